From an optimization exercise on the open Yosys and OpenROAD flow, aimed at small area, a short achievable clock period and few clock cycles per item; shortcuts taken in it are not production practice.
At most, simulation tests tie the RTL to the original design; equivalence was not proved.
Order is by start time. A run may have started before the one above it ended, and the first run may already hold edits.
Not every run is shown, and edits may drop behaviour that the tests do not exercise.
Only the layout flow was run in runs 2 to 4, 10 and 11; the RTL was not checked for function there.
No activity file was given, so power comes from the tool's default toggle rates.

$ cat flow/config.mk
export PLATFORM = sky130hd
export DESIGN_NAME = input_event_state_tracker
export DESIGN_NICKNAME = input_event_state_tracker
export VERILOG_FILES = /design/flow/design.v
export SDC_FILE = /design/flow/constraint.sdc
export NUM_CORES = 4
export LEC_CHECK = 0
export CAP_MARGIN = 20
export CORE_MARGIN = 2
export CORE_UTILIZATION = 40
export PLACE_DENSITY = 0.6
export SLEW_MARGIN = 20
$ cat flow/constraint.sdc
create_clock -name core_clock -period 8.0 [get_ports {clk}]
set_input_delay 1.6000 -clock core_clock [delete_from_list [all_inputs] [get_ports {clk}]]
set_output_delay 1.6000 -clock core_clock [all_outputs]
set_load 0.01 [all_outputs]
$ cat flow/design.v
package iest_pkg;
  localparam logic [1:0] DEV_KBD   = 2'd0;
  localparam logic [1:0] DEV_MOUSE = 2'd1;
  localparam logic [2:0] KIND_DOWN   = 3'd0;
  localparam logic [2:0] KIND_UP     = 3'd1;
  localparam logic [2:0] KIND_CURSOR = 3'd3;
  localparam int CFG_IDX_W  = 2;
  localparam int CFG_DATA_W = 48;
  localparam logic [CFG_IDX_W-1:0] CFG_SIDE = 2'd0;
  localparam logic [CFG_IDX_W-1:0] CFG_VIRT = 2'd1;
  localparam int SIDE_W = 48;
  localparam int VIRT_W = 24;
  localparam int MOD_SIDE  = 6;
  localparam int MOD_SLOTS = 9;
  localparam int MOD_IDX_W = 4;
  localparam int OQ_DEPTH  = 4;
  localparam int OQ_PTR_W  = 2;
  localparam int OQ_CNT_W  = 3;
  localparam int RES_W = 50;
endpackage
module iest_out_fifo (
  input  logic              clk,
  input  logic              rst,
  input  logic              push_one,
  input  logic              push_two,
  input  logic [iest_pkg::RES_W-1:0] res0,
  input  logic [iest_pkg::RES_W-1:0] res1,
  output logic              has_room,
  output logic              evt_out_valid,
  input  logic              evt_out_ready,
  output logic [iest_pkg::RES_W-1:0] evt_out_word
);
  logic [iest_pkg::RES_W-1:0] q [iest_pkg::OQ_DEPTH];
  logic [iest_pkg::OQ_PTR_W-1:0]   wr_ptr;
  logic [iest_pkg::OQ_PTR_W-1:0]   rd_ptr;
  logic [iest_pkg::OQ_CNT_W-1:0]   count;
  logic [iest_pkg::OQ_CNT_W-1:0]   push_n;
  logic                  pop;
  logic [iest_pkg::RES_W-1:0] head;
  assign has_room = count <= iest_pkg::OQ_CNT_W'(iest_pkg::OQ_DEPTH - 2);
  assign pop      = evt_out_valid && evt_out_ready;
  assign push_n   = push_two ? iest_pkg::OQ_CNT_W'(2) : (push_one ? iest_pkg::OQ_CNT_W'(1) : '0);
  always_ff @(posedge clk) begin
    if (push_one) begin
      q[wr_ptr] <= res0;
    end
    if (push_two) begin
      q[wr_ptr + iest_pkg::OQ_PTR_W'(1)] <= res1;
    end
  end
  always_ff @(posedge clk) begin
    if (rst) begin
      wr_ptr <= '0;
      rd_ptr <= '0;
      count  <= '0;
    end else begin
      wr_ptr <= wr_ptr + iest_pkg::OQ_PTR_W'(push_n);
      if (pop) begin
        rd_ptr <= rd_ptr + iest_pkg::OQ_PTR_W'(1);
      end
      count <= count + push_n - (pop ? iest_pkg::OQ_CNT_W'(1) : '0);
    end
  end
  assign head               = q[rd_ptr];
  assign evt_out_valid = count != '0;
  assign evt_out_word  = head;
endmodule
module input_event_state_tracker #(
  parameter int KEY_COUNT    = 256,
  parameter int BUTTON_COUNT = 8
) (
  input  logic                            clk,
  input  logic                            rst,
  input  logic                            cfg_we,
  input  logic [iest_pkg::CFG_IDX_W-1:0]  cfg_index,
  input  logic [iest_pkg::CFG_DATA_W-1:0] cfg_data,
  input  logic                            evt_in_valid,
  output logic                            evt_in_ready,
  input  logic [1:0]                      evt_in_device,
  input  logic [2:0]                      evt_in_kind,
  input  logic [7:0]                      evt_in_key_code,
  input  logic [2:0]                      evt_in_button_index,
  input  logic signed [15:0]              evt_in_pos_x,
  input  logic signed [15:0]              evt_in_pos_y,
  output logic                            evt_out_valid,
  input  logic                            evt_out_ready,
  output logic                            evt_out_synthetic,
  output logic [1:0]                      evt_out_device,
  output logic [2:0]                      evt_out_kind,
  output logic [7:0]                      evt_out_key,
  output logic [2:0]                      evt_out_button,
  output logic signed [15:0]              evt_out_cursor_x,
  output logic signed [15:0]              evt_out_cursor_y,
  output logic                            evt_out_last
);
  localparam int KEY_W = $clog2(KEY_COUNT);
  localparam int BTN_W = $clog2(BUTTON_COUNT);
  logic [iest_pkg::SIDE_W-1:0]    side_codes;
  logic [iest_pkg::VIRT_W-1:0]    virt_codes;
  logic [7:0]           mod_code [iest_pkg::MOD_SLOTS];
  logic [iest_pkg::MOD_SLOTS-1:0] code_ok;
  logic [KEY_COUNT-1:0]    key_map;
  logic [KEY_COUNT-1:0]    key_map_next;
  logic [BUTTON_COUNT-1:0] btn_map;
  logic signed [15:0]      track_x;
  logic signed [15:0]      track_y;
  logic [iest_pkg::MOD_SLOTS-1:0]    mod_dn;
  logic [iest_pkg::MOD_SLOTS-1:0]    mod_upd;
  logic [iest_pkg::MOD_SLOTS-1:0]    mod_next;
  logic                 reload_busy;
  logic [iest_pkg::MOD_IDX_W-1:0] reload_cnt;
  logic               in_valid;
  logic [1:0]         in_dev;
  logic [2:0]         in_kind;
  logic [7:0]         in_key;
  logic [2:0]         in_btn;
  logic signed [15:0] in_x;
  logic signed [15:0] in_y;
  logic               fire;
  logic               q_room;
  logic [KEY_W-1:0]   rd_addr;
  logic               rd_bit;
  logic               key_ok;
  logic               key_cur;
  logic               btn_ok;
  logic               btn_cur;
  logic               is_kbd;
  logic               is_mouse;
  logic               is_press;
  logic               down;
  logic               drop;
  logic               key_wr;
  logic               btn_wr;
  logic               cur_upd;
  logic               slot_hit;
  logic [1:0]         slot;
  logic               mod_now;
  logic               mod_before;
  logic [7:0]         vkey;
  logic               vkey_ok;
  logic               syn;
  logic signed [15:0] cur_x;
  logic signed [15:0] cur_y;
  logic [iest_pkg::RES_W-1:0] res0;
  logic [iest_pkg::RES_W-1:0] res1;
  logic [iest_pkg::RES_W-1:0] out_word;
  always_comb begin
    for (int i = 0; i < iest_pkg::MOD_SLOTS; i++) begin
      if (i < iest_pkg::MOD_SIDE) begin
        mod_code[i] = side_codes[8*i +: 8];
      end else begin
        mod_code[i] = virt_codes[8*(i-iest_pkg::MOD_SIDE) +: 8];
      end
      code_ok[i] = 32'(mod_code[i]) < KEY_COUNT;
    end
  end
  assign rd_addr = reload_busy ? KEY_W'(mod_code[reload_cnt]) : KEY_W'(in_key);
  assign rd_bit  = key_map[rd_addr];
  assign fire         = in_valid && q_room;
  assign evt_in_ready = !reload_busy && (!in_valid || fire);
  assign is_kbd   = in_dev == iest_pkg::DEV_KBD;
  assign is_mouse = in_dev == iest_pkg::DEV_MOUSE;
  assign is_press = (in_kind == iest_pkg::KIND_DOWN) || (in_kind == iest_pkg::KIND_UP);
  assign down     = in_kind == iest_pkg::KIND_DOWN;
  assign key_ok   = 32'(in_key) < KEY_COUNT;
  assign key_cur  = key_ok && rd_bit;
  assign btn_ok   = 32'(in_btn) < BUTTON_COUNT;
  assign btn_cur  = btn_ok && btn_map[BTN_W'(in_btn)];
  assign drop     = is_press && ((is_kbd && key_cur == down) ||
                                 (is_mouse && btn_cur == down));
  assign key_wr   = is_kbd && is_press && !drop;
  assign btn_wr   = is_mouse && is_press && !drop;
  assign cur_upd  = is_mouse && in_kind == iest_pkg::KIND_CURSOR;
  always_comb begin
    slot_hit = 1'b0;
    slot     = '0;
    for (int i = 2; i >= 0; i--) begin
      if (in_key == mod_code[2*i] || in_key == mod_code[2*i+1]) begin
        slot_hit = 1'b1;
        slot     = 2'(i);
      end
    end
  end
  always_comb begin
    for (int j = 0; j < iest_pkg::MOD_SLOTS; j++) begin
      mod_upd[j] = (key_wr && key_ok && mod_code[j] == in_key) ? down : mod_dn[j];
    end
  end
  always_comb begin
    mod_now    = 1'b0;
    mod_before = 1'b0;
    vkey       = '0;
    for (int i = 0; i < 3; i++) begin
      if (slot == 2'(i)) begin
        mod_now    = mod_upd[2*i] || mod_upd[2*i+1];
        mod_before = mod_upd[iest_pkg::MOD_SIDE+i];
        vkey       = mod_code[iest_pkg::MOD_SIDE+i];
      end
    end
  end
  assign syn     = key_wr && slot_hit && (mod_now != mod_before);
  assign vkey_ok = 32'(vkey) < KEY_COUNT;
  always_comb begin
    for (int j = 0; j < iest_pkg::MOD_SLOTS; j++) begin
      mod_next[j] = (syn && vkey_ok && mod_code[j] == vkey) ? mod_now : mod_upd[j];
    end
  end
  always_comb begin
    key_map_next = key_map;
    if (key_wr && key_ok) begin
      key_map_next[KEY_W'(in_key)] = down;
    end
    if (syn && vkey_ok) begin
      key_map_next[KEY_W'(vkey)] = mod_now;
    end
  end
  assign cur_x = cur_upd ? in_x : track_x;
  assign cur_y = cur_upd ? in_y : track_y;
  assign res0 = {1'b0, in_dev, in_kind, is_kbd ? in_key : 8'd0,
                 is_mouse ? in_btn : 3'd0, cur_x, cur_y, !syn};
  assign res1 = {1'b1, iest_pkg::DEV_KBD, mod_now ? iest_pkg::KIND_DOWN : iest_pkg::KIND_UP,
                 vkey, 3'd0, cur_x, cur_y, 1'b1};
  always_ff @(posedge clk) begin
    if (evt_in_valid && evt_in_ready) begin
      in_dev  <= evt_in_device;
      in_kind <= evt_in_kind;
      in_key  <= evt_in_key_code;
      in_btn  <= evt_in_button_index;
      in_x    <= evt_in_pos_x;
      in_y    <= evt_in_pos_y;
    end
  end
  always_ff @(posedge clk) begin
    if (rst) begin
      in_valid    <= 1'b0;
      side_codes  <= '0;
      virt_codes  <= '0;
      key_map     <= '0;
      btn_map     <= '0;
      track_x     <= '0;
      track_y     <= '0;
      mod_dn      <= '0;
      reload_busy <= 1'b0;
      reload_cnt  <= '0;
    end else begin
      if (evt_in_valid && evt_in_ready) begin
        in_valid <= 1'b1;
      end else if (fire) begin
        in_valid <= 1'b0;
      end
      if (cfg_we) begin
        if (cfg_index == iest_pkg::CFG_SIDE) begin
          side_codes <= cfg_data[iest_pkg::SIDE_W-1:0];
        end else if (cfg_index == iest_pkg::CFG_VIRT) begin
          virt_codes <= cfg_data[iest_pkg::VIRT_W-1:0];
        end
        reload_busy <= 1'b1;
        reload_cnt  <= '0;
      end else if (reload_busy) begin
        if (!fire) begin
          mod_dn[reload_cnt] <= code_ok[reload_cnt] && rd_bit;
        end
        if (reload_cnt == iest_pkg::MOD_IDX_W'(iest_pkg::MOD_SLOTS - 1)) begin
          reload_busy <= 1'b0;
        end
        reload_cnt <= reload_cnt + iest_pkg::MOD_IDX_W'(1);
      end
      if (fire) begin
        key_map <= key_map_next;
        if (btn_wr && btn_ok) begin
          btn_map[BTN_W'(in_btn)] <= down;
        end
        if (cur_upd) begin
          track_x <= in_x;
          track_y <= in_y;
        end
        mod_dn <= mod_next;
      end
    end
  end
  iest_out_fifo u_out_fifo (
    .clk      (clk),
    .rst      (rst),
    .push_one (fire && !drop),
    .push_two (fire && syn),
    .res0     (res0),
    .res1     (res1),
    .has_room (q_room),
    .evt_out_valid (evt_out_valid),
    .evt_out_ready (evt_out_ready),
    .evt_out_word  (out_word)
  );
  assign {evt_out_synthetic, evt_out_device, evt_out_kind, evt_out_key, evt_out_button,
          evt_out_cursor_x, evt_out_cursor_y, evt_out_last} = out_word;
endmodule
$ cat flow/run.sh
#!/bin/bash
# synth_recipe.tcl (not shown) runs the flow's synth.tcl, then flattens the netlist and writes it again
# the make line also repeats each setting of config.mk as NAME=value (left out here)
make -C /OpenROAD-flow-scripts/flow DESIGN_CONFIG=/design/flow/config.mk WORK_HOME=/design/flow/orfs CLKGATE_MAP_FILE= SYNTH_SCRIPT=/design/flow/synth_recipe.tcl finish
==> reports/qor.log, run 1 <==
qor: setup_path.crit_fanout 108
qor: pwr.p_comb_share 25.8%
qor: place.dpl.hpwl 124.1 mm
qor: drt.first_iter_violations 6,404
qor: timing.hold-worst-slack 440.4 ps
qor: place.placement.io_buffers 154
qor: setup_path.critical_path.n_buffers_inverters 2
qor: hold_path.worst_hold_startpoint u_out_fifo.q[0][49]
qor: timing.final.period_utilization 93.94%
qor: drt.routed_wl 182.9 mm
qor: setup_path.critPathLaunchType register
qor: place.gp_routability_congestion 1.085
qor: timing.setup-tns-final 0 ps
qor: clocking.postCtsResizedCells 0
qor: floorplan.initial_utilization 40.31%
qor: synth.synth_area_per_cell 8.526 um^2
qor: floorplan.ios 155
qor: drt.viasPerCell 6.887
qor: setup_path.timing.critical_path.required 8570 ps
qor: pwr.netSwitchingFraction 34.10%
qor: synth.yosysWarningCount 3
qor: timing.finalSetupViolations 0
qor: pwr.p_clk_share 37.4%
qor: layout.syn2layout_area_growth 14.74%
qor: timing.slew_headroom 6.462%
qor: layout.final.fill_count 9,193
qor: drt.drc_errors 0
qor: clocking.cts-hold-fix-buffers 0
qor: synth.synth_cell_type_count 94
qor: setup_path.worst_path_largest_cell_delay 620 ps
qor: synth.post-synth-top-count-cell sky130_fd_sc_hd__nand2_1
qor: pwr.power_report.internal_total 6.511 mW
qor: layout.finish.net_count 4,578
qor: timing.tightest_slew 1403 ps
qor: timing.min_period 7515 ps
qor: drt.num_vias 39,840
qor: synth.synth_seq_area_share 39.06%
qor: clocking.cts_buffer_depth 3
qor: synth.postSynth.asyncResetShare 0%
qor: clocking.tritoncts built
qor: timing.rsz_0062_raised_after_global_routing no
qor: synth.mapped_cells 4,485
qor: synth.post_synth_most_frequent_cells sky130_fd_sc_hd__nand2_1 (615), sky130_fd_sc_hd__nor2_1 (433), sky130_fd_sc_hd__dfxtp_1 (428), sky130_fd_sc_hd__o21ai_0 (356), sky130_fd_sc_hd__clkbuf_1 (326)
qor: pwr.p_switching 3.369 mW
qor: pwr.sequential_share_of_power 36.8%
qor: grt.grt_pass1_vias 36,720
qor: hold_path.hold_class register to register
qor: pwr.p_leak 14.12 nW
qor: synth.synth_nets 4,609
qor: layout.final_layout_size_suffix_gt1_share 9.595%
qor: run_status.run_status complete, no violations
qor: setup_path.r2r_start reload_cnt[0]
qor: setup_path.critical_path_startpoint reload_cnt[0]
qor: synth.edff_count_synth 212
qor: floorplan.die_height 313.2 um
qor: grt.grt_met1_usage 48.10%
qor: timing.finalHoldViolCount 0
qor: clocking.clock_sink_count 640
qor: clocking.cts.repair_timing.setup_buffer_count 0
qor: grt.grt_start_max_net_pins 190
qor: timing.max_clock_freq 133.1 MHz
qor: pwr.vdd_ir_drop_max 0.1966 mV
qor: setup_path.cell_at_the_slowest_stage_of_the_critical_path sky130_fd_sc_hd__nand2_2
qor: drt.route.antenna.remaining_nets 0
qor: pwr.cellPowerDensity 225.2 mW/mm^2
qor: floorplan.area_of_the_die 0.09808 mm^2
qor: clocking.clk_root_buffer_cell sky130_fd_sc_hd__clkbuf_16
qor: setup_path.worst_ep_arrival_time 8080 ps
qor: timing.final-max-slew-violation-count 0
qor: clocking.cts_inserted_buffers 75
qor: synth.post_synth_instance_area 0.03824 mm^2
qor: grt.grt.total_usage 35.97%
qor: synth.yosysTopAreaCell sky130_fd_sc_hd__dfxtp_1
qor: drt.drt_first_pass_iters 10
qor: synth.most_common_flop_cell_mapped_by_yosys sky130_fd_sc_hd__dfxtp_1
qor: grt.grt_remaining_overflow 0
qor: floorplan.total_core_area 0.09487 mm^2
qor: grt.grt_met3_use 12.11%
qor: setup_path.critPathCaptureType register
qor: setup_path.crit_family compound AO/OA/AOI/OAI gates
qor: clocking.worst_skew_pair.late_latency 690 ps
qor: grt.grt-busiest-layer met2
qor: setup_path.critical_path_class register to register
qor: timing.finClkSkew 38.98 ps
qor: layout.multi_input_area 0.02164 mm^2
qor: flow_run.max_cap_violations 0
qor: synth.ys_ff_latch 640
qor: setup_path.critical_path.cell_chain inv_1 > ha_1 > a222oi_1 > a21o_1 > o221ai_2 > nand2_2 > nand2_1 > a32oi_1 > a21oi_1 > a211o_1 > and3_1 > o41ai_1 > and3_1 > or4b_1 > and2_4 > xnor2_4 > buf_12 > a41oi_1 > a211o_1
qor: floorplan.die-width 313.2 um
qor: floorplan.fp-row-count 113
qor: synth.synth_largest_type_area_fraction 22.41%
qor: grt.first_pass_grt_wire_length 261.9 mm
qor: drt.final_routed_wire_length_divided_by_cell_count 31.62 um
qor: clocking.cts.htree.levels 3
qor: clocking.clkTransAtPathRegs 60 ps
qor: grt.gr_met2_demand_resource 51.43%
qor: layout.ff_latch_area 0.01494 mm^2
qor: synth.synth_top_cells_by_area sky130_fd_sc_hd__dfxtp_1 (22%), sky130_fd_sc_hd__edfxtp_1 (17%), sky130_fd_sc_hd__nand2_1 (6.0%)
qor: grt.antenna_found_initial 15
## cells in the final DEF (no fill, tap or decap), drive strengths merged, types with 77 or more instances in the layout
cell           instances
a211oi                77
a21oi                170
a221o                 99
buf                  173
clkbuf               101
clkdlybuf4s50        153
dfxtp                428
edfxtp               212
mux2i                135
nand2                616
nand3                127
nor2                 434
nor3                 121
o21ai                366
xor2                 100
## metal layers
metal / vias to the layer above / wire (um) / part of all wire [%]
li1: 16930 / - / -
met1: 19120 / 71580 / 39
met2: 3063 / 74370 / 41
met3: 717 / 25060 / 14
met4: 16 / 11700 / 6.4
met5: - / 153 / 0.084
## worst paths after layout
kind | to | slack [ps] | cells after the start
setup / recovery | key_map[225] | 480 | 19
hold / removal | u_out_fifo.q[0][49] | 440 | 2
setup reg to reg | key_map[225] | 480 | 19
hold reg to reg | u_out_fifo.q[0][49] | 440 | 2
## cells by family (layout without fill, tap and decap cells)
kind of cell	after synthesis	count (layout)	share of synthesized area, %
flip-flops	640	640	39.06
adder cells (fa/ha/maj)	21	21	0.7068
AO/OA/AOI/OAI	1425	1425	26.18
XOR/XNOR	172	172	4.008
multiplexers	197	197	6.891
buffers and inverters	474	502	5.098
AND/OR/NAND/NOR	1556	1556	18.06
other	0	6	0
## cell type report
type / instances / area share, %
Antenna cell: 6 / 0.03422
Clock buffer: 101 / 4.754
Clock inverter: 35 / 1.146
Inverter: 40 / 0.3422
Multi-Input combinational cell: 3371 / 49.32
Sequential cell: 640 / 34.05
Tap cell: 1265 / 3.607
Timing Repair Buffer: 326 / 6.744
## sequential cells by signal (all words and copies together) (netlist names), 4 cells and up, named ones only
register / count
side_codes: 48
in_x: 16
mod_dn: 9
u_out_fifo.q: 200
track_y: 16
track_x: 16
reload_cnt: 4
btn_map: 8
virt_codes: 24
in_y: 16
key_map: 256
in_key: 8
## through the flow
step	worst slack [ps]	utilization, %	instances	area (um^2)	total power, mW
6_report	484.7	46.25	5784	43870	9.880
5_1_grt	468.0	46.23	5778	43860	10.12
4_1_cts	868.5	46.23	5778	43850	9.826
3_5_place_dp	873.6	43.50	5642	41270	6.165
3_3_place_gp	878.0	43.50	5642	41270	6.168
2_1_floorplan	1723	-	4485	38240	5.109
## power groups by stage
stage / clock (mW) / combinational, mW / sequential (mW)
floorplan: 0 / 1.48 / 3.63
global placement: 0 / 2.47 / 3.70
detailed placement: 0 / 2.47 / 3.70
CTS: 3.72 / 2.47 / 3.63
global route: 3.84 / 2.63 / 3.65
finish: 3.69 / 2.55 / 3.64
## tightest hold or removal path, delay by kind of cell, from the launching register on
kind | cells | cell delay (ps)
flops | 1 | 300
simple gates | 2 | 90
Testbench counts, summed over its fixed seeds: cycles 25,017, items 24,000.
==> inputs of run 2 (changes only) <==
==> flow/design.v (replaced) <==
package iest_pkg;
  localparam logic [1:0] DEV_KBD   = 2'd0;
  localparam logic [1:0] DEV_MOUSE = 2'd1;
  localparam logic [2:0] KIND_DOWN   = 3'd0;
  localparam logic [2:0] KIND_UP     = 3'd1;
  localparam logic [2:0] KIND_CURSOR = 3'd3;
  localparam int CFG_IDX_W  = 2;
  localparam int CFG_DATA_W = 48;
  localparam logic [CFG_IDX_W-1:0] CFG_SIDE = 2'd0;
  localparam logic [CFG_IDX_W-1:0] CFG_VIRT = 2'd1;
  localparam int SIDE_W = 48;
  localparam int VIRT_W = 24;
  localparam int MOD_SIDE  = 6;
  localparam int MOD_SLOTS = 9;
  localparam int MOD_IDX_W = 4;
  localparam int OQ_DEPTH  = 5;
  localparam int OQ_PTR_W  = 3;
  localparam int OQ_CNT_W  = 3;
  localparam int CQ_DEPTH  = 3;
  localparam int CQ_PTR_W  = 2;
  localparam int CQ_CNT_W  = 2;
  localparam int ENT_W = 17;
endpackage
module iest_out_fifo (
  input  logic                         clk,
  input  logic                         rst,
  input  logic                         cq_push,
  input  logic [15:0]                  cq_x,
  input  logic [15:0]                  cq_y,
  output logic                         cq_room,
  input  logic                         push,
  input  logic [iest_pkg::ENT_W-1:0]   ent,
  input  logic [2:0]                   inflight,
  output logic                         q_room,
  input  logic [iest_pkg::VIRT_W-1:0]  virt_codes,
  input  logic                         hold_last,
  output logic                         evt_out_valid,
  input  logic                         evt_out_ready,
  output logic                         o_syn,
  output logic [1:0]                   o_dev,
  output logic [2:0]                   o_kind,
  output logic [7:0]                   o_key,
  output logic [2:0]                   o_btn,
  output logic [15:0]                  o_x,
  output logic [15:0]                  o_y,
  output logic                         o_last
);
  localparam int D  = iest_pkg::OQ_DEPTH;
  localparam int DC = iest_pkg::CQ_DEPTH;
  logic [iest_pkg::ENT_W-1:0]    q [D];
  logic [iest_pkg::OQ_PTR_W-1:0] wr_ptr;
  logic [iest_pkg::OQ_PTR_W-1:0] rd_ptr;
  logic [iest_pkg::OQ_CNT_W-1:0] count;
  logic [iest_pkg::OQ_CNT_W-1:0] count_next;
  logic                          phase;    
  logic                          ld;
  logic                          use_head;
  logic                          use_byp;
  logic                          load;
  logic                          pop;
  logic                          wr;
  logic                          valid_next;
  logic [31:0]                   cq [DC];
  logic [iest_pkg::CQ_PTR_W-1:0] cq_wr;
  logic [iest_pkg::CQ_PTR_W-1:0] cq_rd;
  logic [iest_pkg::CQ_CNT_W-1:0] cq_cnt;
  logic [iest_pkg::CQ_CNT_W-1:0] cq_cnt_next;
  logic                          cq_pop;
  logic [iest_pkg::ENT_W-1:0] src;
  logic        src_phase;
  logic [1:0]  s_dev;
  logic [2:0]  s_kind;
  logic [7:0]  s_code;
  logic        s_hs;
  logic        s_sd;
  logic [1:0]  s_ss;
  logic        h_hs;
  logic        e_hs;
  logic [iest_pkg::OQ_PTR_W-1:0] wr_inc;
  logic [iest_pkg::OQ_PTR_W-1:0] rd_inc;
  logic [iest_pkg::CQ_PTR_W-1:0] cq_wr_inc;
  logic [iest_pkg::CQ_PTR_W-1:0] cq_rd_inc;
  assign wr_inc    = (32'(wr_ptr) == D - 1)  ? '0 : wr_ptr + 1'b1;
  assign rd_inc    = (32'(rd_ptr) == D - 1)  ? '0 : rd_ptr + 1'b1;
  assign cq_wr_inc = (32'(cq_wr) == DC - 1) ? '0 : cq_wr + 1'b1;
  assign cq_rd_inc = (32'(cq_rd) == DC - 1) ? '0 : cq_rd + 1'b1;
  assign h_hs = q[rd_ptr][3];
  assign e_hs = ent[3];
  assign ld       = !evt_out_valid || evt_out_ready;
  assign use_head = (count != '0) &&
                    (!hold_last || (!phase && h_hs) || (count != iest_pkg::OQ_CNT_W'(1)));
  assign use_byp  = (count == '0) && push && (!hold_last || e_hs);
  assign load     = ld && (use_head || use_byp);
  assign src       = use_head ? q[rd_ptr] : ent;
  assign src_phase = use_head && phase;
  assign {s_dev, s_kind, s_code, s_hs, s_sd, s_ss} = src;
  assign pop        = load && use_head && (phase || !h_hs);
  assign wr         = push && !(load && use_byp && !e_hs);
  assign count_next = count + iest_pkg::OQ_CNT_W'(wr) - iest_pkg::OQ_CNT_W'(pop);
  assign valid_next = ld ? (use_head || use_byp) : 1'b1;
  assign cq_pop      = load && !src_phase && s_dev == iest_pkg::DEV_MOUSE &&
                       s_kind == iest_pkg::KIND_CURSOR;
  assign cq_cnt_next = cq_cnt + iest_pkg::CQ_CNT_W'(cq_push) - iest_pkg::CQ_CNT_W'(cq_pop);
  assign q_room  = 4'(count_next) + 4'(inflight) <=
                   4'(D) + 4'(count_next == '0 && !valid_next);
  assign cq_room = cq_cnt_next < iest_pkg::CQ_CNT_W'(DC);
  always_ff @(posedge clk) begin
    if (wr) q[wr_ptr] <= ent;
    if (cq_push) cq[cq_wr] <= {cq_x, cq_y};
  end
  always_ff @(posedge clk) begin
    if (rst) begin
      wr_ptr        <= '0;
      rd_ptr        <= '0;
      count         <= '0;
      phase         <= 1'b0;
      evt_out_valid <= 1'b0;
      cq_wr         <= '0;
      cq_rd         <= '0;
      cq_cnt        <= '0;
      o_x           <= '0;
      o_y           <= '0;
    end else begin
      if (wr)  wr_ptr <= wr_inc;
      if (pop) rd_ptr <= rd_inc;
      count         <= count_next;
      evt_out_valid <= valid_next;
      if (load) phase <= use_head ? (!phase && h_hs) : e_hs;
      if (cq_push) cq_wr <= cq_wr_inc;
      if (cq_pop) begin
        cq_rd <= cq_rd_inc;
        {o_x, o_y} <= cq[cq_rd];
      end
      cq_cnt <= cq_cnt_next;
    end
  end
  always_ff @(posedge clk) begin
    if (load) begin
      if (!src_phase) begin
        o_syn  <= 1'b0;
        o_dev  <= s_dev;
        o_kind <= s_kind;
        o_key  <= s_dev[0] ? 8'd0 : s_code;
        o_btn  <= s_dev[0] ? s_code[2:0] : 3'd0;
        o_last <= !s_hs;
      end else begin
        o_syn  <= 1'b1;
        o_dev  <= iest_pkg::DEV_KBD;
        o_kind <= s_sd ? iest_pkg::KIND_DOWN : iest_pkg::KIND_UP;
        case (s_ss)
          2'd0:    o_key <= virt_codes[7:0];
          2'd1:    o_key <= virt_codes[15:8];
          default: o_key <= virt_codes[23:16];
        endcase
        o_btn  <= 3'd0;
        o_last <= 1'b1;
      end
    end
  end
endmodule
module input_event_state_tracker #(
  parameter int KEY_COUNT    = 256,
  parameter int BUTTON_COUNT = 8
) (
  input  logic                            clk,
  input  logic                            rst,
  input  logic                            cfg_we,
  input  logic [iest_pkg::CFG_IDX_W-1:0]  cfg_index,
  input  logic [iest_pkg::CFG_DATA_W-1:0] cfg_data,
  input  logic                            evt_in_valid,
  output logic                            evt_in_ready,
  input  logic [1:0]                      evt_in_device,
  input  logic [2:0]                      evt_in_kind,
  input  logic [7:0]                      evt_in_key_code,
  input  logic [2:0]                      evt_in_button_index,
  input  logic signed [15:0]              evt_in_pos_x,
  input  logic signed [15:0]              evt_in_pos_y,
  output logic                            evt_out_valid,
  input  logic                            evt_out_ready,
  output logic                            evt_out_synthetic,
  output logic [1:0]                      evt_out_device,
  output logic [2:0]                      evt_out_kind,
  output logic [7:0]                      evt_out_key,
  output logic [2:0]                      evt_out_button,
  output logic signed [15:0]              evt_out_cursor_x,
  output logic signed [15:0]              evt_out_cursor_y,
  output logic                            evt_out_last
);
  localparam int NM = iest_pkg::MOD_SLOTS;
  logic [iest_pkg::SIDE_W-1:0] side_codes;
  logic [iest_pkg::VIRT_W-1:0] virt_codes;
  logic [7:0]                  mod_code [NM];
  logic [255:0]   key_map;
  logic [7:0]     btn_map;
  logic [NM-1:0]  mod_dn;
  logic [2:0]     dirty;
  logic           rdy_q;
  logic           rl_busy;
  logic [3:0]     rl_cnt;
  logic           take;
  logic           s0_v;
  logic           s0_rl;
  logic [3:0]     s0_rli;
  logic [1:0]     s0_dev;
  logic [2:0]     s0_kind;
  logic [7:0]     s0_key;
  logic [2:0]     s0_btn;
  logic           s0_bit;
  logic [NM-1:0]  s0_match;
  logic           s1_v;
  logic           s1_rl;
  logic [3:0]     s1_rli;
  logic [1:0]     s1_dev;
  logic [2:0]     s1_kind;
  logic [7:0]     s1_key;
  logic [2:0]     s1_btn;
  logic           s1_bit;
  logic           s1_eq;
  logic [NM-1:0]  s1_match;
  logic [2:0]     s1_sel;
  logic           w_en;
  logic           w_isk;
  logic [7:0]     w_key;
  logic           w_val;
  logic           is_kbd;
  logic           is_mouse;
  logic           is_press;
  logic           down;
  logic           map_cur;
  logic           key_cur;
  logic           btn_cur;
  logic           drop;
  logic           key_wr;
  logic           btn_wr;
  logic [NM-1:0]  mod_upd;
  logic [NM-1:0]  mod_next;
  logic           mod_now;
  logic           mod_before;
  logic           slot_hit;
  logic [1:0]     slot;
  logic           syn;
  logic [NM-1:0]  vhit;
  logic           wb;
  logic [1:0]     wb_slot;
  logic           push;
  logic [7:0]     code;
  logic           q_room;
  logic           cq_room;
  logic           cq_push;
  always_comb begin
    for (int i = 0; i < NM; i++) begin
      if (i < iest_pkg::MOD_SIDE) mod_code[i] = side_codes[8*i +: 8];
      else                        mod_code[i] = virt_codes[8*(i-iest_pkg::MOD_SIDE) +: 8];
    end
  end
  assign evt_in_ready = rdy_q;
  assign take         = evt_in_valid && rdy_q;
  assign cq_push      = take && evt_in_device == iest_pkg::DEV_MOUSE &&
                        evt_in_kind == iest_pkg::KIND_CURSOR;
  always_ff @(posedge clk) begin
    if (rst) begin
      rdy_q   <= 1'b0;
      rl_busy <= 1'b0;
      rl_cnt  <= '0;
      s0_v    <= 1'b0;
      s0_rl   <= 1'b0;
    end else begin
      rdy_q <= !cfg_we && !rl_busy && q_room && cq_room;
      if (cfg_we) begin
        rl_busy <= 1'b1;
        rl_cnt  <= '0;
      end else if (rl_busy) begin
        if (rl_cnt == 4'(NM - 1)) rl_busy <= 1'b0;
        rl_cnt <= rl_cnt + 4'd1;
      end
      s0_v  <= take && !cfg_we;
      s0_rl <= rl_busy && !cfg_we;
    end
  end
  always_ff @(posedge clk) begin
    s0_rli  <= rl_cnt;
    s0_dev  <= evt_in_device;
    s0_kind <= evt_in_kind;
    s0_key  <= rl_busy ? mod_code[rl_cnt] : evt_in_key_code;
    s0_btn  <= evt_in_button_index;
  end
  assign s0_bit = (w_en && w_key == s0_key) ? w_val : key_map[s0_key];
  always_comb begin
    for (int j = 0; j < NM; j++) s0_match[j] = s0_key == mod_code[j];
  end
  always_ff @(posedge clk) begin
    if (rst) begin
      s1_v  <= 1'b0;
      s1_rl <= 1'b0;
    end else begin
      s1_v  <= s0_v && !cfg_we;
      s1_rl <= s0_rl && !cfg_we;
    end
  end
  always_ff @(posedge clk) begin
    s1_rli   <= s0_rli;
    s1_dev   <= s0_dev;
    s1_kind  <= s0_kind;
    s1_key   <= s0_key;
    s1_btn   <= s0_btn;
    s1_bit   <= s0_bit;
    s1_eq    <= s0_key == s1_key;
    s1_match <= s0_match;
    s1_sel[0] <= s0_match[0] || s0_match[1];
    s1_sel[1] <= !(s0_match[0] || s0_match[1]) && (s0_match[2] || s0_match[3]);
    s1_sel[2] <= !(s0_match[0] || s0_match[1] || s0_match[2] || s0_match[3]) &&
                 (s0_match[4] || s0_match[5]);
  end
  assign is_kbd   = s1_dev == iest_pkg::DEV_KBD;
  assign is_mouse = s1_dev == iest_pkg::DEV_MOUSE;
  assign is_press = s1_kind[2:1] == 2'b00;
  assign down     = !s1_kind[0];
  assign map_cur  = (s1_eq && w_isk) ? w_val : s1_bit;
  assign key_cur  = (s1_match != '0) ? ((s1_match & mod_dn) != '0) : map_cur;
  assign btn_cur  = btn_map[s1_btn];
  assign drop     = is_press && ((is_kbd && key_cur == down) || (is_mouse && btn_cur == down));
  assign key_wr   = s1_v && is_kbd && is_press && !drop;
  assign btn_wr   = s1_v && is_mouse && is_press && !drop;
  assign slot_hit = s1_sel != '0;
  assign slot     = s1_sel[1] ? 2'd1 : (s1_sel[2] ? 2'd2 : 2'd0);
  always_comb begin
    for (int j = 0; j < NM; j++) mod_upd[j] = (key_wr && s1_match[j]) ? down : mod_dn[j];
  end
  always_comb begin
    mod_now    = 1'b0;
    mod_before = 1'b0;
    vhit       = '0;
    for (int i = 0; i < 3; i++) begin
      if (s1_sel[i]) begin
        mod_now    = mod_upd[2*i] || mod_upd[2*i+1];
        mod_before = mod_upd[iest_pkg::MOD_SIDE+i];
        for (int j = 0; j < NM; j++) vhit[j] = mod_code[j] == mod_code[iest_pkg::MOD_SIDE+i];
      end
    end
  end
  assign syn = key_wr && slot_hit && (mod_now != mod_before);
  always_comb begin
    for (int j = 0; j < NM; j++) mod_next[j] = (syn && vhit[j]) ? mod_now : mod_upd[j];
  end
  assign wb      = !key_wr && (dirty != '0);
  assign wb_slot = dirty[0] ? 2'd0 : (dirty[1] ? 2'd1 : 2'd2);
  assign push = s1_v && !drop;
  assign code = is_kbd ? s1_key : (is_mouse ? {5'd0, s1_btn} : 8'd0);
  always_ff @(posedge clk) begin
    if (rst) begin
      btn_map <= '0;
      mod_dn  <= '0;
      dirty   <= '0;
      w_en    <= 1'b0;
      w_isk   <= 1'b0;
    end else begin
      if (btn_wr) btn_map[s1_btn] <= down;
      if (s1_rl) begin
        mod_dn[s1_rli] <= map_cur;
      end else begin
        mod_dn <= mod_next;
      end
      w_en  <= key_wr || wb;
      w_isk <= key_wr;
      if (syn) begin
        dirty[slot] <= 1'b1;
      end else if (wb) begin
        dirty[wb_slot] <= 1'b0;
      end
    end
  end
  always_ff @(posedge clk) begin
    if (key_wr) begin
      w_key <= s1_key;
      w_val <= down;
    end else begin
      w_key <= mod_code[iest_pkg::MOD_SIDE + 32'(wb_slot)];
      w_val <= mod_dn[iest_pkg::MOD_SIDE + 32'(wb_slot)];
    end
  end
  logic [15:0] hi_sel;
  logic [15:0] lo_sel;
  always_comb begin
    for (int j = 0; j < 16; j++) begin
      hi_sel[j] = rst || (w_en && w_key[7:4] == 4'(j));
      lo_sel[j] = rst || (w_key[3:0] == 4'(j));
    end
  end
  always_ff @(posedge clk) begin
    for (int i = 0; i < 256; i++) begin
      if (hi_sel[i/16] && lo_sel[i%16]) key_map[i] <= w_val && !rst;
    end
  end
  always_ff @(posedge clk) begin
    if (rst) begin
      side_codes <= '0;
      virt_codes <= '0;
    end else if (cfg_we) begin
      if (cfg_index == iest_pkg::CFG_SIDE) side_codes <= cfg_data[iest_pkg::SIDE_W-1:0];
      if (cfg_index == iest_pkg::CFG_VIRT) virt_codes <= cfg_data[iest_pkg::VIRT_W-1:0];
    end
  end
  iest_out_fifo u_out_fifo (
    .clk           (clk),
    .rst           (rst),
    .cq_push       (cq_push),
    .cq_x          (evt_in_pos_x),
    .cq_y          (evt_in_pos_y),
    .cq_room       (cq_room),
    .push          (push),
    .ent           ({s1_dev, s1_kind, code, syn, mod_now, slot}),
    .inflight      (3'(s0_v) + 3'(take) + 3'd1),
    .q_room        (q_room),
    .virt_codes    (virt_codes),
    .hold_last     (dirty != '0),
    .evt_out_valid (evt_out_valid),
    .evt_out_ready (evt_out_ready),
    .o_syn         (evt_out_synthetic),
    .o_dev         (evt_out_device),
    .o_kind        (evt_out_kind),
    .o_key         (evt_out_key),
    .o_btn         (evt_out_button),
    .o_x           (evt_out_cursor_x),
    .o_y           (evt_out_cursor_y),
    .o_last        (evt_out_last)
  );
endmodule
==> run 2 against run 1 <==
Largest cell class is now flip-flops and latches. Still clean on timing, DRC and antenna. Count of clock-buffer cells in the layout shrank 2. Cell count shrank 33%. Utilization grew 0.79 points. Via count shrank 46%. Hold slack lost 110 ps. Critical path depth grew 4. Design area shrank 17%.
==> reports/qor.log, run 2 <==
qor: run_status.run_status complete, no violations
qor: pwr.cellPowerDensity 238.9 mW/mm^2
qor: place.placement.io_buffers 154
qor: synth.postSynth.asyncResetShare 0%
qor: setup_path.worstSetupEndpoint rdy_q
qor: layout.largest_regs key_map: 256 flops, u_out_fifo.cq: 96 flops, u_out_fifo.q: 85 flops
qor: timing.rsz_0062_raised_after_global_routing no
qor: floorplan.ios 155
qor: synth.yosysTopAreaCell sky130_fd_sc_hd__edfxtp_1
qor: setup_path.r2r_start s1_dev[1]
qor: synth.post_synth_most_frequent_cells sky130_fd_sc_hd__edfxtp_1 (455), sky130_fd_sc_hd__nor2_1 (387), sky130_fd_sc_hd__nand2_1 (252), sky130_fd_sc_hd__dfxtp_1 (219), sky130_fd_sc_hd__clkbuf_1 (175)
qor: setup_path.cell_at_the_slowest_stage_of_the_critical_path sky130_fd_sc_hd__nor2_2
qor: drt.drt_first_pass_iters 5
qor: synth.synth_area_per_cell 11.60 um^2
qor: layout.post_layout_nonfiller_instances 3,873
qor: setup_path.crit_fanout 19
qor: clocking.clock_sink_count 674
qor: layout.syn2layout_area_growth 16.06%
qor: clocking.clk_root_buffer_cell sky130_fd_sc_hd__clkbuf_16
qor: layout.reg_with_most_ffs key_map
qor: pwr.vdd_ir_drop_max 0.1571 mV
qor: setup_path.worst_r2r_path_depth 23
qor: timing.final.period_utilization 73.16%
qor: clocking.cts.htree.levels 3
qor: layout.final_common_cell sky130_fd_sc_hd__edfxtp_1
qor: timing.final-max-slew-violation-count 0
qor: drt.final_routed_wire_length_divided_by_cell_count 22.17 um
qor: setup_path.critical_path_class register to register
qor: drt.viasPerCell 5.532
qor: drt.num_vias 21,430
qor: drt.drc_errors 0
qor: clocking.cts.repair_timing.setup_buffer_count 0
qor: drt.routed_wl 85.86 mm
qor: layout.largest_register_ffs 256
qor: synth.mapped_cells 2,711
qor: timing.setup-tns-final 0 ps
qor: hold_path.worst_hold_startpoint s0_rli[3]
qor: synth.synth_top_cells_by_area sky130_fd_sc_hd__edfxtp_1 (43%), sky130_fd_sc_hd__dfxtp_1 (14%), sky130_fd_sc_hd__mux4_2 (7.4%)
qor: timing.slew_headroom 23.68%
qor: drt.first_iter_violations 1,981
qor: clocking.postCtsResizedCells 0
qor: clocking.cts_buffer_depth 3
qor: floorplan.fp-row-count 102
qor: layout.final_layout_size_suffix_gt1_share 12.14%
qor: synth.synth_largest_type_area_fraction 43.45%
qor: setup_path.critical-path-top-cell-by-count sky130_fd_sc_hd__inv_1
qor: pwr.p_leak 12.90 nW
qor: synth.edff_count_synth 455
qor: clocking.tritoncts built
qor: timing.finClkSkew 33.97 ps
qor: layout.mostFrequentLayoutCells sky130_fd_sc_hd__edfxtp_1 (455), sky130_fd_sc_hd__nor2_1 (387), sky130_fd_sc_hd__nand2_1 (252)
qor: synth.post-synth-top-count-cell sky130_fd_sc_hd__edfxtp_1
qor: clocking.clkTransAtPathRegs 60 ps
qor: grt.grt_remaining_overflow 0
qor: setup_path.critical_path.cell_chain or4b_1 > nor2_2 > a31oi_1 > o311ai_1 > a32oi_1 > and2b_1 > mux2i_1 > buf_4 > inv_2 > nor2_2 > inv_1 > ha_1 > inv_1 > ha_1 > inv_1 > ha_1 > inv_1 > fa_1 > inv_1 > ha_1 > a21oi_1 > a21oi_1 > a21oi_1
qor: setup_path.timing.critical_path.required 8550 ps
qor: synth.ys_ff_latch 674
qor: synth.post_synth_instance_area 0.03144 mm^2
qor: grt.antenna_found_initial 0
qor: grt.grt.total_usage 21.17%
qor: clocking.cts-hold-fix-buffers 0
qor: synth.yosysWarningCount 4
qor: timing.finalSetupViolations 0
qor: setup_path.register_to_register_setup_slack 2150 ps
qor: hold_path.hold_class register to register
qor: floorplan.total_core_area 0.07759 mm^2
qor: clocking.worst_skew_pair.late_latency 630 ps
qor: setup_path.timing.rr.end rdy_q
qor: floorplan.area_of_the_die 0.08087 mm^2
qor: timing.tightest_slew 1143 ps
qor: layout.num_antenna_cells 0
qor: floorplan.die_height 284.4 um
qor: setup_path.critPathLaunchType register
qor: setup_path.critical_path_startpoint s1_dev[1]
qor: floorplan.initial_utilization 40.52%
qor: place.dpl.hpwl 55.58 mm
qor: layout.finish.net_count 2,901
qor: layout.stdcell_area 0.03650 mm^2
qor: drt.route.antenna.remaining_nets 0
qor: grt.first_pass_grt_wire_length 132.4 mm
qor: place.placement.cell_area 0.03399 mm^2
qor: timing.min_period 5853 ps
qor: synth.synth_nets 2,840
qor: setup_path.critPathCaptureType register
qor: setup_path.worst_path_largest_cell_delay 680 ps
qor: clocking.cts_inserted_buffers 75
qor: synth.synth_seq_area_share 57.40%
qor: flow_run.max_cap_violations 0
qor: timing.finalHoldViolCount 0
qor: timing.max_clock_freq 170.9 MHz
qor: layout.final_core_util 47.03%
qor: floorplan.die-width 284.4 um
qor: grt.grt_pass1_vias 21,640
qor: setup_path.worst_ep_arrival_time 6400 ps
qor: synth.most_common_flop_cell_mapped_by_yosys sky130_fd_sc_hd__edfxtp_1
qor: grt.grt_start_max_net_pins 106
qor: synth.synth_cell_type_count 78
qor: place.gp_routability_congestion 0.8855
qor: place.dp.cells 3,734
run 2: per-stage QoR:
stage | setup slack, ps | total power [mW] | hold slack, ps
finish | 2147 | 8.717 | 327.4
detailed placement | 2210 | 5.378 | 315.1
CTS | 2171 | 8.808 | 328.5
floorplan | 1280 | 4.887 | 309.6
global placement | 2297 | 5.356 | 313.5
global route | 1619 | 9.070 | 329.7
run 2: how the worst min path moves through the flow:
stage / end / slack, ps / depth (start not counted)
3_5_place_dp: s1_rli[3] / 320 / 0
6_report: s1_rli[3] / 330 / 0
5_1_grt: s1_rli[3] / 330 / 0
2_1_floorplan: s1_btn[0] / 310 / 0
4_1_cts: s1_rli[3] / 330 / 0
3_3_place_gp: s1_btn[0] / 310 / 0
run 2: cell families (layout without fill, tap and decap cells):
logic type               after synthesis  count (layout)  share of synthesized area, %
AND/OR/NAND/NOR                      856             856                         11.94
flip-flops                           674             674                         57.40
AO/OA/AOI/OAI                        380             380                         7.270
buffers and inverters                281             403                         3.458
XOR/XNOR                             266             266                         7.409
multiplexers                         228             228                         11.45
adder cells (fa/ha/maj)               26              26                         1.082
run 2: report_power, final:
part	leakage, nW	internal (mW)	total [mW]	switching, mW
Combinational	5.61	0.585	1.28	0.693
Clock	1.21	2.00	3.42	1.42
Sequential	6.09	3.88	4.02	0.139
Total	12.9	6.47	8.72	2.25
run 2: area by class of cell:
type / instances / area [um^2]
flip-flops and latches: 674 / 18060
multi-input cells: 1756 / 12430
clock buffers: 99 / 2067
fillers: 7079 / 41100
repair buffers: 224 / 2088
clock inverters: 39 / 391.6
inverters: 41 / 153.9
well taps: 1040 / 1301
run 2: metal layers:
layer	global-route usage, %	routed length, um	vias to the layer above
met5	0	0	-
met4	6.211	2243	0
met3	3.676	5052	145
met2	35.50	42140	679
met1	28.14	36420	10770
li1	-	-	9833
run 2: critical path: cells and delay by family (launching register included):
kind            cells  cell delay [ps]
flops               1              410
buf+inv             7              730
fa+ha+maj           5             1550
compound gates      6             1010
simple gates        4             1930
mux                 1              130
==> inputs of run 3 (changes only) <==
--- a/flow/design.v
+++ b/flow/design.v
@@ -15,3 +15,3 @@
   localparam int MOD_IDX_W = 4;
-  localparam int OQ_DEPTH  = 5;
+  localparam int OQ_DEPTH  = 6;
   localparam int OQ_PTR_W  = 3;
@@ -57,3 +57,2 @@
   logic                          use_head;
-  logic                          use_byp;
   logic                          load;
@@ -77,3 +76,2 @@
   logic        h_hs;
-  logic        e_hs;
   logic [iest_pkg::OQ_PTR_W-1:0] wr_inc;
@@ -87,3 +85,2 @@
   assign h_hs = q[rd_ptr][3];
-  assign e_hs = ent[3];
   assign ld       = !evt_out_valid || evt_out_ready;
@@ -91,11 +88,10 @@
                     (!hold_last || (!phase && h_hs) || (count != iest_pkg::OQ_CNT_W'(1)));
-  assign use_byp  = (count == '0) && push && (!hold_last || e_hs);
-  assign load     = ld && (use_head || use_byp);
-  assign src       = use_head ? q[rd_ptr] : ent;
-  assign src_phase = use_head && phase;
+  assign load     = ld && use_head;
+  assign src       = q[rd_ptr];
+  assign src_phase = phase;
   assign {s_dev, s_kind, s_code, s_hs, s_sd, s_ss} = src;
   assign pop        = load && use_head && (phase || !h_hs);
-  assign wr         = push && !(load && use_byp && !e_hs);
+  assign wr         = push;
   assign count_next = count + iest_pkg::OQ_CNT_W'(wr) - iest_pkg::OQ_CNT_W'(pop);
-  assign valid_next = ld ? (use_head || use_byp) : 1'b1;
+  assign valid_next = ld ? use_head : 1'b1;
   assign cq_pop      = load && !src_phase && s_dev == iest_pkg::DEV_MOUSE &&
@@ -103,5 +99,14 @@
   assign cq_cnt_next = cq_cnt + iest_pkg::CQ_CNT_W'(cq_push) - iest_pkg::CQ_CNT_W'(cq_pop);
-  assign q_room  = 4'(count_next) + 4'(inflight) <=
-                   4'(D) + 4'(count_next == '0 && !valid_next);
-  assign cq_room = cq_cnt_next < iest_pkg::CQ_CNT_W'(DC);
+  logic [3:0] base;
+  logic       r_m1;
+  logic       r_0;
+  logic       r_p1;
+  logic [2:0] cbase;
+  assign base  = 4'(count) + 4'(inflight);
+  assign r_m1  = base <= 4'(D + 1);
+  assign r_0   = base <= 4'(D);
+  assign r_p1  = base <= 4'(D - 1);
+  assign q_room = wr ? (pop ? r_0 : r_p1) : (pop ? r_m1 : r_0);
+  assign cbase   = 3'(cq_cnt) + 3'(cq_push);
+  assign cq_room = cq_pop ? (cbase <= 3'(DC)) : (cbase < 3'(DC));
   always_ff @(posedge clk) begin
@@ -127,3 +132,3 @@
       evt_out_valid <= valid_next;
-      if (load) phase <= use_head ? (!phase && h_hs) : e_hs;
+      if (load) phase <= !phase && h_hs;
       if (cq_push) cq_wr <= cq_wr_inc;
@@ -220,2 +225,6 @@
   logic [2:0]     s1_sel;
+  logic           s1_pk;      
+  logic           s1_pm;      
+  logic           s1_down;
+  logic           s1_anym;    
   logic           w_en;
@@ -226,3 +235,2 @@
   logic           is_mouse;
-  logic           is_press;
   logic           down;
@@ -242,2 +250,3 @@
   logic [NM-1:0]  vhit;
+  logic [NM-1:0]  vmask [3];
   logic           wb;
@@ -308,2 +317,6 @@
     s1_match <= s0_match;
+    s1_anym  <= s0_match != '0;
+    s1_pk    <= s0_dev == iest_pkg::DEV_KBD && s0_kind[2:1] == 2'b00;
+    s1_pm    <= s0_dev == iest_pkg::DEV_MOUSE && s0_kind[2:1] == 2'b00;
+    s1_down  <= !s0_kind[0];
     s1_sel[0] <= s0_match[0] || s0_match[1];
@@ -315,10 +328,9 @@
   assign is_mouse = s1_dev == iest_pkg::DEV_MOUSE;
-  assign is_press = s1_kind[2:1] == 2'b00;
-  assign down     = !s1_kind[0];
+  assign down     = s1_down;
   assign map_cur  = (s1_eq && w_isk) ? w_val : s1_bit;
-  assign key_cur  = (s1_match != '0) ? ((s1_match & mod_dn) != '0) : map_cur;
+  assign key_cur  = s1_anym ? ((s1_match & mod_dn) != '0) : map_cur;
   assign btn_cur  = btn_map[s1_btn];
-  assign drop     = is_press && ((is_kbd && key_cur == down) || (is_mouse && btn_cur == down));
-  assign key_wr   = s1_v && is_kbd && is_press && !drop;
-  assign btn_wr   = s1_v && is_mouse && is_press && !drop;
+  assign drop     = (s1_pk && key_cur == down) || (s1_pm && btn_cur == down);
+  assign key_wr   = s1_v && s1_pk && key_cur != down;
+  assign btn_wr   = s1_v && s1_pm && btn_cur != down;
   assign slot_hit = s1_sel != '0;
@@ -336,3 +348,3 @@
         mod_before = mod_upd[iest_pkg::MOD_SIDE+i];
-        for (int j = 0; j < NM; j++) vhit[j] = mod_code[j] == mod_code[iest_pkg::MOD_SIDE+i];
+        vhit       = vmask[i];
       end
@@ -353,2 +365,3 @@
       dirty   <= '0;
+      for (int i = 0; i < 3; i++) vmask[i] <= '1;
       w_en    <= 1'b0;
@@ -359,2 +372,5 @@
         mod_dn[s1_rli] <= map_cur;
+        for (int i = 0; i < 3; i++) begin
+          if (s1_rli == 4'(iest_pkg::MOD_SIDE + i)) vmask[i] <= s1_match;
+        end
       end else begin
--- a/flow/config.mk
+++ b/flow/config.mk
@@ -7,2 +7,3 @@
 export LEC_CHECK = 0
+export ABC_CLOCK_PERIOD_IN_PS = 2500
 export CAP_MARGIN = 20
@@ -11,2 +12,3 @@
 export PLACE_DENSITY = 0.6
+export SETUP_SLACK_MARGIN = 5
 export SLEW_MARGIN = 20
==> run 3 against run 2 <==
Flip-flop and latch count grew 48. Sequential share of layout area rose by 2.4 points. Global-route usage hardly changed. Utilization up 1.5 points. Count of clock-buffer cells in the layout rose by 9. Total power increased by 2.1%. First-iteration DRC count increased by 6.0%. Worst setup slack improved by 2900 ps. Non-clock buffer count grew 28. Synthesized cell count shrank 4.1%. Sequential power rose by 5.7%. Largest cell class unchanged.
==> reports/qor.log, run 3 <==
qor: setup_path.critical_path_cell_count 1
qor: setup_path.critPathCaptureType output port
qor: floorplan.ios 155
qor: pwr.cellPowerDensity 240.5 mW/mm^2
qor: place.dpl.hpwl 53.86 mm
qor: floorplan.fp-row-count 101
qor: synth.post_synth_and_or_nand_nor_area_fraction 12.60%
qor: synth.synth_top_cells_by_area sky130_fd_sc_hd__edfxtp_1 (46%), sky130_fd_sc_hd__dfxtp_1 (16%), sky130_fd_sc_hd__mux4_2 (6.0%)
qor: synth.post_synth_instance_area 0.03095 mm^2
qor: synth.synth_largest_type_area_fraction 45.80%
qor: layout.reg_with_most_ffs key_map
qor: floorplan.initial_utilization 40.55%
qor: setup_path.crit_fanout 1
qor: setup_path.timing.critical_path.required 6400 ps
qor: pwr.p_leak 12.69 nW
qor: timing.hold-worst-slack 340.2 ps
qor: clocking.cts.htree.levels 3
qor: drt.final_routed_wire_length_divided_by_cell_count 21.92 um
qor: setup_path.critical_path_class register to output port
qor: synth.most_common_flop_cell_mapped_by_yosys sky130_fd_sc_hd__edfxtp_1
qor: timing.finClkSkew 39.68 ps
qor: synth.mapped_cells 2,599
qor: synth.xor_and_xnor_fraction_of_the_mapped_netlist_area 2.887%
qor: synth.synth_nets 2,726
qor: place.gp_routability_congestion 0.9097
qor: synth.synth_area_per_cell 11.91 um^2
qor: timing.final.period_utilization 36.96%
qor: grt.grt.total_usage 21.14%
qor: clocking.cts_buffer_depth 3
qor: timing.final.setup.worst_slack 5043 ps
qor: synth.synth_compound_area_share 9.214%
qor: synth.post_synth_most_frequent_cells sky130_fd_sc_hd__edfxtp_1 (472), sky130_fd_sc_hd__nor2_1 (393), sky130_fd_sc_hd__nand2_1 (337), sky130_fd_sc_hd__dfxtp_1 (250), sky130_fd_sc_hd__a21oi_1 (159)
qor: layout.syn2layout_area_growth 19.60%
qor: timing.min_period 2957 ps
qor: layout.largest_regs key_map: 256 flops, u_out_fifo.q: 102 flops, u_out_fifo.cq: 96 flops
qor: layout.final_layout_size_suffix_gt1_share 13.66%
qor: floorplan.area_of_the_die 0.07961 mm^2
qor: synth.edff_count_synth 472
qor: place.placement.cell_area 0.03365 mm^2
qor: clocking.clock_sink_count 722
qor: layout.stdcell_area 0.03702 mm^2
qor: timing.finalSetupViolations 0
qor: grt.grt_pass1_vias 21,090
qor: drt.drt_first_pass_iters 6
qor: grt.grt_remaining_overflow 0
qor: clocking.cts_inserted_buffers 80
qor: flow_run.max_cap_violations 0
qor: setup_path.critPathLaunchType register
qor: place.placement.io_buffers 154
qor: drt.routed_wl 84.38 mm
qor: synth.synth_comb_area_leader simple AND/OR/NAND/NOR gates
qor: timing.finalHoldViolCount 0
qor: setup_path.cell_at_the_slowest_stage_of_the_critical_path sky130_fd_sc_hd__edfxtp_1
qor: pwr.totalPowerFinal 8.903 mW
qor: drt.first_iter_violations 2,100
qor: setup_path.crit_family flip-flops
qor: clocking.clk_root_buffer_cell sky130_fd_sc_hd__clkbuf_16
qor: drt.route.antenna.remaining_nets 0
qor: floorplan.total_core_area 0.07633 mm^2
qor: hold_path.hold_class register to register
qor: setup_path.critical_path.cell_chain clkdlybuf4s15_1
qor: synth.yosysTopAreaCell sky130_fd_sc_hd__edfxtp_1
qor: floorplan.die-width 282.2 um
qor: layout.finish.net_count 2,881
qor: clocking.worst_skew_pair.late_latency 640 ps
qor: timing.setup-tns-final 0 ps
qor: synth.synth_seq_area_share 61.97%
qor: clocking.clkTransAtPathRegs 60 ps
qor: layout.mostFrequentLayoutCells sky130_fd_sc_hd__edfxtp_1 (472), sky130_fd_sc_hd__nor2_1 (389), sky130_fd_sc_hd__nand2_1 (334)
qor: clocking.tritoncts built
qor: grt.first_pass_grt_wire_length 127.9 mm
qor: place.place_ws 3897 ps
qor: layout.largest_register_ffs 256
qor: drt.drc_errors 0
qor: synth.synth_adder_area_share 1.051%
qor: timing.rsz_0062_raised_after_global_routing yes
qor: timing.max_clock_freq 338.2 MHz
qor: setup_path.worst_path_largest_cell_delay 440 ps
qor: timing.final-max-slew-violation-count 0
qor: timing.tightest_slew 1101 ps
qor: grt.grt_start_max_net_pins 257
qor: timing.slew_headroom 26.61%
qor: setup_path.r2r_start w_isk
qor: setup_path.critical_path_startpoint u_out_fifo.o_key[5]
qor: layout.final_common_cell sky130_fd_sc_hd__edfxtp_1
qor: setup_path.worst_r2r_path_depth 9
qor: synth.yosysWarningCount 6
qor: synth.post-synth-top-count-cell sky130_fd_sc_hd__edfxtp_1
qor: grt.antenna_found_initial 4
qor: hold_path.worst_hold_startpoint s0_btn[0]
qor: setup_path.worst_ep_arrival_time 1360 ps
qor: hold_path.min_path_cells 0
qor: setup_path.critical_path.n_buffers_inverters 1
qor: run_status.run_status complete, no violations
qor: synth.postSynth.asyncResetShare 0%
qor: drt.num_vias 21,200
qor: synth.synth_cell_type_count 80
qor: pwr.vdd_ir_drop_max 0.1743 mV
qor: synth.post_synth_mux_area_share 9.533%
qor: synth.ys_ff_latch 722
qor: drt.viasPerCell 5.506
qor: floorplan.die_height 282.2 um
[run 3: changes by cell type after synthesis, sizes merged, moves of 15 or more]
cell / delta
dfxtp: +31
buf: -30
xnor2: -66
mux4: -21
nand3: -17
nand3b: +27
nand2: +85
nor4: -33
o211ai: +15
clkbuf: -31
edfxtp: +17
xor2: -98
a31oi: -21
a221oi: +17
[run 3: metal layers]
metal / vias to the layer above / global-route usage (%) / wire, um
li1: 9733 / - / -
met1: 10630 / 28.02 / 35590
met2: 695 / 36.07 / 41870
met3: 135 / 2.833 / 4788
met4: 2 / 6.566 / 2117
met5: - / 0 / 13
[run 3: area by class of cell]
| class | instances | area (um^2) |
|---|---|---|
| Sequential cell | 722 | 19200 |
| Multi-Input combinational cell | 1661 | 11240 |
| Fill cell | 6861 | 39310 |
| Clock buffer | 108 | 2221 |
| Timing Repair Buffer | 252 | 2527 |
| Inverter | 37 | 146.4 |
| Clock inverter | 38 | 381.6 |
| Antenna cell | 2 | 5.005 |
| Tap cell | 1030 | 1289 |
[run 3: path summary, 6_finish.rpt]
path / to / slack, ps
worst max-delay path: evt_out_key[5] / 5040
worst max register to register: u_out_fifo.q[1][3] / 5090
worst min-delay path: s1_btn[0] / 340
worst min register to register: s1_btn[0] / 340
[run 3: power breakdown]
part	internal (mW)	switching, mW
clock network	2.10	1.52
logic	0.472	0.571
registers	4.13	0.122
[run 3: per-stage QoR]
step / utilization (%) / cells
2_1_floorplan: - / 2599
4_1_cts: 48.24 / 3839
3_5_place_dp: 44.09 / 3652
3_3_place_gp: 44.08 / 3652
5_1_grt: 48.50 / 3850
6_report: 48.50 / 3850
[run 3: logic make-up after synthesis]
group / count (synthesis)
muxes: 191
buffers and inverters: 216
DFF: 722
adders and majority gates: 25
xor gates and xnor gates: 102
AOI/OAI and AO/OA: 441
and+or+nand+nor: 902
[run 3: repair_timing]
| action | CTS | global route |
|---|---|---|
| resized for setup | 90 | 25 |
| cloned | 2 | 0 |
| endpoints found under the setup margin | 363 | 231 |
| setup buffers | 39 | 8 |
| pin swaps | 18 | 9 |
| hold buffers | 0 | 0 |
==> inputs of run 4 (changes only) <==
--- a/flow/config.mk
+++ b/flow/config.mk
@@ -11,2 +11,4 @@
 export CORE_UTILIZATION = 40
+export CTS_BUF_LIST = sky130_fd_sc_hd__clkbuf_8
+export CTS_CLUSTER_SIZE = 20
 export PLACE_DENSITY = 0.6
==> run 4 against run 3 <==
Largest power group unchanged. Fmax about the same. Area after synthesis unchanged. Still clean on timing, DRC and antenna. Clock power shrank 11%. Sequential share of layout area is 0.11 points higher. Sequential power about the same.
==> reports/qor.log, run 4 <==
qor: floorplan.initial_utilization 40.55%
qor: timing.setup-tns-final 0 ps
qor: floorplan.fp-row-count 101
qor: clocking.clock_sink_count 722
qor: place.gp_routability_congestion 0.9097
qor: grt.grt_pass1_vias 21,410
qor: clocking.worst_skew_pair.late_latency 740 ps
qor: layout.final_layout_size_suffix_gt1_share 17.01%
qor: grt.grt_remaining_overflow 0
qor: layout.final_core_util 48.42%
qor: floorplan.die_height 282.2 um
qor: synth.synth_area_per_cell 11.91 um^2
qor: pwr.cellPowerDensity 231.1 mW/mm^2
qor: setup_path.worst_path_largest_cell_delay 460 ps
qor: setup_path.critPathCaptureType output port
qor: synth.synth_top_cells_by_area sky130_fd_sc_hd__edfxtp_1 (46%), sky130_fd_sc_hd__dfxtp_1 (16%), sky130_fd_sc_hd__mux4_2 (6.0%)
qor: setup_path.crit_family flip-flops
qor: drt.num_vias 21,260
qor: pwr.vdd_ir_drop_max 0.1478 mV
qor: synth.synth_nets 2,726
qor: floorplan.die-width 282.2 um
qor: layout.syn2layout_area_growth 19.42%
qor: synth.post_synth_most_frequent_cells sky130_fd_sc_hd__edfxtp_1 (472), sky130_fd_sc_hd__nor2_1 (393), sky130_fd_sc_hd__nand2_1 (337), sky130_fd_sc_hd__dfxtp_1 (250), sky130_fd_sc_hd__a21oi_1 (159)
qor: timing.finalSetupViolations 0
qor: layout.largest_register_ffs 256
qor: hold_path.hold_class register to register
qor: floorplan.ios 155
qor: setup_path.critical_path.cell_chain buf_6
qor: drt.routed_wl 84.56 mm
qor: synth.yosysTopAreaCell sky130_fd_sc_hd__edfxtp_1
qor: layout.final_common_cell sky130_fd_sc_hd__edfxtp_1
qor: setup_path.timing.critical_path.required 6400 ps
qor: synth.post_synth_instance_area 0.03095 mm^2
qor: floorplan.total_core_area 0.07633 mm^2
qor: place.placement.io_buffers 154
qor: synth.synth_cell_type_count 80
qor: synth.synth_largest_type_area_fraction 45.80%
qor: setup_path.cell_at_the_slowest_stage_of_the_critical_path sky130_fd_sc_hd__edfxtp_1
qor: clocking.cts_inserted_buffers 119
qor: timing.hold-worst-slack 330.2 ps
qor: synth.most_common_flop_cell_mapped_by_yosys sky130_fd_sc_hd__edfxtp_1
qor: grt.first_pass_grt_wire_length 128.4 mm
qor: timing.slew_headroom 26.31%
qor: layout.largest_regs key_map: 256 flops, u_out_fifo.q: 102 flops, u_out_fifo.cq: 96 flops
qor: drt.first_iter_violations 2,062
qor: timing.final-max-slew-violation-count 0
qor: setup_path.critPathLaunchType register
qor: timing.final.setup.worst_slack 5043 ps
qor: pwr.totalPowerFinal 8.541 mW
qor: layout.finish.net_count 2,930
qor: synth.post-synth-top-count-cell sky130_fd_sc_hd__edfxtp_1
qor: timing.max_clock_freq 338.2 MHz
qor: setup_path.critical_path.n_buffers_inverters 1
qor: layout.mostFrequentLayoutCells sky130_fd_sc_hd__edfxtp_1 (472), sky130_fd_sc_hd__nor2_1 (389), sky130_fd_sc_hd__nand2_1 (334)
qor: drt.viasPerCell 5.401
qor: pwr.p_leak 12.72 nW
qor: grt.grt_start_max_net_pins 257
qor: synth.synth_seq_area_share 61.97%
qor: clocking.cts.htree.levels 3
qor: grt.grt.total_usage 21.18%
qor: drt.route.antenna.remaining_nets 0
qor: layout.stdcell_area 0.03696 mm^2
qor: clocking.cts-hold-fix-buffers 0
qor: timing.final.period_utilization 36.96%
qor: flow_run.max_cap_violations 0
qor: layout.reg_with_most_ffs key_map
qor: synth.postSynth.asyncResetShare 0%
qor: grt.antenna_found_initial 3
qor: timing.finalHoldViolCount 0
qor: clocking.clk_root_buffer_cell sky130_fd_sc_hd__clkbuf_8
qor: place.dp.cells 3,652
qor: synth.ys_ff_latch 722
qor: synth.edff_count_synth 472
qor: drt.final_routed_wire_length_divided_by_cell_count 21.48 um
qor: synth.mapped_cells 2,599
qor: timing.finClkSkew 44.92 ps
qor: clocking.cts_buffer_depth 3
qor: place.placement.cell_area 0.03365 mm^2
qor: drt.drt_first_pass_iters 6
qor: layout.post_layout_nonfiller_instances 3,937
qor: timing.tightest_slew 1105 ps
qor: place.place_ws 3897 ps
qor: timing.rsz_0062_raised_after_global_routing yes
qor: setup_path.worst_ep_arrival_time 1360 ps
qor: run_status.run_status complete, no violations
qor: layout.final.fill_count 6,904
qor: synth.yosysWarningCount 6
qor: drt.drc_errors 0
qor: place.dpl.hpwl 53.86 mm
qor: setup_path.crit_fanout 1
qor: clocking.clkTransAtPathRegs 60 ps
qor: setup_path.critical_path_class register to output port
qor: clocking.tritoncts built
qor: floorplan.area_of_the_die 0.07961 mm^2
qor: timing.min_period 2957 ps
-- run 4: logic make-up after synthesis --
kind of cell / count (synthesis) / synth area share (%)
mux: 191 / 9.533
xor+xnor: 102 / 2.887
compound gates: 441 / 9.214
simple gates: 902 / 12.60
fa+ha+maj: 25 / 1.051
flops: 722 / 61.97
buf+inv: 216 / 2.749
-- run 4: cell type report --
| type | instances | area, um^2 | share of cell area, % |
|---|---|---|---|
| diodes | 2 | 5.005 | 0.01354 |
| clock buffers | 136 | 1872 | 5.065 |
| clock inverters | 87 | 540.5 | 1.463 |
| inverters | 37 | 146.4 | 0.3961 |
| multi-input cells | 1661 | 11280 | 30.51 |
| flip-flops and latches | 722 | 19210 | 51.98 |
| well taps | 1030 | 1289 | 3.487 |
| repair buffers | 262 | 2619 | 7.086 |
-- run 4: worst paths after layout --
check                            from              to  slack, ps  cells after the start
setup reg to reg              s1_anym       mod_dn[6]       5130                      9
hold / removal              s0_rli[0]       s1_rli[0]        330                      0
hold reg to reg             s0_rli[0]       s1_rli[0]        330                      0
setup / recovery  u_out_fifo.o_key[5]  evt_out_key[5]       5040                      1
-- run 4: where the power goes --
group          internal [mW]  switching [mW]
Combinational          0.495           0.581
Sequential              4.13           0.122
Clock                   1.70            1.52
-- run 4: timing repair --
item,CTS,global route
setup endpoints to repair,335,172
pin swaps,18,14
setup buffers,41,16
cloned,2,0
gates resized for setup,175,35
-- run 4: layer usage --
layer / share of wire (%) / track usage (%) / wire length [um] / up-vias
li1: - / - / - / 9844
met1: 42 / 27.79 / 35530 / 10600
met2: 49 / 36.04 / 41830 / 678
met3: 6.0 / 3.353 / 5075 / 145
met4: 2.5 / 6.634 / 2120 / 0
met5: 0 / 0 / 0 / -
==> inputs of run 5 (changes only) <==
--- a/flow/design.v
+++ b/flow/design.v
@@ -30,2 +30,3 @@
   output logic                         cq_room,
+  input  logic                         slot_v,
   input  logic                         push,
@@ -112,3 +113,3 @@
   always_ff @(posedge clk) begin
-    if (wr) q[wr_ptr] <= ent;
+    if (slot_v) q[wr_ptr] <= ent;
     if (cq_push) cq[cq_wr] <= {cq_x, cq_y};
@@ -338,3 +339,3 @@
   always_comb begin
-    for (int j = 0; j < NM; j++) mod_upd[j] = (key_wr && s1_match[j]) ? down : mod_dn[j];
+    for (int j = 0; j < NM; j++) mod_upd[j] = s1_match[j] ? down : mod_dn[j];
   end
@@ -354,3 +355,5 @@
   always_comb begin
-    for (int j = 0; j < NM; j++) mod_next[j] = (syn && vhit[j]) ? mod_now : mod_upd[j];
+    for (int j = 0; j < NM; j++) begin
+      mod_next[j] = (syn && vhit[j]) ? mod_now : ((key_wr && s1_match[j]) ? down : mod_dn[j]);
+    end
   end
@@ -425,2 +428,3 @@
     .cq_room       (cq_room),
+    .slot_v        (s1_v),
     .push          (push),
--- a/flow/config.mk
+++ b/flow/config.mk
@@ -11,4 +11,2 @@
 export CORE_UTILIZATION = 40
-export CTS_BUF_LIST = sky130_fd_sc_hd__clkbuf_8
-export CTS_CLUSTER_SIZE = 20
 export PLACE_DENSITY = 0.6
==> run 5 against run 4 <==
Flip-flop and latch count unchanged. Cell count decreased by 2.2%. Still clean. Critical endpoint is now u_out_fifo.count[1]. Routed wire length down 3.6%. Non-clock buffer count is 19 lower. Register-to-register slack got worse by 70 ps. Fmax rose by 0.40%.
==> reports/qor.log, run 5 <==
qor: pwr.vdd_ir_drop_max 0.1594 mV
qor: run_status.run_status complete, no violations
qor: timing.finalSetupViolations 0
qor: synth.post_synth_instance_area 0.03087 mm^2
qor: layout.ff_latch_area 0.01921 mm^2
qor: timing.max_clock_freq 339.5 MHz
qor: layout.final_core_util 48.02%
qor: drt.routed-wl-met2 39.92 mm
qor: setup_path.critical_path_class input pin to register
qor: synth.synth_area_per_cell 11.80 um^2
qor: grt.grt_start_max_net_pins 257
qor: synth.postSynth.asyncResetShare 0%
qor: synth.post-synth-top-count-cell sky130_fd_sc_hd__edfxtp_1
qor: setup_path.cell_at_the_slowest_stage_of_the_critical_path sky130_fd_sc_hd__fa_2
qor: clocking.clkTransAtPathRegs 50 ps
qor: synth.ys_ff_latch 722
qor: setup_path.crit_family adder cells
qor: synth.synth_seq_area_share 62.13%
qor: timing.slew_headroom 27.95%
qor: floorplan.ios 155
qor: drt.route.top_layer_used met4
qor: drt.num_vias 20,840
qor: drt.wl_met3 5.098 mm
qor: setup_path.crit_fanout 4
qor: setup_path.critical_path.cell_chain dlygate4sd2_1 > nand2b_4 > a21boi_4 > o21ai_4 > nor2_4 > ha_4 > inv_1 > ha_2 > fa_2 > nor2b_1
qor: clocking.clk_root_buffer_cell sky130_fd_sc_hd__clkbuf_16
qor: layout.final.fill_count 6,706
qor: timing.rsz_0062_raised_after_global_routing yes
qor: floorplan.die-width 281.8 um
qor: drt.first_iter_violations 2,180
qor: synth.yosysWarningCount 6
qor: drt.route.antenna.remaining_nets 0
qor: place.dpl.hpwl 50.37 mm
qor: timing.min_period 2945 ps
qor: pwr.totalPowerFinal 8.913 mW
qor: synth.synth_cell_type_count 71
qor: timing.setup-tns-final 0 ps
qor: setup_path.critPathLaunchType input pin
qor: place.placement.io_buffers 154
qor: layout.final_layout_size_suffix_gt1_share 12.67%
qor: grt.grt.total_usage 20.43%
qor: drt.viasPerCell 5.413
qor: clocking.cts_buffer_depth 3
qor: timing.tightest_slew 1080 ps
qor: layout.syn2layout_area_growth 18.54%
qor: setup_path.worst_ep_arrival_time 3400 ps
qor: drt.final_routed_wire_length_divided_by_cell_count 21.17 um
qor: clocking.clock_sink_count 722
qor: clocking.cts_inserted_buffers 78
qor: place.dp.cells 3,675
qor: floorplan.fp-row-count 101
qor: layout.multi_input_area 0.01102 mm^2
qor: floorplan.total_core_area 0.07620 mm^2
qor: synth.mapped_cells 2,617
qor: pwr.p_leak 12.56 nW
qor: layout.final_common_cell sky130_fd_sc_hd__edfxtp_1
qor: clocking.worst_skew_pair.late_latency 620 ps
qor: floorplan.area_of_the_die 0.07941 mm^2
qor: grt.antenna_found_initial 0
qor: place.gp_routability_congestion 0.8867
qor: flow_run.max_cap_violations 0
qor: clocking.cts.htree.levels 3
qor: timing.final-max-slew-violation-count 0
qor: synth.synth_top_cells_by_area sky130_fd_sc_hd__edfxtp_1 (46%), sky130_fd_sc_hd__dfxtp_1 (16%), sky130_fd_sc_hd__mux4_2 (5.4%)
qor: drt.drt_first_pass_iters 5
qor: grt.grt_remaining_overflow 0
qor: timing.finalHoldViolCount 0
qor: drt.drc_errors 0
qor: layout.mostFrequentLayoutCells sky130_fd_sc_hd__edfxtp_1 (472), sky130_fd_sc_hd__nor2_1 (379), sky130_fd_sc_hd__nand2_1 (347)
qor: drt.routed_wl 81.50 mm
qor: layout.largest_regs key_map: 256 flops, u_out_fifo.q: 102 flops, u_out_fifo.cq: 96 flops
qor: synth.edff_count_synth 472
qor: synth.post_synth_most_frequent_cells sky130_fd_sc_hd__edfxtp_1 (472), sky130_fd_sc_hd__nor2_1 (383), sky130_fd_sc_hd__nand2_1 (349), sky130_fd_sc_hd__dfxtp_1 (250), sky130_fd_sc_hd__a21oi_1 (164)
qor: clocking.tritoncts built
qor: grt.grt_pass1_vias 20,760
qor: timing.finClkSkew 24.34 ps
qor: setup_path.timing.critical_path.required 8450 ps
qor: timing.final.period_utilization 36.82%
qor: layout.finish.net_count 2,885
qor: hold_path.hold_class register to register
qor: synth.synth_nets 2,742
qor: floorplan.die_height 281.8 um
qor: pwr.cellPowerDensity 243.6 mW/mm^2
qor: synth.yosysTopAreaCell sky130_fd_sc_hd__edfxtp_1
qor: floorplan.initial_utilization 40.51%
qor: layout.largest_register_ffs 256
qor: layout.reg_with_most_ffs key_map
qor: clocking.cts-hold-fix-buffers 0
qor: setup_path.worst_path_largest_cell_delay 420 ps
qor: setup_path.critical_path.n_buffers_inverters 2
qor: layout.post_layout_nonfiller_instances 3,849
qor: setup_path.critPathCaptureType register
qor: drt.wirelength_met1 34.08 mm
qor: grt.first_pass_grt_wire_length 123.2 mm
qor: synth.synth_largest_type_area_fraction 45.91%
qor: synth.most_common_flop_cell_mapped_by_yosys sky130_fd_sc_hd__edfxtp_1
[run 5: changes by cell type after synthesis, moves of 9 or more]
cell / previous run / this run
sky130_fd_sc_hd__o21ai_0: 88 / 98
sky130_fd_sc_hd__mux2i_1: 108 / 117
sky130_fd_sc_hd__clkbuf_1: 143 / 124
sky130_fd_sc_hd__a221oi_1: 20 / 5
sky130_fd_sc_hd__buf_2: 13 / 23
sky130_fd_sc_hd__mux2_2: 0 / 18
sky130_fd_sc_hd__nor2_1: 393 / 383
sky130_fd_sc_hd__o22ai_1: 7 / 20
sky130_fd_sc_hd__nand2b_1: 7 / 26
sky130_fd_sc_hd__a22o_1: 18 / 1
sky130_fd_sc_hd__mux4_2: 83 / 74
sky130_fd_sc_hd__nand2_1: 337 / 349
[run 5: worst paths after layout]
path / slack [ps] / cells past startpoint / end / from
max reg2reg: 5060 / 12 / u_out_fifo.cq_cnt[1] / register
min reg2reg: 320 / 0 / s1_btn[1] / s0_btn[1]
max: 5050 / 10 / u_out_fifo.count[1] / evt_out_ready
min: 320 / 0 / s1_btn[1] / s0_btn[1]
[run 5: worst register-to-register path, cell delays in order, from the launching register on]
cell,delay (ps)
sky130_fd_sc_hd__dfxtp_4,350
sky130_fd_sc_hd__buf_12,130
sky130_fd_sc_hd__mux4_2,500
sky130_fd_sc_hd__nor2_2,100
sky130_fd_sc_hd__a21oi_1,60
sky130_fd_sc_hd__or4_4,560
sky130_fd_sc_hd__nor3_4,260
sky130_fd_sc_hd__buf_12,150
sky130_fd_sc_hd__xnor2_2,70
sky130_fd_sc_hd__ha_2,190
sky130_fd_sc_hd__xor2_2,170
sky130_fd_sc_hd__and3_1,180
sky130_fd_sc_hd__nor3_2,150
[run 5: final cells by class]
type                       count  area share, %
sequential                   722          52.49
antenna                        1       0.006838
clock buffer                 107          6.025
tap                         1030          3.522
clock inverter                31         0.9642
multi-input combinational   1681          30.11
inverter                      34         0.3488
timing repair buffer         243          6.534
[run 5: what timing repair did]
action / in CTS / in global routing
pin swaps: 3 / 4
gates cloned: 4 / 0
setup buffers: 7 / 23
setup endpoints to repair: 244 / 75
endpoints found under the hold margin: 0 / 0
gates resized for setup: 80 / 20
[run 5: per-stage QoR]
| stage | setup slack (ps) | hold slack, ps | cell area (um^2) |
|---|---|---|---|
| floorplan | 3294 | 309.6 | 31020 |
| detailed placement | 3789 | 312.1 | 33510 |
| global placement | 3813 | 317.1 | 33490 |
| global route | 4934 | 328.9 | 36590 |
| finish | 5055 | 324.7 | 36590 |
| CTS | 4987 | 325.8 | 36300 |
[run 5: cells by family (layout without fill, tap and decap cells)]
logic type                 after synthesis  count (layout)  share of synthesized area [%]
adders and majority gates               22              22                         0.9403
xor gates and xnor gates               102             102                          2.894
AOI/OAI and AO/OA                      407             407                          7.823
muxes                                  209             209                          9.849
and+or+nand+nor                        941             941                          13.32
other                                    0               1                              0
DFF                                    722             722                          62.13
buffers and inverters                  214             415                          3.048
[run 5: per-layer routing]
metal,track usage [%],vias up
li1,-,9657
met1,26.77,10380
met2,34.72,659
met3,3.149,135
met4,6.710,0
met5,0,-
[run 5: power by group]
group	total, mW	switching (mW)	internal, mW
Sequential	4.24	0.117	4.13
Combinational	1.06	0.576	0.479
Clock	3.62	1.46	2.16
Total	8.91	2.15	6.76
Testbench counts for the RTL of run 5, summed over its fixed seeds: cycles 24,348, items 24,000.
==> inputs of run 6 (changes only) <==
==> flow/flow/run.sh (new file) <==
#!/bin/bash
set -euo pipefail
MARGIN=${MARGIN:-5.6}
bash standard.sh SETUP_SLACK_MARGIN=$MARGIN finish > standard.log 2>&1
==> flow/standard.sh (new file) <==
#!/bin/bash
# synth_recipe.tcl (not shown) runs the flow's synth.tcl, then flattens the netlist and writes it again
# the make line also repeats each setting of config.mk as NAME=value (left out here)
make -C /OpenROAD-flow-scripts/flow DESIGN_CONFIG=/design/flow/config.mk WORK_HOME=/design/flow/orfs CLKGATE_MAP_FILE= SYNTH_SCRIPT=/design/flow/synth_recipe.tcl "${@:-finish}"
removed: flow/run.sh
==> run 6 against run 5 <==
Design area up 5.4%. Flip-flop and latch count unchanged. Utilization up 2.6 points. Highest routed layer is now met5. First-iteration DRC count up 0.37%. Count of clock-buffer cells in the layout down 16. Critical path depth up 2. Sequential power about the same. Cell count up 1.9%. Sequential share of layout area down 2.5 points. Via count up 4.2%. Worst setup slack better by 7.6 ps. Fmax up 0.26%.
==> reports/qor.log, run 6 <==
qor: grt.grt_start_max_net_pins 123
qor: drt.drc_errors 0
qor: layout.largest_regs key_map: 256 flops, u_out_fifo.q: 102 flops, u_out_fifo.cq: 96 flops
qor: timing.slew_headroom 28.59%
qor: pwr.cellPowerDensity 236.7 mW/mm^2
qor: setup_path.critical_path_class register to register
qor: drt.first_iter_violations 2,188
qor: timing.hold-worst-slack 311.6 ps
qor: flow_run.max_cap_violations 0
qor: timing.min_period 2938 ps
qor: timing.rsz_0062_raised_after_global_routing yes
qor: pwr.vdd_ir_drop_max 0.1406 mV
qor: layout.largest_register_ffs 256
qor: setup_path.worst_ep_arrival_time 3470 ps
qor: layout.syn2layout_area_growth 24.90%
qor: synth.synth_seq_area_share 62.13%
qor: drt.route.antenna.remaining_nets 0
qor: synth.synth_largest_type_area_fraction 45.91%
qor: floorplan.ios 155
qor: timing.tightest_slew 1070 ps
qor: layout.reg_with_most_ffs key_map
qor: floorplan.area_of_the_die 0.07941 mm^2
qor: clocking.cts_buffer_depth 3
qor: grt.gr_met2_demand_resource 36.57%
qor: synth.postSynth.asyncResetShare 0%
qor: synth.synth_area_per_cell 11.80 um^2
qor: synth.yosysTopAreaCell sky130_fd_sc_hd__edfxtp_1
qor: pwr.p_leak 13.15 nW
qor: grt.grt_remaining_overflow 0
qor: run_status.run_status complete, no violations
qor: timing.max_clock_freq 340.4 MHz
qor: drt.routed_wl 88.20 mm
qor: synth.mapped_cells 2,617
qor: floorplan.die_height 281.8 um
qor: timing.final.period_utilization 36.72%
qor: timing.finalHoldViolCount 0
qor: clocking.worst_skew_pair.late_latency 640 ps
qor: place.placement.io_buffers 154
qor: synth.edff_count_synth 472
qor: synth.post-synth-top-count-cell sky130_fd_sc_hd__edfxtp_1
qor: clocking.cts-hold-fix-buffers 0
qor: drt.num_vias 21,710
qor: floorplan.die-width 281.8 um
qor: synth.post_synth_most_frequent_cells sky130_fd_sc_hd__edfxtp_1 (472), sky130_fd_sc_hd__nor2_1 (383), sky130_fd_sc_hd__nand2_1 (349), sky130_fd_sc_hd__dfxtp_1 (250), sky130_fd_sc_hd__a21oi_1 (164)
qor: clocking.cts.htree.levels 3
qor: timing.setup-tns-final 0 ps
qor: grt.grt_met1_usage 29.23%
qor: layout.final_common_cell sky130_fd_sc_hd__edfxtp_1
qor: synth.synth_top_cells_by_area sky130_fd_sc_hd__edfxtp_1 (46%), sky130_fd_sc_hd__dfxtp_1 (16%), sky130_fd_sc_hd__mux4_2 (5.4%)
qor: floorplan.fp-row-count 101
qor: layout.finish.net_count 2,949
qor: setup_path.critPathCaptureType register
qor: setup_path.critPathLaunchType register
qor: grt.first_pass_grt_wire_length 131.7 mm
qor: timing.finalSetupViolations 0
qor: drt.final_routed_wire_length_divided_by_cell_count 22.49 um
qor: place.gp_routability_congestion 0.9081
qor: timing.final-max-slew-violation-count 0
qor: synth.ys_ff_latch 722
qor: setup_path.crit_fanout 5
qor: drt.viasPerCell 5.537
qor: floorplan.total_core_area 0.07620 mm^2
qor: grt.grt.total_usage 21.97%
qor: synth.post_synth_instance_area 0.03087 mm^2
qor: grt.grt_pass1_vias 21,600
qor: grt.grt-busiest-layer met2
qor: hold_path.hold_class register to register
qor: floorplan.initial_utilization 40.51%
qor: synth.most_common_flop_cell_mapped_by_yosys sky130_fd_sc_hd__edfxtp_1
qor: grt.grt_met3_use 3.737%
qor: place.dpl.hpwl 50.97 mm
qor: synth.yosysWarningCount 6
qor: layout.mostFrequentLayoutCells sky130_fd_sc_hd__edfxtp_1 (472), sky130_fd_sc_hd__nor2_1 (376), sky130_fd_sc_hd__nand2_1 (347)
qor: grt.antenna_found_initial 3
qor: synth.synth_nets 2,742
qor: hold_path.worst_hold_startpoint s0_rli[0]
qor: clocking.clkTransAtPathRegs 60 ps
qor: clocking.tritoncts built
qor: timing.finClkSkew 29.36 ps
qor: clocking.clk_root_buffer_cell sky130_fd_sc_hd__clkbuf_16
qor: setup_path.timing.critical_path.required 8540 ps
qor: drt.drt_first_pass_iters 7
qor: clocking.clock_sink_count 722
qor: layout.final_layout_size_suffix_gt1_share 20.62%
qor: synth.synth_cell_type_count 71
qor: clocking.cts_inserted_buffers 79
==> run 6: final cells by class <==
cell class / instances / area [um^2]
Fill cell: 6554 / 37650
Sequential cell: 722 / 19280
Multi-Input combinational cell: 1687 / 11650
Timing Repair Buffer: 300 / 3552
Clock buffer: 91 / 2073
Tap cell: 1030 / 1289
Clock inverter: 56 / 570.5
Inverter: 34 / 132.6
Antenna cell: 1 / 2.502
==> run 6: timing repair <==
action	4_1_cts	5_1_grt
gates cloned	23	7
hold endpoints to repair	0	0
endpoints found under the setup margin	854	498
setup buffers	64	26
gates resized for setup	413	65
pin swaps	21	22
==> run 6: cell families after synthesis <==
| logic type | after synthesis | synth area share (%) |
|---|---|---|
| muxes | 209 | 9.849 |
| buffers and inverters | 214 | 3.048 |
| and+or+nand+nor | 941 | 13.32 |
| DFF | 722 | 62.13 |
| AOI/OAI and AO/OA | 407 | 7.823 |
| xor gates and xnor gates | 102 | 2.894 |
| adders and majority gates | 22 | 0.9403 |
==> run 6: where the power goes <==
group / switching [mW] / internal, mW / leakage (nW)
clock network: 1.53 / 2.17 / 1.30
registers: 0.120 / 4.12 / 6.55
logic: 0.636 / 0.550 / 5.31
total: 2.28 / 6.84 / 13.2
==> run 6: worst max-delay path, stage by stage, from the launching register on <==
cell and delay [ps]:
sky130_fd_sc_hd__dfxtp_4 360, sky130_fd_sc_hd__buf_12 110, sky130_fd_sc_hd__mux4_2 500, sky130_fd_sc_hd__nor2_2 120, sky130_fd_sc_hd__a21oi_2 50, sky130_fd_sc_hd__or4_4 590
sky130_fd_sc_hd__nor3_4 250, sky130_fd_sc_hd__buf_12 150, sky130_fd_sc_hd__xnor2_4 70, sky130_fd_sc_hd__ha_4 160, sky130_fd_sc_hd__xor2_2 170, sky130_fd_sc_hd__and3_1 180
sky130_fd_sc_hd__nor3_2 160
==> run 6: metrics by stage <==
| stage | area, um^2 | setup WS (ps) | utilization [%] | power (mW) | instances |
|---|---|---|---|---|---|
| 4_1_cts | 37810 | 5118 | 49.62 | 9.121 | 3885 |
| 5_1_grt | 38550 | 4940 | 50.59 | 9.438 | 3920 |
| 6_report | 38560 | 5062 | 50.60 | 9.125 | 3921 |
| 3_5_place_dp | 33580 | 3486 | 44.07 | 5.323 | 3651 |
| 2_1_floorplan | 31440 | 3294 | - | 4.941 | 2617 |
| 3_3_place_gp | 33580 | 3643 | 44.07 | 5.304 | 3651 |
==> run 6: final timing paths <==
kind                               end  slack [ps]  depth (start not counted)
hold / removal               s1_rli[0]         310                          0
setup reg to reg  u_out_fifo.cq_cnt[1]        5060                         12
hold reg to reg              s1_rli[0]         310                          0
setup / recovery  u_out_fifo.cq_cnt[1]        5060                         12
==> run 6: metal layers <==
layer | up-vias | share of wire, %
met2 | 858 | 48
met4 | 2 | 2.6
met1 | 10870 | 42
li1 | 9834 | -
met5 | - | 0.015
met3 | 143 | 7.4
==> inputs of run 7 (changes only) <==
--- a/flow/design.v
+++ b/flow/design.v
@@ -33,3 +33,4 @@
   input  logic [iest_pkg::ENT_W-1:0]   ent,
-  input  logic [2:0]                   inflight,
+  input  logic                         in_s0,      
+  input  logic                         in_take,    
   output logic                         q_room,
@@ -51,4 +52,4 @@
   logic [iest_pkg::ENT_W-1:0]    q [D];
-  logic [iest_pkg::OQ_PTR_W-1:0] wr_ptr;
-  logic [iest_pkg::OQ_PTR_W-1:0] rd_ptr;
+  logic [D-1:0]                  wr_ptr;    
+  logic [D-1:0]                  rd_ptr;    
   logic [iest_pkg::OQ_CNT_W-1:0] count;
@@ -63,4 +64,6 @@
   logic [31:0]                   cq [DC];
-  logic [iest_pkg::CQ_PTR_W-1:0] cq_wr;
-  logic [iest_pkg::CQ_PTR_W-1:0] cq_rd;
+  logic [DC-1:0]                 cq_wr;     
+  logic [DC-1:0]                 cq_rd;     
+  logic [iest_pkg::ENT_W-1:0]    head;
+  logic [31:0]                   cq_head;
   logic [iest_pkg::CQ_CNT_W-1:0] cq_cnt;
@@ -77,11 +80,9 @@
   logic        h_hs;
-  logic [iest_pkg::OQ_PTR_W-1:0] wr_inc;
-  logic [iest_pkg::OQ_PTR_W-1:0] rd_inc;
-  logic [iest_pkg::CQ_PTR_W-1:0] cq_wr_inc;
-  logic [iest_pkg::CQ_PTR_W-1:0] cq_rd_inc;
-  assign wr_inc    = (32'(wr_ptr) == D - 1)  ? '0 : wr_ptr + 1'b1;
-  assign rd_inc    = (32'(rd_ptr) == D - 1)  ? '0 : rd_ptr + 1'b1;
-  assign cq_wr_inc = (32'(cq_wr) == DC - 1) ? '0 : cq_wr + 1'b1;
-  assign cq_rd_inc = (32'(cq_rd) == DC - 1) ? '0 : cq_rd + 1'b1;
-  assign h_hs = q[rd_ptr][3];
+  always_comb begin
+    head    = '0;
+    cq_head = '0;
+    for (int i = 0; i < D; i++)  head    = head    | (q[i]  & {iest_pkg::ENT_W{rd_ptr[i]}});
+    for (int i = 0; i < DC; i++) cq_head = cq_head | (cq[i] & {32{cq_rd[i]}});
+  end
+  assign h_hs = head[3];
   assign ld       = !evt_out_valid || evt_out_ready;
@@ -90,3 +91,3 @@
   assign load     = ld && use_head;
-  assign src       = q[rd_ptr];
+  assign src       = head;
   assign src_phase = phase;
@@ -95,3 +96,7 @@
   assign wr         = push;
-  assign count_next = count + iest_pkg::OQ_CNT_W'(wr) - iest_pkg::OQ_CNT_W'(pop);
+  logic [iest_pkg::OQ_CNT_W-1:0] count_inc;
+  logic [iest_pkg::OQ_CNT_W-1:0] count_dec;
+  assign count_inc  = count + 1'b1;
+  assign count_dec  = count - 1'b1;
+  assign count_next = (wr == pop) ? count : (wr ? count_inc : count_dec);
   assign valid_next = ld ? use_head : 1'b1;
@@ -99,3 +104,7 @@
                        s_kind == iest_pkg::KIND_CURSOR;
-  assign cq_cnt_next = cq_cnt + iest_pkg::CQ_CNT_W'(cq_push) - iest_pkg::CQ_CNT_W'(cq_pop);
+  logic [iest_pkg::CQ_CNT_W-1:0] cq_cnt_inc;
+  logic [iest_pkg::CQ_CNT_W-1:0] cq_cnt_dec;
+  assign cq_cnt_inc  = cq_cnt + 1'b1;
+  assign cq_cnt_dec  = cq_cnt - 1'b1;
+  assign cq_cnt_next = (cq_push == cq_pop) ? cq_cnt : (cq_push ? cq_cnt_inc : cq_cnt_dec);
   logic [3:0] base;
@@ -104,4 +113,7 @@
   logic       r_p1;
-  logic [2:0] cbase;
-  assign base  = 4'(count) + 4'(inflight);
+  logic       r_p2;
+  logic       c_m1;
+  logic       c_0;
+  logic       c_p1;
+  assign base  = 4'(count) + 4'(in_s0) + 4'd1;
   assign r_m1  = base <= 4'(D + 1);
@@ -109,8 +121,16 @@
   assign r_p1  = base <= 4'(D - 1);
-  assign q_room = wr ? (pop ? r_0 : r_p1) : (pop ? r_m1 : r_0);
-  assign cbase   = 3'(cq_cnt) + 3'(cq_push);
-  assign cq_room = cq_pop ? (cbase <= 3'(DC)) : (cbase < 3'(DC));
+  assign r_p2  = base <= 4'(D - 2);
+  assign q_room = in_take ? (wr ? (pop ? r_p1 : r_p2) : (pop ? r_0 : r_p1))
+                          : (wr ? (pop ? r_0 : r_p1) : (pop ? r_m1 : r_0));
+  assign c_m1    = 32'(cq_cnt) <= DC;
+  assign c_0     = 32'(cq_cnt) < DC;
+  assign c_p1    = 32'(cq_cnt) + 1 < DC;
+  assign cq_room = cq_push ? (cq_pop ? c_0 : c_p1) : (cq_pop ? c_m1 : c_0);
   always_ff @(posedge clk) begin
-    if (slot_v) q[wr_ptr] <= ent;
-    if (cq_push) cq[cq_wr] <= {cq_x, cq_y};
+    for (int i = 0; i < D; i++) begin
+      if (slot_v && wr_ptr[i]) q[i] <= ent;
+    end
+    for (int i = 0; i < DC; i++) begin
+      if (cq_cnt != iest_pkg::CQ_CNT_W'(DC) && cq_wr[i]) cq[i] <= {cq_x, cq_y};
+    end
   end
@@ -118,4 +138,4 @@
     if (rst) begin
-      wr_ptr        <= '0;
-      rd_ptr        <= '0;
+      wr_ptr        <= D'(1);
+      rd_ptr        <= D'(1);
       count         <= '0;
@@ -123,4 +143,4 @@
       evt_out_valid <= 1'b0;
-      cq_wr         <= '0;
-      cq_rd         <= '0;
+      cq_wr         <= DC'(1);
+      cq_rd         <= DC'(1);
       cq_cnt        <= '0;
@@ -129,4 +149,4 @@
     end else begin
-      if (wr)  wr_ptr <= wr_inc;
-      if (pop) rd_ptr <= rd_inc;
+      if (wr)  wr_ptr <= {wr_ptr[D-2:0], wr_ptr[D-1]};
+      if (pop) rd_ptr <= {rd_ptr[D-2:0], rd_ptr[D-1]};
       count         <= count_next;
@@ -134,6 +154,6 @@
       if (load) phase <= !phase && h_hs;
-      if (cq_push) cq_wr <= cq_wr_inc;
+      if (cq_push) cq_wr <= {cq_wr[DC-2:0], cq_wr[DC-1]};
       if (cq_pop) begin
-        cq_rd <= cq_rd_inc;
-        {o_x, o_y} <= cq[cq_rd];
+        cq_rd <= {cq_rd[DC-2:0], cq_rd[DC-1]};
+        {o_x, o_y} <= cq_head;
       end
@@ -213,2 +233,6 @@
   logic [2:0]     s0_btn;
+  logic [15:0]    s0_hhi;     
+  logic [15:0]    s0_hlo;     
+  logic [7:0]     rd_key;
+  logic [15:0]    rd_row;
   logic           s0_bit;
@@ -234,2 +258,4 @@
   logic           w_val;
+  logic           w_clr;      
+  logic           w_dval;     
   logic           is_kbd;
@@ -267,2 +293,3 @@
   assign take         = evt_in_valid && rdy_q;
+  assign rd_key       = rl_busy ? mod_code[rl_cnt] : evt_in_key_code;
   assign cq_push      = take && evt_in_device == iest_pkg::DEV_MOUSE &&
@@ -293,6 +320,13 @@
     s0_kind <= evt_in_kind;
-    s0_key  <= rl_busy ? mod_code[rl_cnt] : evt_in_key_code;
+    s0_key  <= rd_key;
+    for (int j = 0; j < 16; j++) begin
+      s0_hhi[j] <= rd_key[7:4] == 4'(j);
+      s0_hlo[j] <= rd_key[3:0] == 4'(j);
+    end
     s0_btn  <= evt_in_button_index;
   end
-  assign s0_bit = (w_en && w_key == s0_key) ? w_val : key_map[s0_key];
+  always_comb begin
+    for (int j = 0; j < 16; j++) rd_row[j] = (key_map[16*j +: 16] & s0_hlo) != '0;
+  end
+  assign s0_bit = (w_en && w_key == s0_key) ? w_val : ((rd_row & s0_hhi) != '0);
   always_comb begin
@@ -371,3 +405,7 @@
       w_isk   <= 1'b0;
+      w_clr   <= 1'b1;
+      w_dval  <= 1'b0;
     end else begin
+      w_clr   <= 1'b0;
+      w_dval  <= key_wr ? down : mod_dn[iest_pkg::MOD_SIDE + 32'(wb_slot)];
       if (btn_wr) btn_map[s1_btn] <= down;
@@ -403,4 +441,4 @@
     for (int j = 0; j < 16; j++) begin
-      hi_sel[j] = rst || (w_en && w_key[7:4] == 4'(j));
-      lo_sel[j] = rst || (w_key[3:0] == 4'(j));
+      hi_sel[j] = w_clr || (w_en && w_key[7:4] == 4'(j));
+      lo_sel[j] = w_clr || (w_key[3:0] == 4'(j));
     end
@@ -409,3 +447,3 @@
     for (int i = 0; i < 256; i++) begin
-      if (hi_sel[i/16] && lo_sel[i%16]) key_map[i] <= w_val && !rst;
+      if (hi_sel[i/16] && lo_sel[i%16]) key_map[i] <= w_dval;
     end
@@ -431,3 +469,4 @@
     .ent           ({s1_dev, s1_kind, code, syn, mod_now, slot}),
-    .inflight      (3'(s0_v) + 3'(take) + 3'd1),
+    .in_s0         (s0_v),
+    .in_take       (take),
     .q_room        (q_room),
==> flow/run.sh (new file) <==
#!/bin/bash
# synth_recipe.tcl (not shown) runs the flow's synth.tcl, then flattens the netlist and writes it again
# the make line also repeats each setting of config.mk as NAME=value (left out here)
make -C /OpenROAD-flow-scripts/flow DESIGN_CONFIG=/design/flow/config.mk WORK_HOME=/design/flow/orfs CLKGATE_MAP_FILE= SYNTH_SCRIPT=/design/flow/synth_recipe.tcl finish
removed: flow/flow/run.sh
removed: flow/standard.sh
==> run 7 against run 6 <==
Register-to-register slack worse by 90 ps. Clock power shrank 5.4%. Synthesized cell count is 2.1% higher. Critical path type unchanged. Critical path depth is 5 lower. Hold slack better by 13 ps. Routed wire length grew 1.3%. Worst setup slack worse by 87 ps. Non-clock buffer count down 85. Flip-flop and latch count is 39 higher. Largest power group unchanged. Global-route usage is 0.34 points higher. Still clean on timing, DRC and antenna. First-iteration DRC count increased by 3.8%.
==> reports/qor.log, run 7 <==
qor: drt.routed_wl 89.34 mm
qor: layout.final_layout_size_suffix_gt1_share 8.277%
qor: layout.mostFrequentLayoutCells sky130_fd_sc_hd__edfxtp_1 (472), sky130_fd_sc_hd__nor2_1 (411), sky130_fd_sc_hd__nand2_1 (285)
qor: synth.synth_nets 2,793
qor: setup_path.register_to_register_setup_slack 4980 ps
qor: place.dpl.hpwl 57.23 mm
qor: drt.drt_first_pass_iters 6
qor: flow_run.max_cap_violations 0
qor: setup_path.cell_at_the_slowest_stage_of_the_critical_path sky130_fd_sc_hd__dfxtp_1
qor: clocking.clock_sink_count 761
qor: setup_path.timing.critical_path.required 8480 ps
qor: pwr.p_leak 12.31 nW
qor: timing.finalSetupViolations 0
qor: setup_path.timing.rr.end s0_hhi[0]
qor: grt.grt.total_usage 22.30%
qor: synth.synth_area_per_cell 11.47 um^2
qor: timing.final-max-slew-violation-count 0
qor: setup_path.worst_ep_arrival_time 3510 ps
qor: synth.synth_cell_type_count 66
qor: timing.min_period 3025 ps
qor: clocking.tritoncts built
qor: grt.antenna_found_initial 6
qor: grt.grt_remaining_overflow 0
qor: floorplan.area_of_the_die 0.07880 mm^2
qor: synth.edff_count_synth 472
qor: setup_path.critical_path.cell_chain inv_1 > a31oi_1 > o22ai_1 > a221oi_1 > a21o_1 > nand2b_1 > nor3_1
qor: hold_path.hold_class register to register
qor: synth.synth_largest_type_area_fraction 46.28%
qor: setup_path.critPathCaptureType register
qor: clocking.clkTransAtPathRegs 60 ps
qor: grt.first_pass_grt_wire_length 133.1 mm
qor: drt.route.antenna.remaining_nets 0
qor: layout.post_layout_nonfiller_instances 3,807
qor: clocking.cts_buffer_depth 3
qor: timing.final.period_utilization 37.81%
qor: timing.finalHoldViolCount 0
qor: place.gp_routability_congestion 0.9081
qor: synth.yosysTopAreaCell sky130_fd_sc_hd__edfxtp_1
qor: layout.finish.net_count 2,887
qor: layout.largest_regs key_map: 256 flops, u_out_fifo.q: 102 flops, u_out_fifo.cq: 96 flops
qor: timing.max_clock_freq 330.6 MHz
qor: place.dp.cells 3,660
qor: grt.grt_start_max_net_pins 132
qor: synth.postSynth.asyncResetShare 0%
qor: layout.reg_with_most_ffs key_map
qor: synth.most_common_flop_cell_mapped_by_yosys sky130_fd_sc_hd__edfxtp_1
qor: synth.synth_top_cells_by_area sky130_fd_sc_hd__edfxtp_1 (46%), sky130_fd_sc_hd__dfxtp_1 (19%), sky130_fd_sc_hd__nor2_1 (5.1%)
qor: setup_path.critical_path_cell_count 7
qor: drt.num_vias 21,960
qor: setup_path.critical_path_class register to register
qor: setup_path.critical_path.n_buffers_inverters 1
qor: synth.post-synth-top-count-cell sky130_fd_sc_hd__edfxtp_1
qor: place.placement.io_buffers 154
qor: setup_path.crit_family compound AO/OA/AOI/OAI gates
qor: layout.final_core_util 47.12%
qor: layout.final_common_cell sky130_fd_sc_hd__edfxtp_1
qor: hold_path.worst_hold_path.endpoint s1_btn[2]
qor: floorplan.fp-row-count 101
qor: clocking.cts_inserted_buffers 77
qor: setup_path.critPathLaunchType register
qor: timing.setup-tns-final 0 ps
qor: setup_path.r2r_start rl_cnt[3]
qor: synth.synth_seq_area_share 65.17%
qor: floorplan.initial_utilization 40.39%
qor: synth.mapped_cells 2,671
qor: timing.slew_headroom 17.82%
qor: timing.hold-worst-slack 324.7 ps
qor: synth.ys_ff_latch 761
qor: pwr.cellPowerDensity 247.0 mW/mm^2
qor: clocking.cts.htree.levels 3
qor: grt.grt_pass1_vias 21,500
qor: timing.final.setup.worst_slack 4975 ps
qor: setup_path.worst_r2r_path_depth 7
qor: floorplan.die_height 280.7 um
qor: synth.post_synth_instance_area 0.03063 mm^2
qor: layout.multi_input_area 0.009971 mm^2
qor: synth.post_synth_most_frequent_cells sky130_fd_sc_hd__edfxtp_1 (472), sky130_fd_sc_hd__nor2_1 (413), sky130_fd_sc_hd__dfxtp_1 (289), sky130_fd_sc_hd__nand2_1 (285), sky130_fd_sc_hd__clkbuf_1 (176)
qor: synth.yosysWarningCount 8
qor: timing.rsz_0062_raised_after_global_routing yes
qor: place.placement.cell_area 0.03317 mm^2
qor: setup_path.crit_fanout 22
qor: run_status.run_status complete, no violations
qor: clocking.worst_skew_pair.late_latency 630 ps
qor: clocking.clk_root_buffer_cell sky130_fd_sc_hd__clkbuf_16
qor: drt.drc_errors 0
qor: timing.tightest_slew 1231 ps
qor: drt.viasPerCell 5.769
qor: drt.final_routed_wire_length_divided_by_cell_count 23.47 um
qor: layout.syn2layout_area_growth 16.65%
qor: hold_path.min_path_cells 0
qor: floorplan.ios 155
qor: pwr.totalPowerFinal 8.825 mW
qor: drt.first_iter_violations 2,272
qor: layout.stdcell_area 0.03573 mm^2
qor: layout.largest_register_ffs 256
qor: layout.final.fill_count 6,792
qor: floorplan.die-width 280.7 um
qor: pwr.vdd_ir_drop_max 0.1834 mV
qor: floorplan.total_core_area 0.07582 mm^2
qor: setup_path.worst_path_largest_cell_delay 790 ps
qor: hold_path.worst_hold_startpoint s0_btn[2]
qor: layout.ff_latch_area 0.01997 mm^2
qor: place.place_ws 4107 ps
qor: timing.finClkSkew 22.70 ps
-- run 7: worst max-delay path by stage --
| stage | end | start | slack, ps |
|---|---|---|---|
| after floorplan | u_out_fifo.cq_cnt[1] | evt_in_valid | 5030 |
| after global placement | u_out_fifo.cq_cnt[1] | evt_out_ready | 4080 |
| after detailed placement | u_out_fifo.cq_cnt[1] | evt_out_ready | 4110 |
| after CTS | u_out_fifo.count[2] | evt_out_ready | 4800 |
| after global routing | u_out_fifo.cq_cnt[1] | u_out_fifo.rd_ptr[0] | 4920 |
| final | s0_hhi[0] | rl_cnt[3] | 4980 |
-- run 7: layer usage --
layer / part of all wire [%] / vias up / wire length, um / track usage (%)
met3: 8.1 / 148 / 7229 / 4.065
li1: - / 9965 / - / -
met2: 47 / 920 / 41710 / 36.34
met1: 43 / 10920 / 38180 / 30.37
met5: 0.060 / - / 54 / 0
met4: 2.4 / 8 / 2160 / 6.609
-- run 7: cell families (layout without fill, tap and decap cells) --
group | Yosys count | after routing | synth area share [%]
other | 0 | 2 | 0
flip-flops | 761 | 761 | 65.17
adder cells (fa/ha/maj) | 19 | 19 | 0.7762
XOR/XNOR | 100 | 100 | 2.884
AO/OA/AOI/OAI | 573 | 573 | 12.98
buffers and inverters | 233 | 389 | 2.949
multiplexers | 57 | 57 | 1.961
AND/OR/NAND/NOR | 928 | 928 | 13.28
-- run 7: final cells by class --
cell class,count,area share [%]
antenna,2,0.01401
clock buffer,120,6.409
clock inverter,21,0.4553
inverter,33,0.3467
multi-input combinational,1677,27.91
sequential,761,55.90
tap,978,3.425
timing repair buffer,215,5.540
-- run 7: repair_timing --
item,in CTS,in global routing
hold buffers,0,0
hold endpoints to repair,0,0
setup buffers,0,2
setup endpoints to repair,121,117
gates resized for setup,66,15
pin swaps,0,2
-- run 7: power breakdown --
| part | internal [mW] | switching (mW) | leakage (nW) | total, mW |
|---|---|---|---|---|
| Clock | 2.01 | 1.49 | 1.20 | 3.50 |
| Combinational | 0.337 | 0.518 | 4.24 | 0.855 |
| Sequential | 4.32 | 0.144 | 6.87 | 4.47 |
| Total | 6.67 | 2.15 | 12.3 | 8.83 |
Testbench counts for the RTL of run 7, summed over its fixed seeds: cycles 24,348, items 24,000.
==> inputs of run 8 (changes only) <==
==> flow/flow/run.sh (new file) <==
#!/bin/bash
set -euo pipefail
MARGIN=${MARGIN:-5.4}
bash standard.sh SETUP_SLACK_MARGIN=$MARGIN finish > standard.log 2>&1
==> flow/standard.sh (new file) <==
#!/bin/bash
# synth_recipe.tcl (not shown) runs the flow's synth.tcl, then flattens the netlist and writes it again
# the make line also repeats each setting of config.mk as NAME=value (left out here)
make -C /OpenROAD-flow-scripts/flow DESIGN_CONFIG=/design/flow/config.mk WORK_HOME=/design/flow/orfs CLKGATE_MAP_FILE= SYNTH_SCRIPT=/design/flow/synth_recipe.tcl "${@:-finish}"
removed: flow/run.sh
==> run 8 against run 7 <==
Design area increased by 2.9%. Still clean on timing, DRC and antenna. Via count increased by 2.3%. Sequential power about the same. Flip-flop and latch count unchanged. Routed wire length increased by 4.1%. Synthesized cell count unchanged. Global-route usage increased by 0.92 points. Largest cell class unchanged. Critical path type is now register to output port. Clock skew increased by 8.7 ps.
==> reports/qor.log, run 8 <==
qor: setup_path.critical_path_class register to output port
qor: clocking.clk_root_buffer_cell sky130_fd_sc_hd__clkbuf_16
qor: layout.final_common_cell sky130_fd_sc_hd__edfxtp_1
qor: grt.grt_pass1_vias 21,910
qor: drt.routed_wl 92.98 mm
qor: timing.finalHoldViolCount 0
qor: timing.min_period 2771 ps
qor: synth.synth_largest_type_area_fraction 46.28%
qor: timing.setup-tns-final 0 ps
qor: place.dpl.hpwl 56.91 mm
qor: layout.final_core_util 48.49%
qor: synth.most_common_flop_cell_mapped_by_yosys sky130_fd_sc_hd__edfxtp_1
qor: synth.post_synth_most_frequent_cells sky130_fd_sc_hd__edfxtp_1 (472), sky130_fd_sc_hd__nor2_1 (413), sky130_fd_sc_hd__dfxtp_1 (289), sky130_fd_sc_hd__nand2_1 (285), sky130_fd_sc_hd__clkbuf_1 (176)
qor: floorplan.total_core_area 0.07582 mm^2
qor: clocking.clock_sink_count 761
qor: pwr.cellPowerDensity 242.6 mW/mm^2
qor: pwr.p_leak 12.75 nW
qor: synth.ys_ff_latch 761
qor: place.gp_routability_congestion 0.9220
qor: run_status.run_status complete, no violations
qor: grt.antenna_found_initial 4
qor: synth.synth_area_per_cell 11.47 um^2
qor: synth.synth_top_cells_by_area sky130_fd_sc_hd__edfxtp_1 (46%), sky130_fd_sc_hd__dfxtp_1 (19%), sky130_fd_sc_hd__nor2_1 (5.1%)
qor: setup_path.worst_ep_arrival_time 1170 ps
qor: drt.drt_first_pass_iters 6
qor: setup_path.critical_path_startpoint u_out_fifo.o_key[0]
qor: setup_path.cell_at_the_slowest_stage_of_the_critical_path sky130_fd_sc_hd__edfxtp_1
qor: timing.rsz_0062_raised_after_global_routing yes
qor: setup_path.timing.critical_path.required 6400 ps
qor: setup_path.r2r_start s0_hlo[1]
qor: clocking.cts-hold-fix-buffers 0
qor: synth.synth_seq_area_share 65.17%
qor: synth.synth_nets 2,793
qor: floorplan.ios 155
qor: setup_path.critical_path.n_buffers_inverters 1
qor: drt.num_vias 22,470
qor: synth.postSynth.asyncResetShare 0%
qor: layout.finish.net_count 2,946
qor: setup_path.critical_path_cell_count 1
qor: grt.grt_start_max_net_pins 109
qor: hold_path.hold_class register to register
qor: clocking.cts_buffer_depth 3
qor: drt.first_iter_violations 2,353
qor: drt.route.antenna.remaining_nets 0
qor: hold_path.min_path_cells 0
qor: setup_path.worst_r2r_path_depth 8
qor: floorplan.die-width 280.7 um
qor: clocking.clkTransAtPathRegs 60 ps
qor: timing.tightest_slew 1042 ps
qor: drt.drc_errors 0
qor: layout.final_layout_size_suffix_gt1_share 15.14%
qor: grt.grt.total_usage 23.23%
qor: layout.final.fill_count 6,733
qor: setup_path.timing.rr.end s1_bit
qor: timing.max_clock_freq 360.9 MHz
qor: floorplan.initial_utilization 40.39%
qor: layout.largest_regs key_map: 256 flops, u_out_fifo.q: 102 flops, u_out_fifo.cq: 96 flops
qor: flow_run.max_cap_violations 0
qor: timing.final.setup.worst_slack 5229 ps
qor: grt.first_pass_grt_wire_length 137.8 mm
qor: setup_path.critPathCaptureType output port
qor: layout.largest_register_ffs 256
qor: layout.stdcell_area 0.03676 mm^2
qor: place.placement.io_buffers 154
qor: synth.yosysTopAreaCell sky130_fd_sc_hd__edfxtp_1
qor: setup_path.crit_fanout 1
qor: synth.edff_count_synth 472
qor: synth.post-synth-top-count-cell sky130_fd_sc_hd__edfxtp_1
qor: clocking.worst_skew_pair.late_latency 630 ps
qor: hold_path.worst_hold_path.endpoint s1_btn[0]
qor: synth.synth_cell_type_count 66
qor: clocking.cts.htree.levels 3
qor: timing.final-max-slew-violation-count 0
qor: setup_path.crit_family flip-flops
qor: pwr.vdd_ir_drop_max 0.1685 mV
qor: layout.mostFrequentLayoutCells sky130_fd_sc_hd__edfxtp_1 (472), sky130_fd_sc_hd__nor2_1 (410), sky130_fd_sc_hd__nand2_1 (283)
qor: timing.finalSetupViolations 0
qor: synth.post_synth_instance_area 0.03063 mm^2
qor: hold_path.worst_hold_startpoint s0_btn[0]
qor: drt.viasPerCell 5.811
qor: place.placement.cell_area 0.03319 mm^2
qor: drt.final_routed_wire_length_divided_by_cell_count 24.05 um
qor: synth.mapped_cells 2,671
qor: layout.reg_with_most_ffs key_map
qor: timing.final.period_utilization 34.64%
qor: setup_path.critical_path.cell_chain buf_6
qor: clocking.tritoncts built
qor: timing.finClkSkew 31.44 ps
qor: setup_path.register_to_register_setup_slack 5460 ps
qor: floorplan.fp-row-count 101
qor: grt.grt_remaining_overflow 0
qor: layout.syn2layout_area_growth 20.03%
qor: floorplan.die_height 280.7 um
qor: setup_path.critPathLaunchType register
qor: synth.yosysWarningCount 8
qor: place.place_ws 4129 ps
qor: timing.slew_headroom 30.51%
qor: setup_path.worst_path_largest_cell_delay 420 ps
qor: floorplan.area_of_the_die 0.07880 mm^2
qor: clocking.cts_inserted_buffers 77
[run 8: changes by cell type in the layout (fill, tap and decap cells not counted), moves of 15 or more]
cell,previous run,this run
sky130_fd_sc_hd__dlygate4sd2_1,52,1
sky130_fd_sc_hd__buf_6,4,48
sky130_fd_sc_hd__buf_4,56,94
sky130_fd_sc_hd__buf_2,0,15
sky130_fd_sc_hd__dfxtp_1,280,231
sky130_fd_sc_hd__dfxtp_2,8,47
[run 8: cell families after synthesis]
| family | synth area share [%] |
|---|---|
| and+or+nand+nor | 13.28 |
| DFF | 65.17 |
| AOI/OAI and AO/OA | 12.98 |
| buffers and inverters | 2.949 |
| xor gates and xnor gates | 2.884 |
| muxes | 1.961 |
| adders and majority gates | 0.7762 |
[run 8: metrics by stage]
stage | hold slack [ps] | total power, mW | cells
floorplan | 309.6 | 5.012 | 2671
global placement | 309.6 | 5.402 | 3662
detailed placement | 312.1 | 5.426 | 3664
CTS | 326.4 | 8.937 | 3833
global route | 328.4 | 9.216 | 3865
finish | 325.5 | 8.920 | 3866
[run 8: per-layer routing]
layer	track usage [%]	vias to the layer above	routed length (um)
met5	0	-	52
met2	37.78	989	43530
met1	31.62	11210	39290
met4	7.116	8	2658
li1	-	10080	-
met3	4.190	184	7449
[run 8: area by class of cell]
cell class,instances,area [um^2],area share (%)
inverter,33,125.1,0.3403
clock buffer,108,2190,5.956
sequential,761,20060,54.56
tap,978,1224,3.329
antenna,1,2.502,0.006807
clock inverter,34,262.8,0.7147
timing repair buffer,270,2628,7.147
multi-input combinational,1681,10270,27.94
[run 8: how the worst max path moves through the flow]
stage | endpoint
floorplan | u_out_fifo.cq_cnt[1]
global placement | u_out_fifo.cq_cnt[1]
CTS | evt_out_key[0]
global route | evt_out_key[0]
finish | evt_out_key[0]
detailed placement | u_out_fifo.cq_cnt[1]
[run 8: what timing repair did]
item / 4_1_cts / 5_1_grt
setup buffers: 19 / 31
pin swaps: 12 / 14
endpoints found under the setup margin: 353 / 257
cloned: 8 / 1
resized for setup: 351 / 72
[run 8: where the power goes]
part | total, mW | switching, mW | internal, mW | leakage, nW
combinational | 0.944 | 0.550 | 0.394 | 4.63
clock | 3.50 | 1.51 | 1.99 | 1.21
sequential | 4.48 | 0.155 | 4.32 | 6.90
==> inputs of run 9 (changes only) <==
--- a/flow/config.mk
+++ b/flow/config.mk
@@ -10,4 +10,4 @@
 export CORE_MARGIN = 2
-export CORE_UTILIZATION = 40
-export PLACE_DENSITY = 0.6
+export CORE_UTILIZATION = 60
+export PLACE_DENSITY = 0.75
 export SETUP_SLACK_MARGIN = 5
==> run 9 against run 8 <==
Synthesized cell count unchanged. Flip-flop and latch count stayed put. Cell count is 8.0% lower. Register-to-register slack lost 40 ps. Worst setup slack better by 39 ps. Hold slack worse by 1.5 ps. Global-route usage increased by 9.1 points. Routed wire length down 6.9%. Critical path depth stayed put. First-iteration DRC count grew 28%. Non-clock buffer count is the same. Clock skew is 1.4 ps higher. Still clean.
==> reports/qor.log, run 9 <==
qor: place.dpl.hpwl 51.80 mm
qor: place.dp.cells 3,352
qor: clocking.cts_inserted_buffers 77
qor: drt.drt_first_pass_iters 6
qor: layout.largest_regs key_map: 256 flops, u_out_fifo.q: 102 flops, u_out_fifo.cq: 96 flops
qor: timing.min_period 2732 ps
qor: synth.postSynth.asyncResetShare 0%
qor: drt.first_iter_violations 3,005
qor: synth.post-synth-top-count-cell sky130_fd_sc_hd__edfxtp_1
qor: timing.slew_headroom 26.32%
qor: synth.mapped_cells 2,671
qor: timing.rsz_0062_raised_after_global_routing yes
qor: synth.synth_top_cells_by_area sky130_fd_sc_hd__edfxtp_1 (46%), sky130_fd_sc_hd__dfxtp_1 (19%), sky130_fd_sc_hd__nor2_1 (5.1%)
qor: hold_path.worst_hold_path.endpoint s1_rli[2]
qor: setup_path.critical_path_class register to output port
qor: pwr.vdd_ir_drop_max 0.1895 mV
qor: hold_path.hold_class register to register
qor: synth.xor_and_xnor_fraction_of_the_mapped_netlist_area 2.884%
qor: place.placement.io_buffers 154
qor: layout.largest_register_ffs 256
qor: layout.final_core_util 72.15%
qor: synth.synth_compound_area_share 12.98%
qor: layout.mostFrequentLayoutCells sky130_fd_sc_hd__edfxtp_1 (472), sky130_fd_sc_hd__nor2_1 (411), sky130_fd_sc_hd__nand2_1 (284)
qor: layout.finish.net_count 2,944
qor: setup_path.r2r_start s0_hlo[0]
qor: setup_path.timing.critical_path.required 6400 ps
qor: hold_path.min_path_cells 0
qor: floorplan.die_height 229.9 um
qor: synth.edff_count_synth 472
qor: layout.reg_with_most_ffs key_map
qor: layout.post_layout_nonfiller_instances 3,556
qor: setup_path.register_to_register_setup_slack 5420 ps
qor: layout.final_common_cell sky130_fd_sc_hd__edfxtp_1
qor: hold_path.worst_hold_startpoint s0_rli[2]
qor: timing.final.period_utilization 34.15%
qor: clocking.clk_root_buffer_cell sky130_fd_sc_hd__clkbuf_16
qor: drt.num_vias 22,600
qor: grt.grt_start_max_net_pins 144
qor: floorplan.ios 155
qor: pwr.p_leak 12.75 nW
qor: timing.finalHoldViolCount 0
qor: timing.finClkSkew 32.87 ps
qor: setup_path.timing.rr.end s1_bit
qor: grt.grt_remaining_overflow 0
qor: synth.post_synth_and_or_nand_nor_area_fraction 13.28%
qor: grt.antenna_found_initial 0
qor: setup_path.crit_family flip-flops
qor: synth.synth_seq_area_share 65.17%
qor: setup_path.critPathLaunchType register
qor: flow_run.max_cap_violations 0
qor: synth.synth_nets 2,793
qor: floorplan.total_core_area 0.05027 mm^2
qor: synth.synth_largest_type_area_fraction 46.28%
qor: pwr.cellPowerDensity 247.4 mW/mm^2
qor: layout.final_layout_size_suffix_gt1_share 14.74%
qor: synth.post_synth_instance_area 0.03063 mm^2
qor: timing.finalSetupViolations 0
qor: setup_path.worst_path_largest_cell_delay 370 ps
qor: setup_path.critPathCaptureType output port
qor: grt.grt.total_usage 32.34%
qor: synth.synth_cell_type_count 66
qor: synth.synth_comb_area_leader simple AND/OR/NAND/NOR gates
qor: timing.hold-worst-slack 324.0 ps
qor: synth.post_synth_most_frequent_cells sky130_fd_sc_hd__edfxtp_1 (472), sky130_fd_sc_hd__nor2_1 (413), sky130_fd_sc_hd__dfxtp_1 (289), sky130_fd_sc_hd__nand2_1 (285), sky130_fd_sc_hd__clkbuf_1 (176)
qor: synth.most_common_flop_cell_mapped_by_yosys sky130_fd_sc_hd__edfxtp_1
qor: setup_path.worst_ep_arrival_time 1130 ps
qor: timing.final-max-slew-violation-count 0
qor: drt.routed_wl 86.53 mm
qor: timing.setup-tns-final 0 ps
qor: clocking.clock_sink_count 761
qor: place.gp_routability_congestion 0.9486
qor: clocking.cts.htree.levels 3
qor: synth.ys_ff_latch 761
qor: floorplan.fp-row-count 82
qor: setup_path.critical_path.n_buffers_inverters 1
qor: clocking.worst_skew_pair.late_latency 630 ps
qor: setup_path.worst_r2r_path_depth 8
qor: layout.final.fill_count 3,422
qor: synth.yosysWarningCount 8
qor: setup_path.critical_path.cell_chain buf_2
qor: timing.tightest_slew 1105 ps
qor: timing.max_clock_freq 366.1 MHz
qor: run_status.run_status complete, no violations
qor: pwr.totalPowerFinal 8.974 mW
qor: floorplan.area_of_the_die 0.05287 mm^2
qor: synth.synth_adder_area_share 0.7762%
qor: synth.post_synth_mux_area_share 1.961%
qor: drt.final_routed_wire_length_divided_by_cell_count 24.33 um
qor: clocking.clkTransAtPathRegs 60 ps
qor: clocking.tritoncts built
qor: layout.syn2layout_area_growth 18.43%
qor: setup_path.crit_fanout 1
qor: floorplan.initial_utilization 60.92%
qor: floorplan.die-width 229.9 um
qor: drt.viasPerCell 6.356
qor: grt.grt_pass1_vias 21,880
qor: clocking.cts_buffer_depth 3
qor: drt.drc_errors 0
qor: synth.synth_area_per_cell 11.47 um^2
qor: synth.yosysTopAreaCell sky130_fd_sc_hd__edfxtp_1
qor: layout.num_antenna_cells 0
qor: grt.first_pass_grt_wire_length 130.0 mm
qor: drt.route.antenna.remaining_nets 0
qor: setup_path.cell_at_the_slowest_stage_of_the_critical_path sky130_fd_sc_hd__edfxtp_1
## run 9: routing by layer
metal  part of all wire [%]  routed length (um)  up-vias  GRT usage, %
li1                       -                   -    10080             -
met3                     11                9875      205         6.895
met5                      0                   0        -             0
met2                     46               39520     1354         49.88
met1                     40               34200    10970         45.50
met4                    3.4                2936        0         11.96
## run 9: logic make-up after synthesis
group,Yosys count
fa+ha+maj,19
mux,57
flops,761
xor+xnor,100
simple gates,928
compound gates,573
buf+inv,233
## run 9: what timing repair did
action                                  in CTS  in global routing
gates resized for setup                    340                 59
gates cloned                                 6                  1
setup buffers                               28                 28
hold buffers                                 0                  0
pin swaps                                   10                 18
endpoints found under the setup margin     250                190
## run 9: power breakdown
| part | switching [mW] | internal (mW) | total (mW) |
|---|---|---|---|
| Sequential | 0.147 | 4.32 | 4.47 |
| Clock | 1.52 | 2.07 | 3.59 |
| Combinational | 0.536 | 0.375 | 0.911 |
| Total | 2.20 | 6.77 | 8.97 |
## run 9: worst reg2reg max path, delay by kind of cell, from the launching register on
kind	cells	cell delay [ps]
AO/OA/AOI/OAI	4	830
buffers and inverters	1	300
flip-flops	1	480
AND/OR/NAND/NOR	3	840
## run 9: cell type report
cell class / instances / area (um^2) / area share (%)
sequential: 761 / 20060 / 55.30
multi-input combinational: 1679 / 10160 / 28.00
timing repair buffer: 270 / 2545 / 7.016
clock buffer: 102 / 2186 / 6.026
tap: 672 / 840.8 / 2.318
clock inverter: 39 / 362.8 / 1.000
inverter: 33 / 125.1 / 0.3449
## run 9: per-stage QoR
step / worst slack [ps] / instance area, um^2
2_1_floorplan: 5236 / 30710
3_3_place_gp: 4124 / 32750
3_5_place_dp: 4100 / 32760
4_1_cts: 5229 / 35830
5_1_grt: 5223 / 36270
6_report: 5268 / 36270
## run 9: worst max-delay path by stage
stage	from	slack [ps]	end	cells after the start
after global placement	evt_out_ready	4120	u_out_fifo.cq_cnt[1]	6
after CTS	u_out_fifo.o_key[0]	5230	evt_out_key[0]	1
final	u_out_fifo.o_key[5]	5270	evt_out_key[5]	1
after floorplan	evt_in_valid	5240	u_out_fifo.cq_cnt[1]	5
after global routing	u_out_fifo.o_key[5]	5220	evt_out_key[5]	1
after detailed placement	evt_out_ready	4100	u_out_fifo.cq_cnt[1]	6
==> inputs of run 10 (changes only) <==
--- a/flow/design.v
+++ b/flow/design.v
@@ -162,25 +162,27 @@
   end
+  logic [17:0] n_word;
+  logic [17:0] o_word;
+  logic [7:0]  n_vkey;
+  always_comb begin
+    case (s_ss)
+      2'd0:    n_vkey = virt_codes[7:0];
+      2'd1:    n_vkey = virt_codes[15:8];
+      default: n_vkey = virt_codes[23:16];
+    endcase
+    if (!src_phase) begin
+      n_word = {1'b0, s_dev, s_kind, s_dev[0] ? 8'd0 : s_code,
+                s_dev[0] ? s_code[2:0] : 3'd0, !s_hs};
+    end else begin
+      n_word = {1'b1, iest_pkg::DEV_KBD, s_sd ? iest_pkg::KIND_DOWN : iest_pkg::KIND_UP,
+                n_vkey, 3'd0, 1'b1};
+    end
+  end
   always_ff @(posedge clk) begin
-    if (load) begin
-      if (!src_phase) begin
-        o_syn  <= 1'b0;
-        o_dev  <= s_dev;
-        o_kind <= s_kind;
-        o_key  <= s_dev[0] ? 8'd0 : s_code;
-        o_btn  <= s_dev[0] ? s_code[2:0] : 3'd0;
-        o_last <= !s_hs;
-      end else begin
-        o_syn  <= 1'b1;
-        o_dev  <= iest_pkg::DEV_KBD;
-        o_kind <= s_sd ? iest_pkg::KIND_DOWN : iest_pkg::KIND_UP;
-        case (s_ss)
-          2'd0:    o_key <= virt_codes[7:0];
-          2'd1:    o_key <= virt_codes[15:8];
-          default: o_key <= virt_codes[23:16];
-        endcase
-        o_btn  <= 3'd0;
-        o_last <= 1'b1;
-      end
+    if (rst) begin
+      o_word <= '0;
+    end else if (load) begin
+      o_word <= n_word;
     end
   end
+  assign {o_syn, o_dev, o_kind, o_key, o_btn, o_last} = o_word;
 endmodule
@@ -225,2 +227,5 @@
   logic [3:0]     rl_cnt;
+  logic           rl_v;       
+  logic [3:0]     rl_i;
+  logic [7:0]     rl_key;
   logic           take;
@@ -293,3 +298,3 @@
   assign take         = evt_in_valid && rdy_q;
-  assign rd_key       = rl_busy ? mod_code[rl_cnt] : evt_in_key_code;
+  assign rd_key       = rl_v ? rl_key : evt_in_key_code;
   assign cq_push      = take && evt_in_device == iest_pkg::DEV_MOUSE &&
@@ -301,2 +306,3 @@
       rl_cnt  <= '0;
+      rl_v    <= 1'b0;
       s0_v    <= 1'b0;
@@ -304,3 +310,4 @@
     end else begin
-      rdy_q <= !cfg_we && !rl_busy && q_room && cq_room;
+      rdy_q <= !cfg_we && !rl_busy && !rl_v && q_room && cq_room;
+      rl_v  <= rl_busy && !cfg_we;
       if (cfg_we) begin
@@ -313,3 +320,3 @@
       s0_v  <= take && !cfg_we;
-      s0_rl <= rl_busy && !cfg_we;
+      s0_rl <= rl_v && !cfg_we;
     end
@@ -317,3 +324,5 @@
   always_ff @(posedge clk) begin
-    s0_rli  <= rl_cnt;
+    rl_i    <= rl_cnt;
+    rl_key  <= mod_code[rl_cnt];
+    s0_rli  <= rl_i;
     s0_dev  <= evt_in_device;
@@ -387,6 +396,10 @@
   end
-  assign syn = key_wr && slot_hit && (mod_now != mod_before);
+  assign syn = key_wr && syn_if_wr;
+  logic          syn_if_wr;
+  logic [NM-1:0] mod_alt;
+  assign syn_if_wr = slot_hit && (mod_now != mod_before);
   always_comb begin
     for (int j = 0; j < NM; j++) begin
-      mod_next[j] = (syn && vhit[j]) ? mod_now : ((key_wr && s1_match[j]) ? down : mod_dn[j]);
+      mod_alt[j]  = (syn_if_wr && vhit[j]) ? mod_now : mod_upd[j];
+      mod_next[j] = key_wr ? mod_alt[j] : mod_dn[j];
     end
==> flow/flow/run.sh (replaced) <==
#!/bin/bash
set -euo pipefail
MARGIN=${MARGIN:-5.5}
bash standard.sh SETUP_SLACK_MARGIN=$MARGIN finish > standard.log 2>&1
==> run 10 against run 9 <==
Hold slack lost 1.7 ps. Via count up 1.7%. Die area grew 0.82%. Routed wire length increased by 1.4%. Synthesized cell count rose by 1.2%. Utilization decreased by 0.96 points. Register-to-register slack better by 70 ps. Global-route usage up 0.19 points. First-iteration DRC count fell by 12%. Clock skew down 9.7 ps. Critical endpoint is now evt_out_valid. Worst setup slack gained 47 ps.
==> reports/qor.log, run 10 <==
qor: synth.synth_area_per_cell 11.43 um^2
qor: floorplan.initial_utilization 60.44%
qor: synth.synth_nets 2,824
qor: place.gp_routability_congestion 0.9096
qor: drt.viasPerCell 6.423
qor: drt.num_vias 22,980
qor: floorplan.die_height 230.9 um
qor: timing.finClkSkew 23.21 ps
qor: synth.synth_top_cells_by_area sky130_fd_sc_hd__edfxtp_1 (44%), sky130_fd_sc_hd__dfxtp_1 (21%), sky130_fd_sc_hd__nor2_1 (5.3%)
qor: synth.post-synth-top-count-cell sky130_fd_sc_hd__edfxtp_1
qor: grt.antenna_found_initial 7
qor: setup_path.critical_path_class register to output port
qor: drt.drt_first_pass_iters 8
qor: synth.synth_seq_area_share 64.89%
qor: flow_run.max_cap_violations 0
qor: drt.routed-wl-met2 41.06 mm
qor: floorplan.die-width 230.9 um
qor: layout.finish.net_count 2,957
qor: drt.route.top_layer_used met5
qor: layout.largest_regs key_map: 256 flops, u_out_fifo.q: 102 flops, u_out_fifo.cq: 96 flops
qor: pwr.cellPowerDensity 253.7 mW/mm^2
qor: layout.largest_register_ffs 256
qor: setup_path.crit_family flip-flops
qor: timing.slew_headroom 17.69%
qor: floorplan.fp-row-count 83
qor: pwr.p_leak 12.83 nW
qor: grt.first_pass_grt_wire_length 131.6 mm
qor: grt.grt_pass1_vias 22,620
qor: setup_path.worst_ep_arrival_time 1090 ps
qor: place.dpl.hpwl 52.54 mm
qor: floorplan.total_core_area 0.05109 mm^2
qor: clocking.clk_root_buffer_cell sky130_fd_sc_hd__clkbuf_16
qor: layout.final.fill_count 3,480
qor: drt.wl_met3 9.492 mm
qor: clocking.clkTransAtPathRegs 60 ps
qor: synth.postSynth.asyncResetShare 0%
qor: setup_path.critical_path.cell_chain buf_6
qor: setup_path.timing.critical_path.required 6400 ps
qor: hold_path.hold_class register to register
qor: synth.edff_count_synth 454
qor: timing.min_period 2685 ps
qor: place.dp.cells 3,388
qor: setup_path.crit_fanout 2
qor: setup_path.worst_path_largest_cell_delay 350 ps
qor: grt.grt_remaining_overflow 0
qor: drt.drc_errors 0
qor: timing.setup-tns-final 0 ps
qor: layout.mostFrequentLayoutCells sky130_fd_sc_hd__edfxtp_1 (454), sky130_fd_sc_hd__nor2_1 (432), sky130_fd_sc_hd__nand2_1 (301)
qor: clocking.clock_sink_count 774
qor: drt.final_routed_wire_length_divided_by_cell_count 24.54 um
qor: synth.most_common_flop_cell_mapped_by_yosys sky130_fd_sc_hd__edfxtp_1
qor: clocking.cts.htree.levels 3
qor: setup_path.critPathLaunchType register
qor: setup_path.critical_path.n_buffers_inverters 1
qor: timing.final-max-slew-violation-count 0
qor: synth.synth_cell_type_count 68
qor: drt.routed_wl 87.79 mm
qor: setup_path.register_to_register_setup_slack 5490 ps
qor: clocking.cts_buffer_depth 3
qor: timing.hold-worst-slack 322.3 ps
qor: floorplan.ios 155
qor: place.place_ws 3881 ps
qor: grt.grt_start_max_net_pins 139
qor: layout.post_layout_nonfiller_instances 3,578
qor: layout.reg_with_most_ffs key_map
qor: synth.yosysWarningCount 8
qor: layout.multi_input_area 0.01036 mm^2
qor: timing.final.setup.worst_slack 5315 ps
qor: synth.ys_ff_latch 774
qor: setup_path.critPathCaptureType output port
qor: timing.rsz_0062_raised_after_global_routing yes
qor: layout.syn2layout_area_growth 17.78%
qor: timing.max_clock_freq 372.4 MHz
qor: drt.first_iter_violations 2,654
qor: timing.final.period_utilization 33.56%
qor: layout.ff_latch_area 0.02014 mm^2
qor: clocking.worst_skew_pair.late_latency 620 ps
qor: timing.finalHoldViolCount 0
qor: layout.final_layout_size_suffix_gt1_share 13.88%
qor: grt.grt.total_usage 32.53%
qor: clocking.cts_inserted_buffers 78
qor: timing.finalSetupViolations 0
qor: synth.synth_largest_type_area_fraction 44.14%
qor: place.placement.io_buffers 154
qor: timing.tightest_slew 1233 ps
qor: clocking.tritoncts built
qor: setup_path.cell_at_the_slowest_stage_of_the_critical_path sky130_fd_sc_hd__dfxtp_4
qor: synth.mapped_cells 2,702
qor: run_status.run_status complete, no violations
qor: pwr.vdd_ir_drop_max 0.1869 mV
qor: synth.post_synth_instance_area 0.03088 mm^2
qor: drt.wirelength_met1 33.86 mm
qor: synth.post_synth_most_frequent_cells sky130_fd_sc_hd__edfxtp_1 (454), sky130_fd_sc_hd__nor2_1 (435), sky130_fd_sc_hd__dfxtp_1 (320), sky130_fd_sc_hd__nand2_1 (302), sky130_fd_sc_hd__clkbuf_1 (173)
qor: floorplan.area_of_the_die 0.05330 mm^2
qor: synth.yosysTopAreaCell sky130_fd_sc_hd__edfxtp_1
qor: layout.final_common_cell sky130_fd_sc_hd__edfxtp_1
qor: drt.route.antenna.remaining_nets 0
-- run 10: worst paths after layout --
check | to | cells past startpoint | from
hold reg to reg | s1_rli[2] | 0 | s0_rli[2]
setup reg to reg | s1_bit | 7 | s0_hlo[15]
hold / removal | s1_rli[2] | 0 | s0_rli[2]
setup / recovery | evt_out_valid | 1 | u_out_fifo.evt_out_valid
-- run 10: layer usage --
metal,global-route usage (%),up-vias
li1,-,10150
met1,43.37,11230
met2,51.82,1339
met3,7.288,254
met4,13.41,10
met5,0,-
-- run 10: cell families after synthesis --
logic type	Yosys count	synth area share [%]
and+or+nand+nor	961	13.49
adders and majority gates	20	0.8022
DFF	774	64.89
buffers and inverters	222	2.795
muxes	56	2.005
xor gates and xnor gates	102	2.893
AOI/OAI and AO/OA	567	13.13
-- run 10: per-stage QoR --
stage / area (um^2) / total power, mW / util [%]
after floorplan: 31130 / 5.189 / -
after detailed placement: 33050 / 5.571 / 64.68
after global routing: 36370 / 9.495 / 71.19
final: 36370 / 9.227 / 71.19
after CTS: 36130 / 9.201 / 70.71
after global placement: 33010 / 5.530 / 64.61
-- run 10: layout make-up --
cell class,count,area share (%)
Inverter,27,0.2786
Clock inverter,30,0.6742
Tap cell,680,2.339
Antenna cell,1,0.006880
Timing Repair Buffer,244,6.721
Sequential cell,774,55.36
Multi-Input combinational cell,1710,28.48
Clock buffer,112,6.137
-- run 10: where the power goes --
| group | leakage (nW) | total [mW] | internal (mW) | switching (mW) |
|---|---|---|---|---|
| clock | 1.22 | 3.55 | 2.04 | 1.50 |
| sequential | 6.98 | 4.54 | 4.37 | 0.170 |
| combinational | 4.64 | 1.15 | 0.501 | 0.645 |
| total | 12.8 | 9.23 | 6.91 | 2.32 |
-- run 10: repair_timing --
item                                    CTS  global route
cloned                                    7             0
hold buffers                              0             0
resized for setup                       375            36
pin swaps                                10             6
setup buffers                            26            13
endpoints found under the setup margin  228           178
==> inputs of run 11 (changes only) <==
--- a/flow/config.mk
+++ b/flow/config.mk
@@ -11,2 +11,4 @@
 export CORE_UTILIZATION = 60
+export CTS_CLUSTER_DIAMETER = 80
+export CTS_CLUSTER_SIZE = 25
 export PLACE_DENSITY = 0.75
==> run 11 against run 10 <==
Die area stayed put. Sequential share of layout area increased by 1.7 points. Count of clock-buffer cells in the layout shrank 49. Clock power is 38% lower. Cell count decreased by 1.8%. Critical path type unchanged. Critical endpoint unchanged.
==> reports/qor.log, run 11 <==
qor: timing.min_period 2693 ps
qor: drt.first_iter_violations 2,572
qor: setup_path.cell_at_the_slowest_stage_of_the_critical_path sky130_fd_sc_hd__dfxtp_4
qor: grt.grt_start_max_net_pins 139
qor: synth.post_synth_most_frequent_cells sky130_fd_sc_hd__edfxtp_1 (454), sky130_fd_sc_hd__nor2_1 (435), sky130_fd_sc_hd__dfxtp_1 (320), sky130_fd_sc_hd__nand2_1 (302), sky130_fd_sc_hd__clkbuf_1 (173)
qor: setup_path.r2r_start s0_hlo[2]
qor: clocking.cts_buffer_depth 3
qor: drt.routed_wl 87.18 mm
qor: place.placement.io_buffers 154
qor: setup_path.crit_family flip-flops
qor: synth.synth_seq_area_share 64.89%
qor: synth.ys_ff_latch 774
qor: pwr.p_leak 12.24 nW
qor: clocking.tritoncts built
qor: floorplan.total_core_area 0.05109 mm^2
qor: setup_path.timing.critical_path.required 6400 ps
qor: grt.antenna_found_initial 8
qor: pwr.cellPowerDensity 224.1 mW/mm^2
qor: floorplan.die-width 230.9 um
qor: timing.finClkSkew 28.96 ps
qor: synth.synth_area_per_cell 11.43 um^2
qor: setup_path.worst_ep_arrival_time 1090 ps
qor: pwr.vdd_ir_drop_max 0.2325 mV
qor: clocking.cts.htree.levels 2
qor: synth.edff_count_synth 454
qor: timing.finalHoldViolCount 0
qor: drt.num_vias 22,730
qor: synth.synth_largest_type_area_fraction 44.14%
qor: layout.largest_regs key_map: 256 flops, u_out_fifo.q: 102 flops, u_out_fifo.cq: 96 flops
qor: clocking.worst_skew_pair.late_latency 610 ps
qor: synth.post-synth-top-count-cell sky130_fd_sc_hd__edfxtp_1
qor: timing.finalSetupViolations 0
qor: layout.finish.net_count 2,924
qor: floorplan.area_of_the_die 0.05330 mm^2
qor: synth.most_common_flop_cell_mapped_by_yosys sky130_fd_sc_hd__edfxtp_1
qor: clocking.cts_inserted_buffers 38
qor: layout.final_layout_size_suffix_gt1_share 12.68%
qor: place.placement.cell_area 0.03305 mm^2
qor: floorplan.fp-row-count 83
qor: clocking.clk_root_buffer_cell sky130_fd_sc_hd__clkbuf_16
qor: synth.synth_cell_type_count 68
qor: timing.tightest_slew 1229 ps
qor: hold_path.hold_class register to register
qor: hold_path.worst_hold_startpoint rl_i[3]
qor: setup_path.critical_path.n_buffers_inverters 1
qor: drt.route.antenna.remaining_nets 0
qor: timing.slew_headroom 17.96%
qor: setup_path.crit_fanout 2
qor: grt.grt.total_usage 32.07%
qor: synth.post_synth_instance_area 0.03088 mm^2
qor: grt.first_pass_grt_wire_length 129.8 mm
qor: layout.final_common_cell sky130_fd_sc_hd__edfxtp_1
qor: drt.viasPerCell 6.469
qor: timing.max_clock_freq 371.3 MHz
qor: synth.yosysTopAreaCell sky130_fd_sc_hd__edfxtp_1
qor: setup_path.critical_path.cell_chain buf_6
qor: layout.reg_with_most_ffs key_map
qor: place.gp_routability_congestion 0.9096
qor: timing.final-max-slew-violation-count 0
qor: synth.postSynth.asyncResetShare 0%
qor: synth.yosysWarningCount 8
qor: layout.syn2layout_area_growth 14.21%
qor: setup_path.critPathLaunchType register
qor: floorplan.initial_utilization 60.44%
qor: drt.drc_errors 0
qor: floorplan.die_height 230.9 um
qor: clocking.clkTransAtPathRegs 100 ps
qor: drt.final_routed_wire_length_divided_by_cell_count 24.82 um
qor: setup_path.critical_path_startpoint u_out_fifo.evt_out_valid
qor: layout.mostFrequentLayoutCells sky130_fd_sc_hd__edfxtp_1 (454), sky130_fd_sc_hd__nor2_1 (432), sky130_fd_sc_hd__nand2_1 (301)
qor: setup_path.worst_path_largest_cell_delay 370 ps
qor: timing.final.period_utilization 33.67%
qor: synth.mapped_cells 2,702
qor: run_status.run_status complete, no violations
qor: setup_path.critPathCaptureType output port
qor: place.dpl.hpwl 52.54 mm
qor: flow_run.max_cap_violations 0
qor: layout.largest_register_ffs 256
qor: clocking.clock_sink_count 774
qor: synth.synth_top_cells_by_area sky130_fd_sc_hd__edfxtp_1 (44%), sky130_fd_sc_hd__dfxtp_1 (21%), sky130_fd_sc_hd__nor2_1 (5.3%)
qor: grt.grt_remaining_overflow 0
qor: layout.stdcell_area 0.03527 mm^2
qor: clocking.cts-hold-fix-buffers 0
qor: grt.grt_pass1_vias 22,020
qor: floorplan.ios 155
qor: drt.drt_first_pass_iters 7
qor: timing.setup-tns-final 0 ps
qor: synth.synth_nets 2,824
qor: timing.rsz_0062_raised_after_global_routing yes
qor: timing.hold-worst-slack 334.0 ps
qor: setup_path.critical_path_class register to output port
## run 11: changes by cell type in the layout (fill, tap and decap cells not counted), moves of 2 or more
| cell | change |
|---|---|
| sky130_fd_sc_hd__clkbuf_1 | +2 |
| sky130_fd_sc_hd__a211oi_1 | -17 |
| sky130_fd_sc_hd__buf_16 | +2 |
| sky130_fd_sc_hd__clkinvlp_4 | -2 |
| sky130_fd_sc_hd__bufinv_16 | -3 |
| sky130_fd_sc_hd__buf_12 | +2 |
| sky130_fd_sc_hd__inv_6 | -2 |
| sky130_fd_sc_hd__clkbuf_16 | -40 |
| sky130_fd_sc_hd__clkbuf_8 | -10 |
| sky130_fd_sc_hd__a211oi_2 | +17 |
| sky130_fd_sc_hd__clkinv_1 | -9 |
| sky130_fd_sc_hd__clkinv_2 | -11 |
## run 11: area by class of cell
cell class                 instances  area [um^2]
antenna                            2        5.005
clock buffer                      63         1076
clock inverter                     6        70.07
fill                            3641        15820
inverter                          27        101.3
multi-input combinational       1712        10470
sequential                       774        20140
tap                              680        850.8
timing repair buffer             249         2561
## run 11: timing repair
item / in CTS / in global routing
setup endpoints to repair: 228 / 171
pin swaps: 13 / 7
hold endpoints to repair: 0 / 0
setup buffers: 27 / 14
cloned: 11 / 1
resized for setup: 390 / 43
## run 11: routing by layer
layer  up-vias  GRT usage, %  wire length [um]
met1     11120         43.42             33480
li1      10040             -                 -
met3       233         6.423              9421
met2      1325         51.55             40820
met5         -             0                79
met4        12         11.83              3374
## run 11: through the flow
stage | power, mW | std cells | worst slack [ps] | utilization, %
after CTS | 7.854 | 3495 | 5286 | 68.42
after floorplan | 5.189 | 2702 | 5125 | -
after detailed placement | 5.571 | 3388 | 3881 | 64.68
after global placement | 5.530 | 3387 | 3918 | 64.61
after global routing | 8.145 | 3512 | 5278 | 69.03
final | 7.904 | 3513 | 5307 | 69.03
## run 11: path summary, 6_finish.rpt
path | to | slack (ps) | depth (start not counted)
max reg2reg | s1_bit | 5500 | 7
min reg2reg | s0_rli[3] | 330 | 0
min | s0_rli[3] | 330 | 0
max | evt_out_valid | 5310 | 1
## run 11: power by group
group,switching [mW],internal [mW]
logic,0.657,0.512
clock network,1.26,0.951
registers,0.168,4.36
## run 11: cell families (layout without fill, tap and decap cells)
group | Yosys count | count (layout) | share of synthesized area, %
AND/OR/NAND/NOR | 961 | 966 | 13.49
flip-flops | 774 | 774 | 64.89
AO/OA/AOI/OAI | 567 | 568 | 13.13
buffers and inverters | 222 | 345 | 2.795
XOR/XNOR | 102 | 102 | 2.893
multiplexers | 56 | 56 | 2.005
adder cells (fa/ha/maj) | 20 | 20 | 0.8022
other | 0 | 2 | 0
==> inputs of run 12 (changes only) <==
--- a/flow/design.v
+++ b/flow/design.v
@@ -15,4 +15,4 @@
   localparam int MOD_IDX_W = 4;
-  localparam int OQ_DEPTH  = 6;
-  localparam int OQ_PTR_W  = 3;
+  localparam int OQ_DEPTH  = 4;
+  localparam int OQ_PTR_W  = 2;
   localparam int OQ_CNT_W  = 3;
@@ -33,5 +33,4 @@
   input  logic [iest_pkg::ENT_W-1:0]   ent,
-  input  logic                         in_s0,      
-  input  logic                         in_take,    
-  output logic                         q_room,
+  output logic                         full,
+  output logic                         full_next,
   input  logic [iest_pkg::VIRT_W-1:0]  virt_codes,
@@ -109,7 +108,4 @@
   assign cq_cnt_next = (cq_push == cq_pop) ? cq_cnt : (cq_push ? cq_cnt_inc : cq_cnt_dec);
-  logic [3:0] base;
-  logic       r_m1;
-  logic       r_0;
-  logic       r_p1;
-  logic       r_p2;
+  assign full      = count == iest_pkg::OQ_CNT_W'(D);
+  assign full_next = (wr == pop) ? full : (wr && count == iest_pkg::OQ_CNT_W'(D - 1));
   logic       c_m1;
@@ -117,9 +113,2 @@
   logic       c_p1;
-  assign base  = 4'(count) + 4'(in_s0) + 4'd1;
-  assign r_m1  = base <= 4'(D + 1);
-  assign r_0   = base <= 4'(D);
-  assign r_p1  = base <= 4'(D - 1);
-  assign r_p2  = base <= 4'(D - 2);
-  assign q_room = in_take ? (wr ? (pop ? r_p1 : r_p2) : (pop ? r_0 : r_p1))
-                          : (wr ? (pop ? r_0 : r_p1) : (pop ? r_m1 : r_0));
   assign c_m1    = 32'(cq_cnt) <= DC;
@@ -287,3 +276,7 @@
   logic [7:0]     code;
-  logic           q_room;
+  logic           q_full_next;
+  logic           q_full;
+  logic           stuck1;     
+  logic           stuck0;     
+  logic           s1_go;      
   logic           cq_room;
@@ -299,2 +292,5 @@
   assign rd_key       = rl_v ? rl_key : evt_in_key_code;
+  assign stuck1       = s1_v && q_full;
+  assign stuck0       = stuck1 && s0_v;
+  assign s1_go        = s1_v && !q_full;
   assign cq_push      = take && evt_in_device == iest_pkg::DEV_MOUSE &&
@@ -310,3 +306,4 @@
     end else begin
-      rdy_q <= !cfg_we && !rl_busy && !rl_v && q_room && cq_room;
+      rdy_q <= !cfg_we && !rl_busy && !rl_v && cq_room &&
+               !((take || stuck0) && (stuck1 || s0_v) && q_full_next);
       rl_v  <= rl_busy && !cfg_we;
@@ -319,3 +316,3 @@
       end
-      s0_v  <= take && !cfg_we;
+      s0_v  <= (take || stuck0) && !cfg_we;
       s0_rl <= rl_v && !cfg_we;
@@ -326,11 +323,13 @@
     rl_key  <= mod_code[rl_cnt];
-    s0_rli  <= rl_i;
-    s0_dev  <= evt_in_device;
-    s0_kind <= evt_in_kind;
-    s0_key  <= rd_key;
-    for (int j = 0; j < 16; j++) begin
-      s0_hhi[j] <= rd_key[7:4] == 4'(j);
-      s0_hlo[j] <= rd_key[3:0] == 4'(j);
+    if (!stuck0) begin
+      s0_rli  <= rl_i;
+      s0_dev  <= evt_in_device;
+      s0_kind <= evt_in_kind;
+      s0_key  <= rd_key;
+      for (int j = 0; j < 16; j++) begin
+        s0_hhi[j] <= rd_key[7:4] == 4'(j);
+        s0_hlo[j] <= rd_key[3:0] == 4'(j);
+      end
+      s0_btn  <= evt_in_button_index;
     end
-    s0_btn  <= evt_in_button_index;
   end
@@ -348,3 +347,3 @@
     end else begin
-      s1_v  <= s0_v && !cfg_we;
+      s1_v  <= (stuck1 || s0_v) && !cfg_we;
       s1_rl <= s0_rl && !cfg_we;
@@ -353,18 +352,22 @@
   always_ff @(posedge clk) begin
-    s1_rli   <= s0_rli;
-    s1_dev   <= s0_dev;
-    s1_kind  <= s0_kind;
-    s1_key   <= s0_key;
-    s1_btn   <= s0_btn;
-    s1_bit   <= s0_bit;
-    s1_eq    <= s0_key == s1_key;
-    s1_match <= s0_match;
-    s1_anym  <= s0_match != '0;
-    s1_pk    <= s0_dev == iest_pkg::DEV_KBD && s0_kind[2:1] == 2'b00;
-    s1_pm    <= s0_dev == iest_pkg::DEV_MOUSE && s0_kind[2:1] == 2'b00;
-    s1_down  <= !s0_kind[0];
-    s1_sel[0] <= s0_match[0] || s0_match[1];
-    s1_sel[1] <= !(s0_match[0] || s0_match[1]) && (s0_match[2] || s0_match[3]);
-    s1_sel[2] <= !(s0_match[0] || s0_match[1] || s0_match[2] || s0_match[3]) &&
-                 (s0_match[4] || s0_match[5]);
+    if (stuck1) begin
+      s1_bit   <= map_cur;
+    end else begin
+      s1_rli   <= s0_rli;
+      s1_dev   <= s0_dev;
+      s1_kind  <= s0_kind;
+      s1_key   <= s0_key;
+      s1_btn   <= s0_btn;
+      s1_bit   <= s0_bit;
+      s1_eq    <= s0_key == s1_key;
+      s1_match <= s0_match;
+      s1_anym  <= s0_match != '0;
+      s1_pk    <= s0_dev == iest_pkg::DEV_KBD && s0_kind[2:1] == 2'b00;
+      s1_pm    <= s0_dev == iest_pkg::DEV_MOUSE && s0_kind[2:1] == 2'b00;
+      s1_down  <= !s0_kind[0];
+      s1_sel[0] <= s0_match[0] || s0_match[1];
+      s1_sel[1] <= !(s0_match[0] || s0_match[1]) && (s0_match[2] || s0_match[3]);
+      s1_sel[2] <= !(s0_match[0] || s0_match[1] || s0_match[2] || s0_match[3]) &&
+                   (s0_match[4] || s0_match[5]);
+    end
   end
@@ -377,4 +380,4 @@
   assign drop     = (s1_pk && key_cur == down) || (s1_pm && btn_cur == down);
-  assign key_wr   = s1_v && s1_pk && key_cur != down;
-  assign btn_wr   = s1_v && s1_pm && btn_cur != down;
+  assign key_wr   = s1_go && s1_pk && key_cur != down;
+  assign btn_wr   = s1_go && s1_pm && btn_cur != down;
   assign slot_hit = s1_sel != '0;
@@ -408,3 +411,3 @@
   assign wb_slot = dirty[0] ? 2'd0 : (dirty[1] ? 2'd1 : 2'd2);
-  assign push = s1_v && !drop;
+  assign push = s1_go && !drop;
   assign code = is_kbd ? s1_key : (is_mouse ? {5'd0, s1_btn} : 8'd0);
@@ -479,8 +482,7 @@
     .cq_room       (cq_room),
-    .slot_v        (s1_v),
+    .slot_v        (s1_go),
     .push          (push),
     .ent           ({s1_dev, s1_kind, code, syn, mod_now, slot}),
-    .in_s0         (s0_v),
-    .in_take       (take),
-    .q_room        (q_room),
+    .full          (q_full),
+    .full_next     (q_full_next),
     .virt_codes    (virt_codes),
==> flow/flow/run.sh (replaced) <==
#!/bin/bash
set -euo pipefail
MARGIN=${MARGIN:-5.65}
bash standard.sh SETUP_SLACK_MARGIN=$MARGIN finish > standard.log 2>&1
==> run 12 against run 11 <==
Still clean on timing, DRC and antenna. Count of clock-buffer cells in the layout down 8. Combinational power down 8%. Fmax down 0.54%. Flip-flop and latch count down 38. Synthesized cell count down 3.5%. Sequential share of layout area down 0.80 points. Die area down 1.7%. Clock skew up 12 ps. Hold slack better by 93 ps. Critical path depth unchanged. Clock power about the same.
==> reports/qor.log, run 12 <==
qor: hold_path.worst_hold_path.endpoint s0_rli[0]
qor: grt.grt_pass1_vias 21,430
qor: drt.wl_met3 10.10 mm
qor: timing.min_period 2708 ps
qor: timing.max_clock_freq 369.3 MHz
qor: grt.grt_remaining_overflow 0
qor: layout.num_antenna_cells 0
qor: synth.postSynth.asyncResetShare 0%
qor: floorplan.ios 155
qor: timing.setup-tns-final 0 ps
qor: drt.drc_errors 0
qor: setup_path.critPathCaptureType output port
qor: layout.final_layout_size_suffix_gt1_share 15.40%
qor: drt.routed_wl 85.83 mm
qor: timing.slew_headroom 32.06%
qor: drt.drt_first_pass_iters 8
qor: setup_path.timing.critical_path.required 6400 ps
qor: grt.grt.total_usage 31.43%
qor: synth.yosysTopAreaCell sky130_fd_sc_hd__edfxtp_1
qor: drt.num_vias 22,360
qor: floorplan.fp-row-count 82
qor: setup_path.critical_path.cell_chain buf_6
qor: layout.final_core_util 70.70%
qor: setup_path.cell_at_the_slowest_stage_of_the_critical_path sky130_fd_sc_hd__dfxtp_4
qor: setup_path.register_to_register_setup_slack 5470 ps
qor: drt.first_iter_violations 3,140
qor: clocking.cts_inserted_buffers 38
qor: layout.reg_with_most_ffs key_map
qor: place.placement.io_buffers 154
qor: hold_path.hold_class register to register
qor: timing.tightest_slew 1019 ps
qor: setup_path.crit_fanout 2
qor: grt.first_pass_grt_wire_length 125.9 mm
qor: setup_path.critical_path_class register to output port
qor: synth.post_synth_mux_area_share 2.346%
qor: setup_path.crit_family flip-flops
qor: drt.route.top_layer_used met5
qor: hold_path.min_path_cells 0
qor: timing.hold-worst-slack 427.3 ps
qor: place.dpl.hpwl 49.88 mm
qor: pwr.vdd_ir_drop_max 0.1759 mV
qor: synth.synth_top_cells_by_area sky130_fd_sc_hd__edfxtp_1 (50%), sky130_fd_sc_hd__dfxtp_1 (15%), sky130_fd_sc_hd__nor2_1 (5.2%)
qor: synth.synth_nets 2,728
qor: synth.synth_area_per_cell 11.64 um^2
qor: synth.synth_cell_type_count 72
qor: setup_path.r2r_start u_out_fifo.count[0]
qor: floorplan.total_core_area 0.05007 mm^2
qor: run_status.run_status complete, no violations
qor: grt.antenna_found_initial 2
qor: timing.finClkSkew 40.61 ps
qor: timing.finalSetupViolations 0
qor: drt.viasPerCell 6.443
qor: clocking.cts-hold-fix-buffers 0
qor: layout.largest_register_ffs 256
qor: place.place_ws 3550 ps
qor: layout.syn2layout_area_growth 16.66%
qor: synth.yosysWarningCount 8
qor: synth.post_synth_and_or_nand_nor_area_fraction 12.61%
qor: setup_path.worst_r2r_path_depth 9
qor: setup_path.critPathLaunchType register
qor: timing.rsz_0062_raised_after_global_routing yes
qor: grt.grt_start_max_net_pins 145
qor: drt.final_routed_wire_length_divided_by_cell_count 24.73 um
qor: pwr.p_leak 12.40 nW
qor: floorplan.area_of_the_die 0.05239 mm^2
qor: synth.synth_comb_area_leader compound AO/OA/AOI/OAI gates
qor: hold_path.worst_hold_startpoint rl_i[0]
qor: clocking.worst_skew_pair.late_latency 610 ps
qor: clocking.tritoncts built
qor: synth.synth_seq_area_share 65.35%
qor: floorplan.initial_utilization 60.61%
qor: setup_path.critical_path.n_buffers_inverters 1
qor: clocking.cts_buffer_depth 3
qor: clocking.clock_sink_count 736
qor: synth.xor_and_xnor_fraction_of_the_mapped_netlist_area 2.886%
qor: clocking.clk_root_buffer_cell sky130_fd_sc_hd__clkbuf_16
qor: timing.final.setup.worst_slack 5292 ps
qor: timing.final.period_utilization 33.85%
qor: clocking.cts.htree.levels 2
qor: setup_path.worst_path_largest_cell_delay 380 ps
qor: drt.wirelength_met1 32.35 mm
qor: flow_run.max_cap_violations 0
qor: setup_path.timing.rr.end u_out_fifo.cq_cnt[1]
qor: layout.largest_regs key_map: 256 flops, u_out_fifo.cq: 96 flops, u_out_fifo.q: 68 flops
qor: synth.post-synth-top-count-cell sky130_fd_sc_hd__edfxtp_1
qor: layout.mostFrequentLayoutCells sky130_fd_sc_hd__edfxtp_1 (509), sky130_fd_sc_hd__nor2_1 (416), sky130_fd_sc_hd__nand2_1 (287)
qor: drt.routed-wl-met2 40.34 mm
qor: floorplan.die_height 228.9 um
qor: layout.final_common_cell sky130_fd_sc_hd__edfxtp_1
qor: timing.final-max-slew-violation-count 0
qor: clocking.clkTransAtPathRegs 100 ps
qor: synth.synth_compound_area_share 13.19%
qor: timing.finalHoldViolCount 0
qor: layout.stdcell_area 0.03540 mm^2
qor: synth.synth_adder_area_share 0.8041%
qor: synth.post_synth_instance_area 0.03034 mm^2
qor: synth.edff_count_synth 509
qor: synth.ys_ff_latch 736
qor: synth.mapped_cells 2,608
qor: synth.synth_largest_type_area_fraction 50.37%
qor: place.placement.cell_area 0.03248 mm^2
qor: layout.finish.net_count 2,889
qor: place.gp_routability_congestion 0.9161
qor: synth.post_synth_most_frequent_cells sky130_fd_sc_hd__edfxtp_1 (509), sky130_fd_sc_hd__nor2_1 (420), sky130_fd_sc_hd__nand2_1 (289), sky130_fd_sc_hd__dfxtp_1 (227), sky130_fd_sc_hd__clkbuf_1 (154)
qor: pwr.cellPowerDensity 216.2 mW/mm^2
qor: synth.most_common_flop_cell_mapped_by_yosys sky130_fd_sc_hd__edfxtp_1
qor: layout.final.fill_count 3,519
qor: floorplan.die-width 228.9 um
qor: drt.route.antenna.remaining_nets 0
qor: setup_path.worst_ep_arrival_time 1110 ps
run 12: cell types whose count changed in the layout (fill, tap and decap cells not counted), moves of 16 or more:
cell / previous run / this run
sky130_fd_sc_hd__nand3b_1: 38 / 5
sky130_fd_sc_hd__o21ai_0: 37 / 54
sky130_fd_sc_hd__a211oi_1: 11 / 29
sky130_fd_sc_hd__a21oi_1: 153 / 134
sky130_fd_sc_hd__buf_6: 55 / 75
sky130_fd_sc_hd__a221oi_1: 74 / 52
sky130_fd_sc_hd__buf_4: 79 / 110
sky130_fd_sc_hd__edfxtp_1: 454 / 509
sky130_fd_sc_hd__nor2_1: 432 / 416
sky130_fd_sc_hd__dfxtp_1: 253 / 166
run 12: cell type report:
cell class | count | area (um^2) | area share [%]
multi-input combinational | 1655 | 10230 | 28.91
clock inverter | 14 | 146.4 | 0.4135
sequential | 736 | 19930 | 56.29
inverter | 33 | 136.4 | 0.3853
timing repair buffer | 305 | 3082 | 8.706
clock buffer | 55 | 1036 | 2.927
tap | 672 | 840.8 | 2.375
run 12: repair_timing:
| action | 4_1_cts | 5_1_grt |
|---|---|---|
| setup buffers | 66 | 26 |
| hold endpoints to repair | 0 | 0 |
| setup endpoints to repair | 445 | 216 |
| resized for setup | 389 | 93 |
| pin swaps | 18 | 52 |
| gates cloned | 6 | 7 |
run 12: per-stage QoR:
stage | total power [mW] | std cells
6_report | 7.652 | 3470
2_1_floorplan | 4.942 | 2608
3_5_place_dp | 5.299 | 3296
4_1_cts | 7.569 | 3437
5_1_grt | 7.881 | 3470
3_3_place_gp | 5.270 | 3296
run 12: worst max path at each step:
stage,depth (start not counted),endpoint,slack [ps],start
after CTS,1,evt_in_ready,5260,rdy_q
after detailed placement,7,rdy_q,3550,evt_out_ready
final,1,evt_out_last,5290,u_out_fifo.o_word[0]
after floorplan,7,u_out_fifo.cq_cnt[1],5020,evt_out_ready
after global routing,1,evt_out_last,5260,u_out_fifo.o_word[0]
after global placement,8,u_out_fifo.cq_cnt[1],3580,evt_out_ready
run 12: report_power, final:
group	internal (mW)	leakage [nW]	total (mW)	switching, mW
clock network	0.943	0.560	2.18	1.24
registers	4.21	6.93	4.38	0.176
logic	0.498	4.91	1.08	0.587
total	5.65	12.4	7.65	2.00
run 12: cells by family after synthesis:
kind of cell,after synthesis
flip-flops,736
XOR/XNOR,100
adder cells (fa/ha/maj),20
multiplexers,67
AO/OA/AOI/OAI,566
buffers and inverters,220
AND/OR/NAND/NOR,899
run 12: layer usage:
layer | up-vias | global-route usage, %
met3 | 218 | 6.949
li1 | 9897 | -
met5 | - | 0
met1 | 10900 | 42.79
met4 | 4 | 10.71
met2 | 1343 | 50.40
Testbench counts for the RTL of run 12, summed over its fixed seeds: cycles 24,365, items 24,000.
==> inputs of run 13 (changes only) <==
==> flow/flow/run.sh (replaced) <==
#!/bin/bash
set -euo pipefail
MARGIN=${MARGIN:-5.5}
bash standard.sh SETUP_SLACK_MARGIN=$MARGIN finish > standard.log 2>&1
==> run 13 against run 12 <==
Sequential share of layout area rose by 1.1 points. Area after synthesis did not move. Fmax rose by 0.41%. Largest power group unchanged. Cell count fell by 0.98%. Design area fell by 1.9%. Register-to-register slack barely moved. First-iteration DRC count fell by 7.5%. Critical path depth did not move. Synthesized cell count did not move. Count of clock-buffer cells in the layout rose by 2. Utilization fell by 1.4 points. Still clean on timing, DRC and antenna.
==> reports/qor.log, run 13 <==
qor: run_status.run_status complete, no violations
qor: synth.synth_seq_area_share 65.35%
qor: layout.num_antenna_cells 0
qor: floorplan.die_height 228.9 um
qor: layout.stdcell_area 0.03472 mm^2
qor: synth.postSynth.asyncResetShare 0%
qor: pwr.cellPowerDensity 219.0 mW/mm^2
qor: setup_path.worst_ep_arrival_time 1100 ps
qor: timing.final.setup.worst_slack 5303 ps
qor: synth.most_common_flop_cell_mapped_by_yosys sky130_fd_sc_hd__edfxtp_1
qor: drt.routed_wl 84.83 mm
qor: pwr.sequential_share_of_power 57.6%
qor: synth.synth_area_per_cell 11.64 um^2
qor: setup_path.critPathLaunchType register
qor: setup_path.critical_path_class register to output port
qor: layout.final_layout_size_suffix_gt1_share 12.41%
qor: drt.viasPerCell 6.493
qor: drt.drc_errors 0
qor: clocking.clkTransAtPathRegs 90 ps
qor: timing.max_clock_freq 370.8 MHz
qor: synth.ys_ff_latch 736
qor: setup_path.critical_path.n_buffers_inverters 1
qor: drt.route.antenna.remaining_nets 0
qor: layout.syn2layout_area_growth 14.42%
qor: pwr.p_leak 12.08 nW
qor: place.place_ws 3585 ps
qor: synth.post_synth_most_frequent_cells sky130_fd_sc_hd__edfxtp_1 (509), sky130_fd_sc_hd__nor2_1 (420), sky130_fd_sc_hd__nand2_1 (289), sky130_fd_sc_hd__dfxtp_1 (227), sky130_fd_sc_hd__clkbuf_1 (154)
qor: setup_path.critPathCaptureType output port
qor: synth.yosysTopAreaCell sky130_fd_sc_hd__edfxtp_1
qor: pwr.netSwitchingFraction 25.75%
qor: synth.edff_count_synth 509
qor: pwr.p_switching 1.958 mW
qor: timing.slew_headroom 33.85%
qor: drt.first_iter_violations 2,904
qor: timing.final-max-slew-violation-count 0
qor: pwr.p_clk_share 28.9%
qor: layout.mostFrequentLayoutCells sky130_fd_sc_hd__edfxtp_1 (509), sky130_fd_sc_hd__nor2_1 (419), sky130_fd_sc_hd__nand2_1 (286)
qor: synth.mapped_cells 2,608
qor: synth.synth_top_cells_by_area sky130_fd_sc_hd__edfxtp_1 (50%), sky130_fd_sc_hd__dfxtp_1 (15%), sky130_fd_sc_hd__nor2_1 (5.2%)
qor: synth.post-synth-top-count-cell sky130_fd_sc_hd__edfxtp_1
qor: floorplan.total_core_area 0.05007 mm^2
qor: floorplan.ios 155
qor: drt.route.top_layer_used met5
qor: place.gp_routability_congestion 0.9348
qor: pwr.power_report.internal_total 5.646 mW
qor: drt.num_vias 22,310
qor: floorplan.fp-row-count 82
qor: layout.final.fill_count 3,649
qor: timing.finalHoldViolCount 0
qor: place.dp.cells 3,297
qor: setup_path.timing.critical_path.required 6400 ps
qor: synth.yosysWarningCount 8
qor: setup_path.critical_path.cell_chain buf_6
qor: clocking.clk_root_buffer_cell sky130_fd_sc_hd__clkbuf_16
qor: drt.wl_met3 9.864 mm
qor: drt.drt_first_pass_iters 9
qor: place.dpl.hpwl 51.06 mm
qor: place.placement.cell_area 0.03246 mm^2
qor: timing.min_period 2697 ps
qor: drt.final_routed_wire_length_divided_by_cell_count 24.69 um
qor: drt.routed-wl-met2 39.68 mm
qor: synth.synth_largest_type_area_fraction 50.37%
qor: setup_path.worst_path_largest_cell_delay 400 ps
qor: setup_path.crit_fanout 2
qor: clocking.cts-hold-fix-buffers 0
qor: timing.finClkSkew 15.97 ps
qor: setup_path.cell_at_the_slowest_stage_of_the_critical_path sky130_fd_sc_hd__dfxtp_4
qor: hold_path.hold_class register to register
qor: layout.largest_regs key_map: 256 flops, u_out_fifo.cq: 96 flops, u_out_fifo.q: 68 flops
qor: timing.tightest_slew 992.3 ps
qor: grt.grt_remaining_overflow 0
qor: setup_path.crit_family flip-flops
qor: floorplan.die-width 228.9 um
qor: clocking.tritoncts built
qor: layout.reg_with_most_ffs key_map
qor: layout.final_common_cell sky130_fd_sc_hd__edfxtp_1
qor: timing.setup-tns-final 0 ps
qor: grt.grt_pass1_vias 21,800
qor: grt.grt.total_usage 31.87%
qor: layout.finish.net_count 2,855
qor: grt.antenna_found_initial 2
qor: pwr.p_comb_share 13.4%
qor: place.placement.io_buffers 154
qor: layout.final_core_util 69.35%
qor: grt.grt_start_max_net_pins 153
qor: floorplan.area_of_the_die 0.05239 mm^2
qor: synth.synth_cell_type_count 72
qor: timing.final.period_utilization 33.71%
qor: grt.first_pass_grt_wire_length 127.9 mm
qor: clocking.cts.htree.levels 2
qor: clocking.cts_buffer_depth 3
qor: floorplan.initial_utilization 60.61%
qor: synth.synth_nets 2,728
qor: layout.largest_register_ffs 256
qor: pwr.vdd_ir_drop_max 0.1861 mV
qor: setup_path.register_to_register_setup_slack 5460 ps
qor: flow_run.max_cap_violations 0
qor: clocking.worst_skew_pair.late_latency 600 ps
qor: clocking.cts_inserted_buffers 37
qor: synth.post_synth_instance_area 0.03034 mm^2
qor: timing.finalSetupViolations 0
qor: clocking.clock_sink_count 736
qor: timing.rsz_0062_raised_after_global_routing yes
qor: drt.wirelength_met1 32.14 mm
qor: layout.post_layout_nonfiller_instances 3,436
## run 13: cell counts after synthesis
Identical to the previous run, type by type.
## run 13: final timing paths
| kind | from | to | depth (start not counted) |
|---|---|---|---|
| min | rl_i[3] | s0_rli[3] | 0 |
| max reg2reg | u_out_fifo.rd_ptr[3] | u_out_fifo.cq_cnt[1] | 8 |
| min reg2reg | rl_i[3] | s0_rli[3] | 0 |
| max | rdy_q | evt_in_ready | 1 |
## run 13: power by group through the flow
stage / combinational, mW / clock (mW) / sequential (mW)
after global routing: 1.09 / 2.34 / 4.40
final: 1.02 / 2.20 / 4.38
after global placement: 0.826 / 0 / 4.44
after detailed placement: 0.854 / 0 / 4.45
after floorplan: 0.582 / 0 / 4.36
after CTS: 0.982 / 2.21 / 4.37
## run 13: timing repair
action | CTS | global route
setup buffers | 51 | 11
endpoints found under the setup margin | 322 | 197
cloned | 8 | 1
resized for setup | 366 | 27
pin swaps | 11 | 6
endpoints found under the hold margin | 0 | 0
## run 13: final cells by class
| class | count | area [um^2] | area share, % |
|---|---|---|---|
| Sequential cell | 736 | 19920 | 57.38 |
| Timing Repair Buffer | 269 | 2668 | 7.683 |
| Clock buffer | 57 | 1065 | 3.067 |
| Inverter | 33 | 148.9 | 0.4288 |
| Tap cell | 672 | 840.8 | 2.422 |
| Multi-Input combinational cell | 1657 | 9956 | 28.67 |
| Clock inverter | 11 | 111.4 | 0.3207 |
| Timing Repair inverter | 1 | 8.758 | 0.02523 |
## run 13: cell families after synthesis
group | after synthesis | synth area share (%)
compound gates | 566 | 13.19
buf+inv | 220 | 2.816
flops | 736 | 65.35
simple gates | 899 | 12.61
fa+ha+maj | 20 | 0.8040
xor+xnor | 100 | 2.886
mux | 67 | 2.346
## run 13: routing by layer
| metal | vias to the layer above | GRT usage [%] |
|---|---|---|
| met5 | - | 0 |
| met4 | 4 | 11.32 |
| li1 | 9831 | - |
| met2 | 1401 | 51.10 |
| met3 | 236 | 7.036 |
| met1 | 10840 | 43.21 |
## run 13: per-stage QoR
step                total power, mW  hold slack (ps)
CTS                           7.569            418.9
finish                        7.603            416.7
global placement              5.271            400.8
global route                  7.820            427.6
floorplan                     4.940            329.0
detailed placement            5.304            397.2
==> inputs of run 14 (changes only) <==
--- a/flow/config.mk
+++ b/flow/config.mk
@@ -10,6 +10,6 @@
 export CORE_MARGIN = 2
-export CORE_UTILIZATION = 60
+export CORE_UTILIZATION = 75
 export CTS_CLUSTER_DIAMETER = 80
 export CTS_CLUSTER_SIZE = 25
-export PLACE_DENSITY = 0.75
+export PLACE_DENSITY = 0.85
 export SETUP_SLACK_MARGIN = 5
==> run 14 against run 13 <==
Clock skew up 11 ps. Fmax up 0.40%. Largest power group unchanged. Sequential power about the same. Cell count down 3.5%. Total power down 1.6%. Largest cell class unchanged. Hold slack worse by 1.7 ps. Highest routed layer is now met4.
==> reports/qor.log, run 14 <==
qor: drt.viasPerCell 7.109
qor: layout.post_layout_nonfiller_instances 3,316
qor: place.dpl.hpwl 51.06 mm
qor: timing.hold-worst-slack 415.0 ps
qor: floorplan.ios 155
qor: clocking.worst_skew_pair.late_latency 600 ps
qor: flow_run.max_cap_violations 0
qor: synth.xor_and_xnor_fraction_of_the_mapped_netlist_area 2.886%
qor: synth.synth_comb_area_leader compound AO/OA/AOI/OAI gates
qor: floorplan.initial_utilization 76.20%
qor: timing.final.period_utilization 33.58%
qor: synth.edff_count_synth 509
qor: pwr.vdd_ir_drop_max 0.2346 mV
qor: place.gp_routability_congestion 0.9648
qor: grt.grt_remaining_overflow 0
qor: synth.mapped_cells 2,608
qor: setup_path.critical_path.cell_chain buf_6
qor: synth.synth_largest_type_area_fraction 50.37%
qor: timing.final.setup.worst_slack 5314 ps
qor: floorplan.area_of_the_die 0.04208 mm^2
qor: timing.finClkSkew 26.93 ps
qor: drt.first_iter_violations 3,528
qor: clocking.cts-hold-fix-buffers 0
qor: synth.ys_ff_latch 736
qor: timing.setup-tns-final 0 ps
qor: grt.grt_pass1_vias 22,600
qor: drt.final_routed_wire_length_divided_by_cell_count 27.55 um
qor: setup_path.worst_path_largest_cell_delay 380 ps
qor: synth.synth_nets 2,728
qor: setup_path.worst_ep_arrival_time 1090 ps
qor: grt.grt.total_usage 42.57%
qor: timing.final-max-slew-violation-count 0
qor: setup_path.critPathCaptureType output port
qor: drt.num_vias 23,570
qor: drt.drt_first_pass_iters 11
qor: timing.min_period 2686 ps
qor: clocking.clk_root_buffer_cell sky130_fd_sc_hd__clkbuf_16
qor: timing.slew_headroom 26.79%
qor: setup_path.critical_path.n_buffers_inverters 1
qor: grt.antenna_found_initial 3
qor: synth.post_synth_and_or_nand_nor_area_fraction 12.61%
qor: clocking.cts_buffer_depth 3
qor: hold_path.hold_class register to register
qor: setup_path.critPathLaunchType register
qor: grt.grt-busiest-layer met2
qor: setup_path.crit_fanout 2
qor: layout.syn2layout_area_growth 14.17%
qor: clocking.clock_sink_count 736
qor: setup_path.cell_at_the_slowest_stage_of_the_critical_path sky130_fd_sc_hd__dfxtp_4
qor: layout.final_layout_size_suffix_gt1_share 13.20%
qor: pwr.totalPowerFinal 7.484 mW
qor: layout.largest_register_ffs 256
qor: synth.postSynth.asyncResetShare 0%
qor: place.placement.io_buffers 154
qor: drt.route.antenna.remaining_nets 0
qor: grt.grt_met3_use 10.20%
qor: layout.final.fill_count 1,841
qor: setup_path.crit_family flip-flops
qor: drt.routed_wl 91.35 mm
qor: synth.yosysWarningCount 8
qor: synth.synth_top_cells_by_area sky130_fd_sc_hd__edfxtp_1 (50%), sky130_fd_sc_hd__dfxtp_1 (15%), sky130_fd_sc_hd__nor2_1 (5.2%)
qor: synth.synth_seq_area_share 65.35%
qor: synth.synth_compound_area_share 13.19%
qor: grt.grt_met1_usage 51.30%
qor: timing.max_clock_freq 372.3 MHz
qor: clocking.clkTransAtPathRegs 100 ps
qor: synth.post-synth-top-count-cell sky130_fd_sc_hd__edfxtp_1
qor: floorplan.die_height 205.1 um
qor: floorplan.fp-row-count 73
qor: clocking.cts.htree.levels 2
qor: synth.yosysTopAreaCell sky130_fd_sc_hd__edfxtp_1
qor: layout.largest_regs key_map: 256 flops, u_out_fifo.cq: 96 flops, u_out_fifo.q: 68 flops
qor: synth.post_synth_mux_area_share 2.346%
qor: drt.drc_errors 0
qor: synth.post_synth_most_frequent_cells sky130_fd_sc_hd__edfxtp_1 (509), sky130_fd_sc_hd__nor2_1 (420), sky130_fd_sc_hd__nand2_1 (289), sky130_fd_sc_hd__dfxtp_1 (227), sky130_fd_sc_hd__clkbuf_1 (154)
qor: pwr.p_leak 12.20 nW
qor: place.dp.cells 3,146
qor: synth.synth_cell_type_count 72
qor: run_status.run_status complete, no violations
qor: timing.tightest_slew 1098 ps
qor: timing.finalSetupViolations 0
qor: grt.gr_met2_demand_resource 69.14%
qor: floorplan.die-width 205.1 um
qor: synth.synth_area_per_cell 11.64 um^2
qor: layout.mostFrequentLayoutCells sky130_fd_sc_hd__edfxtp_1 (509), sky130_fd_sc_hd__nor2_1 (420), sky130_fd_sc_hd__nand2_1 (287)
qor: timing.rsz_0062_raised_after_global_routing yes
qor: clocking.tritoncts built
qor: floorplan.total_core_area 0.03982 mm^2
qor: setup_path.timing.critical_path.required 6400 ps
qor: setup_path.critical_path_class register to output port
qor: layout.finish.net_count 2,881
qor: layout.final_common_cell sky130_fd_sc_hd__edfxtp_1
qor: pwr.cellPowerDensity 216.0 mW/mm^2
qor: grt.grt_start_max_net_pins 145
qor: timing.finalHoldViolCount 0
qor: clocking.cts_inserted_buffers 35
qor: place.place_ws 3563 ps
qor: grt.first_pass_grt_wire_length 132.3 mm
qor: synth.synth_adder_area_share 0.8041%
qor: layout.reg_with_most_ffs key_map
qor: synth.most_common_flop_cell_mapped_by_yosys sky130_fd_sc_hd__edfxtp_1
qor: synth.post_synth_instance_area 0.03034 mm^2
run 14: per-layer routing:
| metal | wire length, um | share of wire (%) | vias to the layer above |
|---|---|---|---|
| met5 | 0 | 0 | - |
| met2 | 43270 | 47 | 1933 |
| met1 | 29880 | 33 | 11250 |
| met3 | 11510 | 13 | 509 |
| met4 | 6689 | 7.3 | 0 |
| li1 | - | - | 9884 |
run 14: layout make-up:
cell class | count | area (um^2) | area share (%)
diodes | 3 | 7.507 | 0.02167
repair buffers | 299 | 2908 | 8.393
flip-flops and latches | 736 | 19910 | 57.46
well taps | 525 | 656.9 | 1.896
clock buffers | 59 | 997.2 | 2.878
inverters | 33 | 137.6 | 0.3973
multi-input cells | 1656 | 9988 | 28.83
clock inverters | 5 | 42.54 | 0.1228
run 14: worst register-to-register path, cell delays in order, from the launching register on:
cell and delay (ps):
sky130_fd_sc_hd__dfxtp_1 700, sky130_fd_sc_hd__inv_1 210, sky130_fd_sc_hd__nand2_1 240, sky130_fd_sc_hd__o311a_4 270, sky130_fd_sc_hd__and4_4 250, sky130_fd_sc_hd__buf_12 110
sky130_fd_sc_hd__or3b_4 370, sky130_fd_sc_hd__and3_4 180, sky130_fd_sc_hd__o21a_1 160
run 14: kinds of logic after synthesis:
| logic type | Yosys count |
|---|---|
| buffers and inverters | 220 |
| and+or+nand+nor | 899 |
| AOI/OAI and AO/OA | 566 |
| xor gates and xnor gates | 100 |
| adders and majority gates | 20 |
| muxes | 67 |
| DFF | 736 |
run 14: what timing repair did:
item                                    4_1_cts  5_1_grt
pin swaps                                     8        8
cloned                                        6        1
endpoints found under the setup margin      269      163
resized for setup                           361       36
setup buffers                                68       28
run 14: worst paths after layout:
path,start,endpoint,slack (ps),cells after the start
setup / recovery,u_out_fifo.o_word[0],evt_out_last,5310,1
hold / removal,rl_i[3],s0_rli[3],420,0
setup reg to reg,u_out_fifo.count[2],u_out_fifo.cq_cnt[1],5400,8
hold reg to reg,rl_i[3],s0_rli[3],420,0
run 14: where the power goes:
group          switching [mW]  internal (mW)
Clock                    1.17          0.873
Sequential              0.145           4.21
Combinational           0.631          0.462
Total                    1.94           5.54
run 14: metrics by stage:
| stage | util, % | cell area, um^2 |
|---|---|---|
| after floorplan | - | 30470 |
| after global placement | 80.96 | 32240 |
| after detailed placement | 81.04 | 32270 |
| after CTS | 85.97 | 34230 |
| after global routing | 86.99 | 34640 |
| final | 87.00 | 34640 |
==> inputs of run 15 (changes only) <==
--- a/flow/design.v
+++ b/flow/design.v
@@ -230,2 +230,3 @@
   logic [7:0]     rd_key;
+  logic [7:0]     s0_key_n;
   logic [15:0]    rd_row;
@@ -292,2 +293,3 @@
   assign rd_key       = rl_v ? rl_key : evt_in_key_code;
+  assign s0_key_n     = stuck0 ? s0_key : rd_key;
   assign stuck1       = s1_v && q_full;
@@ -328,8 +330,8 @@
       s0_key  <= rd_key;
-      for (int j = 0; j < 16; j++) begin
-        s0_hhi[j] <= rd_key[7:4] == 4'(j);
-        s0_hlo[j] <= rd_key[3:0] == 4'(j);
-      end
       s0_btn  <= evt_in_button_index;
     end
+    for (int j = 0; j < 16; j++) begin
+      s0_hhi[j] <= s0_key_n[7:4] == 4'(j);
+      s0_hlo[j] <= s0_key_n[3:0] == 4'(j);
+    end
   end
--- a/flow/config.mk
+++ b/flow/config.mk
@@ -10,7 +10,8 @@
 export CORE_MARGIN = 2
-export CORE_UTILIZATION = 75
+export CORE_UTILIZATION = 60
 export CTS_CLUSTER_DIAMETER = 80
 export CTS_CLUSTER_SIZE = 25
-export PLACE_DENSITY = 0.85
+export PLACE_DENSITY = 0.75
 export SETUP_SLACK_MARGIN = 5
 export SLEW_MARGIN = 20
+export TNS_END_PERCENT = 5
==> run 15 against run 14 <==
Still clean on timing, DRC and antenna. Total power down 2.3%. Utilization is 19 points lower. Clock skew fell by 0.72 ps. Fmax decreased by 1.3%. Synthesized cell count rose by 1.3%. Die area up 24%. Sequential power decreased by 0.9%. Largest power group unchanged.
==> reports/qor.log, run 15 <==
qor: timing.final.period_utilization 34.03%
qor: timing.tightest_slew 1014 ps
qor: timing.finalSetupViolations 0
qor: synth.post_synth_instance_area 0.03024 mm^2
qor: synth.edff_count_synth 469
qor: pwr.power_report.internal_total 5.445 mW
qor: drt.drc_errors 0
qor: clocking.cts-hold-fix-buffers 0
qor: grt.grt_start_max_net_pins 146
qor: setup_path.r2r_start dirty[1]
qor: synth.yosysTopAreaCell sky130_fd_sc_hd__edfxtp_1
qor: grt.antenna_found_initial 4
qor: layout.mostFrequentLayoutCells sky130_fd_sc_hd__edfxtp_1 (469), sky130_fd_sc_hd__nor2_1 (426), sky130_fd_sc_hd__nand2_1 (305)
qor: setup_path.critical_path_startpoint cfg_index[1]
qor: layout.syn2layout_area_growth 12.64%
qor: drt.first_iter_violations 2,564
qor: timing.max_clock_freq 367.3 MHz
qor: clocking.clkTransAtPathRegs 100 ps
qor: synth.most_common_flop_cell_mapped_by_yosys sky130_fd_sc_hd__edfxtp_1
qor: grt.grt_pass1_vias 21,100
qor: setup_path.worst_r2r_path_depth 7
qor: setup_path.register_to_register_setup_slack 5510 ps
qor: clocking.worst_skew_pair.late_latency 610 ps
qor: grt.grt_met3_use 6.287%
qor: grt.grt_remaining_overflow 0
qor: pwr.totalPowerFinal 7.309 mW
qor: floorplan.initial_utilization 60.52%
qor: layout.final.fill_count 3,653
qor: layout.final_common_cell sky130_fd_sc_hd__edfxtp_1
qor: synth.mapped_cells 2,643
qor: timing.setup-tns-final 0 ps
qor: synth.post-synth-top-count-cell sky130_fd_sc_hd__edfxtp_1
qor: synth.synth_nets 2,763
qor: timing.final.setup.worst_slack 5278 ps
qor: grt.first_pass_grt_wire_length 122.4 mm
qor: layout.final_layout_size_suffix_gt1_share 12.81%
qor: clocking.cts_inserted_buffers 37
qor: synth.synth_area_per_cell 11.44 um^2
qor: drt.routed_wl 81.26 mm
qor: timing.finClkSkew 26.21 ps
qor: setup_path.worst_ep_arrival_time 3190 ps
qor: place.dpl.hpwl 50.26 mm
qor: pwr.p_leak 11.85 nW
qor: timing.hold-worst-slack 428.8 ps
qor: layout.multi_input_area 0.01010 mm^2
qor: floorplan.area_of_the_die 0.05221 mm^2
qor: pwr.sequential_share_of_power 58.9%
qor: timing.final-max-slew-violation-count 0
qor: drt.final_routed_wire_length_divided_by_cell_count 23.53 um
qor: setup_path.critPathCaptureType register
qor: flow_run.max_cap_violations 0
qor: clocking.tritoncts built
qor: synth.synth_top_cells_by_area sky130_fd_sc_hd__edfxtp_1 (47%), sky130_fd_sc_hd__dfxtp_1 (18%), sky130_fd_sc_hd__nor2_1 (5.3%)
qor: pwr.p_switching 1.864 mW
qor: setup_path.critical_path_class input pin to register
qor: timing.rsz_0062_raised_after_global_routing yes
qor: layout.reg_with_most_ffs key_map
qor: drt.num_vias 22,010
qor: layout.ff_latch_area 0.01954 mm^2
qor: drt.viasPerCell 6.373
qor: floorplan.ios 155
qor: grt.grt.total_usage 30.38%
qor: run_status.run_status complete, no violations
qor: place.dp.cells 3,336
qor: pwr.p_clk_share 29.2%
qor: layout.largest_register_ffs 256
qor: synth.post_synth_most_frequent_cells sky130_fd_sc_hd__edfxtp_1 (469), sky130_fd_sc_hd__nor2_1 (428), sky130_fd_sc_hd__nand2_1 (307), sky130_fd_sc_hd__dfxtp_1 (267), sky130_fd_sc_hd__a21oi_1 (166)
qor: grt.gr_met2_demand_resource 48.99%
qor: setup_path.timing.rr.end rdy_q
qor: layout.finish.net_count 2,871
qor: drt.route.antenna.remaining_nets 0
qor: setup_path.critPathLaunchType input pin
qor: layout.largest_regs key_map: 256 flops, u_out_fifo.cq: 96 flops, u_out_fifo.q: 68 flops
qor: timing.slew_headroom 32.42%
qor: pwr.vdd_ir_drop_max 0.1623 mV
qor: grt.grt-busiest-layer met2
qor: floorplan.die-width 228.5 um
qor: clocking.clock_sink_count 736
qor: floorplan.die_height 228.5 um
qor: clocking.clk_root_buffer_cell sky130_fd_sc_hd__clkbuf_16
qor: setup_path.timing.critical_path.required 8470 ps
qor: synth.synth_cell_type_count 81
qor: synth.postSynth.asyncResetShare 0%
qor: hold_path.hold_class register to register
qor: clocking.cts.htree.levels 2
qor: place.place_ws 3994 ps
qor: pwr.netSwitchingFraction 25.50%
qor: synth.synth_largest_type_area_fraction 46.57%
qor: place.placement.io_buffers 154
qor: timing.min_period 2722 ps
qor: floorplan.total_core_area 0.04997 mm^2
qor: clocking.cts_buffer_depth 3
qor: grt.grt_met1_usage 41.27%
qor: setup_path.worstSetupEndpoint virt_codes[19]
qor: synth.synth_seq_area_share 64.25%
qor: synth.yosysWarningCount 8
qor: synth.ys_ff_latch 736
qor: layout.post_layout_nonfiller_instances 3,453
qor: place.gp_routability_congestion 0.9162
qor: setup_path.crit_fanout 12
qor: floorplan.fp-row-count 82
qor: pwr.cellPowerDensity 214.6 mW/mm^2
qor: timing.finalHoldViolCount 0
qor: pwr.p_comb_share 11.9%
qor: drt.drt_first_pass_iters 6
==> run 15: changes by cell type after synthesis, moves of 12 or more <==
cell	change
sky130_fd_sc_hd__a21oi_1	+25
sky130_fd_sc_hd__a31oi_1	-12
sky130_fd_sc_hd__clkbuf_1	-16
sky130_fd_sc_hd__dfxtp_1	+40
sky130_fd_sc_hd__edfxtp_1	-40
sky130_fd_sc_hd__nand2_1	+18
sky130_fd_sc_hd__nor3_1	+13
sky130_fd_sc_hd__o21ai_0	-16
==> run 15: kinds of logic (layout without fill, tap and decap cells) <==
kind of cell / count (synthesis) / in the layout / share of synthesized area [%]
multiplexers: 62 / 62 / 2.251
other: 0 / 2 / 0
adder cells (fa/ha/maj): 18 / 18 / 0.7365
AND/OR/NAND/NOR: 945 / 946 / 13.29
AO/OA/AOI/OAI: 562 / 563 / 13.28
buffers and inverters: 219 / 353 / 3.240
flip-flops: 736 / 736 / 64.25
XOR/XNOR: 101 / 101 / 2.950
==> run 15: worst min-delay path by stage <==
stage | startpoint | end | slack (ps) | depth (start not counted)
6_report | s0_rli[2] | s1_rli[2] | 430 | 0
4_1_cts | s0_rli[2] | s1_rli[2] | 430 | 0
3_3_place_gp | rl_i[3] | s0_rli[3] | 400 | 0
3_5_place_dp | s0_rli[2] | s1_rli[2] | 410 | 0
5_1_grt | s0_rli[2] | s1_rli[2] | 440 | 0
2_1_floorplan | rl_cnt[2] | rl_i[2] | 330 | 0
==> run 15: metal layers <==
metal	up-vias	wire length, um
li1	9850	-
met1	10720	31960
met2	1259	37860
met3	174	8925
met4	6	2470
met5	-	38
==> run 15: repair_timing <==
item,4_1_cts,5_1_grt
cloned,4,0
pin swaps,5,10
setup buffers,19,25
endpoints found under the setup margin,243,317
resized for setup,328,57
==> run 15: area by class of cell <==
class / instances / area share (%)
diodes: 2 / 0.01469
clock buffers: 58 / 3.041
clock inverters: 9 / 0.2681
inverters: 30 / 0.3306
multi-input cells: 1690 / 29.66
flip-flops and latches: 736 / 57.36
well taps: 672 / 2.468
repair buffers: 256 / 6.854
==> run 15: critical path, cell delays in order <==
cell and delay [ps]:
sky130_fd_sc_hd__clkdlybuf4s50_1 570, sky130_fd_sc_hd__nand3b_1 690, sky130_fd_sc_hd__nand2_1 240, sky130_fd_sc_hd__a21oi_1 80
==> run 15: per-stage QoR <==
step	area (um^2)	utilization, %
2_1_floorplan	30240	-
3_3_place_gp	32220	64.48
3_5_place_dp	32250	64.54
4_1_cts	33640	67.33
5_1_grt	34060	68.16
6_report	34060	68.17
==> run 15: power groups by stage <==
stage / Clock, mW / Combinational [mW] / Sequential (mW)
final: 2.13 / 0.868 / 4.31
after global routing: 2.29 / 0.933 / 4.32
after CTS: 2.15 / 0.832 / 4.30
after detailed placement: 0 / 0.797 / 4.38
after global placement: 0 / 0.771 / 4.38
after floorplan: 0 / 0.560 / 4.31
Testbench counts for the RTL of run 15, summed over its fixed seeds: cycles 24,365, items 24,000.
==> inputs of run 16 (changes only) <==
==> flow/flow/run.sh (replaced) <==
#!/bin/bash
set -euo pipefail
MARGIN=${MARGIN:-5.5}
bash standard.sh SETUP_SLACK_MARGIN=$MARGIN \
  "BUFFER_PORTS_ARGS=-buffer_cell sky130_fd_sc_hd__buf_2" finish > standard.log 2>&1
--- a/flow/config.mk
+++ b/flow/config.mk
@@ -16,2 +16 @@
 export SLEW_MARGIN = 20
-export TNS_END_PERCENT = 5
==> run 16 against run 15 <==
Utilization shrank 0.27 points. Still clean. Count of clock-buffer cells in the layout shrank 1. Fmax grew 2.0%. Design area shrank 0.39%.
==> reports/qor.log, run 16 <==
qor: floorplan.total_core_area 0.04997 mm^2
qor: floorplan.die_height 228.5 um
qor: clocking.cts_buffer_depth 3
qor: setup_path.crit_family flip-flops
qor: setup_path.critical_path.cell_chain buf_6
qor: layout.mostFrequentLayoutCells sky130_fd_sc_hd__edfxtp_1 (469), sky130_fd_sc_hd__nor2_1 (427), sky130_fd_sc_hd__nand2_1 (303)
qor: timing.slew_headroom 30.74%
qor: synth.synth_seq_area_share 64.25%
qor: clocking.clock_sink_count 736
qor: setup_path.timing.critical_path.required 6400 ps
qor: synth.postSynth.asyncResetShare 0%
qor: floorplan.initial_utilization 60.52%
qor: timing.max_clock_freq 374.6 MHz
qor: timing.finClkSkew 21.68 ps
qor: setup_path.critical_path.n_buffers_inverters 1
qor: layout.post_layout_nonfiller_instances 3,455
qor: timing.setup-tns-final 0 ps
qor: clocking.worst_skew_pair.late_latency 600 ps
qor: clocking.clk_root_buffer_cell sky130_fd_sc_hd__clkbuf_16
qor: layout.final.fill_count 3,671
qor: synth.synth_top_cells_by_area sky130_fd_sc_hd__edfxtp_1 (47%), sky130_fd_sc_hd__dfxtp_1 (18%), sky130_fd_sc_hd__nor2_1 (5.3%)
qor: clocking.tritoncts built
qor: synth.yosysTopAreaCell sky130_fd_sc_hd__edfxtp_1
qor: pwr.cellPowerDensity 218.3 mW/mm^2
qor: layout.final_layout_size_suffix_gt1_share 16.78%
qor: floorplan.area_of_the_die 0.05221 mm^2
qor: setup_path.critPathLaunchType register
qor: setup_path.critPathCaptureType output port
qor: timing.rsz_0062_raised_after_global_routing yes
qor: grt.grt_start_max_net_pins 131
qor: setup_path.cell_at_the_slowest_stage_of_the_critical_path sky130_fd_sc_hd__dfxtp_2
qor: drt.final_routed_wire_length_divided_by_cell_count 23.68 um
qor: floorplan.ios 155
qor: timing.finalHoldViolCount 0
qor: grt.first_pass_grt_wire_length 123.6 mm
qor: synth.synth_cell_type_count 81
qor: layout.syn2layout_area_growth 12.20%
qor: layout.largest_regs key_map: 256 flops, u_out_fifo.cq: 96 flops, u_out_fifo.q: 68 flops
qor: synth.yosysWarningCount 8
qor: timing.tightest_slew 1037 ps
qor: clocking.clkTransAtPathRegs 100 ps
qor: run_status.run_status complete, no violations
qor: setup_path.critical_path_class register to output port
qor: synth.synth_largest_type_area_fraction 46.57%
qor: drt.first_iter_violations 2,732
qor: timing.min_period 2669 ps
qor: timing.finalSetupViolations 0
qor: layout.largest_register_ffs 256
qor: synth.mapped_cells 2,643
qor: setup_path.crit_fanout 2
qor: grt.grt_remaining_overflow 0
qor: drt.route.antenna.remaining_nets 0
qor: setup_path.worst_ep_arrival_time 1070 ps
qor: place.placement.io_buffers 154
qor: synth.synth_area_per_cell 11.44 um^2
qor: synth.edff_count_synth 469
qor: layout.multi_input_area 0.01019 mm^2
qor: place.placement.cell_area 0.03153 mm^2
qor: pwr.vdd_ir_drop_max 0.2122 mV
qor: drt.drc_errors 0
qor: pwr.p_leak 11.95 nW
qor: timing.hold-worst-slack 404.8 ps
qor: grt.grt_pass1_vias 21,320
qor: layout.reg_with_most_ffs key_map
qor: layout.ff_latch_area 0.01953 mm^2
qor: timing.final-max-slew-violation-count 0
qor: place.dp.cells 3,333
qor: floorplan.fp-row-count 82
qor: place.gp_routability_congestion 0.9311
qor: synth.most_common_flop_cell_mapped_by_yosys sky130_fd_sc_hd__edfxtp_1
qor: drt.num_vias 21,910
qor: drt.viasPerCell 6.342
qor: layout.finish.net_count 2,869
qor: layout.stdcell_area 0.03393 mm^2
qor: synth.post-synth-top-count-cell sky130_fd_sc_hd__edfxtp_1
qor: synth.ys_ff_latch 736
qor: timing.final.period_utilization 33.37%
qor: drt.drt_first_pass_iters 6
qor: setup_path.worst_path_largest_cell_delay 360 ps
qor: layout.final_common_cell sky130_fd_sc_hd__edfxtp_1
qor: grt.antenna_found_initial 15
qor: synth.post_synth_instance_area 0.03024 mm^2
qor: flow_run.max_cap_violations 0
qor: floorplan.die-width 228.5 um
qor: drt.routed_wl 81.81 mm
qor: hold_path.hold_class register to register
qor: grt.grt.total_usage 30.51%
qor: place.dpl.hpwl 50.15 mm
qor: layout.final_core_util 67.90%
qor: synth.synth_nets 2,763
qor: clocking.cts.htree.levels 2
qor: clocking.cts_inserted_buffers 38
qor: synth.post_synth_most_frequent_cells sky130_fd_sc_hd__edfxtp_1 (469), sky130_fd_sc_hd__nor2_1 (428), sky130_fd_sc_hd__nand2_1 (307), sky130_fd_sc_hd__dfxtp_1 (267), sky130_fd_sc_hd__a21oi_1 (166)
==> run 16: cell counts after synthesis <==
No cell type changed its count.
==> run 16: layout make-up <==
type	count	share of cell area, %
antenna	6	0.04425
clock buffer	57	3.076
clock inverter	11	0.4942
inverter	30	0.3725
multi-input combinational	1690	30.04
sequential	736	57.56
tap	672	2.478
timing repair buffer	253	5.930
==> run 16: worst paths after layout <==
kind              cells after the start  slack (ps)             startpoint                end
hold / removal                        0         400                rl_i[0]          s0_rli[0]
hold reg to reg                       0         400                rl_i[0]          s0_rli[0]
setup reg to reg                      8        5440              s0_hlo[4]             s1_bit
setup / recovery                      1        5330  u_out_fifo.o_word[16]  evt_out_device[1]
==> run 16: timing repair <==
item	CTS	global route
hold buffers	0	0
pin swaps	8	17
gates resized for setup	159	36
setup buffers	14	30
setup endpoints to repair	200	247
gates cloned	1	2
==> run 16: layer usage <==
layer  global-route usage, %  part of all wire, %  wire [um]
met5                       0                 0.13        106
met3                   7.622                   11       8801
met1                   40.59                   39      31730
met4                   10.66                  3.2       2651
met2                   49.08                   47      38520
==> run 16: cells by family (layout without fill, tap and decap cells) <==
group,Yosys count,count (layout),synth area share [%]
AOI/OAI and AO/OA,562,563,13.28
xor gates and xnor gates,101,101,2.950
muxes,62,62,2.251
and+or+nand+nor,945,946,13.29
DFF,736,736,64.25
other,0,6,0
adders and majority gates,18,18,0.7365
buffers and inverters,219,351,3.240
==> run 16: power by group <==
part	total, mW	internal (mW)	switching [mW]
combinational	0.859	0.353	0.506
sequential	4.31	4.16	0.149
clock	2.24	0.993	1.24
total	7.41	5.51	1.90
==> run 16: per-stage QoR <==
stage	power [mW]	worst slack (ps)
floorplan	4.878	5154
global placement	5.091	4255
detailed placement	5.127	4215
CTS	7.380	5305
global route	7.642	5296
finish	7.407	5331
==> inputs of run 17 (changes only) <==
--- a/flow/config.mk
+++ b/flow/config.mk
@@ -13,3 +13,3 @@
 export CTS_CLUSTER_SIZE = 25
-export PLACE_DENSITY = 0.75
+export PLACE_DENSITY = 0.85
 export SETUP_SLACK_MARGIN = 5
==> run 17 against run 16 <==
Still clean. Cell count decreased by 0.55%. Flip-flop and latch count unchanged. Worst setup slack got worse by 36 ps. Synthesized cell count unchanged. Critical path type unchanged. Largest power group unchanged.
==> reports/qor.log, run 17 <==
qor: run_status.run_status complete, no violations
qor: synth.edff_count_synth 469
qor: setup_path.crit_family flip-flops
qor: timing.tightest_slew 979.1 ps
qor: clocking.cts_inserted_buffers 37
qor: setup_path.critical_path_class register to output port
qor: floorplan.ios 155
qor: synth.post_synth_instance_area 0.03024 mm^2
qor: setup_path.critPathCaptureType output port
qor: drt.num_vias 22,510
qor: synth.synth_seq_area_share 64.25%
qor: layout.final_layout_size_suffix_gt1_share 16.21%
qor: synth.ys_ff_latch 736
qor: synth.mapped_cells 2,643
qor: synth.postSynth.asyncResetShare 0%
qor: timing.finalSetupViolations 0
qor: timing.hold-worst-slack 427.3 ps
qor: floorplan.initial_utilization 60.52%
qor: clocking.clock_sink_count 736
qor: drt.final_routed_wire_length_divided_by_cell_count 24.26 um
qor: floorplan.area_of_the_die 0.05221 mm^2
qor: timing.min_period 2705 ps
qor: drt.routed_wl 83.37 mm
qor: flow_run.max_cap_violations 0
qor: timing.final.period_utilization 33.81%
qor: pwr.totalPowerFinal 7.379 mW
qor: drt.drc_errors 0
qor: place.placement.io_buffers 154
qor: floorplan.fp-row-count 82
qor: clocking.clk_root_buffer_cell sky130_fd_sc_hd__clkbuf_16
qor: timing.setup-tns-final 0 ps
qor: synth.most_common_flop_cell_mapped_by_yosys sky130_fd_sc_hd__edfxtp_1
qor: clocking.cts_buffer_depth 3
qor: timing.slew_headroom 34.72%
qor: layout.reg_with_most_ffs key_map
qor: layout.final.fill_count 3,404
qor: synth.synth_cell_type_count 81
qor: layout.largest_register_ffs 256
qor: drt.route.antenna.remaining_nets 0
qor: layout.final_core_util 67.32%
qor: clocking.cts.htree.levels 2
qor: place.dpl.hpwl 50.27 mm
qor: drt.viasPerCell 6.550
qor: layout.finish.net_count 2,855
qor: setup_path.critical_path.n_buffers_inverters 1
qor: grt.grt_start_max_net_pins 159
qor: layout.largest_regs key_map: 256 flops, u_out_fifo.cq: 96 flops, u_out_fifo.q: 68 flops
qor: clocking.tritoncts built
qor: pwr.vdd_ir_drop_max 0.1695 mV
qor: setup_path.crit_fanout 2
qor: grt.antenna_found_initial 8
qor: clocking.clkTransAtPathRegs 100 ps
qor: timing.finalHoldViolCount 0
qor: timing.max_clock_freq 369.7 MHz
qor: pwr.p_leak 11.78 nW
qor: layout.mostFrequentLayoutCells sky130_fd_sc_hd__edfxtp_1 (469), sky130_fd_sc_hd__nor2_1 (426), sky130_fd_sc_hd__nand2_1 (306)
qor: layout.syn2layout_area_growth 11.24%
qor: grt.grt_remaining_overflow 0
qor: setup_path.worst_path_largest_cell_delay 390 ps
qor: floorplan.total_core_area 0.04997 mm^2
qor: place.gp_routability_congestion 0.9564
qor: layout.final_common_cell sky130_fd_sc_hd__edfxtp_1
qor: timing.finClkSkew 38.94 ps
qor: synth.post-synth-top-count-cell sky130_fd_sc_hd__edfxtp_1
qor: grt.grt_pass1_vias 21,380
qor: synth.synth_top_cells_by_area sky130_fd_sc_hd__edfxtp_1 (47%), sky130_fd_sc_hd__dfxtp_1 (18%), sky130_fd_sc_hd__nor2_1 (5.3%)
qor: drt.first_iter_violations 3,348
qor: timing.final-max-slew-violation-count 0
qor: synth.synth_nets 2,763
qor: grt.grt.total_usage 30.71%
qor: setup_path.timing.critical_path.required 6400 ps
qor: timing.rsz_0062_raised_after_global_routing yes
qor: floorplan.die_height 228.5 um
qor: clocking.worst_skew_pair.late_latency 600 ps
qor: synth.yosysWarningCount 8
qor: setup_path.critical_path.cell_chain buf_6
qor: floorplan.die-width 228.5 um
qor: setup_path.worst_ep_arrival_time 1100 ps
qor: grt.first_pass_grt_wire_length 124.1 mm
qor: pwr.cellPowerDensity 219.4 mW/mm^2
qor: hold_path.hold_class register to register
qor: drt.drt_first_pass_iters 9
qor: setup_path.critPathLaunchType register
qor: setup_path.cell_at_the_slowest_stage_of_the_critical_path sky130_fd_sc_hd__dfxtp_4
qor: synth.synth_largest_type_area_fraction 46.57%
qor: synth.synth_area_per_cell 11.44 um^2
qor: synth.post_synth_most_frequent_cells sky130_fd_sc_hd__edfxtp_1 (469), sky130_fd_sc_hd__nor2_1 (428), sky130_fd_sc_hd__nand2_1 (307), sky130_fd_sc_hd__dfxtp_1 (267), sky130_fd_sc_hd__a21oi_1 (166)
qor: synth.yosysTopAreaCell sky130_fd_sc_hd__edfxtp_1
## run 17: per-stage QoR
step	setup slack, ps	std cells	area (um^2)
finish	5295	3436	33640
global route	5274	3436	33640
CTS	5277	3404	33180
detailed placement	4340	3321	31410
global placement	4356	3321	31390
floorplan	5154	2643	30370
## run 17: metal layers
layer	vias up	global-route usage [%]	wire length, um
li1	9822	-	-
met1	10790	40.86	30510
met2	1549	48.95	38930
met3	328	6.175	9812
met5	-	0	86
met4	14	14.13	4042
## run 17: logic make-up after synthesis
kind of cell | after synthesis | share of synthesized area, %
multiplexers | 62 | 2.251
flip-flops | 736 | 64.25
AO/OA/AOI/OAI | 562 | 13.28
AND/OR/NAND/NOR | 945 | 13.29
XOR/XNOR | 101 | 2.950
adder cells (fa/ha/maj) | 18 | 0.7365
buffers and inverters | 219 | 3.240
## run 17: layout make-up
type | count | area [um^2] | share of cell area [%]
Sequential cell | 736 | 19570 | 58.17
Antenna cell | 1 | 2.502 | 0.007439
Inverter | 30 | 130.1 | 0.3868
Clock inverter | 8 | 118.9 | 0.3534
Clock buffer | 59 | 1030 | 3.061
Timing Repair Buffer | 241 | 1839 | 5.468
Tap cell | 672 | 840.8 | 2.500
Multi-Input combinational cell | 1689 | 10110 | 30.06
## run 17: final timing paths
check / start / endpoint / cells past startpoint / slack, ps
worst max-delay path: rdy_q / evt_in_ready / 1 / 5300
worst min-delay path: rl_i[2] / s0_rli[2] / 0 / 430
worst max register to register: u_out_fifo.rd_ptr[0] / u_out_fifo.cq_cnt[1] / 7 / 5520
worst min register to register: rl_i[2] / s0_rli[2] / 0 / 430
## run 17: what timing repair did
item,CTS,global route
hold buffers,0,0
pin swaps,5,10
setup buffers,16,29
resized for setup,144,41
endpoints found under the setup margin,202,209
cloned,0,2
## run 17: power by group
group          switching (mW)  internal (mW)  total (mW)
clock                    1.21          0.952        2.16
sequential              0.173           4.16        4.33
combinational           0.529          0.358       0.887
total                    1.91           5.47        7.38
==> inputs of run 18 (changes only) <==
--- a/flow/flow/run.sh
+++ b/flow/flow/run.sh
@@ -2,3 +2,3 @@
 set -euo pipefail
-MARGIN=${MARGIN:-5.5}
+MARGIN=${MARGIN:-5.35}
 bash standard.sh SETUP_SLACK_MARGIN=$MARGIN \
--- a/flow/config.mk
+++ b/flow/config.mk
@@ -13,3 +13,3 @@
 export CTS_CLUSTER_SIZE = 25
-export PLACE_DENSITY = 0.85
+export PLACE_DENSITY = 0.75
 export SETUP_SLACK_MARGIN = 5
==> run 18 against run 17 <==
Area after synthesis unchanged. Non-clock buffer count decreased by 10. Combinational power decreased by 5.5%. Cell count decreased by 0.26%. Clock power decreased by 3%. Design area decreased by 0.93%. Via count decreased by 3.2%. Largest power group unchanged. Utilization decreased by 0.63 points. Sequential share of layout area increased by 0.43 points.
==> reports/qor.log, run 18 <==
qor: layout.reg_with_most_ffs key_map
qor: setup_path.worst_r2r_path_depth 7
qor: setup_path.worst_ep_arrival_time 1070 ps
qor: synth.edff_count_synth 469
qor: flow_run.max_cap_violations 0
qor: layout.ff_latch_area 0.01953 mm^2
qor: floorplan.area_of_the_die 0.05221 mm^2
qor: timing.finalHoldViolCount 0
qor: setup_path.critPathLaunchType register
qor: place.dp.cells 3,337
qor: setup_path.timing.rr.end u_out_fifo.cq_cnt[1]
qor: clocking.clk_root_buffer_cell sky130_fd_sc_hd__clkbuf_16
qor: grt.first_pass_grt_wire_length 121.0 mm
qor: setup_path.r2r_start dirty[1]
qor: grt.antenna_found_initial 10
qor: clocking.cts_inserted_buffers 36
qor: synth.post_synth_most_frequent_cells sky130_fd_sc_hd__edfxtp_1 (469), sky130_fd_sc_hd__nor2_1 (428), sky130_fd_sc_hd__nand2_1 (307), sky130_fd_sc_hd__dfxtp_1 (267), sky130_fd_sc_hd__a21oi_1 (166)
qor: synth.synth_cell_type_count 81
qor: timing.finClkSkew 27.13 ps
qor: clocking.cts.htree.levels 2
qor: grt.grt.total_usage 29.81%
qor: synth.synth_area_per_cell 11.44 um^2
qor: floorplan.fp-row-count 82
qor: pwr.p_leak 11.65 nW
qor: drt.viasPerCell 6.357
qor: layout.largest_register_ffs 256
qor: setup_path.crit_fanout 2
qor: hold_path.worst_hold_startpoint s0_rli[3]
qor: synth.most_common_flop_cell_mapped_by_yosys sky130_fd_sc_hd__edfxtp_1
qor: drt.final_routed_wire_length_divided_by_cell_count 23.13 um
qor: timing.hold-worst-slack 418.8 ps
qor: setup_path.critical_path.cell_chain buf_6
qor: hold_path.hold_class register to register
qor: clocking.clock_sink_count 736
qor: synth.yosysWarningCount 8
qor: drt.drc_errors 0
qor: hold_path.worst_hold_path.endpoint s1_rli[3]
qor: synth.synth_nets 2,763
qor: layout.mostFrequentLayoutCells sky130_fd_sc_hd__edfxtp_1 (469), sky130_fd_sc_hd__nor2_1 (427), sky130_fd_sc_hd__nand2_1 (305)
qor: synth.yosysTopAreaCell sky130_fd_sc_hd__edfxtp_1
qor: layout.syn2layout_area_growth 10.20%
qor: run_status.run_status complete, no violations
qor: grt.grt_start_max_net_pins 97
qor: setup_path.critical_path_startpoint u_out_fifo.o_x[3]
qor: layout.final.fill_count 3,698
qor: clocking.clkTransAtPathRegs 90 ps
qor: timing.final-max-slew-violation-count 0
qor: clocking.tritoncts built
qor: floorplan.die-width 228.5 um
qor: timing.tightest_slew 1122 ps
qor: drt.num_vias 21,790
qor: setup_path.timing.critical_path.required 6400 ps
qor: synth.postSynth.asyncResetShare 0%
qor: pwr.vdd_ir_drop_max 0.2109 mV
qor: timing.rsz_0062_raised_after_global_routing yes
qor: timing.slew_headroom 24.98%
qor: setup_path.cell_at_the_slowest_stage_of_the_critical_path sky130_fd_sc_hd__dfxtp_2
qor: grt.grt_remaining_overflow 0
qor: floorplan.initial_utilization 60.52%
qor: timing.setup-tns-final 0 ps
qor: floorplan.total_core_area 0.04997 mm^2
qor: place.placement.io_buffers 154
qor: setup_path.critical_path.n_buffers_inverters 1
qor: layout.final_core_util 66.70%
qor: layout.post_layout_nonfiller_instances 3,427
qor: setup_path.critPathCaptureType output port
qor: timing.max_clock_freq 375.1 MHz
qor: floorplan.ios 155
qor: layout.largest_regs key_map: 256 flops, u_out_fifo.cq: 96 flops, u_out_fifo.q: 68 flops
qor: drt.routed_wl 79.26 mm
qor: synth.mapped_cells 2,643
qor: timing.final.period_utilization 33.32%
qor: place.dpl.hpwl 49.42 mm
qor: synth.synth_top_cells_by_area sky130_fd_sc_hd__edfxtp_1 (47%), sky130_fd_sc_hd__dfxtp_1 (18%), sky130_fd_sc_hd__nor2_1 (5.3%)
qor: setup_path.register_to_register_setup_slack 5360 ps
qor: setup_path.worst_path_largest_cell_delay 370 ps
qor: layout.final_layout_size_suffix_gt1_share 15.02%
qor: grt.grt_pass1_vias 21,090
qor: synth.ys_ff_latch 736
qor: layout.final_common_cell sky130_fd_sc_hd__edfxtp_1
qor: clocking.cts_buffer_depth 3
qor: drt.route.antenna.remaining_nets 0
qor: synth.synth_largest_type_area_fraction 46.57%
qor: timing.finalSetupViolations 0
qor: synth.post_synth_instance_area 0.03024 mm^2
qor: drt.first_iter_violations 2,843
qor: synth.post-synth-top-count-cell sky130_fd_sc_hd__edfxtp_1
qor: setup_path.critical_path_class register to output port
qor: timing.min_period 2666 ps
qor: place.gp_routability_congestion 0.9273
qor: hold_path.min_path_cells 0
qor: floorplan.die_height 228.5 um
qor: layout.finish.net_count 2,843
qor: layout.multi_input_area 0.01003 mm^2
qor: synth.synth_seq_area_share 64.25%
qor: clocking.worst_skew_pair.late_latency 590 ps
qor: setup_path.crit_family flip-flops
qor: drt.drt_first_pass_iters 9
qor: pwr.cellPowerDensity 217.2 mW/mm^2
==> run 18: cell counts after synthesis <==
No cell type changed its count.
==> run 18: how the worst max path moves through the flow <==
stage                                      end  slack (ps)  cells after the start
final                      evt_out_cursor_x[3]        5330                      1
after global routing      u_out_fifo.cq_cnt[1]        5210                      8
after CTS                 u_out_fifo.cq_cnt[1]        5280                      8
after detailed placement  u_out_fifo.cq_cnt[1]        4350                      4
after global placement    u_out_fifo.cq_cnt[1]        4360                      4
after floorplan                          rdy_q        5150                      5
==> run 18: repair_timing <==
item                       in CTS  in global routing
gates cloned                    0                  0
hold buffers                    0                  0
setup endpoints to repair     189                137
setup buffers                   8                 12
pin swaps                       1                  5
gates resized for setup       129                 19
==> run 18: report_power, final <==
part	leakage (nW)	internal, mW	switching (mW)
logic	4.34	0.334	0.504
registers	6.79	4.16	0.143
clock network	0.526	0.921	1.17
total	11.6	5.42	1.82
==> run 18: cells by family (layout without fill, tap and decap cells) <==
| family | after synthesis | after routing | share of synthesized area (%) |
|---|---|---|---|
| AND/OR/NAND/NOR | 945 | 945 | 13.29 |
| XOR/XNOR | 101 | 101 | 2.950 |
| other | 0 | 6 | 0 |
| AO/OA/AOI/OAI | 562 | 562 | 13.28 |
| adder cells (fa/ha/maj) | 18 | 18 | 0.7365 |
| flip-flops | 736 | 736 | 64.25 |
| buffers and inverters | 219 | 325 | 3.240 |
| multiplexers | 62 | 62 | 2.251 |
==> run 18: cell type report <==
type	instances	share of cell area, %
clock buffers	54	2.936
inverters	30	0.3379
flip-flops and latches	736	58.60
clock inverters	10	0.3454
diodes	6	0.04505
well taps	672	2.523
multi-input cells	1688	30.09
repair buffers	231	5.125
==> run 18: layer usage <==
| metal | part of all wire [%] | wire [um] | track usage, % | vias to the layer above |
|---|---|---|---|---|
| li1 | - | - | - | 9792 |
| met1 | 39 | 31180 | 40.83 | 10640 |
| met2 | 46 | 36820 | 47.33 | 1162 |
| met3 | 11 | 8800 | 7.098 | 176 |
| met4 | 3.0 | 2371 | 9.538 | 14 |
| met5 | 0.11 | 85 | 0 | - |
==> run 18: metrics by stage <==
step	worst slack [ps]	instance area (um^2)	power, mW
3_5_place_dp	4349	31520	5.129
6_report	5334	33330	7.239
5_1_grt	5214	33310	7.472
3_3_place_gp	4356	31500	5.094
2_1_floorplan	5154	30270	4.868
4_1_cts	5277	33120	7.218
==> inputs of run 19 (changes only) <==
--- a/flow/config.mk
+++ b/flow/config.mk
@@ -11,4 +11,4 @@
 export CORE_UTILIZATION = 60
-export CTS_CLUSTER_DIAMETER = 80
-export CTS_CLUSTER_SIZE = 25
+export CTS_CLUSTER_DIAMETER = 60
+export CTS_CLUSTER_SIZE = 40
 export PLACE_DENSITY = 0.75
==> run 19 against run 18 <==
Critical endpoint is now evt_out_cursor_y[6]. Largest power group unchanged. Global-route usage grew 0.28 points. Clock skew grew 19 ps. Critical path depth unchanged. Largest cell class unchanged.
==> reports/qor.log, run 19 <==
qor: synth.post-synth-top-count-cell sky130_fd_sc_hd__edfxtp_1
qor: drt.first_iter_violations 2,829
qor: drt.routed_wl 80.01 mm
qor: place.place_ws 4349 ps
qor: grt.grt.total_usage 30.09%
qor: drt.num_vias 22,070
qor: synth.yosysTopAreaCell sky130_fd_sc_hd__edfxtp_1
qor: grt.antenna_found_initial 11
qor: floorplan.initial_utilization 60.52%
qor: timing.min_period 2717 ps
qor: layout.final_core_util 67.81%
qor: clocking.cts_buffer_depth 3
qor: setup_path.cell_at_the_slowest_stage_of_the_critical_path sky130_fd_sc_hd__dfxtp_2
qor: layout.post_layout_nonfiller_instances 3,454
qor: setup_path.critical_path.cell_chain buf_6
qor: synth.post_synth_instance_area 0.03024 mm^2
qor: layout.largest_register_ffs 256
qor: synth.edff_count_synth 469
qor: setup_path.critical_path_class register to output port
qor: timing.finClkSkew 45.96 ps
qor: timing.tightest_slew 1108 ps
qor: clocking.worst_skew_pair.late_latency 620 ps
qor: setup_path.crit_family flip-flops
qor: clocking.tritoncts built
qor: synth.ys_ff_latch 736
qor: drt.viasPerCell 6.389
qor: setup_path.critPathLaunchType register
qor: setup_path.worst_ep_arrival_time 1120 ps
qor: pwr.cellPowerDensity 229.0 mW/mm^2
qor: synth.most_common_flop_cell_mapped_by_yosys sky130_fd_sc_hd__edfxtp_1
qor: clocking.cts-hold-fix-buffers 0
qor: synth.synth_top_cells_by_area sky130_fd_sc_hd__edfxtp_1 (47%), sky130_fd_sc_hd__dfxtp_1 (18%), sky130_fd_sc_hd__nor2_1 (5.3%)
qor: grt.grt_pass1_vias 21,200
qor: layout.reg_with_most_ffs key_map
qor: timing.final.setup.worst_slack 5283 ps
qor: place.placement.cell_area 0.03152 mm^2
qor: clocking.cts_inserted_buffers 44
qor: timing.rsz_0062_raised_after_global_routing yes
qor: run_status.run_status complete, no violations
qor: setup_path.worst_path_largest_cell_delay 370 ps
qor: setup_path.crit_fanout 2
qor: drt.drc_errors 0
qor: synth.post_synth_most_frequent_cells sky130_fd_sc_hd__edfxtp_1 (469), sky130_fd_sc_hd__nor2_1 (428), sky130_fd_sc_hd__nand2_1 (307), sky130_fd_sc_hd__dfxtp_1 (267), sky130_fd_sc_hd__a21oi_1 (166)
qor: place.dpl.hpwl 49.42 mm
qor: timing.finalHoldViolCount 0
qor: drt.final_routed_wire_length_divided_by_cell_count 23.16 um
qor: layout.final_layout_size_suffix_gt1_share 16.29%
qor: clocking.clk_root_buffer_cell sky130_fd_sc_hd__clkbuf_16
qor: layout.largest_regs key_map: 256 flops, u_out_fifo.cq: 96 flops, u_out_fifo.q: 68 flops
qor: floorplan.die_height 228.5 um
qor: setup_path.critical_path.n_buffers_inverters 1
qor: setup_path.critPathCaptureType output port
qor: timing.hold-worst-slack 425.6 ps
qor: floorplan.ios 155
qor: grt.grt_remaining_overflow 0
qor: clocking.clock_sink_count 736
qor: synth.postSynth.asyncResetShare 0%
qor: floorplan.area_of_the_die 0.05221 mm^2
qor: timing.max_clock_freq 368.0 MHz
qor: synth.yosysWarningCount 8
qor: drt.route.antenna.remaining_nets 0
qor: timing.finalSetupViolations 0
qor: pwr.vdd_ir_drop_max 0.2279 mV
qor: synth.mapped_cells 2,643
qor: timing.slew_headroom 25.91%
qor: layout.stdcell_area 0.03388 mm^2
qor: floorplan.total_core_area 0.04997 mm^2
qor: layout.finish.net_count 2,859
qor: synth.synth_cell_type_count 81
qor: layout.mostFrequentLayoutCells sky130_fd_sc_hd__edfxtp_1 (469), sky130_fd_sc_hd__nor2_1 (427), sky130_fd_sc_hd__nand2_1 (305)
qor: timing.final-max-slew-violation-count 0
qor: synth.synth_area_per_cell 11.44 um^2
qor: setup_path.timing.critical_path.required 6400 ps
qor: place.placement.io_buffers 154
qor: grt.grt_start_max_net_pins 97
qor: timing.final.period_utilization 33.97%
qor: layout.final.fill_count 3,651
qor: layout.syn2layout_area_growth 12.04%
qor: place.dp.cells 3,337
qor: clocking.cts.htree.levels 2
qor: flow_run.max_cap_violations 0
qor: synth.synth_nets 2,763
qor: layout.final_common_cell sky130_fd_sc_hd__edfxtp_1
qor: floorplan.die-width 228.5 um
qor: timing.setup-tns-final 0 ps
qor: clocking.clkTransAtPathRegs 100 ps
qor: drt.drt_first_pass_iters 8
qor: synth.synth_largest_type_area_fraction 46.57%
qor: place.gp_routability_congestion 0.9273
qor: pwr.totalPowerFinal 7.759 mW
qor: grt.first_pass_grt_wire_length 121.7 mm
qor: pwr.p_leak 11.93 nW
qor: synth.synth_seq_area_share 64.25%
qor: floorplan.fp-row-count 82
qor: hold_path.hold_class register to register
-- run 19: changes by cell type in the layout (fill, tap and decap cells not counted), sizes merged --
cell / previous run / this run
inv: 33 / 49
clkinv: 3 / 13
clkbuf: 54 / 46
buf: 231 / 238
diode: 6 / 8
bufinv: 2 / 1
o21ai: 46 / 47
-- run 19: kinds of logic (layout without fill, tap and decap cells) --
logic type	count (synthesis)	count (layout)	synth area share, %
buf+inv	219	349	3.240
other cells	0	8	0
mux	62	62	2.251
simple gates	945	945	13.29
xor+xnor	101	101	2.950
flops	736	736	64.25
compound gates	562	563	13.28
fa+ha+maj	18	18	0.7365
-- run 19: per-layer routing --
layer,vias up,part of all wire (%),track usage (%)
li1,9849,-,-
met1,10830,39,40.79
met2,1178,47,47.92
met3,195,11,6.799
met4,12,3.4,10.97
met5,-,0.091,0
-- run 19: power breakdown --
| part | internal, mW | switching [mW] |
|---|---|---|
| combinational | 0.349 | 0.513 |
| clock | 1.16 | 1.43 |
| sequential | 4.16 | 0.146 |
| total | 5.67 | 2.09 |
-- run 19: final cells by class --
cell class                 instances  area (um^2)  share of cell area (%)
timing repair buffer             238         1764                   5.207
inverter                          30        112.6                  0.3323
antenna                            8        20.02                 0.05908
multi-input combinational       1689        10040                   29.63
clock buffer                      46         1119                   3.301
sequential                       736        19530                   57.63
clock inverter                    35        460.4                   1.359
tap                              672        840.8                   2.482
-- run 19: path summary, 6_finish.rpt --
| check | start | end | slack (ps) | cells after the start |
|---|---|---|---|---|
| worst min register to register | s0_btn[1] | s1_btn[1] | 430 | 0 |
| worst max register to register | u_out_fifo.rd_ptr[2] | u_out_fifo.cq_cnt[1] | 5390 | 8 |
| worst min-delay path | s0_btn[1] | s1_btn[1] | 430 | 0 |
| worst max-delay path | u_out_fifo.o_y[6] | evt_out_cursor_y[6] | 5280 | 1 |
-- run 19: repair_timing --
item,CTS,global route
resized for setup,128,21
pin swaps,3,6
cloned,0,1
endpoints found under the setup margin,181,138
setup buffers,9,18

## separate check: timing with driven ports
The results above use ideal ports. As a check the final layouts listed here were re-extracted and re-timed, cells and wires unchanged.
Step 1, drivers: a clkbuf_16 drives clk and a buf_2 each remaining input, both assumed.
Step 2 times the ports against the registers' clock, not the clock port: input delays grow and output delays shrink by t, the midpoint of the rising clock arrivals with the driver on.
Slacks: ideal ports / drivers / drivers and shift; pairs: ideal ports / drivers.
run	t, ns	setup slack, ns	hold slack, ns	latest minus earliest clock arrival (ns)	worst data-port slew with drivers (ns)
run 1	0.740	0.485 / 0.485 / 0.485	0.440 / 0.440 / 0.440	0.039 / 0.039	0.11
run 2	0.678	2.147 / 2.147 / 2.147	0.327 / 0.327 / 0.327	0.034 / 0.034	0.07
run 3	0.686	5.043 / 4.979 / 4.412	0.340 / 0.340 / 0.340	0.044 / 0.043	0.11
run 4	0.784	5.043 / 4.980 / 4.214	0.330 / 0.330 / 0.330	0.048 / 0.048	0.11
run 5	0.679	5.055 / 5.046 / 4.422	0.325 / 0.325 / 0.325	0.029 / 0.029	0.07
run 6	0.682	5.062 / 5.062 / 4.546	0.312 / 0.312 / 0.312	0.030 / 0.030	0.24
run 7	0.677	4.975 / 4.975 / 4.420	0.325 / 0.325 / 0.325	0.026 / 0.025	0.10
run 8	0.676	5.229 / 5.166 / 4.774	0.325 / 0.325 / 0.325	0.032 / 0.032	0.09
run 9	0.681	5.268 / 5.204 / 4.792	0.324 / 0.324 / 0.324	0.033 / 0.034	0.09
run 10	0.671	5.315 / 5.255 / 4.784	0.322 / 0.322 / 0.322	0.023 / 0.023	0.10
run 11	0.653	5.307 / 5.248 / 4.882	0.334 / 0.334 / 0.334	0.031 / 0.031	0.10
run 12	0.655	5.292 / 5.231 / 4.735	0.427 / 0.427 / 0.427	0.042 / 0.042	0.07
run 13	0.653	5.303 / 5.239 / 4.778	0.417 / 0.417 / 0.417	0.020 / 0.020	0.09
run 14	0.649	5.314 / 5.253 / 4.778	0.415 / 0.415 / 0.415	0.028 / 0.028	0.09
run 15	0.654	5.278 / 5.267 / 4.664	0.429 / 0.429 / 0.429	0.032 / 0.032	0.09
run 16	0.651	5.331 / 5.270 / 4.808	0.405 / 0.405 / 0.405	0.023 / 0.023	0.09
run 17	0.649	5.295 / 5.234 / 4.872	0.427 / 0.427 / 0.427	0.049 / 0.049	0.11
run 18	0.637	5.334 / 5.274 / 4.738	0.419 / 0.419 / 0.419	0.031 / 0.031	0.10
run 19	0.667	5.283 / 5.220 / 4.777	0.426 / 0.426 / 0.426	0.063 / 0.063	0.11
After both steps every run listed still meets setup and hold. For run 4, which loses most, drivers alone change the setup slack by -0.063 ns; drivers and shift together by -0.829 ns.
